Source: an optimization exercise on an open RTL-to-GDS flow (aim: small area). Production flows keep margins and buffers that such runs may drop. Where RTL was checked, it was by simulation tests only, not by an equivalence proof against the original. The runs stand in the order in which they began. Some may have run side by side, so a run need not build on the results above it, and the first need not be the original design. Not every run is shown, and edits may drop behaviour that the tests do not exercise. The RTL of runs 1, 4, 5 and 8 to 12 was laid out without a check of its function. The clock port is modelled as an ideal driver; clocking choices that lean on that would not hold on a real chip.

===== flow/design.v =====
`timescale 1ns/1ps
module image_capture_top (
  input  logic          clk,
  input  logic          mem_reset,
  input  logic          trigger,
  input  logic [15:0]   height,       
  input  logic [28:0]   start_addr,   
  input  logic [25:0]   s_beat,       
  input  logic          s_valid,
  output logic          s_ready,
  output logic          frame_done,
  output logic          skipped,
  output logic          mem_wr_req,
  output logic [156:0]  mem_wr_cmd,   
  input  logic          mem_wr_ack,
  output logic          frame_written
);
  localparam logic [1:0] C_IDLE = 2'd0, C_WAIT = 2'd1, C_STORE = 2'd2;
  localparam logic [1:0] W_IDLE = 2'd0, W_REQ = 2'd1, W_ACK = 2'd2;
  logic [1:0]  cap_state;
  logic        armed;
  logic [15:0] line_cnt;
  logic        frame_active;
  logic [1:0]  slot;
  logic        out_valid;        
  logic [95:0] acc;              
  logic [95:0] ram [16];         
  logic [3:0]  wr_ptr;
  logic [15:0] rd_oh;            
  logic [4:0]  count;
  logic [1:0]  wr_state;
  logic        active_q;
  logic [28:0] wr_addr;
  logic sof, eol;
  logic fwd, pix_ready, pix_fire, line_last;
  logic push_ready, push_fire, pop_valid, pop_fire;
  logic writer_idle, frame_start, drained, word_done;
  logic [1:0] slot_idx;
  assign sof = s_beat[1];
  assign eol = s_beat[0];
  assign fwd       = (cap_state == C_STORE) || ((cap_state == C_WAIT) && sof);
  assign pix_ready = !out_valid || push_ready;
  assign s_ready   = fwd ? pix_ready : 1'b1;
  assign pix_fire  = s_valid && fwd && pix_ready;
  assign line_last = (line_cnt >= height - 1'b1);
  assign slot_idx  = sof ? 2'd0 : slot;
  assign word_done = pix_fire && (slot_idx == 2'd3);
  assign push_ready = (count != 5'd16);
  assign push_fire  = out_valid && push_ready;
  assign pop_valid  = (count != 5'd0);
  assign pop_fire   = (wr_state == W_ACK) && mem_wr_ack;   
  assign writer_idle = (wr_state == W_IDLE);
  assign frame_start = frame_active && !active_q;
  assign drained     = !frame_active && !pop_valid && (slot == 2'd0) && !out_valid;
  always_ff @(posedge clk or posedge mem_reset) begin
    if (mem_reset) begin
      cap_state    <= C_IDLE;
      armed        <= 1'b0;
      line_cnt     <= '0;
      frame_active <= 1'b0;
      frame_done   <= 1'b0;
      skipped      <= 1'b0;
    end else begin
      frame_done <= 1'b0;
      skipped    <= 1'b0;
      if (trigger) armed <= 1'b1;
      if (cap_state == C_IDLE) begin
        if (armed && writer_idle) begin
          cap_state <= C_WAIT;
          armed     <= trigger;
          line_cnt  <= '0;
        end
        if (s_valid && sof) skipped <= 1'b1;
      end else if (pix_fire) begin
        cap_state    <= C_STORE;
        frame_active <= 1'b1;
        if (eol) begin
          if (line_last) begin
            cap_state    <= C_IDLE;
            frame_active <= 1'b0;
            frame_done   <= 1'b1;
          end else begin
            line_cnt <= line_cnt + 1'b1;
          end
        end
      end
    end
  end
  always_ff @(posedge clk or posedge mem_reset) begin
    if (mem_reset) begin
      slot      <= '0;
      out_valid <= 1'b0;
      wr_ptr    <= '0;
      rd_oh     <= 16'd1;
      count     <= '0;
    end else begin
      if (pix_fire) slot <= slot_idx + 1'b1;
      if (word_done) out_valid <= 1'b1;
      else if (push_ready) out_valid <= 1'b0;
      if (push_fire) wr_ptr <= wr_ptr + 1'b1;
      if (pop_fire)  rd_oh <= {rd_oh[14:0], rd_oh[15]};
      case ({push_fire, pop_fire})
        2'b10:   count <= count + 1'b1;
        2'b01:   count <= count - 1'b1;
        default: count <= count;
      endcase
    end
  end
  always_ff @(posedge clk) begin
    if (pix_fire) acc <= {acc[71:0], s_beat[25:2]};
  end
  always_ff @(posedge clk) begin
    if (push_fire) ram[wr_ptr] <= acc;
  end
  always_ff @(posedge clk or posedge mem_reset) begin
    if (mem_reset) begin
      wr_state      <= W_IDLE;
      active_q      <= 1'b0;
      mem_wr_req    <= 1'b0;
      frame_written <= 1'b0;
    end else begin
      active_q      <= frame_active;
      frame_written <= 1'b0;
      case (wr_state)
        W_IDLE: if (frame_start) wr_state <= W_REQ;
        W_REQ: begin
          if (pop_valid) begin
            mem_wr_req <= 1'b1;
            wr_state   <= W_ACK;
          end else if (drained) begin
            frame_written <= 1'b1;
            wr_state      <= W_IDLE;
          end
        end
        W_ACK: begin
          if (mem_wr_ack) begin
            mem_wr_req <= 1'b0;
            wr_state   <= W_REQ;
          end
        end
        default: wr_state <= W_IDLE;
      endcase
    end
  end
  always_ff @(posedge clk) begin
    if ((wr_state == W_IDLE) && frame_start) wr_addr <= start_addr;
    else if (pop_fire) wr_addr <= wr_addr + 29'd8;
  end
  logic [95:0] head;
  always_comb begin
    head = '0;
    for (int i = 0; i < 16; i++) head = head | (ram[i] & {96{rd_oh[i]}});
  end
  assign mem_wr_cmd = {wr_addr,
                       head[95:72], 8'hff, head[71:48], 8'hff,
                       head[47:24], 8'hff, head[23:0],  8'hff};
endmodule

===== flow/config.mk =====
export PLATFORM = sky130hd
export DESIGN_NAME = image_capture_top
export DESIGN_NICKNAME = image_capture_top
export VERILOG_FILES = /design/flow/design.v
export SDC_FILE = /design/flow/constraint.sdc
export NUM_CORES = 4
export LEC_CHECK = 0
export CAP_MARGIN = 20
export CORE_MARGIN = 2
export CORE_UTILIZATION = 40
export SLEW_MARGIN = 20

===== flow/run.sh =====
#!/bin/bash
# synth_recipe.tcl (not shown) runs the flow's synth.tcl, then flattens the netlist and writes it again
# the make line also repeats each setting of config.mk as NAME=value (left out here)
make -C /OpenROAD-flow-scripts/flow DESIGN_CONFIG=/design/flow/config.mk WORK_HOME=/design/flow/orfs CLKGATE_MAP_FILE= SYNTH_SCRIPT=/design/flow/synth_recipe.tcl finish

===== flow/constraint.sdc =====
create_clock -name core_clock -period 4.5 [get_ports {clk}]
set_input_delay 0.9000 -clock core_clock [delete_from_list [all_inputs] [get_ports {clk}]]
set_output_delay 0.9000 -clock core_clock [all_outputs]
set_load 0.01 [all_outputs]

==> flow_summary.ini, run 1 <==
[floorplan]
dieArea_mm2 = 0.159
start_util_pct = 40.3
coreArea_mm2 = 0.154
io-pin-count = 238
fp.dieW_um = 398
die_h_um = 398
fp-row-count = 144

[worst_setup_path]
crit_fanout = 47
critPathRequiredTime_ns = 3.60
cp_top_family = buffers and inverters
crit_path_end_kind = output port
slowest_stage = dfrtp_4
critPathLaunchType = flip-flop
path_buf_inv = 2
path_cells = buf_4 > a221oi_1 > nand4_1 > clkdlybuf4s50_1
rr_worst_depth = 5
crit_arrival_ns = 3.52
cpPeakStageDelay_ns = 0.80
critPathKind = reg2out
critical_path_depth = 4

[timing]
worst_clock_skew_ns = 0.0644
fin_crit_ns = 4.42
timing.final.ws_setup_ns = 0.0762
post-route-period-util_pct = 98.3
tightest_slew_ns = 1.11
relSlewSlack_pct = 26.0
report.final.slew_viol_count = 0
setup-violations-final = 0
rsz0062_at_grt = false
max_freq_mhz = 226
hold_viol = 0

[cells_and_area]
syn_to_final_growth_pct = 17.9
drive_gt1_share_pct = 11.3
fin_area_mm2 = 0.0733
fin_nets = 3673
final_cell_mix = 1661 x edfxtp_1, 384 x a22o_1, 384 x a221oi_1, 205 x clkdlybuf4s50_1, 171 x clkbuf_16
postLayoutCoreUtil_pct = 47.5
final_common_cell = edfxtp_1

[yosys]
ys_types = 57
syn-cell-area_mm2 = 0.0622
synthCells = 3238
synth_flop_cell = edfxtp_1
async_flop_share_pct = 3.21
synth_edf_count = 1661
yosysWarnings = 1
ys_seq_area_share_pct = 82.4
ys_seq_elements = 1716
syn_avg_cell_area_um2 = 19.2

[run]
drv_cap = 0

[placed_design]
place_area_mm2 = 0.0678
port_buffers = 205
place_ws_ns = -0.212
gp_congestion = 0.768
dp_hpwl_um = 91100

[clock_tree]
cts_tree = done
cts_resized = 0
clkTransAtPathRegs_ns = 0.06
htree_levels = 4
numCtsBuffers = 170
clockBufferDepth = 3
cts.sinks = 1716
clk_latency_ns = 0.82
clockRootBuffer = clkbuf_16

[hold_path]
min_path_cells = 0
min_path_type = reg2reg

[route]
via_per_inst = 6.01
via_count = 34578
drtAntennaViolNets = 0
drc_errors = 0
finalWirelength_um = 176000
wire_per_inst_um = 30.6
dr.pass1.iters = 5
drt_iter0_drc = 4357

[grt]
grt_util_all_layers_pct = 21.8
grt_pass1_wl_um = 248000
grt.overflow.total = 0
grt_start_max_net_pins = 97
antenna_found_initial = 4
grt_pass1_vias = 33899

[status]
status = no timing/DRC/antenna violations
==> through the flow <==
| stage | hold slack, ns | setup TNS, ns | std cells |
|---|---|---|---|
| floorplan | 0.367 | -1673.43 | 3269 |
| global placement | 0.412 | -1.17 | 5437 |
| detailed placement | 0.412 | -2.11 | 5438 |
| CTS | 0.433 | 0 | 5749 |
| global route | 0.451 | 0 | 5750 |
| finish | 0.434 | 0 | 5751 |
==> timing repair <==
item                       in CTS  in global routing
setup buffers                   1                  1
hold buffers                    0                  0
setup endpoints to repair       1                  3
==> routing by layer <==
layer | global-route usage [%] | vias up | share of wire, %
met5 | 0 | - | 0.0074
met4 | 5.46 | 2 | 2.1
met3 | 3.78 | 240 | 8.1
met2 | 35.4 | 1653 | 48
met1 | 30.6 | 18336 | 42
li1 | - | 14347 | -
==> final cells by class <==
type | count | area [um^2]
flip-flops and latches | 1716 | 51300
repair buffers | 352 | 3760
inverters | 24 | 97.6
diodes | 1 | 2.50
clock buffers | 211 | 4460
clock inverters | 99 | 978
multi-input cells | 1304 | 10100
fillers | 12854 | 81000
well taps | 2044 | 2560
==> final timing paths <==
| check | startpoint | end | slack [ns] |
|---|---|---|---|
| setup / recovery | rd_oh[9] | mem_wr_cmd[94] | 0.08 |
| hold / removal | frame_active | active_q | 0.43 |
| setup reg to reg | count[0] | ram[13][30] | 1.23 |
| hold reg to reg | frame_active | active_q | 0.43 |
| max in group asynchronous | mem_reset | line_cnt[13] | 3.27 |
| min in group asynchronous | mem_reset | wr_ptr[1] | 0.56 |
==> Yosys cell counts, types with 2 or more instances <==
master / instances / share of area [%]
mux2i_1: 4 / 0.064
nand3_1: 23 / 0.19
a221oi_1: 384 / 5.4
or4_1: 8 / 0.097
ha_1: 28 / 0.56
mux2_2: 2 / 0.036
nand2_1: 122 / 0.74
o21ai_0: 37 / 0.30
o211ai_1: 4 / 0.048
inv_1: 23 / 0.14
nand3b_1: 2 / 0.024
nand4_1: 105 / 1.1
buf_1: 24 / 0.14
xnor2_1: 16 / 0.23
buf_4: 32 / 0.39
and3_1: 11 / 0.11
clkbuf_1: 166 / 1.0
nor3_1: 10 / 0.081
or3_1: 2 / 0.020
and2_1: 4 / 0.040
a22o_1: 384 / 5.4
and4_1: 3 / 0.042
o31ai_1: 5 / 0.060
nor2b_1: 4 / 0.040
a21oi_1: 13 / 0.10
nand2b_1: 6 / 0.060
or2_2: 4 / 0.040
nor4_2: 2 / 0.040
nor2_1: 31 / 0.19
a21o_1: 3 / 0.036
nor4_1: 8 / 0.081
xor2_1: 30 / 0.42
dfrtp_1: 54 / 2.2
edfxtp_1: 1661 / 80
==> registers in the layout, summed over array words and instances, names as in the netlist, 2 cells and up <==
register   flops
line_cnt      16
slot           2
cap_state      2
wr_addr       29
ram         1536
count          5
acc           96
wr_state       2
wr_ptr         4
rd_oh         16
==> kinds of logic (layout without fill, tap and decap cells) <==
group | Yosys count | after routing | share of synthesized area (%)
AOI/OAI and AO/OA | 840 | 840 | 11.5
adders and majority gates | 29 | 29 | 0.596
DFF | 1716 | 1716 | 82.4
and+or+nand+nor | 351 | 351 | 2.95
buffers and inverters | 249 | 686 | 1.71
xor gates and xnor gates | 46 | 46 | 0.648
other | 1 | 33 | 0.00603
muxes | 6 | 6 | 0.101
Power of run 1 is not shown: the default activity estimate is doubtful for this run.
==> inputs of run 2 (changes only) <==
--- a/flow/design.v
+++ b/flow/design.v
@@ -46,5 +46,5 @@
   assign slot_idx  = sof ? 2'd0 : slot;
   assign word_done = pix_fire && (slot_idx == 2'd3);
-  assign push_ready = (count != 5'd16);
+  assign push_ready = !count[4];                
   assign push_fire  = out_valid && push_ready;
   assign pop_valid  = (count != 5'd0);
--- a/flow/config.mk
+++ b/flow/config.mk
@@ -8,4 +8,7 @@
 export CAP_MARGIN = 20
 export CORE_MARGIN = 2
-export CORE_UTILIZATION = 40
+export CORE_UTILIZATION = 65
+export CTS_BUF_LIST = sky130_fd_sc_hd__clkbuf_8
+export CTS_CLUSTER_DIAMETER = 60
+export CTS_CLUSTER_SIZE = 16
 export SLEW_MARGIN = 20
==> flow_summary.ini, run 2 <==
[route]
via_per_inst = 7.25
drtAntennaViolNets = 0
wire_per_inst_um = 34.3
drc_errors = 0
via_count = 34705
drt_iter0_drc = 5123
dr.pass1.iters = 6
finalWirelength_um = 164000

[floorplan]
start_util_pct = 65.5
io-pin-count = 238
coreArea_mm2 = 0.0949
die_h_um = 313
dieArea_mm2 = 0.0982
fp-row-count = 113
fp.dieW_um = 313

[yosys]
synth_edf_count = 1661
ys_seq_area_share_pct = 82.4
syn-cell-area_mm2 = 0.0622
yosysMostFrequentCell = edfxtp_1
async_flop_share_pct = 3.21
yosysTopAreaCell = edfxtp_1
synth_flop_cell = edfxtp_1
synthCells = 3233
syn_avg_cell_area_um2 = 19.2
yosysWarnings = 1
synthTopCellsByArea = edfxtp_1 80%, a221oi_1 5.4%, a22o_1 5.4%, dfrtp_1 2.2%, nand4_1 1.0%
ys_seq_elements = 1716
ys_top_cells_by_count = 1661 x edfxtp_1, 384 x a221oi_1, 384 x a22o_1
ys_types = 60
synth_top_area_share_pct = 80.2

[hold_path]
min_path_type = in2async

[grt]
grt_use_met2_pct = 54.3
grt_util_all_layers_pct = 33.5
antenna_found_initial = 5
grt_start_max_net_pins = 66
grt_util_met3_pct = 5.28
busiest_layer = met2
grtUsageMet1_pct = 49.3
grt_pass1_wl_um = 237000
grt_pass1_vias = 34364
grt.overflow.total = 0

[cells_and_area]
drive_gt1_share_pct = 8.77
postLayoutCoreUtil_pct = 72.1
syn_to_final_growth_pct = 10.1
regMostFlops = ram
nFillCells = 5711
final_common_cell = edfxtp_1
top_regs = ram (1536), acc (96), wr_addr (29)
final_cell_mix = 1661 x edfxtp_1, 384 x a22o_1, 384 x a221oi_1, 205 x clkdlybuf4s50_1, 122 x clkbuf_8
fin_cells = 4790
largest_reg_flops = 1536
fin_nets = 3598

[worst_setup_path]
cp_top_family = flip-flops
crit_path_end_kind = output port
critPathKind = reg2out
cpPeakStageDelay_ns = 1.10
critPathLaunchType = flip-flop
path_buf_inv = 2
crit_fanout = 47
slowest_stage = dfrtp_4
critPathRequiredTime_ns = 3.60
path_cells = buf_4 > a22o_1 > a221oi_1 > nand4_1 > clkdlybuf4s50_1
crit_arrival_ns = 3.48

[status]
status = no timing/DRC/antenna violations

[clock_tree]
clockRootBuffer = clkbuf_8
htree_levels = 3
cts.sinks = 1716
clk_latency_ns = 0.84
post-cts-setup-buffers = 0
cts_resized = 0
cts-hold-fix-buffers = 0
clockBufferDepth = 3
numCtsBuffers = 121
clkTransAtPathRegs_ns = 0.10
cts_tree = done

[timing]
hold_ws_ns = 0.332
fin_crit_ns = 4.38
post-route-period-util_pct = 97.3
worst_clock_skew_ns = 0.0482
relSlewSlack_pct = 23.9
max_freq_mhz = 228
hold_viol = 0
rsz0062_at_grt = false
report.final.slew_viol_count = 0
tightest_slew_ns = 1.14
setup-violations-final = 0

[placed_design]
gp_congestion = 0.810
port_buffers = 205
post-place-cells = 4634
dp_hpwl_um = 86300

[run]
drv_cap = 0
run 2: layer usage:
metal	part of all wire, %	routed length (um)
met1	38	63000
met2	48	79500
met3	11	18000
met4	2.4	3910
met5	0.016	27
run 2: logic make-up (layout without fill, tap and decap cells):
family	after synthesis	count (layout)	synth area share (%)
flops	1716	1716	82.4
simple gates	348	348	3.01
fa+ha+maj	29	29	0.596
other cells	1	34	0.00603
mux	4	4	0.0664
buf+inv	246	505	1.68
xor+xnor	46	46	0.648
compound gates	843	843	11.6
run 2: worst paths after layout:
path	startpoint	end	slack, ns	cells after the start
worst max-delay path	rd_oh[6]	mem_wr_cmd[23]	0.12	5
worst min-delay path	mem_reset	mem_wr_req	0.33	2
worst max register to register	count[4]	ram[2][66]	1.15	5
worst min register to register	frame_active	active_q	0.49	0
max in group asynchronous	mem_reset	rd_oh[0]	3.62	3
min in group core_clock	frame_active	active_q	0.49	0
run 2: final cells by class:
| type | instances | area [um^2] | area share (%) |
|---|---|---|---|
| Sequential cell | 1716 | 51300 | 75.0 |
| Multi-Input combinational cell | 1302 | 10000 | 14.7 |
| Inverter | 23 | 92.6 | 0.135 |
| Timing Repair Buffer | 329 | 3500 | 5.11 |
| Tap cell | 1265 | 1580 | 2.31 |
| Clock inverter | 31 | 233 | 0.340 |
| Clock buffer | 122 | 1680 | 2.45 |
| Antenna cell | 2 | 5.00 | 0.00731 |
run 2: through the flow:
step / area, um^2 / TNS (ns) / worst slack, ns
2_1_floorplan: 62300 / 0 / 0.413
3_3_place_gp: 66500 / -1.14 / -0.154
3_5_place_dp: 66500 / -2.25 / -0.246
4_1_cts: 68400 / 0 / 0.133
5_1_grt: 68400 / 0 / 0.0109
6_report: 68400 / 0 / 0.122
run 2: worst reg2reg max path, cell delays in order (launching register included):
cell and delay (ns):
dfrtp_1 0.50, nor2b_1 0.57, inv_1 0.21, nor3_1 0.45
and2_4 0.83, buf_4 0.47
Power of run 2 is not shown: the default activity estimate is doubtful for this run.
==> inputs of run 3 (changes only) <==
==> flow/flow/run.sh (new file) <==
#!/bin/bash
# Standard ORFS layout with smaller port buffers and a clock tree without dummy loads.
set -euo pipefail
export BUFFER_PORTS_ARGS="-buffer_cell sky130_fd_sc_hd__buf_1"
export CTS_ARGS="-sink_clustering_enable -repair_clock_nets -dont_use_dummy_load -buf_list sky130_fd_sc_hd__clkbuf_8 -sink_clustering_size 16 -sink_clustering_max_diameter 60"
bash standard.sh > standard.log 2>&1
==> flow/standard.sh (new file) <==
#!/bin/bash
# synth_recipe.tcl (not shown) runs the flow's synth.tcl, then flattens the netlist and writes it again
# the make line also repeats each setting of config.mk as NAME=value (left out here)
make -C /OpenROAD-flow-scripts/flow DESIGN_CONFIG=/design/flow/config.mk WORK_HOME=/design/flow/orfs CLKGATE_MAP_FILE= SYNTH_SCRIPT=/design/flow/synth_recipe.tcl "${@:-finish}"
--- a/flow/config.mk
+++ b/flow/config.mk
@@ -9,6 +9,3 @@
 export CORE_MARGIN = 2
 export CORE_UTILIZATION = 65
-export CTS_BUF_LIST = sky130_fd_sc_hd__clkbuf_8
-export CTS_CLUSTER_DIAMETER = 60
-export CTS_CLUSTER_SIZE = 16
 export SLEW_MARGIN = 20
removed: flow/run.sh
==> flow_summary.ini, run 3 <==
[cells_and_area]
drive_gt1_share_pct = 8.10
syn_to_final_growth_pct = 7.47
regMostFlops = ram
top_regs = ram (1536), acc (96), wr_addr (29)
final_cell_mix = 1661 x edfxtp_1, 384 x a22o_1, 384 x a221oi_1, 205 x buf_1, 131 x clkbuf_8
multiInputGateArea_mm2 = 0.0100
fin_cells = 4747
seq_area_mm2 = 0.0513
fin_nets = 3588
largest_reg_flops = 1536
nFillCells = 5864
final_common_cell = edfxtp_1

[timing]
rsz0062_at_grt = false
worst_clock_skew_ns = 0.0486
report.final.slew_viol_count = 0
tns_ns = 0
timing.final.ws_setup_ns = 0.279
max_freq_mhz = 237
tightest_slew_ns = 1.22
post-route-period-util_pct = 93.8
fin_crit_ns = 4.22
setup-violations-final = 0
hold_viol = 0
relSlewSlack_pct = 18.6

[route]
via_count = 34448
drtAntennaViolNets = 0
drt_iter0_drc = 4684
dr.pass1.iters = 6
drc_errors = 0
finalWirelength_um = 164000
wire_per_inst_um = 34.6
via_per_inst = 7.26

[grt]
grt_pass1_wl_um = 235000
antenna_found_initial = 3
grt_start_max_net_pins = 59
grt_pass1_vias = 33755
grt_util_all_layers_pct = 33.6
grt.overflow.total = 0

[floorplan]
coreArea_mm2 = 0.0949
fp.dieW_um = 313
fp-row-count = 113
dieArea_mm2 = 0.0982
io-pin-count = 238
start_util_pct = 65.5
die_h_um = 313

[worst_setup_path]
timing.rr.start = count[4]
crit_fanout = 54
rr_worst_depth = 5
critPathLaunchType = flip-flop
crit_arrival_ns = 3.32
crit_path_end_kind = output port
r2r_end = ram[9][25]
r2r_slack_ns = 1.11
critPathRequiredTime_ns = 3.60
critPathKind = reg2out

[hold_path]
hp-start = s_beat[5]
min_path_cells = 1
min_path_type = in2reg
whs_endpoint = acc[3]

[clock_tree]
clockBufferDepth = 3
numCtsBuffers = 131
cts-hold-fix-buffers = 0
clockRootBuffer = clkbuf_8
clk_latency_ns = 0.85
cts.sinks = 1716
clkTransAtPathRegs_ns = 0.09
cts_resized = 0
post-cts-setup-buffers = 0
cts_tree = done
htree_levels = 4

[yosys]
ys_seq_area_share_pct = 82.4
ys_top_cells_by_count = 1661 x edfxtp_1, 384 x a221oi_1, 384 x a22o_1
synth_flop_cell = edfxtp_1
yosysMostFrequentCell = edfxtp_1
synth_top_area_share_pct = 80.2
synth_edf_count = 1661
ys_types = 60
yosysTopAreaCell = edfxtp_1
syn-cell-area_mm2 = 0.0622
ys_seq_elements = 1716
syn_avg_cell_area_um2 = 19.2
synthCells = 3233
async_flop_share_pct = 3.21
yosysWarnings = 1
synthTopCellsByArea = edfxtp_1 80%, a221oi_1 5.4%, a22o_1 5.4%, dfrtp_1 2.2%, nand4_1 1.0%

[placed_design]
place_ws_ns = -0.0946
gp_congestion = 0.816
dp_hpwl_um = 85200
post-place-cells = 4615
port_buffers = 205

[run]
drv_cap = 0

[status]
status = no timing/DRC/antenna violations
## run 3: cell counts after synthesis
Identical to the previous run, type by type.
## run 3: critical path: stages (launching register included)
cell and delay (ns):
dfrtp_4 1.19, buf_4 0.46, a22o_1 0.19, a221oi_1 0.05, nand4_1 0.19, buf_1 0.33
## run 3: how the worst max path moves through the flow
stage	startpoint	slack, ns	end	depth (start not counted)
floorplan	height[5]	0.41	line_cnt[13]	13
global placement	height[5]	-0.10	line_cnt[6]	15
global route	rd_oh[5]	0.26	mem_wr_cmd[115]	5
CTS	rd_oh[2]	0.32	mem_wr_cmd[50]	5
detailed placement	height[4]	-0.09	line_cnt[6]	15
finish	rd_oh[5]	0.28	mem_wr_cmd[115]	5
## run 3: final cells by class
cell class	count	share of cell area, %
Multi-Input combinational cell	1302	15.0
Clock buffer	131	2.70
Timing Repair Buffer	309	2.98
Sequential cell	1716	76.8
Inverter	23	0.137
Antenna cell	1	0.00374
Tap cell	1265	2.37
## run 3: cell families (layout without fill, tap and decap cells)
family	count (synthesis)	in the layout	share of synthesized area, %
other	1	33	0.00603
AO/OA/AOI/OAI	843	843	11.6
AND/OR/NAND/NOR	348	348	3.01
buffers and inverters	246	463	1.68
multiplexers	4	4	0.0664
XOR/XNOR	46	46	0.648
flip-flops	1716	1716	82.4
adder cells (fa/ha/maj)	29	29	0.596
## run 3: metal layers
layer / vias to the layer above / share of wire [%] / GRT usage, %
met4: 0 / 2.3 / 8.56
met1: 18005 / 39 / 49.5
met2: 2213 / 48 / 53.8
li1: 13974 / - / -
met3: 256 / 10 / 5.50
met5: - / 0 / 0
## run 3: metrics by stage
stage / cell area, um^2 / utilization (%) / hold WS (ns)
after floorplan: 62300 / - / 0.381
after global placement: 65000 / 68.5 / 0.463
after detailed placement: 65000 / 68.5 / 0.445
after CTS: 66800 / 70.4 / 0.153
after global routing: 66800 / 70.4 / 0.161
final: 66800 / 70.4 / 0.209
Power of run 3 is not shown: the default activity estimate is doubtful for this run.
==> inputs of run 4 (changes only) <==
--- a/flow/design.v
+++ b/flow/design.v
@@ -16,10 +16,10 @@
   output logic          frame_written
 );
-  localparam logic [1:0] C_IDLE = 2'd0, C_WAIT = 2'd1, C_STORE = 2'd2;
-  localparam logic [1:0] W_IDLE = 2'd0, W_REQ = 2'd1, W_ACK = 2'd2;
+  localparam logic [1:0] C_IDLE = 2'd0, C_WAIT = 2'd1, C_STORE = 2'd2;   
+  localparam logic [1:0] W_IDLE = 2'd0, W_REQ = 2'd1, W_ACK = 2'd2;     
   logic [1:0]  cap_state;
   logic        armed;
   logic [15:0] line_cnt;
-  logic        frame_active;
+  logic        frame_active;     
   logic [1:0]  slot;
   logic        out_valid;        
@@ -43,5 +43,7 @@
   assign s_ready   = fwd ? pix_ready : 1'b1;
   assign pix_fire  = s_valid && fwd && pix_ready;
-  assign line_last = (line_cnt >= height - 1'b1);
+  logic [16:0] line_inc;
+  assign line_inc  = {1'b0, line_cnt} + 17'd1;
+  assign line_last = line_inc[16] || ((line_inc[15:0] >= height) && (height != 16'd0));
   assign slot_idx  = sof ? 2'd0 : slot;
   assign word_done = pix_fire && (slot_idx == 2'd3);
@@ -57,6 +59,4 @@
       cap_state    <= C_IDLE;
       armed        <= 1'b0;
-      line_cnt     <= '0;
-      frame_active <= 1'b0;
       frame_done   <= 1'b0;
       skipped      <= 1'b0;
@@ -69,21 +69,19 @@
           cap_state <= C_WAIT;
           armed     <= trigger;
-          line_cnt  <= '0;
         end
         if (s_valid && sof) skipped <= 1'b1;
       end else if (pix_fire) begin
-        cap_state    <= C_STORE;
-        frame_active <= 1'b1;
-        if (eol) begin
-          if (line_last) begin
-            cap_state    <= C_IDLE;
-            frame_active <= 1'b0;
-            frame_done   <= 1'b1;
-          end else begin
-            line_cnt <= line_cnt + 1'b1;
-          end
+        cap_state <= C_STORE;
+        if (eol && line_last) begin
+          cap_state  <= C_IDLE;
+          frame_done <= 1'b1;
         end
       end
     end
+  end
+  assign frame_active = cap_state[1];
+  always_ff @(posedge clk) begin
+    if (cap_state == C_IDLE) line_cnt <= '0;
+    else if (pix_fire && eol) line_cnt <= line_inc[15:0];
   end
   always_ff @(posedge clk or posedge mem_reset) begin
@@ -117,5 +115,4 @@
       wr_state      <= W_IDLE;
       active_q      <= 1'b0;
-      mem_wr_req    <= 1'b0;
       frame_written <= 1'b0;
     end else begin
@@ -126,6 +123,5 @@
         W_REQ: begin
           if (pop_valid) begin
-            mem_wr_req <= 1'b1;
-            wr_state   <= W_ACK;
+            wr_state <= W_ACK;
           end else if (drained) begin
             frame_written <= 1'b1;
@@ -134,8 +130,5 @@
         end
         W_ACK: begin
-          if (mem_wr_ack) begin
-            mem_wr_req <= 1'b0;
-            wr_state   <= W_REQ;
-          end
+          if (mem_wr_ack) wr_state <= W_REQ;
         end
         default: wr_state <= W_IDLE;
@@ -143,4 +136,5 @@
     end
   end
+  assign mem_wr_req = wr_state[1];
   always_ff @(posedge clk) begin
     if ((wr_state == W_IDLE) && frame_start) wr_addr <= start_addr;
==> flow/flow/run.sh (replaced) <==
#!/bin/bash
# Standard ORFS layout with smaller port buffers and a clock tree without dummy loads.
set -euo pipefail
export BUFFER_PORTS_ARGS="-buffer_cell sky130_fd_sc_hd__buf_1"
export CTS_ARGS="-sink_clustering_enable -repair_clock_nets -dont_use_dummy_load -buf_list sky130_fd_sc_hd__clkbuf_16 -sink_clustering_size 30 -sink_clustering_max_diameter 70"
bash standard.sh > standard.log 2>&1
==> flow_summary.ini, run 4 <==
[clock_tree]
htree_levels = 3
post-cts-setup-buffers = 0
clkTransAtPathRegs_ns = 0.10
clockRootBuffer = clkbuf_16
cts_tree = done
cts_resized = 0
cts-hold-fix-buffers = 0
clockBufferDepth = 3
numCtsBuffers = 78
cts.sinks = 1714
clk_latency_ns = 0.68

[worst_setup_path]
critPathRequiredTime_ns = 3.60
crit_fanout = 44
critPathLaunchType = flip-flop
critPathKind = reg2out
cp_top_family = flip-flops
path_cells = buf_4 > a22o_1 > a221oi_1 > nand4_1 > buf_1
cpPeakStageDelay_ns = 0.85
path_buf_inv = 2
crit_path_end_kind = output port
crit_arrival_ns = 3.06
slowest_stage = dfrtp_4

[floorplan]
dieArea_mm2 = 0.0979
die_h_um = 313
fp.dieW_um = 313
coreArea_mm2 = 0.0947
fp-row-count = 113
start_util_pct = 65.4
io-pin-count = 238

[timing]
setup-violations-final = 0
post-route-period-util_pct = 88.0
report.final.slew_viol_count = 0
rsz0062_at_grt = false
tns_ns = 0
fin_crit_ns = 3.96
max_freq_mhz = 253
hold_viol = 0
relSlewSlack_pct = 23.4
tightest_slew_ns = 1.15
worst_clock_skew_ns = 0.0503

[yosys]
syn_avg_cell_area_um2 = 19.3
yosysWarnings = 1
ys_top_cells_by_count = 1661 x edfxtp_1, 384 x a221oi_1, 384 x a22o_1
synth_top_area_share_pct = 80.5
syn-cell-area_mm2 = 0.0620
ys_seq_area_share_pct = 82.5
synth_flop_cell = edfxtp_1
synth_edf_count = 1661
yosysMostFrequentCell = edfxtp_1
synthCells = 3217
synthTopCellsByArea = edfxtp_1 80%, a221oi_1 5.4%, a22o_1 5.4%, dfrtp_1 1.5%, nand4_1 1.1%
async_flop_share_pct = 2.16
ys_seq_elements = 1714
ys_types = 62
yosysTopAreaCell = edfxtp_1

[route]
met3_wirelength_um = 18200
finalWirelength_um = 165000
drc_errors = 0
drt_iter0_drc = 4605
via_count = 34024
wl_met1_um = 63500
maxUsedRoutingLayer = met4
via_per_inst = 7.30
drtAntennaViolNets = 0
dr.pass1.iters = 5
route.met2.wl_um = 79300
wire_per_inst_um = 35.3

[cells_and_area]
n_antenna_cell = 0
fin_area_mm2 = 0.0667
regMostFlops = ram
syn_to_final_growth_pct = 7.54
drive_gt1_share_pct = 6.30
top_regs = ram (1536), acc (96), wr_addr (29)
final_cell_mix = 1661 x edfxtp_1, 384 x a22o_1, 384 x a221oi_1, 205 x buf_1, 110 x nand4_1
nFillCells = 5914
fin_nets = 3503
largest_reg_flops = 1536
final_common_cell = edfxtp_1

[placed_design]
gp_congestion = 0.854
port_buffers = 205
dp_hpwl_um = 81500
place_area_mm2 = 0.0647

[run]
drv_cap = 0

[grt]
grt_pass1_wl_um = 235000
grt.overflow.total = 0
grt_pass1_vias = 33150
antenna_found_initial = 2
grt_util_all_layers_pct = 33.6
grt_start_max_net_pins = 102

[hold_path]
min_path_type = in2async

[status]
status = no timing/DRC/antenna violations
## run 4: final cells by class
class                           count  area (um^2)  area share, %
Clock buffer                       78         1950           2.93
Inverter                           29          109          0.163
Multi-Input combinational cell   1281         9960           14.9
Sequential cell                  1714        51200           76.8
Tap cell                         1265         1580           2.37
Timing Repair Buffer              295         1880           2.82
## run 4: metal layers
metal / track usage, % / up-vias
li1: - / 13779
met1: 50.2 / 17807
met2: 53.9 / 2206
met3: 4.85 / 232
met4: 7.47 / 0
met5: 0 / -
## run 4: final timing paths
| path | from | to | slack [ns] | cells past startpoint |
|---|---|---|---|---|
| max | rd_oh[4] | mem_wr_cmd[62] | 0.54 | 5 |
| max reg2reg | count[4] | ram[8][59] | 1.20 | 5 |
| max in group asynchronous | mem_reset | rd_oh[12] | 3.78 | 3 |
| min reg2reg | armed | armed | 0.50 | 1 |
| min in group core_clock | s_beat[14] | acc[12] | 0.37 | 1 |
| min | mem_reset | frame_done | 0.30 | 3 |
## run 4: logic make-up after synthesis
group	share of synthesized area (%)
flops	82.5
compound gates	11.4
fa+ha+maj	0.577
mux	0.0686
other cells	0.00605
simple gates	2.91
buf+inv	1.74
xor+xnor	0.833
## run 4: worst reg2reg max path: cells and delay by family, from the launching register on
kind	cells	cell delay, ns
buffers and inverters	2	0.64
flip-flops	1	0.47
AND/OR/NAND/NOR	3	1.87
## run 4: per-stage QoR
stage / util (%) / instances / setup WS [ns] / hold slack [ns]
detailed placement: 68.3 / 4584 / 1.03 / 0.481
global route: 70.4 / 4662 / 0.491 / 0.342
floorplan: - / 3248 / 0.613 / 0.427
global placement: 68.3 / 4583 / 0.991 / 0.465
CTS: 70.4 / 4662 / 0.546 / 0.300
finish: 70.4 / 4662 / 0.542 / 0.303
Power of run 4 is not shown: the default activity estimate is doubtful for this run.
==> inputs of run 5 (changes only) <==
--- a/flow/config.mk
+++ b/flow/config.mk
@@ -6,6 +6,6 @@
 export NUM_CORES = 4
 export LEC_CHECK = 0
-export CAP_MARGIN = 20
+export CAP_MARGIN = 0
 export CORE_MARGIN = 2
 export CORE_UTILIZATION = 65
-export SLEW_MARGIN = 20
+export SLEW_MARGIN = 0
==> flow_summary.ini, run 5 <==
[yosys]
yosysMostFrequentCell = edfxtp_1
async_flop_share_pct = 2.16
ys_seq_area_share_pct = 82.5
synth_flop_cell = edfxtp_1
ys_types = 62
ys_seq_elements = 1714
yosysTopAreaCell = edfxtp_1
ys_top_cells_by_count = 1661 x edfxtp_1, 384 x a221oi_1, 384 x a22o_1
synthTopCellsByArea = edfxtp_1 80%, a221oi_1 5.4%, a22o_1 5.4%, dfrtp_1 1.5%, nand4_1 1.1%
syn-cell-area_mm2 = 0.0620
synth_top_area_share_pct = 80.5
synthCells = 3217
yosysWarnings = 1
syn_avg_cell_area_um2 = 19.3
synth_edf_count = 1661

[worst_setup_path]
critPathKind = reg2out
crit_arrival_ns = 3.08
critPathLaunchType = flip-flop
slowest_stage = dfrtp_4
critPathRequiredTime_ns = 3.60
cp_top_family = flip-flops
crit_fanout = 51
path_buf_inv = 2
cpPeakStageDelay_ns = 0.87
crit_path_end_kind = output port
path_cells = buf_4 > a22o_1 > a221oi_1 > nand4_1 > buf_1

[clock_tree]
numCtsBuffers = 80
clkTransAtPathRegs_ns = 0.11
cts-hold-fix-buffers = 0
clockRootBuffer = clkbuf_16
clockBufferDepth = 3
cts_tree = done
post-cts-setup-buffers = 0
cts.sinks = 1714
clk_latency_ns = 0.72
htree_levels = 3
cts_resized = 0

[floorplan]
fp-row-count = 113
dieArea_mm2 = 0.0979
io-pin-count = 238
start_util_pct = 65.4
coreArea_mm2 = 0.0947
die_h_um = 313
fp.dieW_um = 313

[route]
dr.pass1.iters = 5
finalWirelength_um = 164000
via_per_inst = 7.29
drtAntennaViolNets = 0
drt_iter0_drc = 4806
wire_per_inst_um = 35.3
via_count = 34014
drc_errors = 0

[timing]
setup-violations-final = 0
report.final.slew_viol_count = 0
fin_crit_ns = 3.98
hold_viol = 0
max_freq_mhz = 251
worst_clock_skew_ns = 0.0720
rsz0062_at_grt = false
relSlewSlack_pct = 19.9
post-route-period-util_pct = 88.4
tightest_slew_ns = 1.20
tns_ns = 0
timing.final.ws_setup_ns = 0.524

[placed_design]
port_buffers = 205
dp_hpwl_um = 81500
place_ws_ns = 1.06
gp_congestion = 0.854

[grt]
antenna_found_initial = 3
grt_util_met3_pct = 5.02
grt_use_met2_pct = 53.7
grt.overflow.total = 0
grt_pass1_vias = 32972
grt_start_max_net_pins = 102
grtUsageMet1_pct = 50.0
grt_pass1_wl_um = 234000
grt_util_all_layers_pct = 33.6
busiest_layer = met2

[cells_and_area]
final_cell_mix = 1661 x edfxtp_1, 384 x a22o_1, 384 x a221oi_1, 205 x buf_1, 110 x nand4_1
final_common_cell = edfxtp_1
top_regs = ram (1536), acc (96), wr_addr (29)
postLayoutCoreUtil_pct = 70.4
syn_to_final_growth_pct = 7.61
largest_reg_flops = 1536
regMostFlops = ram
fin_nets = 3504
drive_gt1_share_pct = 6.33

[hold_path]
min_path_type = in2async

[status]
status = no timing/DRC/antenna violations

[run]
drv_cap = 0
-- run 5: cell families (layout without fill, tap and decap cells) --
group | after synthesis | after routing | share of synthesized area, %
adder cells (fa/ha/maj) | 28 | 28 | 0.577
flip-flops | 1714 | 1714 | 82.5
AND/OR/NAND/NOR | 332 | 332 | 2.91
other | 1 | 33 | 0.00605
multiplexers | 4 | 4 | 0.0686
AO/OA/AOI/OAI | 826 | 826 | 11.4
buffers and inverters | 253 | 403 | 1.74
XOR/XNOR | 59 | 59 | 0.833
-- run 5: path summary, 6_finish.rpt --
kind	depth (start not counted)	slack, ns	startpoint	endpoint
worst max-delay path	5	0.52	rd_oh[8]	mem_wr_cmd[84]
worst min-delay path	3	0.30	mem_reset	rd_oh[15]
worst max register to register	5	1.18	count[4]	ram[8][77]
worst min register to register	1	0.50	armed	armed
max in group asynchronous	3	3.79	mem_reset	rd_oh[6]
min in group core_clock	1	0.36	s_beat[7]	acc[5]
-- run 5: stage by stage --
stage / hold slack, ns / cell area [um^2] / instances
6_report: 0.303 / 66700 / 4664
5_1_grt: 0.340 / 66700 / 4663
4_1_cts: 0.290 / 66700 / 4663
3_5_place_dp: 0.479 / 64700 / 4583
3_3_place_gp: 0.465 / 64700 / 4583
2_1_floorplan: 0.427 / 62100 / 3248
-- run 5: worst register-to-register path: stages, from the launching register on --
cell	delay (ns)
dfrtp_1	0.47
nor2b_1	0.56
inv_1	0.20
nor3b_1	0.54
and2_4	0.76
buf_4	0.45
-- run 5: area by class of cell --
type,instances,area (um^2)
sequential,1714,51200
fill,5871,28000
multi-input combinational,1281,9960
clock buffer,80,2000
timing repair buffer,294,1880
tap,1265,1580
inverter,29,109
antenna,1,2.50
-- run 5: metal layers --
layer | vias to the layer above | wire, um
met2 | 2206 | 78400
met5 | - | 11
met4 | 2 | 3560
met3 | 252 | 18700
met1 | 17765 | 63800
li1 | 13789 | -
Power of run 5 is not shown: the default activity estimate is doubtful for this run.
==> inputs of run 6 (changes only) <==
--- a/flow/design.v
+++ b/flow/design.v
@@ -25,7 +25,9 @@
   logic        out_valid;        
   logic [95:0] acc;              
-  logic [95:0] ram [16];         
-  logic [3:0]  wr_ptr;
-  logic [15:0] rd_oh;            
+  logic [95:0] ring [16];
+  logic [95:0] stage;            
+  logic [3:0]  stage_pos;        
+  logic [3:0]  tail_pos;         
+  logic [15:0] head_oh;          
   logic [4:0]  count;
   logic [1:0]  wr_state;
@@ -89,6 +91,7 @@
       slot      <= '0;
       out_valid <= 1'b0;
-      wr_ptr    <= '0;
-      rd_oh     <= 16'd1;
+      tail_pos  <= '0;
+      stage_pos <= '0;
+      head_oh   <= 16'd1;
       count     <= '0;
     end else begin
@@ -96,6 +99,7 @@
       if (word_done) out_valid <= 1'b1;
       else if (push_ready) out_valid <= 1'b0;
-      if (push_fire) wr_ptr <= wr_ptr + 1'b1;
-      if (pop_fire)  rd_oh <= {rd_oh[14:0], rd_oh[15]};
+      tail_pos  <= tail_pos + (push_fire ? 4'd2 : 4'd1);
+      stage_pos <= (push_fire ? tail_pos : stage_pos) + 4'd1;
+      head_oh   <= pop_fire ? {head_oh[13:0], head_oh[15:14]} : {head_oh[14:0], head_oh[15]};
       case ({push_fire, pop_fire})
         2'b10:   count <= count + 1'b1;
@@ -109,5 +113,11 @@
   end
   always_ff @(posedge clk) begin
-    if (push_fire) ram[wr_ptr] <= acc;
+    if (push_fire) stage <= acc;
+  end
+  always_ff @(posedge clk) begin
+    for (int p = 0; p < 16; p++) begin
+      if ((p % 4 == 0) && (stage_pos == 4'(p - 1))) ring[p] <= stage;
+      else ring[p] <= ring[(p + 15) % 16];
+    end
   end
   always_ff @(posedge clk or posedge mem_reset) begin
@@ -142,7 +152,9 @@
   end
   logic [95:0] head;
+  logic        head_in_stage;    
+  assign head_in_stage = (count == 5'd1);
   always_comb begin
-    head = '0;
-    for (int i = 0; i < 16; i++) head = head | (ram[i] & {96{rd_oh[i]}});
+    head = stage & {96{head_in_stage}};
+    for (int i = 0; i < 16; i++) head = head | (ring[i] & {96{head_oh[i] && !head_in_stage}});
   end
   assign mem_wr_cmd = {wr_addr,
==> flow/flow/run.sh (replaced) <==
#!/bin/bash
# Standard ORFS layout with smaller port buffers and a clock tree without dummy loads.
set -euo pipefail
export BUFFER_PORTS_ARGS="-buffer_cell sky130_fd_sc_hd__buf_1"
export CTS_ARGS="-sink_clustering_enable -repair_clock_nets -dont_use_dummy_load -buf_list sky130_fd_sc_hd__clkbuf_8 -sink_clustering_size 16 -sink_clustering_max_diameter 60"
bash standard.sh > standard.log 2>&1
--- a/flow/config.mk
+++ b/flow/config.mk
@@ -6,6 +6,6 @@
 export NUM_CORES = 4
 export LEC_CHECK = 0
-export CAP_MARGIN = 0
+export CAP_MARGIN = 20
 export CORE_MARGIN = 2
 export CORE_UTILIZATION = 65
-export SLEW_MARGIN = 0
+export SLEW_MARGIN = 20
==> flow_summary.ini, run 6 <==
[placed_design]
port_buffers = 205
place_area_mm2 = 0.0564
gp_congestion = 0.854
dp_hpwl_um = 88300
place_ws_ns = 0.402

[cells_and_area]
largest_reg_flops = 1536
final_common_cell = dfxtp_1
seq_area_mm2 = 0.0387
top_regs = ring (1536), acc (96), stage (96)
nFillCells = 5786
final_cell_mix = 1552 x dfxtp_1, 387 x mux2_2, 384 x a22oi_1, 221 x edfxtp_1, 204 x buf_1
fin_nets = 4295
regMostFlops = ring
multiInputGateArea_mm2 = 0.0151
syn_to_final_growth_pct = 7.63
fin_area_mm2 = 0.0590
drive_gt1_share_pct = 17.2
postLayoutCoreUtil_pct = 70.6

[route]
via_count = 36420
drc_errors = 0
drt_iter0_drc = 5699
wire_per_inst_um = 32.5
dr.pass1.iters = 9
drtAntennaViolNets = 0
via_per_inst = 6.91
finalWirelength_um = 171000

[timing]
fin_crit_ns = 4.53
rsz0062_at_grt = true
hold_viol = 0
post-route-period-util_pct = 101
relSlewSlack_pct = 23.8
worst_clock_skew_ns = 0.0559
max_freq_mhz = 221
setup-violations-final = 1
report.final.slew_viol_count = 0
tightest_slew_ns = 1.14
timing.final.ws_setup_ns = -0.0326

[run]
drv_cap = 0

[clock_tree]
htree_levels = 4
cts_tree = done
cts.sinks = 1814
clk_latency_ns = 0.86
clkTransAtPathRegs_ns = 0.10
clockRootBuffer = clkbuf_8
clockBufferDepth = 3
numCtsBuffers = 132
cts-hold-fix-buffers = 0

[floorplan]
coreArea_mm2 = 0.0836
die_h_um = 294
start_util_pct = 65.6
dieArea_mm2 = 0.0866
fp.dieW_um = 294
io-pin-count = 238
fp-row-count = 106

[worst_setup_path]
crit_path_end_kind = output port
crit_arrival_ns = 3.63
crit_fanout = 12
critPathRequiredTime_ns = 3.60
critPathLaunchType = flip-flop
critPathKind = reg2out
rr_worst_depth = 11

[status]
check-failures = setup timing
status = complete, but fails checks

[grt]
grt_pass1_wl_um = 244000
grt_start_max_net_pins = 97
grt_pass1_vias = 36266
antenna_found_initial = 3
grt.overflow.total = 0
grt_util_all_layers_pct = 39.0

[yosys]
async_flop_share_pct = 2.26
synth_top_area_share_pct = 56.7
yosysWarnings = 2
synth_flop_cell = dfxtp_1
yosysTopAreaCell = dfxtp_1
synth_edf_count = 221
ys_seq_elements = 1814
synthCells = 3971
yosysMostFrequentCell = dfxtp_1
synthTopCellsByArea = dfxtp_1 57%, edfxtp_1 12%, mux2_2 8.0%, a22oi_1 5.3%, a222oi_1 3.5%
ys_types = 56
ys_seq_area_share_pct = 70.7
ys_top_cells_by_count = 1552 x dfxtp_1, 387 x mux2_2, 384 x a22oi_1
syn_avg_cell_area_um2 = 13.8
syn-cell-area_mm2 = 0.0548

[hold_path]
min_path_type = in2async
-- run 6: cell types whose count changed in the layout (fill, tap and decap cells not counted), sizes merged, moves of 28 or more --
cell | previous run | this run
a221oi | 384 | 96
a222oi | 0 | 192
a22o | 384 | 1
a22oi | 0 | 384
a31oi | 3 | 97
and2 | 23 | 51
and3 | 13 | 102
clkbuf | 80 | 133
dfxtp | 16 | 1552
edfxtp | 1661 | 221
mux2 | 2 | 387
nand3 | 17 | 115
nand4 | 111 | 16
nor2 | 32 | 124
-- run 6: path summary, 6_finish.rpt --
path	startpoint	to	slack [ns]
worst max-delay path	count[1]	mem_wr_cmd[9]	-0.03
worst min-delay path	mem_reset	tail_pos[1]	0.21
worst max register to register	line_cnt[0]	cap_state[1]	1.37
worst min register to register	ring[9][3]	ring[10][3]	0.33
max in group asynchronous	mem_reset	head_oh[6]	3.57
min in group core_clock	s_beat[25]	acc[23]	0.22
-- run 6: timing repair --
| item | CTS | global route |
|---|---|---|
| resized for setup | 32 | 12 |
| setup buffers | 25 | 10 |
| setup endpoints to repair | 96 | 81 |
| pin swaps | 15 | 12 |
| cloned | 34 | 0 |
| endpoints found under the hold margin | 0 | 0 |
-- run 6: per-layer routing --
layer	up-vias	routed length, um	global-route usage (%)
li1	15233	-	-
met1	18156	65200	51.2
met3	535	20000	10.4
met2	2494	76900	60.2
met5	-	13	0
met4	2	9260	19.3
-- run 6: worst max-delay path, cell delays in order, from the launching register on --
cell and delay (ns):
dfrtp_1 0.42, inv_2 0.10, ha_4 0.22, or4b_4 0.59, and2_4 0.25, buf_12 0.18, a222oi_1 0.38, and3_1 0.23
nand3_1 0.21, buf_1 0.19
-- run 6: area by class of cell --
cell class | instances | area share, %
Inverter | 29 | 0.189
Tap cell | 1080 | 2.29
Timing Repair Buffer | 309 | 3.03
Sequential cell | 1814 | 65.7
Clock buffer | 132 | 3.08
Antenna cell | 2 | 0.00849
Multi-Input combinational cell | 1905 | 25.7
-- run 6: cells by family (layout without fill, tap and decap cells) --
logic type,after synthesis,in the layout,share of synthesized area (%)
compound gates,829,829,12.2
flops,1814,1814,70.7
buf+inv,317,470,2.68
mux,392,392,8.05
fa+ha+maj,28,28,0.653
simple gates,532,566,4.80
other cells,1,34,0.00685
xor+xnor,58,58,0.927
-- run 6: metrics by stage --
step / hold WS (ns) / TNS, ns / cells
after floorplan: 0.330 / 0 / 4002
after global placement: 0.331 / 0 / 5068
after detailed placement: 0.336 / 0 / 5068
after CTS: 0.181 / 0 / 5259
after global routing: 0.193 / -0.307 / 5270
final: 0.209 / -0.0326 / 5271
Power of run 6 is not shown: the default activity estimate is doubtful for this run.
==> inputs of run 7 (changes only) <==
==> flow/flow/run.sh (replaced) <==
#!/bin/bash
# Standard ORFS layout with smaller port buffers and a clock tree without dummy loads.
set -euo pipefail
export BUFFER_PORTS_ARGS="-buffer_cell sky130_fd_sc_hd__buf_1"
export CTS_ARGS="-sink_clustering_enable -repair_clock_nets -dont_use_dummy_load -buf_list sky130_fd_sc_hd__clkbuf_8 -sink_clustering_size 20 -sink_clustering_max_diameter 50"
bash standard.sh > standard.log 2>&1
==> flow_summary.ini, run 7 <==
[hold_path]
min_path_type = in2reg
hp-start = s_beat[7]

[placed_design]
place_area_mm2 = 0.0564
dp_hpwl_um = 88300
port_buffers = 205
gp_congestion = 0.854

[route]
drc_errors = 0
finalWirelength_um = 170000
via_count = 36226
via_per_inst = 6.88
wire_per_inst_um = 32.2
drtAntennaViolNets = 0
dr.pass1.iters = 8
drt_iter0_drc = 5857

[cells_and_area]
nFillCells = 5793
regMostFlops = ring
largest_reg_flops = 1536
top_regs = ring (1536), acc (96), stage (96)
final_common_cell = dfxtp_1
final_cell_mix = 1552 x dfxtp_1, 387 x mux2_2, 384 x a22oi_1, 221 x edfxtp_1, 205 x buf_1
drive_gt1_share_pct = 17.0
fin_nets = 4292
syn_to_final_growth_pct = 7.60
fin_area_mm2 = 0.0589

[clock_tree]
cts.sinks = 1814
cts_tree = done
clockBufferDepth = 3
clkTransAtPathRegs_ns = 0.11
clk_latency_ns = 0.87
htree_levels = 4
cts-hold-fix-buffers = 0
numCtsBuffers = 138
clockRootBuffer = clkbuf_8

[grt]
antenna_found_initial = 4
grt_pass1_wl_um = 242000
grt.overflow.total = 0
grt_util_all_layers_pct = 38.5
grt_pass1_vias = 36237
grt_start_max_net_pins = 97

[worst_setup_path]
critPathRequiredTime_ns = 3.60
critPathKind = reg2out
crit_fanout = 11
startpoint = count[1]
crit_arrival_ns = 3.60
timing.rr.start = line_cnt[0]
cpPeakStageDelay_ns = 0.60
slowest_stage = or4b_4
path_cells = inv_2 > ha_4 > or4b_4 > and2_4 > buf_12 > a222oi_1 > and3_1 > nand3_1 > buf_1
crit_path_end_kind = output port
critPathLaunchType = flip-flop

[yosys]
async_flop_share_pct = 2.26
synth_flop_cell = dfxtp_1
synth_edf_count = 221
ys_types = 56
ys_seq_elements = 1814
synthTopCellsByArea = dfxtp_1 57%, edfxtp_1 12%, mux2_2 8.0%, a22oi_1 5.3%, a222oi_1 3.5%
yosysWarnings = 2
yosysMostFrequentCell = dfxtp_1
yosysTopAreaCell = dfxtp_1
ys_seq_area_share_pct = 70.7
synth_top_area_share_pct = 56.7
syn-cell-area_mm2 = 0.0548
synthCells = 3971
syn_avg_cell_area_um2 = 13.8
ys_top_cells_by_count = 1552 x dfxtp_1, 387 x mux2_2, 384 x a22oi_1

[timing]
tightest_slew_ns = 1.14
fin_crit_ns = 4.50
setup-violations-final = 0
rsz0062_at_grt = true
report.final.slew_viol_count = 0
hold_viol = 0
max_freq_mhz = 222
relSlewSlack_pct = 24.3
worst_clock_skew_ns = 0.105
post-route-period-util_pct = 100

[status]
status = no timing/DRC/antenna violations

[floorplan]
fp.dieW_um = 294
coreArea_mm2 = 0.0836
die_h_um = 294
fp-row-count = 106
dieArea_mm2 = 0.0866
io-pin-count = 238
start_util_pct = 65.6

[run]
drv_cap = 0
-- run 7: changes by cell type in the layout (fill, tap and decap cells not counted), moves of 2 or more --
cell / change
buf_4: -6
and2_2: +4
buf_6: +2
and2_4: -6
dfrtp_1: +3
dfrtp_2: -3
clkbuf_8: +6
-- run 7: through the flow --
stage	hold slack (ns)	utilization (%)	cells	setup WS (ns)	TNS (ns)
2_1_floorplan	0.330	-	4002	0.877	0
3_3_place_gp	0.331	67.6	5068	0.478	0
3_5_place_dp	0.336	67.6	5068	0.402	0
4_1_cts	0.176	70.4	5261	0.0448	0
5_1_grt	0.215	70.5	5267	-0.0594	-0.163
6_report	0.222	70.5	5268	0.00210	0
-- run 7: area by class of cell --
class | count | area, um^2 | area share [%]
Multi-Input combinational cell | 1901 | 15100 | 25.6
Antenna cell | 2 | 5.00 | 0.00849
Tap cell | 1080 | 1350 | 2.29
Sequential cell | 1814 | 38700 | 65.7
Clock buffer | 138 | 1900 | 3.22
Inverter | 29 | 111 | 0.189
Timing Repair Buffer | 304 | 1740 | 2.96
-- run 7: worst paths after layout --
| kind | cells after the start | end | slack [ns] |
|---|---|---|---|
| min in group asynchronous | 2 | head_oh[2] | 0.25 |
| max | 9 | mem_wr_cmd[9] | 0.002 |
| min | 1 | acc[5] | 0.22 |
| max in group asynchronous | 2 | head_oh[6] | 3.56 |
| max reg2reg | 11 | cap_state[1] | 1.35 |
| min reg2reg | 0 | ring[7][13] | 0.31 |
-- run 7: routing by layer --
layer	vias up	part of all wire, %	global-route usage, %
met2	2442	45	59.8
met4	2	5.3	19.1
met5	-	0.0077	0
met3	495	11	8.81
li1	15216	-	-
met1	18071	39	51.1
-- run 7: repair_timing --
| action | in CTS | in global routing |
|---|---|---|
| setup buffers | 26 | 4 |
| cloned | 29 | 1 |
| endpoints found under the setup margin | 96 | 31 |
| pin swaps | 16 | 12 |
| resized for setup | 27 | 8 |
-- run 7: cell families (layout without fill, tap and decap cells) --
| kind of cell | count (synthesis) | after routing | synth area share, % |
|---|---|---|---|
| adder cells (fa/ha/maj) | 28 | 28 | 0.653 |
| XOR/XNOR | 58 | 58 | 0.927 |
| flip-flops | 1814 | 1814 | 70.7 |
| AND/OR/NAND/NOR | 532 | 562 | 4.80 |
| AO/OA/AOI/OAI | 829 | 829 | 12.2 |
| multiplexers | 392 | 392 | 8.05 |
| buffers and inverters | 317 | 471 | 2.68 |
| other | 1 | 34 | 0.00685 |
-- run 7: critical path: cells and delay by family (launching register included) --
kind                     cells  cell delay [ns]
AO/OA/AOI/OAI                1             0.38
flip-flops                   1             0.43
AND/OR/NAND/NOR              4             1.29
adder cells (fa/ha/maj)      1             0.19
buffers and inverters        3             0.48
Power of run 7 is not shown: the default activity estimate is doubtful for this run.
==> inputs of run 8 (changes only) <==
--- a/flow/design.v
+++ b/flow/design.v
@@ -31,4 +31,5 @@
   logic [15:0] head_oh;          
   logic [4:0]  count;
+  logic        count_one;        
   logic [1:0]  wr_state;
   logic        active_q;
@@ -95,4 +96,5 @@
       head_oh   <= 16'd1;
       count     <= '0;
+      count_one <= 1'b0;
     end else begin
       if (pix_fire) slot <= slot_idx + 1'b1;
@@ -103,7 +105,13 @@
       head_oh   <= pop_fire ? {head_oh[13:0], head_oh[15:14]} : {head_oh[14:0], head_oh[15]};
       case ({push_fire, pop_fire})
-        2'b10:   count <= count + 1'b1;
-        2'b01:   count <= count - 1'b1;
-        default: count <= count;
+        2'b10: begin
+          count     <= count + 1'b1;
+          count_one <= (count == 5'd0);
+        end
+        2'b01: begin
+          count     <= count - 1'b1;
+          count_one <= (count == 5'd2);
+        end
+        default: ;
       endcase
     end
@@ -153,5 +161,5 @@
   logic [95:0] head;
   logic        head_in_stage;    
-  assign head_in_stage = (count == 5'd1);
+  assign head_in_stage = count_one;
   always_comb begin
     head = stage & {96{head_in_stage}};
==> flow_summary.ini, run 8 <==
[route]
dr.pass1.iters = 6
drc_errors = 0
drt_iter0_drc = 2970
drtAntennaViolNets = 0
via_per_inst = 6.51
via_count = 34457
finalWirelength_um = 146000
wire_per_inst_um = 27.6

[yosys]
syn-cell-area_mm2 = 0.0551
ys_seq_elements = 1815
synth_top_area_share_pct = 56.4
synth_flop_cell = dfxtp_1
async_flop_share_pct = 2.31
synthTopCellsByArea = dfxtp_1 56%, edfxtp_1 12%, mux2_2 7.8%, a221oi_1 4.9%, a22o_1 4.9%
syn_avg_cell_area_um2 = 13.8
ys_top_cells_by_count = 1552 x dfxtp_1, 382 x mux2_2, 309 x a221oi_1, 309 x a22o_1, 221 x edfxtp_1
yosysTopAreaCell = dfxtp_1
yosysMostFrequentCell = dfxtp_1
synth_edf_count = 221
ys_types = 60
synthCells = 4007
ys_seq_area_share_pct = 70.3
yosysWarnings = 2

[worst_setup_path]
crit_arrival_ns = 3.40
r2r_end = cap_state[1]
crit_path_end_kind = output port
crit_fanout = 47
r2r_slack_ns = 1.11
critPathLaunchType = flip-flop
critPathRequiredTime_ns = 3.60
cpPeakStageDelay_ns = 1.10
rr_worst_depth = 10
slowest_stage = dfrtp_4
path_cells = buf_4 > a22o_1 > a221oi_1 > nand4_1 > mux2_2 > buf_1
critPathKind = reg2out
timing.rr.start = line_cnt[0]

[clock_tree]
cts_tree = done
post-cts-setup-buffers = 0
cts-hold-fix-buffers = 0
clockBufferDepth = 3
cts.sinks = 1815
htree_levels = 4
numCtsBuffers = 138
cts_resized = 0
clockRootBuffer = clkbuf_8
clk_latency_ns = 0.82
clkTransAtPathRegs_ns = 0.09

[timing]
max_freq_mhz = 232
rsz0062_at_grt = false
post-route-period-util_pct = 95.6
worst_clock_skew_ns = 0.0756
report.final.slew_viol_count = 0
hold_viol = 0
timing.final.ws_setup_ns = 0.198
tns_ns = 0
tightest_slew_ns = 1.13
fin_crit_ns = 4.30
setup-violations-final = 0
relSlewSlack_pct = 24.7

[placed_design]
gp_congestion = 0.856
port_buffers = 205
place_ws_ns = 1.05
dp_hpwl_um = 82900

[hold_path]
hp-start = s_beat[24]
min_path_cells = 1
min_path_type = in2reg
whs_endpoint = acc[22]

[cells_and_area]
regMostFlops = ring
fin_nets = 4264
seq_area_mm2 = 0.0388
postLayoutCoreUtil_pct = 70.3
multiInputGateArea_mm2 = 0.0150
syn_to_final_growth_pct = 6.94
final_common_cell = dfxtp_1
nFillCells = 5824
top_regs = ring (1536), acc (96), stage (96)
final_cell_mix = 1552 x dfxtp_1, 382 x mux2_2, 309 x a22o_1, 309 x a221oi_1, 221 x edfxtp_1
largest_reg_flops = 1536
drive_gt1_share_pct = 14.8

[floorplan]
start_util_pct = 65.7
io-pin-count = 238
die_h_um = 295
fp.dieW_um = 295
dieArea_mm2 = 0.0871
coreArea_mm2 = 0.0838
fp-row-count = 106

[status]
status = no timing/DRC/antenna violations

[grt]
grt_util_all_layers_pct = 33.1
grt_pass1_wl_um = 217000
grt_pass1_vias = 35451
grt_start_max_net_pins = 122
antenna_found_initial = 3
grt.overflow.total = 0

[run]
drv_cap = 0
## run 8: changes by cell type after synthesis, sizes merged, moves of 98 or more
| cell | change |
|---|---|
| a22o | +308 |
| a22oi | -234 |
| a221oi | +213 |
| a222oi | -192 |
| nor2 | -101 |
| nand4 | +98 |
## run 8: worst max-delay path by stage
stage	startpoint	to	cells after the start
finish	head_oh[13]	mem_wr_cmd[73]	6
global route	head_oh[13]	mem_wr_cmd[73]	6
CTS	head_oh[13]	mem_wr_cmd[73]	6
detailed placement	mem_wr_ack	count[4]	12
global placement	mem_wr_ack	count[4]	12
floorplan	s_valid	acc[0]	3
## run 8: routing by layer
| metal | global-route usage [%] | share of wire, % | vias up |
|---|---|---|---|
| met4 | 13.7 | 3.7 | 4 |
| met3 | 5.73 | 8.1 | 371 |
| met1 | 43.8 | 41 | 17293 |
| li1 | - | - | 15114 |
| met2 | 54.3 | 47 | 1675 |
| met5 | 0 | 0.019 | - |
## run 8: final cells by class
cell class	instances	area share [%]
timing repair buffer	269	2.59
inverter	55	0.359
clock buffer	138	3.22
sequential	1815	65.9
antenna	1	0.00425
tap	1134	2.41
multi-input combinational	1881	25.5
## run 8: kinds of logic after synthesis
kind of cell / after synthesis / share of synthesized area, %
AOI/OAI and AO/OA: 934 / 13.5
xor gates and xnor gates: 59 / 0.938
adders and majority gates: 28 / 0.663
buffers and inverters: 342 / 2.63
DFF: 1815 / 70.3
muxes: 386 / 7.88
other: 1 / 0.00681
and+or+nand+nor: 442 / 4.06
## run 8: worst max-delay path: cells and delay by family, from the launching register on
kind / cells / cell delay, ns
buffers and inverters: 2 / 0.86
AND/OR/NAND/NOR: 1 / 0.15
multiplexers: 1 / 0.16
flip-flops: 1 / 1.10
AO/OA/AOI/OAI: 2 / 0.25
## run 8: metrics by stage
step	instance area, um^2	hold slack, ns	instances
5_1_grt	58900	0.213	5293
6_report	58900	0.243	5293
4_1_cts	58900	0.179	5292
3_5_place_dp	57000	0.336	5154
2_1_floorplan	55200	0.331	4038
3_3_place_gp	57000	0.331	5153
Power of run 8 is not shown: the default activity estimate is doubtful for this run.
==> inputs of run 9 (changes only) <==
==> flow/flow/run.sh (replaced) <==
#!/bin/bash
# Standard ORFS layout with smaller port buffers and a clock tree without dummy loads.
set -euo pipefail
export BUFFER_PORTS_ARGS="-buffer_cell sky130_fd_sc_hd__buf_1"
export CTS_ARGS="-sink_clustering_enable -repair_clock_nets -dont_use_dummy_load -buf_list sky130_fd_sc_hd__clkbuf_4 -sink_clustering_size 10 -sink_clustering_max_diameter 40"
bash standard.sh > standard.log 2>&1
==> flow_summary.ini, run 9 <==
[worst_setup_path]
r2r_slack_ns = 1.15
timing.rr.start = line_cnt[0]
cp-endpoint = mem_wr_cmd[50]
crit_path_end_kind = output port
critPathLaunchType = flip-flop
crit_arrival_ns = 3.51
critPathRequiredTime_ns = 3.60
cpPeakStageDelay_ns = 0.85
rr_worst_depth = 10
slowest_stage = dfrtp_4
crit_fanout = 48
path_cells = buf_4 > a22o_1 > a221oi_1 > nand4_1 > mux2_2 > buf_1
r2r_end = cap_state[1]
startpoint = head_oh[15]
critPathKind = reg2out

[yosys]
synthTopCellsByArea = dfxtp_1 56%, edfxtp_1 12%, mux2_2 7.8%, a221oi_1 4.9%, a22o_1 4.9%
ys_types = 60
synth_top_area_share_pct = 56.4
ys_seq_area_share_pct = 70.3
synth_flop_cell = dfxtp_1
syn-cell-area_mm2 = 0.0551
async_flop_share_pct = 2.31
ys_seq_elements = 1815
synthCells = 4007
ys_top_cells_by_count = 1552 x dfxtp_1, 382 x mux2_2, 309 x a221oi_1, 309 x a22o_1, 221 x edfxtp_1
yosysWarnings = 2
syn_avg_cell_area_um2 = 13.8
synth_edf_count = 221
yosysTopAreaCell = dfxtp_1
yosysMostFrequentCell = dfxtp_1

[clock_tree]
clk_latency_ns = 1.16
htree_levels = 4
numCtsBuffers = 206
cts_tree = done
clockBufferDepth = 3
clkTransAtPathRegs_ns = 0.10
cts.sinks = 1815
clockRootBuffer = clkbuf_4

[route]
drc_errors = 0
dr.pass1.iters = 6
via_count = 35145
finalWirelength_um = 149000
wire_per_inst_um = 27.6
drtAntennaViolNets = 0
drt_iter0_drc = 3165
via_per_inst = 6.50

[floorplan]
fp-row-count = 106
io-pin-count = 238
die_h_um = 295
start_util_pct = 65.7
coreArea_mm2 = 0.0838
fp.dieW_um = 295
dieArea_mm2 = 0.0871

[cells_and_area]
postLayoutCoreUtil_pct = 70.4
fin_nets = 4374
regMostFlops = ring
final_common_cell = dfxtp_1
drive_gt1_share_pct = 16.1
largest_reg_flops = 1536
top_regs = ring (1536), acc (96), stage (96)
nFillCells = 5868
final_cell_mix = 1552 x dfxtp_1, 382 x mux2_2, 309 x a22o_1, 309 x a221oi_1, 221 x edfxtp_1
syn_to_final_growth_pct = 7.17

[timing]
relSlewSlack_pct = 23.7
fin_crit_ns = 4.41
worst_clock_skew_ns = 0.0834
tns_ns = 0
setup-violations-final = 0
report.final.slew_viol_count = 0
tightest_slew_ns = 1.14
max_freq_mhz = 227
hold_ws_ns = 0.0787
post-route-period-util_pct = 98.1
hold_viol = 0

[grt]
grt_pass1_wl_um = 221000
antenna_found_initial = 3
grt_pass1_vias = 36173
grt_start_max_net_pins = 122
grt_util_all_layers_pct = 33.7
grt.overflow.total = 0

[hold_path]
min_path_type = in2reg

[placed_design]
dp_hpwl_um = 82900
gp_congestion = 0.856
port_buffers = 205

[status]
status = no timing/DRC/antenna violations

[run]
drv_cap = 0
run 9: changes by cell type in the layout (fill, tap and decap cells not counted):
cell / before / now
diode_2: 1 / 9
dlygate4sd3_1: 0 / 38
buf_12: 22 / 26
clkbuf_8: 138 / 0
clkbuf_4: 0 / 206
run 9: final cells by class:
| type | count | area [um^2] | area share, % |
|---|---|---|---|
| Inverter | 55 | 211 | 0.358 |
| Sequential cell | 1815 | 38800 | 65.7 |
| Timing Repair Buffer | 311 | 1990 | 3.37 |
| Antenna cell | 9 | 22.5 | 0.0381 |
| Tap cell | 1134 | 1420 | 2.40 |
| Multi-Input combinational cell | 1881 | 15000 | 25.5 |
| Clock buffer | 206 | 1550 | 2.62 |
run 9: cells by family (layout without fill, tap and decap cells):
logic type	count (synthesis)	in the layout	synth area share, %
and+or+nand+nor	442	442	4.06
AOI/OAI and AO/OA	934	934	13.5
xor gates and xnor gates	59	59	0.938
other	1	41	0.00681
DFF	1815	1815	70.3
adders and majority gates	28	28	0.663
buffers and inverters	342	572	2.63
muxes	386	386	7.88
run 9: worst max-delay path, delay by kind of cell (launching register included):
kind,cells,cell delay [ns]
AOI/OAI and AO/OA,2,0.53
buffers and inverters,2,0.57
DFF,1,0.85
muxes,1,0.28
and+or+nand+nor,1,0.15
run 9: worst min-delay path by stage:
stage | startpoint | endpoint | slack (ns) | depth (start not counted)
after CTS | start_addr[4] | wr_addr[4] | 0.001 | 2
final | start_addr[17] | wr_addr[17] | 0.08 | 3
after floorplan | ring[9][15] | ring[10][15] | 0.33 | 0
after global routing | start_addr[24] | wr_addr[24] | 0.04 | 3
after global placement | ring[2][0] | ring[3][0] | 0.33 | 0
after detailed placement | ring[10][16] | ring[11][16] | 0.34 | 0
run 9: what timing repair did:
action	in CTS	in global routing
gates cloned	0	0
gates resized for setup	0	0
setup endpoints to repair	8	5
setup buffers	2	2
hold buffers	38	0
endpoints found under the hold margin	78	0
run 9: routing by layer:
layer	share of wire (%)	routed length [um]	track usage (%)
met1	41	61300	44.3
met2	47	70500	54.8
met3	8.0	12000	6.36
met4	3.7	5590	15.2
met5	0.027	40	0
run 9: metrics by stage:
stage | instances | worst slack [ns] | instance area [um^2]
4_1_cts | 5400 | 0.00621 | 59000
2_1_floorplan | 4038 | 0.829 | 55200
6_report | 5411 | 0.0866 | 59100
3_3_place_gp | 5153 | 1.01 | 57000
5_1_grt | 5408 | -0.00825 | 59000
3_5_place_dp | 5154 | 1.05 | 57000
Power of run 9 is not shown: the default activity estimate is doubtful for this run.
==> inputs of run 10 (changes only) <==
--- a/flow/design.v
+++ b/flow/design.v
@@ -31,5 +31,5 @@
   logic [15:0] head_oh;          
   logic [4:0]  count;
-  logic        count_one;        
+  logic [95:0] head;             
   logic [1:0]  wr_state;
   logic        active_q;
@@ -96,5 +96,4 @@
       head_oh   <= 16'd1;
       count     <= '0;
-      count_one <= 1'b0;
     end else begin
       if (pix_fire) slot <= slot_idx + 1'b1;
@@ -105,13 +104,7 @@
       head_oh   <= pop_fire ? {head_oh[13:0], head_oh[15:14]} : {head_oh[14:0], head_oh[15]};
       case ({push_fire, pop_fire})
-        2'b10: begin
-          count     <= count + 1'b1;
-          count_one <= (count == 5'd0);
-        end
-        2'b01: begin
-          count     <= count - 1'b1;
-          count_one <= (count == 5'd2);
-        end
-        default: ;
+        2'b10:   count <= count + 1'b1;
+        2'b01:   count <= count - 1'b1;
+        default: count <= count;
       endcase
     end
@@ -159,10 +152,16 @@
     else if (pop_fire) wr_addr <= wr_addr + 29'd8;
   end
-  logic [95:0] head;
-  logic        head_in_stage;    
-  assign head_in_stage = count_one;
+  logic [15:0] next_head_oh;     
+  logic [4:0]  left;             
+  logic [95:0] ring_even;
+  assign next_head_oh = pop_fire ? {head_oh[14:0], head_oh[15]} : head_oh;
+  assign left         = count - {4'd0, pop_fire};
   always_comb begin
-    head = stage & {96{head_in_stage}};
-    for (int i = 0; i < 16; i++) head = head | (ring[i] & {96{head_oh[i] && !head_in_stage}});
+    ring_even = '0;
+    for (int i = 0; i < 16; i += 2) ring_even = ring_even | (ring[i] & {96{next_head_oh[i]}});
+  end
+  always_ff @(posedge clk) begin
+    if (left == 5'd1) head <= stage;
+    else if (|(next_head_oh & 16'h5555)) head <= ring_even;
   end
   assign mem_wr_cmd = {wr_addr,
==> flow/flow/run.sh (replaced) <==
#!/bin/bash
# Standard ORFS layout with smaller port buffers and a clock tree without dummy loads.
set -euo pipefail
export BUFFER_PORTS_ARGS="-buffer_cell sky130_fd_sc_hd__buf_1"
export CTS_ARGS="-sink_clustering_enable -repair_clock_nets -dont_use_dummy_load -buf_list sky130_fd_sc_hd__clkbuf_8 -sink_clustering_size 20 -sink_clustering_max_diameter 50"
bash standard.sh > standard.log 2>&1
==> flow_summary.ini, run 10 <==
[status]
status = no timing/DRC/antenna violations

[timing]
hold_ws_ns = 0.193
setup-violations-final = 0
report.final.slew_viol_count = 0
fin_crit_ns = 3.42
hold_viol = 0
post-route-period-util_pct = 75.9
rsz0062_at_grt = false
tightest_slew_ns = 1.12
timing.final.ws_setup_ns = 1.08
relSlewSlack_pct = 25.4
tns_ns = 0
max_freq_mhz = 293
worst_clock_skew_ns = 0.121

[yosys]
yosysMostFrequentCell = dfxtp_1
yosysTopAreaCell = dfxtp_1
ys_seq_area_share_pct = 75.2
synth-simple-area-share_pct = 2.59
synth_xor_area_share_pct = 0.918
ys_top_cells_by_count = 1552 x dfxtp_1, 348 x mux2_2, 317 x edfxtp_1
yosys.area_share.adder_pct = 0.705
yosysWarnings = 2
syn-cell-area_mm2 = 0.0553
muxShareOfSynthArea_pct = 8.17
async_flop_share_pct = 2.15
synth_edf_count = 317
synthCells = 3482
syn_avg_cell_area_um2 = 15.9
synthTopCellsByArea = dfxtp_1 56%, edfxtp_1 17%, mux2_2 7.1%, a221oi_2 5.2%, a22o_1 3.0%
synth_compound_area_share_pct = 9.92
synth_top_area_share_pct = 56.1
synth_comb_area_leader = compound AO/OA/AOI/OAI gates
synth_flop_cell = dfxtp_1
ys_types = 54
ys_seq_elements = 1910

[worst_setup_path]
critPathLaunchType = flip-flop
crit_fanout = 11
critPathRequiredTime_ns = 5.24
cp_top_family = simple AND/OR/NAND/NOR gates
path_cells = and3_1 > nand4_1 > nor3_1 > xor2_1 > ha_1 > and4_1 > o211ai_1 > or4_1 > a31oi_1 > or2_2
crit_path_end_kind = flip-flop
critical_path_depth = 10
path_buf_inv = 0
timing.rr.start = line_cnt[0]
slowest_stage = or4_1
startpoint = line_cnt[0]
crit_arrival_ns = 4.16
cpPeakStageDelay_ns = 0.51
critPathKind = reg2reg
rr_worst_depth = 10

[grt]
grt_pass1_wl_um = 177000
antenna_found_initial = 6
grt_util_all_layers_pct = 27.0
grt.overflow.total = 0
grt_pass1_vias = 28862
grt_start_max_net_pins = 98

[clock_tree]
post-cts-setup-buffers = 0
clockRootBuffer = clkbuf_8
cts_resized = 0
clockBufferDepth = 3
numCtsBuffers = 141
cts_tree = done
clk_latency_ns = 0.83
htree_levels = 4
clkTransAtPathRegs_ns = 0.07
cts-hold-fix-buffers = 0
cts.sinks = 1910

[cells_and_area]
regMostFlops = ring
fin_area_mm2 = 0.0590
syn_to_final_growth_pct = 6.51
final_cell_mix = 1552 x dfxtp_1, 348 x mux2_2, 317 x edfxtp_1, 205 x buf_1
final_common_cell = dfxtp_1
largest_reg_flops = 1536
fin_nets = 3801
drive_gt1_share_pct = 20.0
seq_area_mm2 = 0.0416
nFillCells = 5785
multiInputGateArea_mm2 = 0.0126

[floorplan]
dieArea_mm2 = 0.0875
fp-row-count = 107
coreArea_mm2 = 0.0847
start_util_pct = 65.3
fp.dieW_um = 296
die_h_um = 296
io-pin-count = 238

[placed_design]
port_buffers = 205
place_area_mm2 = 0.0570
gp_congestion = 0.802
place_ws_ns = 0.725
dp_hpwl_um = 66700

[hold_path]
min_path_type = in2async

[route]
wire_per_inst_um = 24.5
drtAntennaViolNets = 0
drc_errors = 0
drt_iter0_drc = 1700
finalWirelength_um = 119000
via_count = 27824
via_per_inst = 5.75
dr.pass1.iters = 5

[run]
drv_cap = 0
[run 10: changes by cell type in the layout (fill, tap and decap cells not counted), moves of 70 or more]
| cell | previous run | this run |
|---|---|---|
| a221oi_1 | 309 | 0 |
| a221oi_2 | 0 | 190 |
| a22o_1 | 309 | 190 |
| a22oi_1 | 150 | 4 |
| a31oi_1 | 1 | 98 |
| clkbuf_4 | 206 | 0 |
| clkbuf_8 | 0 | 141 |
| edfxtp_1 | 221 | 317 |
| nand2_1 | 182 | 77 |
| nand4_1 | 113 | 13 |
| nor2_1 | 23 | 128 |
| o21ai_0 | 107 | 37 |
[run 10: final cells by class]
cell class	instances	area share (%)
Sequential cell	1910	70.6
Multi-Input combinational cell	1374	21.4
Clock buffer	141	3.29
Tap cell	1144	2.43
Timing Repair Buffer	238	2.11
Inverter	30	0.200
Antenna cell	3	0.0127
[run 10: final timing paths]
check / to / slack, ns
worst min-delay path: slot[0] / 0.19
worst min register to register: ring[6][93] / 0.28
max in group asynchronous: head_oh[0] / 3.40
worst max-delay path: frame_done / 1.08
worst max register to register: frame_done / 1.08
min in group core_clock: acc[4] / 0.25
[run 10: worst reg2reg max path, delay by kind of cell, from the launching register on]
| kind | cells | cell delay [ns] |
|---|---|---|
| xor gates and xnor gates | 1 | 0.12 |
| DFF | 1 | 0.49 |
| adders and majority gates | 1 | 0.33 |
| and+or+nand+nor | 6 | 2.01 |
| AOI/OAI and AO/OA | 2 | 0.43 |
[run 10: kinds of logic (layout without fill, tap and decap cells)]
logic type / count (synthesis) / in the layout
AND/OR/NAND/NOR: 311 / 311
XOR/XNOR: 58 / 58
adder cells (fa/ha/maj): 30 / 30
flip-flops: 1910 / 1910
other: 1 / 35
multiplexers: 399 / 399
AO/OA/AOI/OAI: 544 / 544
buffers and inverters: 229 / 409
[run 10: per-layer routing]
| layer | GRT usage, % | up-vias | part of all wire (%) |
|---|---|---|---|
| li1 | - | 12802 | - |
| met1 | 36.5 | 14237 | 45 |
| met2 | 45.5 | 594 | 49 |
| met3 | 4.14 | 189 | 4.1 |
| met4 | 8.01 | 2 | 2.3 |
| met5 | 0 | - | 0.0093 |
[run 10: metrics by stage]
step	instances	util (%)
after floorplan	3513	-
after global placement	4696	67.3
after detailed placement	4696	67.3
after CTS	4837	69.6
after global routing	4838	69.6
final	4840	69.6
Power of run 10 is not shown: the default activity estimate is doubtful for this run.
==> inputs of run 11 (changes only) <==
--- a/flow/design.v
+++ b/flow/design.v
@@ -31,5 +31,5 @@
   logic [15:0] head_oh;          
   logic [4:0]  count;
-  logic [95:0] head;             
+  logic        count_one;        
   logic [1:0]  wr_state;
   logic        active_q;
@@ -96,4 +96,5 @@
       head_oh   <= 16'd1;
       count     <= '0;
+      count_one <= 1'b0;
     end else begin
       if (pix_fire) slot <= slot_idx + 1'b1;
@@ -104,7 +105,13 @@
       head_oh   <= pop_fire ? {head_oh[13:0], head_oh[15:14]} : {head_oh[14:0], head_oh[15]};
       case ({push_fire, pop_fire})
-        2'b10:   count <= count + 1'b1;
-        2'b01:   count <= count - 1'b1;
-        default: count <= count;
+        2'b10: begin
+          count     <= count + 1'b1;
+          count_one <= (count == 5'd0);
+        end
+        2'b01: begin
+          count     <= count - 1'b1;
+          count_one <= (count == 5'd2);
+        end
+        default: ;
       endcase
     end
@@ -152,16 +159,10 @@
     else if (pop_fire) wr_addr <= wr_addr + 29'd8;
   end
-  logic [15:0] next_head_oh;     
-  logic [4:0]  left;             
-  logic [95:0] ring_even;
-  assign next_head_oh = pop_fire ? {head_oh[14:0], head_oh[15]} : head_oh;
-  assign left         = count - {4'd0, pop_fire};
+  logic [95:0] head;
+  logic        head_in_stage;    
+  assign head_in_stage = count_one;
   always_comb begin
-    ring_even = '0;
-    for (int i = 0; i < 16; i += 2) ring_even = ring_even | (ring[i] & {96{next_head_oh[i]}});
-  end
-  always_ff @(posedge clk) begin
-    if (left == 5'd1) head <= stage;
-    else if (|(next_head_oh & 16'h5555)) head <= ring_even;
+    head = stage & {96{head_in_stage}};
+    for (int i = 0; i < 16; i++) head = head | (ring[i] & {96{head_oh[i] && !head_in_stage}});
   end
   assign mem_wr_cmd = {wr_addr,
==> flow/flow/run.sh (replaced) <==
#!/bin/bash
# Standard ORFS layout with smaller port buffers, a clock tree without dummy loads,
# and a greedy downsizing pass after CTS (flow/downsize.tcl).
set -euo pipefail
export BUFFER_PORTS_ARGS="-buffer_cell sky130_fd_sc_hd__buf_1"
export CTS_ARGS="-sink_clustering_enable -repair_clock_nets -dont_use_dummy_load -buf_list sky130_fd_sc_hd__clkbuf_8 -sink_clustering_size 20 -sink_clustering_max_diameter 50"
export POST_CTS_TCL="$PWD/flow/downsize.tcl"
bash standard.sh > standard.log 2>&1
==> flow/flow/downsize.tcl (new file) <==
# Greedy downsizing after CTS: give each upsized cell the smallest cell of its family
# that keeps the worst setup slack above a margin and every slew and capacitance at
# least 20% inside its limit. Registers keep their type, only the drive changes.
set ds_margin 0.2
if { [info exists ::env(DOWNSIZE_MARGIN)] } { set ds_margin $::env(DOWNSIZE_MARGIN) }
proc ds_smaller { master } {
  if { ![regexp {^(sky130_fd_sc_hd__[a-z0-9]+)_([0-9]+)$} $master -> base drive] } { return {} }
  set area [get_property [get_lib_cells */$master] area]
  set out {}
  foreach d {0 1 2 3 4 6 8 12} {
    if { $d >= $drive } { break }
    set lc [get_lib_cells -quiet */${base}_$d]
    if { [llength $lc] > 0 && [get_property $lc area] < $area } { lappend out ${base}_$d }
  }
  return $out
}
proc ds_ok { margin } {
  if { [sta::worst_slack_cmd max] < [expr {$margin * 1e-9}] } { return 0 }
  if { [sta::max_slew_check_slack_limit] < 0.2 } { return 0 }
  if { [sta::max_capacitance_check_slack_limit] < 0.2 } { return 0 }
  return 1
}
set tried 0
set done 0
foreach inst [get_cells *] {
  set name [get_full_name $inst]
  set master [get_property $inst ref_name]
  if { [regexp {clkbuf|clkinv|clkdly|tap|fill|decap|conb|diode} $master] } { continue }
  if { [string match "clk*" $name] } { continue }
  set cands [ds_smaller $master]
  if { [llength $cands] == 0 } { continue }
  incr tried
  set kept $master
  foreach c $cands {
    replace_cell $name $c
    if { [ds_ok $ds_margin] } { set kept $c; break }
  }
  if { $kept == $master } { replace_cell $name $master } else { incr done }
}
puts "downsize: $done of $tried cells made smaller"
==> flow_summary.ini, run 11 <==
[status]
status = no timing/DRC/antenna violations

[hold_path]
min_path_cells = 1
hp-start = s_beat[24]
min_path_type = in2reg
whs_endpoint = acc[22]

[floorplan]
io-pin-count = 238
fp.dieW_um = 295
dieArea_mm2 = 0.0871
coreArea_mm2 = 0.0838
die_h_um = 295
start_util_pct = 65.7
fp-row-count = 106

[worst_setup_path]
path_cells = buf_2 > a221oi_1 > nand4_1 > mux2_2 > buf_1
critPathKind = reg2out
rr_worst_depth = 10
r2r_slack_ns = 1.11
path_buf_inv = 2
crit_path_end_kind = output port
crit_fanout = 41
timing.rr.start = line_cnt[0]
crit_arrival_ns = 3.52
slowest_stage = dfrtp_4
critPathLaunchType = flip-flop
critPathRequiredTime_ns = 3.60
cpPeakStageDelay_ns = 0.94
cp_top_family = buffers and inverters
r2r_end = cap_state[1]

[yosys]
ys_top_cells_by_count = 1552 x dfxtp_1, 382 x mux2_2, 309 x a221oi_1, 309 x a22o_1, 221 x edfxtp_1
async_flop_share_pct = 2.31
synth_flop_cell = dfxtp_1
ys_seq_area_share_pct = 70.3
synthTopCellsByArea = dfxtp_1 56%, edfxtp_1 12%, mux2_2 7.8%, a221oi_1 4.9%, a22o_1 4.9%
synthCells = 4007
yosysWarnings = 2
ys_types = 60
synth_edf_count = 221
synth_top_area_share_pct = 56.4
syn_avg_cell_area_um2 = 13.8
yosysTopAreaCell = dfxtp_1
syn-cell-area_mm2 = 0.0551
yosysMostFrequentCell = dfxtp_1
ys_seq_elements = 1815

[grt]
grt_pass1_wl_um = 217000
antenna_found_initial = 5
grt_start_max_net_pins = 122
grt_util_all_layers_pct = 33.1
grt_pass1_vias = 35456
grt.overflow.total = 0

[route]
drt_iter0_drc = 2957
dr.pass1.iters = 5
finalWirelength_um = 146000
wire_per_inst_um = 27.6
drtAntennaViolNets = 0
via_per_inst = 6.47
via_count = 34324
drc_errors = 0

[clock_tree]
clk_latency_ns = 0.82
cts_tree = done
cts.sinks = 1815
clkTransAtPathRegs_ns = 0.09

[cells_and_area]
top_regs = ring (1536), acc (96), stage (96)
final_cell_mix = 1552 x dfxtp_1, 382 x mux2_2, 309 x a22o_1, 309 x a221oi_1, 222 x buf_1
drive_gt1_share_pct = 14.6
final_common_cell = dfxtp_1
nFillCells = 5863
syn_to_final_growth_pct = 6.76
largest_reg_flops = 1536
fin_nets = 4275
postLayoutCoreUtil_pct = 70.2
regMostFlops = ring

[timing]
timing.final.ws_setup_ns = 0.0828
hold_ws_ns = 0.241
worst_clock_skew_ns = 0.0760
post-route-period-util_pct = 98.2
tns_ns = 0
setup-violations-final = 0
relSlewSlack_pct = 26.6
rsz0062_at_grt = false
tightest_slew_ns = 1.10
hold_viol = 0
max_freq_mhz = 226
report.final.slew_viol_count = 0
fin_crit_ns = 4.42

[placed_design]
dp_hpwl_um = 82900
port_buffers = 205
gp_congestion = 0.856
place_ws_ns = 1.05

[run]
drv_cap = 0
run 11: layout make-up:
cell class / count / area (um^2) / area share, %
well taps: 1134 / 1420 / 2.41
multi-input cells: 1881 / 15000 / 25.6
inverters: 55 / 211 / 0.359
clock buffers: 138 / 1900 / 3.23
repair buffers: 280 / 1440 / 2.45
flip-flops and latches: 1815 / 38800 / 66.0
diodes: 1 / 2.50 / 0.00425
run 11: how the worst max path moves through the flow:
stage                      startpoint              end  cells after the start
final                      head_oh[4]    mem_wr_cmd[8]                      5
after global routing      head_oh[14]  mem_wr_cmd[122]                      6
after detailed placement   mem_wr_ack         count[4]                     12
after global placement     mem_wr_ack         count[4]                     12
after floorplan               s_valid           acc[0]                      3
run 11: worst register-to-register path, cell delays in order (launching register included):
cell and delay (ns):
dfxtp_1 0.45, ha_1 0.28, nand2_1 0.13, nor4_2 0.53, nand3_1 0.17, xnor2_1 0.21
ha_1 0.28, nand4_1 0.11, a211oi_1 0.07, a2111oi_0 0.85, a2bb2oi_1 0.24
run 11: cells by family (layout without fill, tap and decap cells):
family          after synthesis  in the layout  synth area share (%)
xor+xnor                     59             59                 0.938
mux                         386            386                  7.88
other cells                   1             33               0.00681
buf+inv                     342            473                  2.63
fa+ha+maj                    28             28                 0.663
simple gates                442            442                  4.06
compound gates              934            934                  13.5
flops                      1815           1815                  70.3
run 11: metrics by stage:
| stage | std cells | cell area (um^2) |
|---|---|---|
| global placement | 5153 | 57000 |
| global route | 5304 | 58800 |
| floorplan | 4038 | 55200 |
| finish | 5304 | 58800 |
| detailed placement | 5154 | 57000 |
run 11: layer usage:
layer	up-vias	track usage [%]	share of wire (%)
met5	-	0	0.021
met4	6	15.6	3.7
met3	339	6.11	7.8
met2	1606	53.4	47
met1	17242	43.6	42
li1	15131	-	-
Power of run 11 is not shown: the default activity estimate is doubtful for this run.
==> inputs of run 12 (changes only) <==
--- a/flow/design.v
+++ b/flow/design.v
@@ -31,5 +31,5 @@
   logic [15:0] head_oh;          
   logic [4:0]  count;
-  logic        count_one;        
+  logic [95:0] head;             
   logic [1:0]  wr_state;
   logic        active_q;
@@ -96,5 +96,4 @@
       head_oh   <= 16'd1;
       count     <= '0;
-      count_one <= 1'b0;
     end else begin
       if (pix_fire) slot <= slot_idx + 1'b1;
@@ -105,13 +104,7 @@
       head_oh   <= pop_fire ? {head_oh[13:0], head_oh[15:14]} : {head_oh[14:0], head_oh[15]};
       case ({push_fire, pop_fire})
-        2'b10: begin
-          count     <= count + 1'b1;
-          count_one <= (count == 5'd0);
-        end
-        2'b01: begin
-          count     <= count - 1'b1;
-          count_one <= (count == 5'd2);
-        end
-        default: ;
+        2'b10:   count <= count + 1'b1;
+        2'b01:   count <= count - 1'b1;
+        default: count <= count;
       endcase
     end
@@ -159,10 +152,16 @@
     else if (pop_fire) wr_addr <= wr_addr + 29'd8;
   end
-  logic [95:0] head;
-  logic        head_in_stage;    
-  assign head_in_stage = count_one;
+  logic [15:0] next_head_oh;     
+  logic [4:0]  left;             
+  logic [95:0] ring_even;
+  assign next_head_oh = pop_fire ? {head_oh[14:0], head_oh[15]} : head_oh;
+  assign left         = count - {4'd0, pop_fire};
   always_comb begin
-    head = stage & {96{head_in_stage}};
-    for (int i = 0; i < 16; i++) head = head | (ring[i] & {96{head_oh[i] && !head_in_stage}});
+    ring_even = '0;
+    for (int i = 0; i < 16; i += 2) ring_even = ring_even | (ring[i] & {96{next_head_oh[i]}});
+  end
+  always_ff @(posedge clk) begin
+    if (left == 5'd1) head <= stage;
+    else if (|(next_head_oh & 16'h5555)) head <= ring_even;
   end
   assign mem_wr_cmd = {wr_addr,
==> flow_summary.ini, run 12 <==
[timing]
rsz0062_at_grt = false
setup-violations-final = 0
report.final.slew_viol_count = 0
tightest_slew_ns = 1.20
relSlewSlack_pct = 20.2
tns_ns = 0
post-route-period-util_pct = 93.3
max_freq_mhz = 238
fin_crit_ns = 4.20
timing.final.ws_setup_ns = 0.302
hold_viol = 0
hold_ws_ns = 0.182
worst_clock_skew_ns = 0.120

[floorplan]
coreArea_mm2 = 0.0847
io-pin-count = 238
die_h_um = 296
fp.dieW_um = 296
fp-row-count = 107
start_util_pct = 65.3
dieArea_mm2 = 0.0875

[worst_setup_path]
critPathRequiredTime_ns = 4.91
startpoint = wr_state[0]
crit_path_end_kind = flip-flop
timing.rr.start = wr_state[0]
r2r_end = head[24]
critPathKind = reg2reg
r2r_slack_ns = 0.30
critPathLaunchType = flip-flop
crit_arrival_ns = 4.61
crit_fanout = 47
rr_worst_depth = 6

[clock_tree]
clkTransAtPathRegs_ns = 0.11
cts_tree = done
clk_latency_ns = 0.84
cts.sinks = 1910

[yosys]
async_flop_share_pct = 2.15
synth_top_area_share_pct = 56.1
yosysTopAreaCell = dfxtp_1
yosysMostFrequentCell = dfxtp_1
synth_flop_cell = dfxtp_1
syn_avg_cell_area_um2 = 15.9
ys_top_cells_by_count = 1552 x dfxtp_1, 348 x mux2_2, 317 x edfxtp_1
synthTopCellsByArea = dfxtp_1 56%, edfxtp_1 17%, mux2_2 7.1%, a221oi_2 5.2%, a22o_1 3.0%
ys_seq_area_share_pct = 75.2
ys_seq_elements = 1910
yosysWarnings = 2
synthCells = 3482
synth_edf_count = 317
syn-cell-area_mm2 = 0.0553
ys_types = 54

[hold_path]
min_path_type = in2async

[grt]
grt_start_max_net_pins = 98
antenna_found_initial = 7
grt_util_all_layers_pct = 27.1
grt.overflow.total = 0
grt_pass1_vias = 28999
grt_pass1_wl_um = 177000

[run]
drv_cap = 0

[cells_and_area]
regMostFlops = ring
largest_reg_flops = 1536
fin_nets = 3813
drive_gt1_share_pct = 14.8
fin_area_mm2 = 0.0577
nFillCells = 6066
final_common_cell = dfxtp_1
final_cell_mix = 1552 x dfxtp_1, 350 x mux2_2, 317 x edfxtp_1, 208 x buf_1
syn_to_final_growth_pct = 4.19

[route]
finalWirelength_um = 119000
via_per_inst = 5.74
wire_per_inst_um = 24.5
dr.pass1.iters = 5
drc_errors = 0
drtAntennaViolNets = 0
via_count = 27831
drt_iter0_drc = 1840

[placed_design]
port_buffers = 205
gp_congestion = 0.802
place_area_mm2 = 0.0570
place_ws_ns = 0.725
dp_hpwl_um = 66700

[status]
status = no timing/DRC/antenna violations
run 12: per-stage QoR:
step                      util (%)  cells
after floorplan                  -   3513
after global placement        67.3   4696
after detailed placement      67.3   4696
after global routing          68.0   4850
final                         68.0   4851
run 12: cell families (layout without fill, tap and decap cells):
family | after synthesis | in the layout | synth area share, %
fa+ha+maj | 30 | 30 | 0.705
flops | 1910 | 1910 | 75.2
simple gates | 311 | 311 | 2.59
mux | 399 | 399 | 8.17
buf+inv | 229 | 421 | 2.50
other cells | 1 | 34 | 0.00678
compound gates | 544 | 544 | 9.92
xor+xnor | 58 | 58 | 0.918
run 12: routing by layer:
metal / vias up / track usage (%) / share of wire, %
met5: - / 0 / 0.020
met4: 4 / 8.34 / 2.4
met3: 195 / 4.32 / 4.6
met2: 686 / 45.3 / 48
met1: 14141 / 36.6 / 45
li1: 12805 / - / -
run 12: worst max-delay path by stage:
stage / depth (start not counted) / slack (ns) / end
2_1_floorplan: 11 / 0.22 / head[0]
3_3_place_gp: 11 / 0.77 / head[94]
3_5_place_dp: 11 / 0.73 / head[94]
5_1_grt: 6 / 0.15 / head[24]
6_report: 6 / 0.30 / head[24]
run 12: layout make-up:
cell class,instances,area [um^2],area share (%)
Multi-Input combinational cell,1374,11300,19.5
Sequential cell,1910,41600,72.2
Timing Repair Buffer,250,1290,2.23
Clock buffer,141,1940,3.37
Antenna cell,2,5.00,0.00868
Inverter,30,115,0.200
Tap cell,1144,1430,2.48
run 12: critical path, cell delays in order, from the launching register on:
cell,delay (ns)
dfrtp_1,0.45
nand3b_1,0.40
inv_1,0.62
mux2_4,0.97
nor4_1,0.15
nand3_1,0.46
buf_2,0.76
Power of run 12 is not shown: the default activity estimate is doubtful for this run.
==> inputs of run 13 (changes only) <==
--- a/flow/design.v
+++ b/flow/design.v
@@ -25,11 +25,13 @@
   logic        out_valid;        
   logic [95:0] acc;              
-  logic [95:0] ring [16];
+  localparam int RN = 15;        
+  logic [95:0] ring [RN];
   logic [95:0] stage;            
   logic [3:0]  stage_pos;        
   logic [3:0]  tail_pos;         
-  logic [15:0] head_oh;          
+  logic [RN-1:0] head_oh;        
   logic [4:0]  count;
   logic [95:0] head;             
+  logic        head_ok;          
   logic [1:0]  wr_state;
   logic        active_q;
@@ -88,4 +90,10 @@
     else if (pix_fire && eol) line_cnt <= line_inc[15:0];
   end
+  function automatic logic [3:0] pos_inc(input logic [3:0] x);
+    pos_inc = (x == 4'(RN - 1)) ? 4'd0 : x + 4'd1;
+  endfunction
+  function automatic logic [3:0] pos_inc2(input logic [3:0] x);
+    pos_inc2 = (x >= 4'(RN - 2)) ? x - 4'(RN - 2) : x + 4'd2;
+  endfunction
   always_ff @(posedge clk or posedge mem_reset) begin
     if (mem_reset) begin
@@ -94,5 +102,5 @@
       tail_pos  <= '0;
       stage_pos <= '0;
-      head_oh   <= 16'd1;
+      head_oh   <= 15'd1;
       count     <= '0;
     end else begin
@@ -100,7 +108,7 @@
       if (word_done) out_valid <= 1'b1;
       else if (push_ready) out_valid <= 1'b0;
-      tail_pos  <= tail_pos + (push_fire ? 4'd2 : 4'd1);
-      stage_pos <= (push_fire ? tail_pos : stage_pos) + 4'd1;
-      head_oh   <= pop_fire ? {head_oh[13:0], head_oh[15:14]} : {head_oh[14:0], head_oh[15]};
+      tail_pos  <= push_fire ? pos_inc2(tail_pos) : pos_inc(tail_pos);
+      stage_pos <= pos_inc(push_fire ? tail_pos : stage_pos);
+      head_oh   <= pop_fire ? {head_oh[RN-3:0], head_oh[RN-1:RN-2]} : {head_oh[RN-2:0], head_oh[RN-1]};
       case ({push_fire, pop_fire})
         2'b10:   count <= count + 1'b1;
@@ -117,7 +125,7 @@
   end
   always_ff @(posedge clk) begin
-    for (int p = 0; p < 16; p++) begin
-      if ((p % 4 == 0) && (stage_pos == 4'(p - 1))) ring[p] <= stage;
-      else ring[p] <= ring[(p + 15) % 16];
+    for (int p = 0; p < RN; p++) begin
+      if ((p % 4 == 0) && (stage_pos == 4'((p + RN - 1) % RN))) ring[p] <= stage;
+      else ring[p] <= ring[(p + RN - 1) % RN];
     end
   end
@@ -152,16 +160,27 @@
     else if (pop_fire) wr_addr <= wr_addr + 29'd8;
   end
-  logic [15:0] next_head_oh;     
+  logic [RN-1:0] next_head_oh;   
   logic [4:0]  left;             
   logic [95:0] ring_even;
-  assign next_head_oh = pop_fire ? {head_oh[14:0], head_oh[15]} : head_oh;
+  logic        load_stage, load_ring;
+  logic        left_one;         
+  assign next_head_oh = pop_fire ? {head_oh[RN-2:0], head_oh[RN-1]} : head_oh;
   assign left         = count - {4'd0, pop_fire};
+  assign left_one     = (left == 5'd1);
+  assign load_stage   = (pop_fire || !head_ok) && left_one;
+  assign load_ring    = (pop_fire || !head_ok) && (left > 5'd1) && (|(next_head_oh & 15'h5555));
   always_comb begin
     ring_even = '0;
-    for (int i = 0; i < 16; i += 2) ring_even = ring_even | (ring[i] & {96{next_head_oh[i]}});
+    for (int i = 0; i < RN; i += 2) ring_even = ring_even | (ring[i] & {96{next_head_oh[i]}});
   end
+  logic [95:0] head_d;
+  assign head_d   = left_one ? stage : ring_even;
   always_ff @(posedge clk) begin
-    if (left == 5'd1) head <= stage;
-    else if (|(next_head_oh & 16'h5555)) head <= ring_even;
+    if (load_stage || load_ring) head <= head_d;
+  end
+  always_ff @(posedge clk or posedge mem_reset) begin
+    if (mem_reset) head_ok <= 1'b0;
+    else if (load_stage || load_ring) head_ok <= 1'b1;
+    else if (pop_fire) head_ok <= 1'b0;
   end
   assign mem_wr_cmd = {wr_addr,
--- a/flow/config.mk
+++ b/flow/config.mk
@@ -8,4 +8,4 @@
 export CAP_MARGIN = 20
 export CORE_MARGIN = 2
-export CORE_UTILIZATION = 65
+export CORE_UTILIZATION = 75
 export SLEW_MARGIN = 20
==> flow_summary.ini, run 13 <==
[status]
status = no timing/DRC/antenna violations

[clock_tree]
cts_tree = done
clk_latency_ns = 0.78
clkTransAtPathRegs_ns = 0.10
cts.sinks = 1814

[cells_and_area]
final_common_cell = dfxtp_1
fin_nets = 3716
regMostFlops = ring
final_cell_mix = 1456 x dfxtp_1, 388 x mux2_2, 317 x edfxtp_1, 205 x buf_1, 190 x a22o_1
fin_area_mm2 = 0.0555
drive_gt1_share_pct = 16.4
syn_to_final_growth_pct = 6.21
fin_cells = 4538
largest_reg_flops = 1440

[floorplan]
io-pin-count = 238
start_util_pct = 75.9
coreArea_mm2 = 0.0688
dieArea_mm2 = 0.0718
die_h_um = 268
fp-row-count = 96
fp.dieW_um = 268

[worst_setup_path]
timing.rr.start = wr_state[0]
rr_worst_depth = 7
crit_fanout = 48
critPathRequiredTime_ns = 5.09
cpPeakStageDelay_ns = 0.79
path_cells = nand3b_1 > buf_4 > mux2_4 > buf_4 > a22o_1 > a221oi_1 > a31oi_1
critPathKind = reg2reg
slowest_stage = buf_4
r2r_slack_ns = 1.01
critPathLaunchType = flip-flop
crit_path_end_kind = flip-flop
r2r_end = head[62]
cpMostUsedCell = buf_4
crit_arrival_ns = 4.08

[yosys]
async_flop_share_pct = 2.26
ys_types = 62
yosysWarnings = 2
yosys.area_share.adder_pct = 0.780
yosysTopAreaCell = dfxtp_1
synth_compound_area_share_pct = 8.78
yosysMostFrequentCell = dfxtp_1
synthCells = 3414
synth_flop_cell = dfxtp_1
muxShareOfSynthArea_pct = 8.66
syn-cell-area_mm2 = 0.0523
ys_seq_area_share_pct = 75.9
synth_comb_area_leader = compound AO/OA/AOI/OAI gates
ys_seq_elements = 1814
synth_top_area_share_pct = 55.8
synth_edf_count = 317
syn_avg_cell_area_um2 = 15.3
synth-simple-area-share_pct = 2.76
ys_top_cells_by_count = 1456 x dfxtp_1, 391 x mux2_2, 317 x edfxtp_1
synthTopCellsByArea = dfxtp_1 56%, edfxtp_1 18%, mux2_2 8.4%, a22o_1 3.2%, a221oi_1 2.9%
synth_xor_area_share_pct = 0.905

[timing]
hold_viol = 0
tightest_slew_ns = 1.02
post-route-period-util_pct = 77.6
rsz0062_at_grt = false
relSlewSlack_pct = 31.7
setup-violations-final = 0
worst_clock_skew_ns = 0.0755
fin_crit_ns = 3.49
max_freq_mhz = 286
tns_ns = 0
timing.final.ws_setup_ns = 1.01
report.final.slew_viol_count = 0

[placed_design]
post-place-cells = 4416
dp_hpwl_um = 64000
port_buffers = 205
gp_congestion = 0.834
place_area_mm2 = 0.0538
place_ws_ns = 0.586

[route]
dr.pass1.iters = 5
drt_iter0_drc = 2187
via_per_inst = 6.18
drc_errors = 0
drtAntennaViolNets = 0
wire_per_inst_um = 24.8
via_count = 28032
finalWirelength_um = 112000

[grt]
grt_pass1_vias = 28730
grt_util_met3_pct = 5.34
antenna_found_initial = 6
grt.overflow.total = 0
grt_start_max_net_pins = 98
grtUsageMet1_pct = 42.5
grt_util_all_layers_pct = 31.3
busiest_layer = met2
grt_use_met2_pct = 52.1
grt_pass1_wl_um = 170000

[run]
drv_cap = 0

[hold_path]
min_path_type = in2async
-- run 13: cell families after synthesis --
| group | Yosys count |
|---|---|
| xor gates and xnor gates | 54 |
| DFF | 1814 |
| adders and majority gates | 32 |
| other | 1 |
| muxes | 401 |
| AOI/OAI and AO/OA | 569 |
| and+or+nand+nor | 316 |
| buffers and inverters | 227 |
-- run 13: layer usage --
layer / vias up / wire [um]
met2: 1019 / 54400
li1: 12584 / -
met1: 14199 / 47700
met5: - / 58
met4: 8 / 3120
met3: 222 / 7120
-- run 13: cell type report --
type                    count  area (um^2)
well taps                 931         1160
multi-input cells        1404        11700
repair buffers            239         1200
clock buffers             120         1650
inverters                  29          119
flip-flops and latches   1814        39700
fillers                  3799        13300
diodes                      1         2.50
-- run 13: critical path: cells and delay by family, from the launching register on --
| kind | cells | cell delay, ns |
|---|---|---|
| DFF | 1 | 0.45 |
| buffers and inverters | 2 | 1.17 |
| and+or+nand+nor | 1 | 0.56 |
| muxes | 1 | 0.54 |
| AOI/OAI and AO/OA | 3 | 0.58 |
-- run 13: per-stage QoR --
step | utilization (%) | hold WS, ns
final | 80.7 | 0.253
after floorplan | - | 0.310
after global routing | 80.7 | 0.261
after detailed placement | 78.2 | 0.312
after global placement | 78.2 | 0.310
-- run 13: how the worst max path moves through the flow --
stage               slack (ns)            to        start  cells past startpoint
global placement          0.65      head[37]   mem_wr_ack                      8
floorplan                -0.34       head[0]   mem_wr_ack                      9
finish                    1.01      head[62]  wr_state[0]                      7
detailed placement        0.59      head[70]   mem_wr_ack                     10
global route              0.79  cap_state[1]  line_cnt[0]                     11
Power of run 13 is not shown: the default activity estimate is doubtful for this run.
==> inputs of run 14 (changes only) <==
--- a/flow/config.mk
+++ b/flow/config.mk
@@ -8,4 +8,4 @@
 export CAP_MARGIN = 20
 export CORE_MARGIN = 2
-export CORE_UTILIZATION = 75
+export CORE_UTILIZATION = 65
 export SLEW_MARGIN = 20
==> flow_summary.ini, run 14 <==
[status]
status = no timing/DRC/antenna violations

[floorplan]
coreArea_mm2 = 0.0793
die_h_um = 288
dieArea_mm2 = 0.0827
start_util_pct = 65.9
fp-row-count = 103
io-pin-count = 238
fp.dieW_um = 288

[grt]
grt_start_max_net_pins = 98
grt.overflow.total = 0
antenna_found_initial = 8
grt_pass1_wl_um = 172000
grt_util_all_layers_pct = 27.5
grt_pass1_vias = 28673

[yosys]
ys_types = 62
yosysWarnings = 2
yosysTopAreaCell = dfxtp_1
yosys.area_share.adder_pct = 0.780
yosysMostFrequentCell = dfxtp_1
ys_top_cells_by_count = 1456 x dfxtp_1, 391 x mux2_2, 317 x edfxtp_1
syn-cell-area_mm2 = 0.0523
syn_avg_cell_area_um2 = 15.3
ys_seq_area_share_pct = 75.9
synth_flop_cell = dfxtp_1
synth_compound_area_share_pct = 8.78
ys_seq_elements = 1814
synthTopCellsByArea = dfxtp_1 56%, edfxtp_1 18%, mux2_2 8.4%, a22o_1 3.2%, a221oi_1 2.9%
synth-simple-area-share_pct = 2.76
muxShareOfSynthArea_pct = 8.66
synth_top_area_share_pct = 55.8
synth_comb_area_leader = compound AO/OA/AOI/OAI gates
synth_edf_count = 317
synthCells = 3414
async_flop_share_pct = 2.26
synth_xor_area_share_pct = 0.905

[timing]
max_freq_mhz = 235
hold_viol = 0
post-route-period-util_pct = 94.6
tightest_slew_ns = 1.18
tns_ns = 0
relSlewSlack_pct = 21.3
worst_clock_skew_ns = 0.0744
rsz0062_at_grt = false
setup-violations-final = 0
report.final.slew_viol_count = 0
fin_crit_ns = 4.26

[placed_design]
port_buffers = 205
dp_hpwl_um = 64000
gp_congestion = 0.821
place_area_mm2 = 0.0541

[worst_setup_path]
critPathRequiredTime_ns = 4.91
rr_worst_depth = 7
critPathKind = reg2reg
crit_path_end_kind = flip-flop
r2r_slack_ns = 0.24
crit_arrival_ns = 4.67
crit_fanout = 22
critPathLaunchType = flip-flop
r2r_end = head[53]
startpoint = wr_state[0]
timing.rr.start = wr_state[0]

[route]
drc_errors = 0
finalWirelength_um = 114000
drt_iter0_drc = 1817
via_count = 27630
dr.pass1.iters = 6
wire_per_inst_um = 24.4
via_per_inst = 5.90
drtAntennaViolNets = 0

[cells_and_area]
fin_nets = 3739
final_common_cell = dfxtp_1
largest_reg_flops = 1440
syn_to_final_growth_pct = 6.37
multiInputGateArea_mm2 = 0.0114
final_cell_mix = 1456 x dfxtp_1, 389 x mux2_2, 317 x edfxtp_1, 212 x buf_1
nFillCells = 5452
seq_area_mm2 = 0.0397
regMostFlops = ring
fin_area_mm2 = 0.0556
drive_gt1_share_pct = 15.7

[clock_tree]
clk_latency_ns = 0.82
cts.sinks = 1814
cts_tree = done
clkTransAtPathRegs_ns = 0.10

[hold_path]
whs_endpoint = acc[0]
hp-start = s_beat[2]
min_path_cells = 1
min_path_type = in2reg

[run]
drv_cap = 0
==> run 14: cell counts after synthesis <==
Identical to the previous run, type by type.
==> run 14: kinds of logic after synthesis <==
kind of cell | Yosys count
XOR/XNOR | 54
buffers and inverters | 227
other | 1
multiplexers | 401
AO/OA/AOI/OAI | 569
flip-flops | 1814
AND/OR/NAND/NOR | 316
adder cells (fa/ha/maj) | 32
==> run 14: through the flow <==
step / hold WS, ns / util [%] / instances / setup WS [ns]
after floorplan: 0.310 / - / 3445 / -0.343
after global placement: 0.310 / 68.2 / 4540 / 0.785
after detailed placement: 0.312 / 68.2 / 4540 / 0.767
after global routing: 0.210 / 70.1 / 4680 / 0.191
final: 0.263 / 70.1 / 4682 / 0.241
==> run 14: layout make-up <==
class                   instances  share of cell area, %
repair buffers                249                   2.15
diodes                          3                 0.0135
well taps                    1050                   2.36
multi-input cells            1404                   20.6
flip-flops and latches       1814                   71.4
clock buffers                 133                   3.29
inverters                      29                  0.196
==> run 14: how the worst max path moves through the flow <==
stage,to,slack (ns),cells after the start
2_1_floorplan,head[0],-0.34,9
6_report,head[53],0.24,7
5_1_grt,head[53],0.19,7
3_3_place_gp,head[65],0.78,8
3_5_place_dp,head[60],0.77,8
==> run 14: critical path: stages (launching register included) <==
cell and delay (ns):
dfrtp_1 0.47, nand3b_1 0.18, buf_1 0.66, mux2_1 0.92, or4_1 0.26, nor3_1 0.08, a221oi_4 0.51, buf_2 0.79
==> run 14: metal layers <==
metal	share of wire, %	wire length [um]	GRT usage, %	vias to the layer above
met5	0.040	46	0	-
met4	2.2	2510	8.15	8
met3	5.5	6320	5.23	178
met2	48	55000	45.3	829
met1	44	50200	37.4	13988
li1	-	-	-	12627
Power of run 14 is not shown: the default activity estimate is doubtful for this run.
==> inputs of run 15 (changes only) <==
--- a/flow/design.v
+++ b/flow/design.v
@@ -29,4 +29,6 @@
   logic [95:0] stage;            
   logic [3:0]  stage_pos;        
+  logic [3:0]  ld_sel;           
+  logic [3:0]  ld_keep;          
   logic [3:0]  tail_pos;         
   logic [RN-1:0] head_oh;        
@@ -96,4 +98,6 @@
     pos_inc2 = (x >= 4'(RN - 2)) ? x - 4'(RN - 2) : x + 4'd2;
   endfunction
+  logic [3:0] stage_pos_d;
+  assign stage_pos_d = pos_inc(push_fire ? tail_pos : stage_pos);
   always_ff @(posedge clk or posedge mem_reset) begin
     if (mem_reset) begin
@@ -102,4 +106,6 @@
       tail_pos  <= '0;
       stage_pos <= '0;
+      ld_sel    <= '0;
+      ld_keep   <= '1;
       head_oh   <= 15'd1;
       count     <= '0;
@@ -109,5 +115,9 @@
       else if (push_ready) out_valid <= 1'b0;
       tail_pos  <= push_fire ? pos_inc2(tail_pos) : pos_inc(tail_pos);
-      stage_pos <= pos_inc(push_fire ? tail_pos : stage_pos);
+      stage_pos <= stage_pos_d;
+      for (int k = 0; k < 4; k++) begin
+        ld_sel[k]  <= (stage_pos_d == 4'((4 * k + RN - 1) % RN));
+        ld_keep[k] <= (stage_pos_d != 4'((4 * k + RN - 1) % RN));
+      end
       head_oh   <= pop_fire ? {head_oh[RN-3:0], head_oh[RN-1:RN-2]} : {head_oh[RN-2:0], head_oh[RN-1]};
       case ({push_fire, pop_fire})
@@ -126,6 +136,8 @@
   always_ff @(posedge clk) begin
     for (int p = 0; p < RN; p++) begin
-      if ((p % 4 == 0) && (stage_pos == 4'((p + RN - 1) % RN))) ring[p] <= stage;
-      else ring[p] <= ring[(p + RN - 1) % RN];
+      if (p % 4 == 0)
+        ring[p] <= (stage & {96{ld_sel[p / 4]}}) | (ring[(p + RN - 1) % RN] & {96{ld_keep[p / 4]}});
+      else
+        ring[p] <= ring[(p + RN - 1) % RN];
     end
   end
==> flow_summary.ini, run 15 <==
[status]
status = no timing/DRC/antenna violations

[floorplan]
start_util_pct = 65.7
io-pin-count = 238
fp-row-count = 103
die_h_um = 286
fp.dieW_um = 286
coreArea_mm2 = 0.0789
dieArea_mm2 = 0.0820

[yosys]
yosysMostFrequentCell = dfxtp_1
synth_edf_count = 317
ys_seq_elements = 1822
async_flop_share_pct = 2.69
ys_top_cells_by_count = 1456 x dfxtp_1, 554 x a22o_1, 317 x edfxtp_1
synth_top_area_share_pct = 56.3
synth_flop_cell = dfxtp_1
yosysWarnings = 2
yosysTopAreaCell = dfxtp_1
synthTopCellsByArea = dfxtp_1 56%, edfxtp_1 18%, a22o_1 9.4%, a221oi_1 3.0%, dfrtp_1 2.1%
syn_avg_cell_area_um2 = 14.7
synthCells = 3535
ys_types = 56
syn-cell-area_mm2 = 0.0518
ys_seq_area_share_pct = 77.0

[hold_path]
min_path_type = in2async

[timing]
report.final.slew_viol_count = 0
relSlewSlack_pct = 33.8
max_freq_mhz = 312
hold_viol = 0
timing.final.ws_setup_ns = 1.30
rsz0062_at_grt = false
post-route-period-util_pct = 71.2
fin_crit_ns = 3.20
worst_clock_skew_ns = 0.108
setup-violations-final = 0
tightest_slew_ns = 0.993

[worst_setup_path]
critPathLaunchType = flip-flop
cpPeakStageDelay_ns = 0.58
critPathRequiredTime_ns = 4.89
slowest_stage = or4_1
crit_fanout = 48
path_cells = nand3b_4 > buf_4 > mux2_4 > or4_1 > o31a_4 > buf_4
startpoint = wr_state[0]
crit_path_end_kind = flip-flop
cp-endpoint = head[47]
r2r_end = head[47]
critPathKind = reg2reg
crit_arrival_ns = 3.59
cpMostUsedCell = buf_4
timing.rr.start = wr_state[0]
rr_worst_depth = 6
r2r_slack_ns = 1.30

[grt]
grt.overflow.total = 0
antenna_found_initial = 3
grt_util_all_layers_pct = 30.9
grt_start_max_net_pins = 98
grt_pass1_vias = 30578
grt_pass1_wl_um = 191000

[cells_and_area]
nFillCells = 5416
postLayoutCoreUtil_pct = 70.1
drive_gt1_share_pct = 5.41
regMostFlops = ring
syn_to_final_growth_pct = 6.76
fin_nets = 3807
final_common_cell = dfxtp_1
final_cell_mix = 1456 x dfxtp_1, 554 x a22o_1, 317 x edfxtp_1, 205 x buf_1, 177 x a221oi_1
fin_cells = 4747
largest_reg_flops = 1440

[route]
drtAntennaViolNets = 0
dr.pass1.iters = 6
drc_errors = 0
via_count = 30082
via_per_inst = 6.34
finalWirelength_um = 127000
wire_per_inst_um = 26.8
drt_iter0_drc = 2609

[placed_design]
gp_congestion = 0.843
dp_hpwl_um = 68000
place_ws_ns = 0.804
port_buffers = 205
post-place-cells = 4612

[clock_tree]
clkTransAtPathRegs_ns = 0.11
cts_tree = done
cts.sinks = 1822
clk_latency_ns = 0.83

[run]
drv_cap = 0
## run 15: changes by cell type after synthesis, moves of 13 or more
cell	before	now
buf_2	59	39
clkbuf_1	89	136
mux2_2	391	8
nand2_1	80	114
a22oi_1	4	25
a222oi_1	0	13
buf_1	6	36
a221oi_2	19	0
a22o_1	190	554
## run 15: cell families after synthesis
logic type | Yosys count | share of synthesized area (%)
other | 1 | 0.00724
AOI/OAI and AO/OA | 966 | 15.3
buffers and inverters | 278 | 2.36
DFF | 1822 | 77.0
adders and majority gates | 35 | 0.860
xor gates and xnor gates | 54 | 0.913
muxes | 14 | 0.309
and+or+nand+nor | 365 | 3.23
## run 15: per-stage QoR
step	instance area (um^2)	TNS, ns	hold slack [ns]
after global placement	53500	0	0.310
after floorplan	51900	-0.0464	0.310
final	55300	0	0.223
after detailed placement	53500	0	0.312
after global routing	55300	0	0.204
## run 15: area by class of cell
class	instances	area (um^2)	area share (%)
diodes	3	7.51	0.0136
clock buffers	132	1820	3.29
inverters	33	128	0.231
multi-input cells	1466	10900	19.6
flip-flops and latches	1822	39900	72.2
well taps	1050	1310	2.38
repair buffers	241	1240	2.24
## run 15: worst min path at each step
stage / start / endpoint / slack (ns)
floorplan: ring[9][0] / ring[10][0] / 0.31
global placement: ring[1][95] / ring[2][95] / 0.31
detailed placement: ring[13][16] / ring[14][16] / 0.31
global route: s_beat[22] / acc[20] / 0.20
finish: mem_reset / ld_sel[1] / 0.22
## run 15: worst max-delay path, delay by kind of cell (launching register included)
family | cells | cell delay, ns
and+or+nand+nor | 2 | 0.87
buffers and inverters | 2 | 0.72
DFF | 1 | 0.48
muxes | 1 | 0.35
AOI/OAI and AO/OA | 1 | 0.32
## run 15: per-layer routing
metal / GRT usage [%] / routed length, um / vias up
met4: 10.1 / 3340 / 0
li1: - / - / 13244
met5: 0 / 0 / -
met2: 49.9 / 60200 / 1434
met3: 5.48 / 9570 / 247
met1: 42.9 / 54300 / 15157
Power of run 15 is not shown: the default activity estimate is doubtful for this run.
==> inputs of run 16 (changes only) <==
--- a/flow/flow/downsize.tcl
+++ b/flow/flow/downsize.tcl
@@ -15,8 +15,13 @@
   return $out
 }
+# limits: the margins, or the starting values where those are already tighter
+set ds_slack_min [expr {min($ds_margin * 1e-9, [sta::worst_slack_cmd max])}]
+set ds_slew_min [expr {min(0.2, [sta::max_slew_check_slack_limit])}]
+set ds_cap_min [expr {min(0.2, [sta::max_capacitance_check_slack_limit])}]
 proc ds_ok { margin } {
-  if { [sta::worst_slack_cmd max] < [expr {$margin * 1e-9}] } { return 0 }
-  if { [sta::max_slew_check_slack_limit] < 0.2 } { return 0 }
-  if { [sta::max_capacitance_check_slack_limit] < 0.2 } { return 0 }
+  global ds_slack_min ds_slew_min ds_cap_min
+  if { [sta::worst_slack_cmd max] < $ds_slack_min } { return 0 }
+  if { [sta::max_slew_check_slack_limit] < $ds_slew_min } { return 0 }
+  if { [sta::max_capacitance_check_slack_limit] < $ds_cap_min } { return 0 }
   return 1
 }
==> flow_summary.ini, run 16 <==
[status]
status = aborted with a tool error
failing_step = clock tree synthesis
run.stop_error = Error: cts.tcl, 90 can't read "ds_slack_min": no such variable

[yosys]
synth_flop_cell = dfxtp_1
synth_edf_count = 317
syn_avg_cell_area_um2 = 14.7
yosysWarnings = 2
yosysTopAreaCell = dfxtp_1
ys_types = 56
yosysMostFrequentCell = dfxtp_1
syn-cell-area_mm2 = 0.0518
synth_top_area_share_pct = 56.3
ys_seq_elements = 1822
ys_top_cells_by_count = 1456 x dfxtp_1, 554 x a22o_1, 317 x edfxtp_1
synthCells = 3535
ys_seq_area_share_pct = 77.0
synthTopCellsByArea = dfxtp_1 56%, edfxtp_1 18%, a22o_1 9.4%, a221oi_1 3.0%, dfrtp_1 2.1%
async_flop_share_pct = 2.69

[floorplan]
io-pin-count = 238
fp-row-count = 103
fp.dieW_um = 286
start_util_pct = 65.7
die_h_um = 286

[placed_design]
post-place-cells = 4612
port_buffers = 205
dp_hpwl_um = 68000
gp_congestion = 0.843
place_area_mm2 = 0.0535

[clock_tree]
cts.sinks = 1822
[run 16: kinds of logic after synthesis]
group	Yosys count	share of synthesized area (%)
mux	14	0.309
buf+inv	278	2.36
xor+xnor	54	0.913
flops	1822	77.0
fa+ha+maj	35	0.860
other cells	1	0.00724
compound gates	966	15.3
simple gates	365	3.23
[run 16: worst max-delay path by stage]
stage / from / to / slack, ns
detailed placement: mem_wr_ack / head[50] / 0.80
global placement: mem_wr_ack / head[50] / 0.82
floorplan: s_beat[1] / slot[1] / -0.03
[run 16: per-stage QoR]
stage | worst slack [ns] | hold WS, ns
detailed placement | 0.804 | 0.312
global placement | 0.820 | 0.310
floorplan | -0.0307 | 0.310
==> inputs of run 17 (changes only) <==
==> flow/flow/run.sh (replaced) <==
#!/bin/bash
# Standard ORFS layout with smaller port buffers, a clock tree without dummy loads,
# and a greedy downsizing pass after CTS (flow/downsize.tcl).
set -euo pipefail
export BUFFER_PORTS_ARGS="-buffer_cell sky130_fd_sc_hd__buf_1"
export CTS_ARGS="-sink_clustering_enable -repair_clock_nets -dont_use_dummy_load -buf_list sky130_fd_sc_hd__clkbuf_16 -sink_clustering_size 30 -sink_clustering_max_diameter 50"
export POST_CTS_TCL="$PWD/flow/downsize.tcl"
bash standard.sh > standard.log 2>&1
==> flow_summary.ini, run 17 <==
[yosys]
async_flop_share_pct = 2.69
ys_seq_area_share_pct = 77.0
yosysWarnings = 2
syn-cell-area_mm2 = 0.0518
synth_flop_cell = dfxtp_1
yosysTopAreaCell = dfxtp_1
ys_top_cells_by_count = 1456 x dfxtp_1, 554 x a22o_1, 317 x edfxtp_1
synthTopCellsByArea = dfxtp_1 56%, edfxtp_1 18%, a22o_1 9.4%, a221oi_1 3.0%, dfrtp_1 2.1%
ys_seq_elements = 1822
syn_avg_cell_area_um2 = 14.7
synth_top_area_share_pct = 56.3
ys_types = 56
synth_edf_count = 317
synthCells = 3535
yosysMostFrequentCell = dfxtp_1

[placed_design]
port_buffers = 205
gp_congestion = 0.843
dp_hpwl_um = 68000

[floorplan]
fp.dieW_um = 286
die_h_um = 286
io-pin-count = 238
fp-row-count = 103
start_util_pct = 65.7

[status]
failing_step = clock tree synthesis
status = aborted with a tool error
run.stop_error = Error: cts.tcl, 90 can't read "ds_slack_min": no such variable

[clock_tree]
cts.sinks = 1822
==> run 17: cell counts after synthesis <==
Identical to the previous run, type by type.
==> run 17: logic make-up after synthesis <==
kind of cell / Yosys count / share of synthesized area, %
fa+ha+maj: 35 / 0.860
mux: 14 / 0.309
other cells: 1 / 0.00724
simple gates: 365 / 3.23
flops: 1822 / 77.0
buf+inv: 278 / 2.36
compound gates: 966 / 15.3
xor+xnor: 54 / 0.913
==> run 17: stage by stage <==
stage	hold slack (ns)	worst slack, ns	instance area, um^2	cells	TNS [ns]
floorplan	0.310	-0.0307	51900	3566	-0.0464
global placement	0.310	0.820	53500	4612	0
detailed placement	0.312	0.804	53500	4612	0
==> run 17: worst max-delay path by stage <==
stage / from / endpoint / slack [ns] / cells past startpoint
after floorplan: s_beat[1] / slot[1] / -0.03 / 4
after global placement: mem_wr_ack / head[50] / 0.82 / 7
after detailed placement: mem_wr_ack / head[50] / 0.80 / 7
==> inputs of run 18 (changes only) <==
--- a/flow/flow/downsize.tcl
+++ b/flow/flow/downsize.tcl
@@ -16,12 +16,11 @@
 }
 # limits: the margins, or the starting values where those are already tighter
-set ds_slack_min [expr {min($ds_margin * 1e-9, [sta::worst_slack_cmd max])}]
-set ds_slew_min [expr {min(0.2, [sta::max_slew_check_slack_limit])}]
-set ds_cap_min [expr {min(0.2, [sta::max_capacitance_check_slack_limit])}]
+set ::ds_slack_min [expr {min($ds_margin * 1e-9, [sta::worst_slack_cmd max])}]
+set ::ds_slew_min [expr {min(0.2, [sta::max_slew_check_slack_limit])}]
+set ::ds_cap_min [expr {min(0.2, [sta::max_capacitance_check_slack_limit])}]
 proc ds_ok { margin } {
-  global ds_slack_min ds_slew_min ds_cap_min
-  if { [sta::worst_slack_cmd max] < $ds_slack_min } { return 0 }
-  if { [sta::max_slew_check_slack_limit] < $ds_slew_min } { return 0 }
-  if { [sta::max_capacitance_check_slack_limit] < $ds_cap_min } { return 0 }
+  if { [sta::worst_slack_cmd max] < $::ds_slack_min } { return 0 }
+  if { [sta::max_slew_check_slack_limit] < $::ds_slew_min } { return 0 }
+  if { [sta::max_capacitance_check_slack_limit] < $::ds_cap_min } { return 0 }
   return 1
 }
==> flow_summary.ini, run 18 <==
[yosys]
syn_avg_cell_area_um2 = 14.7
synth_flop_cell = dfxtp_1
yosysMostFrequentCell = dfxtp_1
ys_seq_area_share_pct = 77.0
ys_types = 56
synth_edf_count = 317
synthCells = 3535
async_flop_share_pct = 2.69
ys_top_cells_by_count = 1456 x dfxtp_1, 554 x a22o_1, 317 x edfxtp_1
synthTopCellsByArea = dfxtp_1 56%, edfxtp_1 18%, a22o_1 9.4%, a221oi_1 3.0%, dfrtp_1 2.1%
yosysWarnings = 2
synth_top_area_share_pct = 56.3
ys_seq_elements = 1822
syn-cell-area_mm2 = 0.0518
yosysTopAreaCell = dfxtp_1

[clock_tree]
clkTransAtPathRegs_ns = 0.09
cts.sinks = 1822
cts_tree = done
clk_latency_ns = 0.74

[floorplan]
fp.dieW_um = 286
start_util_pct = 65.7
dieArea_mm2 = 0.0820
die_h_um = 286
io-pin-count = 238
fp-row-count = 103
coreArea_mm2 = 0.0789

[route]
dr.pass1.iters = 6
via_per_inst = 6.33
drt_iter0_drc = 2607
drc_errors = 0
drtAntennaViolNets = 0
finalWirelength_um = 128000
wire_per_inst_um = 26.9
via_count = 30062

[run]
drv_cap = 0

[cells_and_area]
fin_area_mm2 = 0.0566
fin_nets = 3810
largest_reg_flops = 1440
final_cell_mix = 1456 x dfxtp_1, 554 x a22o_1, 317 x edfxtp_1, 206 x buf_1, 177 x a221oi_1
syn_to_final_growth_pct = 9.21
multiInputGateArea_mm2 = 0.0108
drive_gt1_share_pct = 4.98
postLayoutCoreUtil_pct = 71.7
seq_area_mm2 = 0.0399
nFillCells = 5248
final_common_cell = dfxtp_1
regMostFlops = ring

[placed_design]
place_ws_ns = 0.804
gp_congestion = 0.843
place_area_mm2 = 0.0535
dp_hpwl_um = 68000
port_buffers = 205

[worst_setup_path]
crit_arrival_ns = 4.49
crit_fanout = 59
critPathLaunchType = flip-flop
critPathRequiredTime_ns = 4.89
critPathKind = reg2reg
crit_path_end_kind = flip-flop

[timing]
post-route-period-util_pct = 91.1
rsz0062_at_grt = false
timing.final.ws_setup_ns = 0.402
max_freq_mhz = 244
fin_crit_ns = 4.10
relSlewSlack_pct = 21.7
tightest_slew_ns = 1.18
worst_clock_skew_ns = 0.0849
report.final.slew_viol_count = 0
tns_ns = 0
hold_viol = 0
setup-violations-final = 0

[grt]
grt.overflow.total = 0
grt_util_all_layers_pct = 31.2
grt_pass1_vias = 30803
grt_start_max_net_pins = 98
antenna_found_initial = 3
grt_pass1_wl_um = 193000

[hold_path]
min_path_type = reg2reg

[status]
status = no timing/DRC/antenna violations
==> run 18: cell counts after synthesis <==
No cell type changed its count.
==> run 18: path summary, 6_finish.rpt <==
| kind | startpoint | to | slack (ns) | cells after the start |
|---|---|---|---|---|
| min in group asynchronous | mem_reset | ld_sel[1] | 0.30 | 2 |
| hold reg to reg | ring[13][8] | ring[14][8] | 0.29 | 0 |
| setup / recovery | wr_state[0] | head[59] | 0.40 | 10 |
| hold / removal | ring[13][8] | ring[14][8] | 0.29 | 0 |
| max in group asynchronous | mem_reset | ld_sel[2] | 3.55 | 2 |
| setup reg to reg | wr_state[0] | head[59] | 0.40 | 10 |
==> run 18: worst max-delay path, stage by stage (launching register included) <==
cell,delay (ns)
dfrtp_1,0.45
nand3b_1,0.47
inv_1,0.19
ha_1,0.20
ha_1,0.23
nand2b_1,0.15
and4b_1,0.21
a21oi_1,0.17
buf_4,0.64
buf_2,0.86
a31oi_1,0.18
==> run 18: cells by family after synthesis <==
family	Yosys count	synth area share (%)
DFF	1822	77.0
AOI/OAI and AO/OA	966	15.3
and+or+nand+nor	365	3.23
buffers and inverters	278	2.36
xor gates and xnor gates	54	0.913
adders and majority gates	35	0.860
muxes	14	0.309
other	1	0.00724
==> run 18: through the flow <==
step                hold slack, ns  std cells
floorplan                    0.310       3566
global placement             0.310       4612
global route                 0.290       4748
finish                       0.288       4748
detailed placement           0.312       4612
==> run 18: routing by layer <==
layer | GRT usage, % | routed length, um
met4 | 10.6 | 3590
met3 | 5.47 | 9270
met1 | 43.0 | 54300
met5 | 0 | 0
met2 | 50.6 | 60800
==> run 18: layout make-up <==
cell class,instances,area share [%]
Multi-Input combinational cell,1466,19.0
Sequential cell,1822,70.6
Timing Repair Buffer,245,2.03
Clock buffer,131,5.80
Antenna cell,1,0.00442
Tap cell,1050,2.32
Inverter,33,0.221
Power of run 18 is not shown: the default activity estimate is doubtful for this run.
==> inputs of run 19 (changes only) <==
==> flow/flow/run.sh (replaced) <==
#!/bin/bash
# Standard ORFS layout with smaller port buffers, a clock tree without dummy loads,
# and a greedy downsizing pass after CTS (flow/downsize.tcl).
set -euo pipefail
export BUFFER_PORTS_ARGS="-buffer_cell sky130_fd_sc_hd__buf_1"
export CTS_ARGS="-sink_clustering_enable -repair_clock_nets -dont_use_dummy_load -buf_list sky130_fd_sc_hd__clkbuf_8 -sink_clustering_size 20 -sink_clustering_max_diameter 50"
export POST_CTS_TCL="$PWD/flow/downsize.tcl"
bash standard.sh > standard.log 2>&1
==> flow_summary.ini, run 19 <==
[yosys]
yosysTopAreaCell = dfxtp_1
synth_flop_cell = dfxtp_1
yosysMostFrequentCell = dfxtp_1
synthCells = 3535
async_flop_share_pct = 2.69
synthTopCellsByArea = dfxtp_1 56%, edfxtp_1 18%, a22o_1 9.4%, a221oi_1 3.0%, dfrtp_1 2.1%
ys_types = 56
synth_top_area_share_pct = 56.3
syn-cell-area_mm2 = 0.0518
ys_seq_elements = 1822
syn_avg_cell_area_um2 = 14.7
synth_edf_count = 317
ys_top_cells_by_count = 1456 x dfxtp_1, 554 x a22o_1, 317 x edfxtp_1
yosysWarnings = 2
ys_seq_area_share_pct = 77.0

[timing]
post-route-period-util_pct = 89.4
max_freq_mhz = 248
worst_clock_skew_ns = 0.113
tightest_slew_ns = 1.20
setup-violations-final = 0
rsz0062_at_grt = false
hold_viol = 0
report.final.slew_viol_count = 0
fin_crit_ns = 4.02
relSlewSlack_pct = 19.9

[cells_and_area]
drive_gt1_share_pct = 5.00
fin_area_mm2 = 0.0551
final_cell_mix = 1456 x dfxtp_1, 554 x a22o_1, 317 x edfxtp_1, 206 x buf_1, 177 x a221oi_1
final_common_cell = dfxtp_1
largest_reg_flops = 1440
syn_to_final_growth_pct = 6.39
regMostFlops = ring
fin_nets = 3811

[clock_tree]
cts.sinks = 1822
clk_latency_ns = 0.83
clkTransAtPathRegs_ns = 0.11
cts_tree = done

[worst_setup_path]
critPathLaunchType = flip-flop
r2r_slack_ns = 0.48
cpPeakStageDelay_ns = 0.84
crit_fanout = 59
path_cells = nand3b_1 > inv_1 > ha_1 > ha_1 > nand2b_1 > and4b_1 > a21oi_1 > buf_4 > buf_2 > a31oi_1
crit_arrival_ns = 4.49
cpMostUsedCell = ha_1
startpoint = wr_state[0]
critPathKind = reg2reg
critPathRequiredTime_ns = 4.97
slowest_stage = buf_2
crit_path_end_kind = flip-flop
timing.rr.start = wr_state[0]
cp_top_family = buffers and inverters
path_buf_inv = 3

[placed_design]
gp_congestion = 0.843
place_area_mm2 = 0.0535
port_buffers = 205
dp_hpwl_um = 68000

[route]
drtAntennaViolNets = 0
wire_per_inst_um = 26.8
via_count = 29944
via_per_inst = 6.30
drc_errors = 0
finalWirelength_um = 127000
drt_iter0_drc = 2670
dr.pass1.iters = 5

[floorplan]
start_util_pct = 65.7
fp-row-count = 103
io-pin-count = 238
fp.dieW_um = 286
die_h_um = 286
dieArea_mm2 = 0.0820
coreArea_mm2 = 0.0789

[grt]
grt_start_max_net_pins = 98
grt.overflow.total = 0
grt_pass1_wl_um = 191000
grt_pass1_vias = 30558
grt_util_all_layers_pct = 30.9
antenna_found_initial = 3

[hold_path]
min_path_type = in2async

[status]
status = no timing/DRC/antenna violations

[run]
drv_cap = 0
[run 19: final cells by class]
class,count,area (um^2)
repair buffers,245,1150
diodes,3,7.51
inverters,33,125
clock buffers,132,1820
multi-input cells,1466,10800
well taps,1050,1310
flip-flops and latches,1822,39900
fillers,5452,23800
[run 19: worst reg2reg max path, delay by kind of cell, from the launching register on]
family | cells | cell delay [ns]
AOI/OAI and AO/OA | 2 | 0.36
adders and majority gates | 2 | 0.42
buffers and inverters | 3 | 1.71
DFF | 1 | 0.45
and+or+nand+nor | 3 | 0.83
[run 19: final timing paths]
kind	endpoint	cells past startpoint
max in group asynchronous	ld_sel[2]	2
min in group core_clock	acc[21]	1
setup / recovery	head[47]	10
hold / removal	ld_sel[1]	2
hold reg to reg	ring[10][62]	0
setup reg to reg	head[47]	10
[run 19: logic make-up (layout without fill, tap and decap cells)]
kind of cell	count (synthesis)	count (layout)	share of synthesized area, %
mux	14	14	0.309
simple gates	365	365	3.23
flops	1822	1822	77.0
compound gates	966	966	15.3
buf+inv	278	410	2.36
xor+xnor	54	54	0.913
fa+ha+maj	35	35	0.860
other cells	1	35	0.00724
[run 19: routing by layer]
metal / up-vias / part of all wire, % / GRT usage (%)
met5: - / 0 / 0
met4: 0 / 2.6 / 10.2
met2: 1319 / 47 / 49.9
li1: 13252 / - / -
met3: 229 / 7.1 / 5.43
met1: 15144 / 43 / 42.9
[run 19: through the flow]
stage          utilization, %  setup slack (ns)  setup TNS [ns]  std cells  hold WS (ns)
3_5_place_dp             67.8             0.804               0       4612         0.312
5_1_grt                  69.9             0.191               0       4750         0.204
2_1_floorplan               -           -0.0307         -0.0464       3566         0.310
3_3_place_gp             67.8             0.820               0       4612         0.310
6_report                 69.9             0.475               0       4751         0.225
Power of run 19 is not shown: the default activity estimate is doubtful for this run.
==> inputs of run 20 (changes only) <==
==> flow/flow/run.sh (replaced) <==
#!/bin/bash
# Standard ORFS layout with smaller port buffers, a clock tree without dummy loads,
# and a greedy downsizing pass after CTS (flow/downsize.tcl).
set -euo pipefail
export BUFFER_PORTS_ARGS="-buffer_cell sky130_fd_sc_hd__buf_1"
export CTS_ARGS="-sink_clustering_enable -repair_clock_nets -dont_use_dummy_load -buf_list sky130_fd_sc_hd__clkbuf_8"
export POST_CTS_TCL="$PWD/flow/downsize.tcl"
bash standard.sh > standard.log 2>&1
==> flow_summary.ini, run 20 <==
[worst_setup_path]
path_cells = nand3b_1 > inv_1 > ha_1 > ha_1 > nand2b_1 > and4b_1 > a21oi_1 > buf_4 > buf_2 > a31oi_1
crit_fanout = 59
cpMostUsedCell = ha_1
startpoint = wr_state[0]
cp_top_family = buffers and inverters
crit_path_end_kind = flip-flop
timing.rr.start = wr_state[0]
path_buf_inv = 3
critPathLaunchType = flip-flop
critPathRequiredTime_ns = 5.03
cpPeakStageDelay_ns = 0.86
crit_arrival_ns = 4.64
slowest_stage = buf_2
critPathKind = reg2reg

[timing]
setup-violations-final = 0
post-route-period-util_pct = 91.3
worst_clock_skew_ns = 0.0830
relSlewSlack_pct = 19.9
hold_ws_ns = 0.158
tightest_slew_ns = 1.20
report.final.slew_viol_count = 0
rsz0062_at_grt = false
fin_crit_ns = 4.11
tns_ns = 0
hold_viol = 0
max_freq_mhz = 243

[yosys]
synth_edf_count = 317
ys_types = 56
ys_seq_elements = 1822
syn_avg_cell_area_um2 = 14.7
syn-cell-area_mm2 = 0.0518
synthTopCellsByArea = dfxtp_1 56%, edfxtp_1 18%, a22o_1 9.4%, a221oi_1 3.0%, dfrtp_1 2.1%
yosysWarnings = 2
ys_top_cells_by_count = 1456 x dfxtp_1, 554 x a22o_1, 317 x edfxtp_1
ys_seq_area_share_pct = 77.0
synth_top_area_share_pct = 56.3
synthCells = 3535
async_flop_share_pct = 2.69
yosysTopAreaCell = dfxtp_1
yosysMostFrequentCell = dfxtp_1
synth_flop_cell = dfxtp_1

[clock_tree]
cts.sinks = 1822
cts_tree = done
clk_latency_ns = 0.90
clkTransAtPathRegs_ns = 0.06

[status]
status = no timing/DRC/antenna violations

[grt]
grt_util_all_layers_pct = 31.6
grt_pass1_wl_um = 196000
grt_pass1_vias = 32066
grt_start_max_net_pins = 98
grt.overflow.total = 0
antenna_found_initial = 4

[cells_and_area]
drive_gt1_share_pct = 8.75
syn_to_final_growth_pct = 10.4
final_cell_mix = 1456 x dfxtp_1, 554 x a22o_1, 317 x edfxtp_1, 289 x clkbuf_8, 206 x buf_1
postLayoutCoreUtil_pct = 72.5
final_common_cell = dfxtp_1
regMostFlops = ring
largest_reg_flops = 1440
fin_nets = 3963

[route]
drc_errors = 0
finalWirelength_um = 130000
dr.pass1.iters = 6
wire_per_inst_um = 26.5
via_per_inst = 6.28
drtAntennaViolNets = 0
drt_iter0_drc = 2643
via_count = 30769

[hold_path]
min_path_type = in2async

[floorplan]
fp.dieW_um = 286
dieArea_mm2 = 0.0820
die_h_um = 286
fp-row-count = 103
io-pin-count = 238
coreArea_mm2 = 0.0789
start_util_pct = 65.7

[placed_design]
dp_hpwl_um = 68000
port_buffers = 205
gp_congestion = 0.843

[run]
drv_cap = 0
## run 20: worst paths after layout
kind / to / slack (ns) / depth (start not counted)
setup / recovery: head[67] / 0.39 / 10
hold / removal: count[2] / 0.16 / 2
setup reg to reg: head[67] / 0.39 / 10
hold reg to reg: ring[14][61] / 0.27 / 0
max in group asynchronous: ld_sel[1] / 3.71 / 2
min in group core_clock: acc[13] / 0.17 / 1
## run 20: final cells by class
type	instances	area, um^2
Antenna cell	2	5.00
Clock buffer	284	3910
Fill cell	5255	21700
Inverter	33	125
Multi-Input combinational cell	1466	10800
Sequential cell	1822	39900
Tap cell	1050	1310
Timing Repair Buffer	245	1160
## run 20: worst reg2reg max path: stages, from the launching register on
cell	delay [ns]
dfrtp_1	0.45
nand3b_1	0.47
inv_1	0.19
ha_1	0.19
ha_1	0.23
nand2b_1	0.15
and4b_1	0.21
a21oi_1	0.16
buf_4	0.63
buf_2	0.91
a31oi_1	0.20
## run 20: cells by family after synthesis
logic type | share of synthesized area, %
XOR/XNOR | 0.913
multiplexers | 0.309
AND/OR/NAND/NOR | 3.23
flip-flops | 77.0
adder cells (fa/ha/maj) | 0.860
buffers and inverters | 2.36
AO/OA/AOI/OAI | 15.3
other | 0.00724
## run 20: through the flow
step | setup WS [ns] | std cells | instance area, um^2
6_report | 0.392 | 4902 | 57200
5_1_grt | 0.105 | 4902 | 57200
3_5_place_dp | 0.804 | 4612 | 53500
3_3_place_gp | 0.820 | 4612 | 53500
2_1_floorplan | -0.0307 | 3566 | 51900
## run 20: metal layers
| metal | up-vias | share of wire, % | wire [um] | global-route usage (%) |
|---|---|---|---|---|
| met3 | 297 | 7.3 | 9510 | 5.52 |
| met1 | 15435 | 42 | 54800 | 43.0 |
| met2 | 1488 | 47 | 61300 | 50.6 |
| met4 | 0 | 3.1 | 4070 | 13.3 |
| li1 | 13549 | - | - | - |
| met5 | - | 0 | 0 | 0 |
Power of run 20 is not shown: the default activity estimate is doubtful for this run.

## afterwards: timing with drivers on the ports
Ports are ideal in the flow. The routed layouts listed here were re-timed in OpenROAD.
Step 1 (the two cells are an assumption about what drives the block):
set clk [get_ports {clk}]
set_driving_cell -lib_cell sky130_fd_sc_hd__clkbuf_16 $clk
set_driving_cell -lib_cell sky130_fd_sc_hd__buf_2 [delete_from_list [all_inputs] $clk]
Step 2 also shifts input and output timing later by t, the mid clock arrival at the registers, as if the neighbouring blocks saw the same clock.
a / b / c = ideal ports / drivers / drivers and shift; a / b = the first two.
run | t (ns) | slack for setup (ns) | worst hold slack (ns) | worst setup path after step 2 | pins driven straight from the clock port
run 1 | 0.877 | 0.076 / -0.008 / -0.297 | 0.434 / 0.434 / 0.434 | input to register | 1
run 2 | 0.887 | 0.122 / 0.052 / -0.315 | 0.332 / 0.296 / 0.494 | input to register | 1
run 3 | 0.894 | 0.279 / 0.212 / -0.193 | 0.209 / 0.168 / 0.440 | input to register | 1
run 4 | 0.738 | 0.542 / 0.464 / 0.930 | 0.303 / 0.245 / 0.497 | input to register | 1
run 5 | 0.758 | 0.524 / 0.446 / 0.986 | 0.303 / 0.247 / 0.495 | input to register | 1
run 6 | 0.893 | -0.033 / -0.092 / 0.802 | 0.209 / 0.172 / 0.326 | register to output | 1
run 7 | 0.886 | 0.002 / -0.067 / 0.820 | 0.222 / 0.175 / 0.306 | register to output | 1
run 8 | 0.854 | 0.198 / 0.132 / 0.986 | 0.243 / 0.208 / 0.296 | register to output | 1
run 9 | 1.184 | 0.087 / 0.019 / 0.953 | 0.079 / 0.041 / 0.292 | input to register | 1
run 10 | 0.835 | 1.085 / 1.085 / 0.763 | 0.193 / 0.155 / 0.283 | input to register | 1
run 11 | 0.854 | 0.083 / 0.020 / 0.874 | 0.241 / 0.208 / 0.303 | register to output | 1
run 12 | 0.843 | 0.302 / 0.302 / -0.234 | 0.182 / 0.142 / 0.285 | input to register | 1
run 13 | 0.803 | 1.007 / 1.007 / 0.545 | 0.253 / 0.232 / 0.300 | input to register | 1
run 14 | 0.841 | 0.241 / 0.241 / -0.266 | 0.263 / 0.217 / 0.296 | input to register | 1
run 15 | 0.838 | 1.295 / 1.295 / 0.733 | 0.223 / 0.182 / 0.293 | input to register | 1
run 18 | 0.764 | 0.402 / 0.402 / -0.210 | 0.288 / 0.255 / 0.288 | input to register | 1
run 19 | 0.840 | 0.475 / 0.475 / -0.149 | 0.225 / 0.183 / 0.292 | input to register | 1
run 20 | 0.923 | 0.392 / 0.392 / -0.200 | 0.158 / 0.117 / 0.266 | input to register | 1
Met with ideal ports but missed after step 2: setup timing in 8 of these runs. For run 19, which loses most, drivers alone change the setup slack by 0.000 ns; drivers and shift together by -0.624 ns.
